What follows belongs to an exercise in optimizing a design on an open flow for small area, a short achievable clock period and few clock cycles; a production flow would make more cautious choices. Where RTL was checked, it was by simulation tests only, not by an equivalence proof against the original. Order is by start time. A run may have started before the one above it ended, and the first run may already hold edits. Not every run is shown, and edits may drop behaviour that the tests do not exercise. No functional check of the RTL was part of run 6.

==> flow/design.v <==
module md_sched #(
    parameter int unsigned MULT_CYCLES = 0,
    parameter int unsigned DIV_STEPS   = 8
) (
    input  logic        clk,
    input  logic        reset,
    input  logic        start,
    input  logic [3:0]  md_op,
    input  logic [31:0] rs,
    input  logic [31:0] rt,
    input  logic        id_md_use,
    output logic        busy,
    output logic        stall,
    output logic [31:0] hi,
    output logic [31:0] lo
);
    localparam int K    = DIV_STEPS;
    localparam int NCH  = 32 / K;
    localparam int CW   = (NCH >= 16) ? 5 : (NCH >= 8) ? 4 : (NCH >= 4) ? 3 : (NCH >= 2) ? 2 : 1;
    logic [31:0]   hi_q, lo_q, b_q;
    logic          hi_neg, lo_neg;
    logic          busy_q;
    logic [CW-1:0] cnt;
    logic op_mul_s, op_mul_u, op_div_s, op_div_u, op_mthi, op_mtlo;
    logic op_macc, macc_signed, macc_sub;
    always_comb begin
        op_mul_s    = 1'b0;
        op_mul_u    = 1'b0;
        op_div_s    = 1'b0;
        op_div_u    = 1'b0;
        op_mthi     = 1'b0;
        op_mtlo     = 1'b0;
        op_macc     = 1'b0;
        macc_signed = 1'b0;
        macc_sub    = 1'b0;
        case (md_op)
            4'd0: op_mul_s = 1'b1;
            4'd1: op_mul_u = 1'b1;
            4'd2: op_div_s = 1'b1;
            4'd3: op_div_u = 1'b1;
            4'd4: op_mthi  = 1'b1;
            4'd5: op_mtlo  = 1'b1;
            4'd6: begin op_macc = 1'b1; macc_signed = 1'b1; end
            4'd7: begin op_macc = 1'b1; end
            4'd8: begin op_macc = 1'b1; macc_signed = 1'b1; macc_sub = 1'b1; end
            4'd9: begin op_macc = 1'b1; macc_sub = 1'b1; end
            default: ;
        endcase
    end
    logic op_div, op_mul, mul_signed;
    assign op_div     = op_div_s | op_div_u;
    assign op_mul     = op_mul_s | op_mul_u | op_macc;
    assign mul_signed = op_mul_s | (op_macc & macc_signed);
    logic [31:0] hi_t, lo_t;
    assign hi_t = (hi_q ^ {32{hi_neg}}) + {31'd0, hi_neg};
    assign lo_t = (lo_q ^ {32{lo_neg}}) + {31'd0, lo_neg};
    logic [32:0] mx, my;
    logic        msub_t;
    logic [63:0] mres;
    assign mx     = {mul_signed & rs[31], rs};
    assign my     = {mul_signed & rt[31], rt} ^ {33{op_macc & macc_sub}};
    assign msub_t = op_macc & macc_sub & mx[32];
    always_comb begin
        logic [63:0] s;
        s = op_macc ? {hi_t, lo_t} : 64'd0;
        for (int j = 0; j < 32; j++)
            s = s + (64'({~(mx[32] & my[j]), mx[31:0] & {32{my[j]}}}) << j);
        s = s + {~(mx[31:0] & {32{my[32]}}), 32'd0};
        s = s + 64'({~msub_t, mx[31:0] & {32{op_macc & macc_sub}}});
        s = s + 64'h0000_0001_0000_0000;
        mres = s;
    end
    logic        a_neg, b_neg, div_zero;
    logic [31:0] a_mag, b_mag;
    assign a_neg    = op_div_s & rs[31];
    assign b_neg    = op_div_s & rt[31];
    assign a_mag    = a_neg ? -rs : rs;
    assign b_mag    = b_neg ? -rt : rt;
    assign div_zero = (rt == 32'd0);
    logic [CW-1:0] nchunk;
    logic [31:0]   r_init, q_init;
    always_comb begin
        nchunk = CW'(NCH);
        for (int c = NCH - 1; c >= 0; c--)
            if ((a_mag >> (K * c)) < b_mag) nchunk = CW'(c);
        r_init = 32'd0;
        q_init = 32'd0;
        for (int c = 0; c <= NCH; c++)
            if (nchunk == CW'(c)) begin
                r_init = 32'(64'(a_mag) >> (K * c));
                q_init = 32'(64'(a_mag) << (32 - K * c));
            end
    end
    logic [31:0] r_step, q_step;
    always_comb begin
        logic [32:0] r2, d;
        r_step = hi_q;
        q_step = lo_q;
        for (int t = 0; t < K; t++) begin
            r2 = {r_step, q_step[31]};
            d  = r2 - {1'b0, b_q};
            q_step = {q_step[30:0], ~d[32]};
            r_step = d[32] ? r2[31:0] : d[31:0];
        end
    end
    always_ff @(posedge clk or negedge reset) begin
        if (!reset) begin
            hi_q   <= '0;
            lo_q   <= '0;
            hi_neg <= 1'b0;
            lo_neg <= 1'b0;
            busy_q <= 1'b0;
            cnt    <= '0;
        end else if (busy_q) begin
            hi_q <= r_step;
            lo_q <= q_step;
            cnt  <= cnt - CW'(1);
            if (cnt == CW'(1)) busy_q <= 1'b0;
        end else if (start) begin
            if (op_mul) begin
                {hi_q, lo_q} <= mres;
                hi_neg <= 1'b0;
                lo_neg <= 1'b0;
            end else if (op_div & ~div_zero) begin
                hi_q   <= r_init;
                lo_q   <= q_init;
                hi_neg <= a_neg;
                lo_neg <= a_neg ^ b_neg;
                cnt    <= nchunk;
                busy_q <= (nchunk != '0);
            end else if (op_mthi) begin
                hi_q   <= rs;
                hi_neg <= 1'b0;
            end else if (op_mtlo) begin
                lo_q   <= rs;
                lo_neg <= 1'b0;
            end
        end
    end
    always_ff @(posedge clk) begin
        if (!busy_q && start && op_div) b_q <= b_mag;
    end
    assign busy  = busy_q;
    assign stall = id_md_use & (busy_q | (start & (op_mul | op_div)));
    assign hi    = hi_t;
    assign lo    = lo_t;
endmodule
==> flow/run.sh <==
#!/bin/bash
# synth_recipe.tcl (not shown) runs the flow's synth.tcl, then flattens the netlist and writes it again
# the make line also repeats each setting of config.mk as NAME=value (left out here)
make -C /OpenROAD-flow-scripts/flow DESIGN_CONFIG=/design/flow/config.mk WORK_HOME=/design/flow/orfs CLKGATE_MAP_FILE= SYNTH_SCRIPT=/design/flow/synth_recipe.tcl finish
==> flow/config.mk <==
export PLATFORM = sky130hd
export DESIGN_NAME = md_sched
export DESIGN_NICKNAME = md_sched
export VERILOG_FILES = /design/flow/design.v
export SDC_FILE = /design/flow/constraint.sdc
export NUM_CORES = 4
export LEC_CHECK = 0
export CAP_MARGIN = 20
export CORE_MARGIN = 2
export CORE_UTILIZATION = 40
export SLEW_MARGIN = 20
==> flow/constraint.sdc <==
create_clock -name core_clock -period 110.0 [get_ports {clk}]
set_input_delay 22.0000 -clock core_clock [delete_from_list [all_inputs] [get_ports {clk}]]
set_output_delay 22.0000 -clock core_clock [all_outputs]
set_load 0.01 [all_outputs]
==> results of run 1 <==
cells by family (layout without fill, tap and decap cells):
group                      after synthesis  in the layout  synth area share, %
buffers and inverters                 1552           1424                 9.37
xor gates and xnor gates               443            443                 6.23
and+or+nand+nor                       2424           2424                 17.7
other                                    0              5                    0
AOI/OAI and AO/OA                     1459           1459                 14.7
DFF                                    102            102                 4.33
muxes                                  115            115                 1.99
adders and majority gates             1649           1649                 45.7
per-stage QoR:
step	std cells	cell area, µm²	setup WS, ps	hold WS, ps	utilization (%)
finish	9679	66500	63380	523	42.6
global route	9675	66400	63320	551	42.6
CTS	9674	66400	63430	520	42.6
detailed placement	9658	66100	63430	503	42.4
global placement	9658	66100	62980	498	42.4
floorplan	7744	62600	65150	475	-
synth_stat cells, drive strengths merged, types with 32 or more instances:
cell,instances
fa,1065
and3,80
nor2b,146
edfxtp,32
o22ai,34
nand3,92
a21o,146
xnor2,295
a31oi,50
dfrtp,70
o21bai,44
nand2,1250
o21a,63
and2,171
a211oi,38
nand2b,104
clkbuf,373
mux2i,45
a21oi,464
ha,584
xor2,148
o31ai,48
nor3,67
or3,38
nor2,364
mux2,70
buf,44
o21ai,334
inv,1135
nand4,36
layer usage:
metal | wire, µm | share of wire [%] | vias up | GRT usage, %
met5 | 79 | 0.034 | - | 0
met2 | 106000 | 45 | 2440 | 46.9
met3 | 17600 | 7.5 | 454 | 3.36
met4 | 11700 | 5.0 | 12 | 12.5
li1 | - | - | 24762 | -
met1 | 98600 | 42 | 28227 | 39.9
how the worst min path moves through the flow:
stage                 start  endpoint  slack [ps]  cells past startpoint
floorplan            cnt[0]    cnt[0]         470                      1
global placement    lo_q[0]   lo_q[0]         500                      1
detailed placement  lo_q[0]   lo_q[0]         500                      1
CTS                 lo_q[0]   lo_q[0]         520                      1
global route        lo_q[0]   lo_q[0]         550                      1
finish              lo_q[0]   lo_q[0]         520                      1
final cells by class:
cell class,count,area (µm²)
multi-input combinational,6090,54400
inverter,1135,4260
clock inverter,6,53.8
clock buffer,10,229
sequential,102,2720
tap,2058,2570
timing repair buffer,273,2240
fill,15681,89400
antenna,5,12.5
state kept, by name, summed over array words and instances, names as in the netlist:
name / count
lo_neg: 1
cnt: 3
busy_q: 1
hi_neg: 1
b_q: 32
lo_q: 32
hi_q: 32
worst max-delay path, delay by kind of cell:
kind / cells / cell delay, ps
buffers and inverters: 3 / 1650
and+or+nand+nor: 1 / 80
AOI/OAI and AO/OA: 2 / 870
layout by cell type (no fill, tap or decap), drive strengths merged, types with 36 or more instances in the layout:
| master | n |
|---|---|
| o21a | 63 |
| o31ai | 48 |
| a21o | 146 |
| a31oi | 50 |
| a211oi | 38 |
| or3 | 38 |
| dfrtp | 70 |
| nand3 | 92 |
| mux2i | 45 |
| o21ai | 334 |
| mux2 | 70 |
| nor2 | 364 |
| and2 | 171 |
| xor2 | 148 |
| nand4 | 36 |
| buf | 167 |
| and3 | 80 |
| nand2b | 104 |
| xnor2 | 295 |
| o21bai | 44 |
| nor2b | 146 |
| a21oi | 464 |
| fa | 1065 |
| ha | 584 |
| clkdlybuf4s50 | 106 |
| nand2 | 1250 |
| nor3 | 67 |
| inv | 1138 |
==> impl_results.md, run 1 <==
* Status: complete, no violations
* Synth top area cells: fa_1 (34%), ha_1 (12%), nand2_1 (7.5%), inv_1 (6.8%), xnor2_1 (4.1%)
* Total congestion overflow at 0
* Postcts setup bufs at 0
* Share of cells above drive strength 1 at 4.75%
* Synthesized cell area at 62600 µm²
* Minimum clock period at 46620 ps
* Fmax at 0.0215 GHz
* Syn Nets at 9465
* CTS max path bufs at 2
* Port Buffer Count at 137
* Sink Count at 102
* CP max stage cell: clkdlybuf4s50_1
* Actual slew at the worst max-slew pin at 1290 ps
* WS Path Type: in -> out
* Setup TNS at 0 ps
* Yosys warns at 1
* CP Launch Point: md_op[2]
* CP max FO at 25
* Async set-reset flop share out of synthesis at 68.6%
* Sequential fraction of the synthesis area at 4.33%
* Relative slew slack at 13.7%
* Placement row count at 145
* Core area at 156000 µm²
* Routed Wire Length at 234000 µm
* Crit-path cells: clkdlybuf4s50_1 -> nor2_2 -> buf_4 -> o21ai_1 -> a21boi_0 -> clkdlybuf4s50_1
* DR iter-0 viols at 4943
* Setup Skew at 18.4 ps
* Hold-fix buffers at CTS at 0
* Number of flops mapped to enable cells by yosys at 32
* GR Util All Layers at 29.2%
* Vias post-DR at 55895
* CTS tree: built
* Post-synthesis cell type count at 91
* # setup viols final at 0
* CTS HTree Levels at 3
* Setup crit end: stall
* CTS buffer count at 9
* Startpoint type of the worst setup path: input pin
* R2r startpoint: b_q[1]
* Hpwl dp at 187000 µm
* Synthesis-stage register bit count at 102
* Final Cycle Share at 42.4%
* Nets at 9332
* Initial Util at 40.2%
* Reg2Reg Capture Point: hi_q[30]
* Ports at 138
* First-pass GRT wire length at 352000 µm
* Largest net degree at the start of global routing at 71
* Worst Path Arrival at 24620 ps
* Worst skew pair latency at 380 ps
* Die width at 400 µm
* Cell count after synthesis at 7744
* Detail Route Antenna Nets at 0
* Fin. Hold Viols at 0
* Average routed wire per standard cell at 24.1 µm
* Crit. End Element: primary output
* Worst-path clk slew at 80 ps
* R2r setup slk at 74660 ps
* Placer Congestion at 0.998
* # DRC at 0
* Yosys top cell by area: fa_1
* CP most frequent cell: clkdlybuf4s50_1
* Max Slew Vio Count at 0
* Critical Path Max Stage Delay at 890 ps
* Die footprint at 160000 µm²
* Root Buffer Master: clkbuf_16
* Die Span Y at 400 µm
* RSZ-0062 raised after global routing: false
* Top FF cell, synth: dfrtp_1
* Max-cap violations at 0
* Pre-Repair DR Iteration Count at 6
* Vias per cell at 5.77
* Post-CTS sizing at 0
* Vias in the first global route at 56432
* Synth Area per Inst at 8.08 µm²
* Antenna violations before repair at 19
* Yosys top cell area share at 34.1%
* P&R area growth vs syn at 6.18%
* Hold crit path type: reg -> reg
* R2R depth at 131
* Crit path required time at 88000 ps
Testbench counts, summed over its fixed seeds: cycles 4,057.
Power of run 1 is left out: the tool's default activity adds up to more than one toggle a clock period on the data nets, which glitch-free logic cannot reach.
==> run 2: too many edits to list; what changed since run 1 <==
flow/design.v: 147 -> 2840 lines; modules unchanged: 0
  md_sched: edited, 147 -> 141 lines
  md_mul: new, 2691 lines, shown in part
  md_fa: new, 4 lines
  md_ha: new, 4 lines
==> module md_sched, changes in run 2 <==
@@ -56,18 +56,12 @@
     assign lo_t = (lo_q ^ {32{lo_neg}}) + {31'd0, lo_neg};
-    logic [32:0] mx, my;
-    logic        msub_t;
+    logic [32:0] mx;
     logic [63:0] mres;
-    assign mx     = {mul_signed & rs[31], rs};
-    assign my     = {mul_signed & rt[31], rt} ^ {33{op_macc & macc_sub}};
-    assign msub_t = op_macc & macc_sub & mx[32];
-    always_comb begin
-        logic [63:0] s;
-        s = op_macc ? {hi_t, lo_t} : 64'd0;
-        for (int j = 0; j < 32; j++)
-            s = s + (64'({~(mx[32] & my[j]), mx[31:0] & {32{my[j]}}}) << j);
-        s = s + {~(mx[31:0] & {32{my[32]}}), 32'd0};
-        s = s + 64'({~msub_t, mx[31:0] & {32{op_macc & macc_sub}}});
-        s = s + 64'h0000_0001_0000_0000;
-        mres = s;
-    end
+    assign mx = {mul_signed & rs[31], rs};
+    md_mul u_mul (
+        .x   (mx),
+        .y   ({mul_signed & rt[31], rt}),
+        .neg (op_macc & macc_sub),
+        .acc (op_macc ? {hi_t, lo_t} : 64'd0),
+        .p   (mres)
+    );
     logic        a_neg, b_neg, div_zero;
==> module md_mul as of run 2, first 98 of 2691 lines <==
module md_mul (
    input  logic [32:0] x,
    input  logic [32:0] y,
    input  logic        neg,
    input  logic [63:0] acc,
    output logic [63:0] p
);
    logic bone0;
    logic btwo0;
    logic bsgn0;
    logic [33:0] pp0;
    logic ppn0;
    logic bone1;
    logic btwo1;
    logic bsgn1;
    logic [33:0] pp1;
    logic ppn1;
    logic bone2;
    logic btwo2;
    logic bsgn2;
    logic [33:0] pp2;
    logic ppn2;
    logic bone3;
    logic btwo3;
    logic bsgn3;
    logic [33:0] pp3;
    logic ppn3;
    logic bone4;
    logic btwo4;
    logic bsgn4;
    logic [33:0] pp4;
    logic ppn4;
    logic bone5;
    logic btwo5;
    logic bsgn5;
    logic [33:0] pp5;
    logic ppn5;
    logic bone6;
    logic btwo6;
    logic bsgn6;
    logic [33:0] pp6;
    logic ppn6;
    logic bone7;
    logic btwo7;
    logic bsgn7;
    logic [33:0] pp7;
    logic ppn7;
    logic bone8;
    logic btwo8;
    logic bsgn8;
    logic [33:0] pp8;
    logic ppn8;
    logic bone9;
    logic btwo9;
    logic bsgn9;
    logic [33:0] pp9;
    logic ppn9;
    logic bone10;
    logic btwo10;
    logic bsgn10;
    logic [33:0] pp10;
    logic ppn10;
    logic bone11;
    logic btwo11;
    logic bsgn11;
    logic [33:0] pp11;
    logic ppn11;
    logic bone12;
    logic btwo12;
    logic bsgn12;
    logic [33:0] pp12;
    logic ppn12;
    logic bone13;
    logic btwo13;
    logic bsgn13;
    logic [33:0] pp13;
    logic ppn13;
    logic bone14;
    logic btwo14;
    logic bsgn14;
    logic [33:0] pp14;
    logic ppn14;
    logic bone15;
    logic btwo15;
    logic bsgn15;
    logic [33:0] pp15;
    logic ppn15;
    logic bone16;
    logic btwo16;
    logic bsgn16;
    logic [33:0] pp16;
    logic s1;
    logic c2;
    logic s3;
    logic c4;
    logic s5;
    logic c6;
    logic s7;
==> module md_fa as of run 2 <==
module md_fa (input logic a, input logic b, input logic ci, output logic s, output logic co);
    assign s  = a ^ b ^ ci;
    assign co = (a & b) | (a & ci) | (b & ci);
endmodule
==> module md_ha as of run 2 <==
module md_ha (input logic a, input logic b, output logic s, output logic co);
    assign s  = a ^ b;
    assign co = a & b;
endmodule
--- a/flow/config.mk
+++ b/flow/config.mk
@@ -11 +11,3 @@
 export SLEW_MARGIN = 20
+export SYNTH_HIERARCHICAL = 1
+export SYNTH_MINIMUM_KEEP_SIZE = 0
==> impl_results.md, run 2 <==
* Status: complete, no violations
* Most common cell in the netlist: xnor2_1
* Die footprint at 136000 µm² (-15%)
* Crit-path cells: clkdlybuf4s50_1 -> nor2_1 -> o21ai_0 -> a21boi_0 -> clkdlybuf4s50_1
* Commonest cells post-synth: xnor2_1 (845), fa_1 (571), a22oi_1 (500)
* Die width at 368 µm (-7.8%)
* Max Slew Vio Count at 0 (unchanged)
* Largest net degree at the start of global routing at 73 (+2.8%)
* Number of flops mapped to enable cells by yosys at 32 (unchanged)
* CTS max path bufs at 2 (unchanged)
* Port Buffer Count at 137 (unchanged)
* Worst Path Arrival at 24140 ps (-480 ps)
* First-pass GRT wire length at 333000 µm (-5.2%)
* GR Util All Layers at 32.3% (+3.1 points)
* Uppermost layer routed: met5
* Minimum clock period at 46140 ps (-474 ps)
* Relative slew slack at 21.6% (+7.9 points)
* CP max FO at 6 (-76%)
* Synth top area cells: fa_1 (22%), xnor2_1 (14%), ha_1 (10%), a22oi_1 (7.1%), a21oi_1 (4.5%)
* Synthesis-stage register bit count at 102 (unchanged)
* Async set-reset flop share out of synthesis at 68.6% (unchanged)
* Antenna violations before repair at 5 (-14)
* Wire length on met3 at 24600 µm (+40%)
* Core area at 132000 µm² (-16%)
* Routed Wire Length at 227000 µm (-2.9%)
* Post-CTS sizing at 0 (unchanged)
* Biggest regs: b_q x32, hi_q x32, lo_q x32
* Top FF cell, synth: dfrtp_1
* Final Cycle Share at 41.9% (-0.43 points)
* Root Buffer Master: clkbuf_16
* DR iter-0 viols at 6166 (+25%)
* Crit. End Element: primary output
* Placer Congestion at 1.01 (+0.80%)
* # DRC at 0 (unchanged)
* CTS buffer count at 9 (unchanged)
* Initial Util at 40.4% (+0.21 points)
* Setup TNS at 0 ps (unchanged)
* Filler cells at 13093 (-17%)
* Yosys top cell area share at 21.5% (-13 points)
* Fin. Hold Viols at 0 (unchanged)
* Sequential fraction of the synthesis area at 5.10% (+0.77 points)
* Detail Route Antenna Nets at 0 (unchanged)
* Worst-path clk slew at 80 ps (about the same)
* Crit path required time at 88000 ps (about the same)
* Average routed wire per standard cell at 28.0 µm (+16%)
* WS Path Type: in -> out
* Placement row count at 133 (-8.3%)
* Vias in the first global route at 50950 (-9.7%)
* Die Span Y at 368 µm (-7.8%)
* Length of routed met2 wiring at 98700 µm (-6.7%)
* Pre-Repair DR Iteration Count at 6 (unchanged)
* Critical Path Max Stage Delay at 580 ps (-310 ps)
* # setup viols final at 0 (unchanged)
* Commonest non-fill, non-tap cell in the layout: xnor2_1
* Hold crit path type: reg -> reg
* Actual slew at the worst max-slew pin at 1170 ps (-117 ps)
* Yosys top cell by area: fa_1
* Fmax at 0.0217 GHz (+1.0%)
* Post-synthesis cell type count at 103 (+13%)
* Startpoint type of the worst setup path: input pin
* CTS tree: built
* Nets at 7411 (-21%)
* Total congestion overflow at 0 (unchanged)
* Commonest non-fill, non-tap cells in the layout: xnor2_1 (845), fa_1 (571), a22oi_1 (500)
* Hpwl dp at 169000 µm (-9.5%)
* Synth Area per Inst at 8.17 µm² (+1.1%)
* Share of cells above drive strength 1 at 6.57% (+1.8 points)
* Cell count after synthesis at 6503 (-16%)
* Max-cap violations at 0 (unchanged)
* Sink Count at 102 (unchanged)
* Vias post-DR at 52374 (-6.3%)
* CTS HTree Levels at 3 (unchanged)
* Synthesized cell area at 53100 µm² (-15%)
* RSZ-0062 raised after global routing: false
* P&R area growth vs syn at 6.43%
* Setup Skew at 13.7 ps (-4.69 ps)
* Syn Nets at 7576 (-20%)
* Hold-fix buffers at CTS at 0 (unchanged)
* Vias per cell at 6.47 (+12%)
* CP most frequent cell: clkdlybuf4s50_1
* Postcts setup bufs at 0 (unchanged)
* CP max stage cell: clkdlybuf4s50_1
* Met1 WL at 91900 µm (-6.8%)
* Worst skew pair latency at 380 ps (about the same)
* Ports at 138 (unchanged)
* Yosys warns at 7 (+6)
==> run 2: cell count changes in the layout (fill, tap and decap cells not counted), sizes merged, moves of 39 or more <==
cell / change
buf: +54
xnor2: +552
nor3: +52
inv: -855
o21a: +57
nand2: -826
fa: -494
a22oi: +494
nand3: +50
and3: -39
ha: -154
nor2b: -94
and2: -144
==> run 2: final cells by class <==
type | count | area (µm²) | area share [%]
inverter | 280 | 1050 | 1.86
multi-input combinational | 5621 | 47700 | 84.3
clock inverter | 7 | 66.3 | 0.117
clock buffer | 9 | 225 | 0.398
antenna | 2 | 5.00 | 0.00885
sequential | 102 | 2720 | 4.81
timing repair buffer | 324 | 2610 | 4.61
tap | 1755 | 2200 | 3.88
==> run 2: final timing paths <==
kind	startpoint	to	slack [ps]	depth (start not counted)
setup / recovery	md_op[1]	stall	63860	5
hold / removal	lo_q[0]	lo_q[8]	490	2
setup reg to reg	b_q[1]	hi_q[6]	74680	121
hold reg to reg	lo_q[0]	lo_q[8]	490	2
max in group asynchronous	reset	busy_q	87410	2
min in group asynchronous	reset	lo_q[6]	21430	1
==> run 2: cells by family (layout without fill, tap and decap cells) <==
group | after synthesis | after routing | synth area share [%]
XOR/XNOR | 1020 | 1020 | 16.8
buffers and inverters | 780 | 620 | 5.72
other | 1 | 3 | 0.00706
multiplexers | 94 | 94 | 1.92
flip-flops | 102 | 102 | 5.10
adder cells (fa/ha/maj) | 1001 | 1001 | 31.6
AO/OA/AOI/OAI | 2061 | 2061 | 25.7
AND/OR/NAND/NOR | 1444 | 1444 | 13.1
==> run 2: critical path: cells and delay by family <==
| kind | cells | cell delay (ps) |
|---|---|---|
| AOI/OAI and AO/OA | 2 | 660 |
| and+or+nand+nor | 1 | 380 |
| buffers and inverters | 2 | 1100 |
==> run 2: metrics by stage <==
| stage | instance area, µm² | hold WS, ps | utilization, % | setup WS [ps] | instances |
|---|---|---|---|---|---|
| final | 56600 | 492 | 43.0 | 63860 | 8100 |
| after CTS | 56600 | 495 | 43.0 | 63890 | 8098 |
| after detailed placement | 56300 | 475 | 42.7 | 63900 | 8082 |
| after global routing | 56600 | 523 | 43.0 | 63770 | 8098 |
| after global placement | 56300 | 479 | 42.7 | 63920 | 8082 |
| after floorplan | 53100 | 453 | - | 65420 | 6503 |
==> run 2: Yosys stat by module (local to each module, per instance) <==
module    area [µm²]  cells inside
md_mul         13400          1930
md_sched       28000          3966
md_fa           20.0             1
md_ha           12.5             1
==> run 2: layer usage <==
layer	vias to the layer above	GRT usage [%]
met1	25821	42.8
met3	557	7.50
li1	22850	-
met2	3140	49.8
met5	-	0
met4	6	14.8
Testbench counts for the RTL of run 2, summed over its fixed seeds: cycles 4,057.
Power of run 2 is left out for the same reason.
## Run 3: large edit since run 2, in outline
flow/design.v: 2840 -> 5149 lines; modules unchanged: 3
  md_sched: edited, 141 -> 148 lines
  md_div: new, 2302 lines, shown in part
==> module md_sched, changes in run 3 <==
@@ -17,3 +17,3 @@
     localparam int K    = DIV_STEPS;
-    localparam int NCH  = 32 / K;
+    localparam int NCH  = (32 + K - 1) / K;
     localparam int CW   = (NCH >= 16) ? 5 : (NCH >= 8) ? 4 : (NCH >= 4) ? 3 : (NCH >= 2) ? 2 : 1;
@@ -73,4 +73,18 @@
     assign div_zero = (rt == 32'd0);
+    logic [NCH:0] lt;
+    assign lt[NCH] = 1'b1;
+    for (genvar c = 0; c < NCH; c++) begin : g_cmp
+        localparam int W = 32 - K * c;
+        logic [W:0] br;
+        assign br[0] = 1'b0;
+        for (genvar i = 0; i < W; i++) begin : g_bit
+            assign br[i+1] = (~a_mag[i + K*c] & b_mag[i]) | (~a_mag[i + K*c] & br[i]) | (b_mag[i] & br[i]);
+        end
+        if (c == 0) begin : g_full
+            assign lt[c] = br[W];
+        end else begin : g_part
+            assign lt[c] = br[W] | (|b_mag[31:W]);
+        end
+    end
     logic [CW-1:0] nchunk;
-    logic [31:0]   r_init, q_init;
     always_comb begin
@@ -78,23 +92,16 @@
         for (int c = NCH - 1; c >= 0; c--)
-            if ((a_mag >> (K * c)) < b_mag) nchunk = CW'(c);
-        r_init = 32'd0;
-        q_init = 32'd0;
-        for (int c = 0; c <= NCH; c++)
-            if (nchunk == CW'(c)) begin
-                r_init = 32'(64'(a_mag) >> (K * c));
-                q_init = 32'(64'(a_mag) << (32 - K * c));
-            end
+            if (lt[c]) nchunk = CW'(c);
+    end
+    logic [31:0] rot, qmask, r_init, q_init;
+    always_comb begin
+        rot = a_mag;
+        for (int s = 0; s < CW; s++)
+            if (nchunk[s] && (K << s) < 32) rot = (rot >> (K << s)) | (rot << (32 - (K << s)));
+        for (int i = 0; i < 32; i++)
+            qmask[i] = (32 - i) <= K * int'(nchunk);
+        r_init = rot & ~qmask;
+        q_init = rot & qmask;
     end
     logic [31:0] r_step, q_step;
-    always_comb begin
-        logic [32:0] r2, d;
-        r_step = hi_q;
-        q_step = lo_q;
-        for (int t = 0; t < K; t++) begin
-            r2 = {r_step, q_step[31]};
-            d  = r2 - {1'b0, b_q};
-            q_step = {q_step[30:0], ~d[32]};
-            r_step = d[32] ? r2[31:0] : d[31:0];
-        end
-    end
+    md_div u_div (.r(hi_q), .q(lo_q), .b(b_q), .r_o(r_step), .q_o(q_step));
     always_ff @(posedge clk or negedge reset) begin
==> module md_div as of run 3, first 49 of 2302 lines <==
module md_div (
    input  logic [31:0] r,
    input  logic [31:0] q,
    input  logic [31:0] b,
    output logic [31:0] r_o,
    output logic [31:0] q_o
);
    logic [31:0] rs [0:8];
    logic [31:0] qs [0:8];
    assign rs[0] = r;
    assign qs[0] = q;
    logic [32:0] t0_r2, t0_d;
    logic        t0_nb;
    assign t0_r2 = {rs[0], qs[0][31]};
    logic [32:0] t0_g0, t0_p0;
    assign t0_g0[0] = t0_r2[0] & ~b[0];
    assign t0_p0[0] = t0_r2[0] ^ ~b[0];
    assign t0_g0[1] = t0_r2[1] & ~b[1];
    assign t0_p0[1] = t0_r2[1] ^ ~b[1];
    assign t0_g0[2] = t0_r2[2] & ~b[2];
    assign t0_p0[2] = t0_r2[2] ^ ~b[2];
    assign t0_g0[3] = t0_r2[3] & ~b[3];
    assign t0_p0[3] = t0_r2[3] ^ ~b[3];
    assign t0_g0[4] = t0_r2[4] & ~b[4];
    assign t0_p0[4] = t0_r2[4] ^ ~b[4];
    assign t0_g0[5] = t0_r2[5] & ~b[5];
    assign t0_p0[5] = t0_r2[5] ^ ~b[5];
    assign t0_g0[6] = t0_r2[6] & ~b[6];
    assign t0_p0[6] = t0_r2[6] ^ ~b[6];
    assign t0_g0[7] = t0_r2[7] & ~b[7];
    assign t0_p0[7] = t0_r2[7] ^ ~b[7];
    assign t0_g0[8] = t0_r2[8] & ~b[8];
    assign t0_p0[8] = t0_r2[8] ^ ~b[8];
    assign t0_g0[9] = t0_r2[9] & ~b[9];
    assign t0_p0[9] = t0_r2[9] ^ ~b[9];
    assign t0_g0[10] = t0_r2[10] & ~b[10];
    assign t0_p0[10] = t0_r2[10] ^ ~b[10];
    assign t0_g0[11] = t0_r2[11] & ~b[11];
    assign t0_p0[11] = t0_r2[11] ^ ~b[11];
    assign t0_g0[12] = t0_r2[12] & ~b[12];
    assign t0_p0[12] = t0_r2[12] ^ ~b[12];
    assign t0_g0[13] = t0_r2[13] & ~b[13];
    assign t0_p0[13] = t0_r2[13] ^ ~b[13];
    assign t0_g0[14] = t0_r2[14] & ~b[14];
    assign t0_p0[14] = t0_r2[14] ^ ~b[14];
    assign t0_g0[15] = t0_r2[15] & ~b[15];
    assign t0_p0[15] = t0_r2[15] ^ ~b[15];
    assign t0_g0[16] = t0_r2[16] & ~b[16];
    assign t0_p0[16] = t0_r2[16] ^ ~b[16];
==> impl_results.md, run 3 <==
* Post-CTS sizing at 0 (unchanged)
* Nets at 6675 (-9.9%)
* CP max stage cell: clkdlybuf4s50_1
* Final Cycle Share at 41.5% (-0.44 points)
* CTS tree: built
* Placer Congestion at 0.981 (-2.5%)
* Largest net degree at the start of global routing at 68 (-6.8%)
* Hold crit path type: reg -> reg
* Total congestion overflow at 0 (unchanged)
* Vias in the first global route at 46486 (-8.8%)
* Antenna violations before repair at 5 (unchanged)
* Detail Route Antenna Nets at 0 (unchanged)
* Actual slew at the worst max-slew pin at 1270 ps (+103 ps)
* Hpwl dp at 157000 µm (-7.5%)
* Cell count after synthesis at 5759 (-11%)
* Adder-cell share of the synthesized area at 36.0% (+4.3 points)
* CP most frequent cell: clkdlybuf4s50_1
* CTS HTree Levels at 3 (unchanged)
* Sequential fraction of the synthesis area at 5.32% (+0.22 points)
* P&R area growth vs syn at 5.75%
* Crit. End Element: primary output
* DR iter-0 viols at 5621 (-8.8%)
* Fin. Hold Viols at 0 (unchanged)
* Top FF cell, synth: dfrtp_1
* Fmax at 0.0219 GHz (+1.1%)
* Simple-Gate Fraction of Synth Area at 9.65% (-3.4 points)
* Vias post-DR at 46505 (-11%)
* First-pass GRT wire length at 306000 µm (-8.2%)
* Share of cells above drive strength 1 at 6.87% (+0.30 points)
* Filler cells at 12462 (-4.8%)
* Port Buffer Count at 137 (unchanged)
* Main combinational cell family by area after synthesis: adder cells
* RSZ-0062 raised after global routing: false
* XOR/XNOR share of the synthesized area at 16.3% (-0.51 points)
* Status: complete, no violations
* Placement row count at 130 (-2.3%)
* Startpoint type of the worst setup path: input pin
* Setup Skew at 12.3 ps (-1.38 ps)
* Ports at 138 (unchanged)
* Vias per cell at 6.44 (-0.42%)
* Postcts setup bufs at 0 (unchanged)
* Sink Count at 102 (unchanged)
* Max Slew Vio Count at 0 (unchanged)
* Biggest regs: b_q x32, hi_q x32, lo_q x32
* Root Buffer Master: clkbuf_16
* Commonest cells post-synth: xnor2_1 (783), fa_1 (683), a22oi_1 (545)
* WS Path Type: in -> out
* Async set-reset flop share out of synthesis at 68.6% (unchanged)
* Commonest non-fill, non-tap cells in the layout: xnor2_1 (782), fa_1 (683), a22oi_1 (545)
* Yosys warns at 10 (+3)
* Core area at 126000 µm² (-4.2%)
* Synth Area per Inst at 8.85 µm² (+8.2%)
* Post-synthesis mux area share at 4.43% (+2.5 points)
* Most common cell in the netlist: xnor2_1
* Number of flops mapped to enable cells by yosys at 32 (unchanged)
* Synthesis-stage register bit count at 102 (unchanged)
* CP max FO at 10 (+4)
* Average routed wire per standard cell at 28.7 µm (+2.5%)
* # DRC at 0 (unchanged)
* GR Util All Layers at 31.1% (-1.2 points)
* R2r startpoint: b_q[1]
* Die width at 361 µm (-2.1%)
* CTS max path bufs at 2 (unchanged)
* Worst-path clk slew at 70 ps (about the same)
* Yosys top cell area share at 26.8% (+5.3 points)
* Post-synthesis cell type count at 116 (+13%)
* CP Launch Point: md_op[3]
* Synthesized cell area at 50900 µm² (-4.1%)
* # setup viols final at 0 (unchanged)
* Commonest non-fill, non-tap cell in the layout: xnor2_1
* Reg2Reg Capture Point: hi_q[12]
* Setup crit end: stall
* Max-cap violations at 0 (unchanged)
* Critical Path Max Stage Delay at 640 ps (+60 ps)
* CTS buffer count at 9 (unchanged)
* Synth top area cells: fa_1 (27%), xnor2_1 (13%), ha_1 (8.7%), a22oi_1 (8.0%), a21oi_1 (3.8%)
* Yosys top cell by area: fa_1
* Worst skew pair latency at 370 ps (about the same)
* Crit-path cells: clkdlybuf4s50_1 -> mux2i_1 -> a21oi_1 -> nor2b_1 -> clkdlybuf4s50_1
* Initial Util at 40.4% (about the same)
* Worst Path Arrival at 23660 ps (-480 ps)
* R2R depth at 120 (-0.83%)
* Crit path required time at 88000 ps (about the same)
* Relative slew slack at 15.0% (-6.6 points)
* R2r setup slk at 76790 ps (+2110 ps)
* Minimum clock period at 45660 ps (-480 ps)
* Syn Nets at 6868 (-9.3%)
* Setup TNS at 0 ps (unchanged)
* Complex-gate fraction of the synthesized area at 21.7% (-4.0 points)
* Die footprint at 130000 µm² (-4.1%)
* Routed Wire Length at 207000 µm (-8.6%)
* Pre-Repair DR Iteration Count at 7 (+1)
* Hold-fix buffers at CTS at 0 (unchanged)
* Die Span Y at 361 µm (-2.1%)
run 3: cell types whose count changed in the layout (fill, tap and decap cells not counted), moves of 53 or more:
cell,previous run,this run
nand2_1,422,277
o21ai_0,325,157
mux2i_1,31,160
xnor2_1,845,782
o221ai_1,8,61
ha_1,430,354
a21oi_1,471,384
nor3_1,116,41
nor2_1,350,263
fa_1,571,683
nand3_1,141,66
run 3: critical path: cells and delay by family:
kind	cells	cell delay, ps
AO/OA/AOI/OAI	1	100
buffers and inverters	2	1180
AND/OR/NAND/NOR	1	120
multiplexers	1	260
run 3: layout make-up:
type	count	area (µm²)	area share, %
Multi-Input combinational cell	4842	45200	84.0
Sequential cell	102	2720	5.05
Timing Repair Buffer	292	2360	4.39
Tap cell	1650	2060	3.83
Inverter	319	1200	2.23
Clock buffer	11	243	0.451
Clock inverter	5	42.5	0.0790
Antenna cell	2	5.00	0.00929
run 3: how the worst min path moves through the flow:
stage              to  cells past startpoint  startpoint
5_1_grt        cnt[2]                      1      cnt[2]
2_1_floorplan  cnt[2]                      1      cnt[2]
4_1_cts        cnt[2]                      1      cnt[2]
3_5_place_dp   cnt[2]                      1      cnt[2]
6_report       cnt[2]                      1      cnt[2]
3_3_place_gp   cnt[2]                      1      cnt[2]
run 3: logic make-up (layout without fill, tap and decap cells):
family / Yosys count / count (layout)
adder cells (fa/ha/maj): 1058 / 1058
flip-flops: 102 / 102
AO/OA/AOI/OAI: 1633 / 1633
buffers and inverters: 815 / 627
AND/OR/NAND/NOR: 986 / 986
multiplexers: 214 / 214
XOR/XNOR: 950 / 950
other: 1 / 3
run 3: metrics by stage:
step | cells | hold WS (ps) | utilization, % | setup slack (ps) | area, µm²
6_report | 7223 | 522 | 42.7 | 64340 | 53900
3_5_place_dp | 7205 | 507 | 42.5 | 64330 | 53600
3_3_place_gp | 7205 | 499 | 42.5 | 64270 | 53600
4_1_cts | 7221 | 520 | 42.7 | 64330 | 53900
2_1_floorplan | 5759 | 472 | - | 65400 | 50900
5_1_grt | 7221 | 539 | 42.7 | 64240 | 53900
run 3: Yosys stat by module, one instance, submodules excluded:
module    flip-flops and latches  area, µm²
md_fa                          0       20.0
md_ha                          0       12.5
md_div                         0      14100
md_sched                     102      11700
md_mul                         0      13400
run 3: layer usage:
metal / routed length [µm] / GRT usage, % / up-vias
li1: - / - / 19829
met1: 82100 / 40.6 / 23228
met2: 90500 / 47.9 / 2854
met3: 22300 / 7.30 / 588
met4: 12400 / 16.4 / 6
met5: 39 / 0 / -
Testbench counts for the RTL of run 3, summed over its fixed seeds: cycles 4,057.
Power of run 3 is left out for the same reason.
==> run 4: changes to the inputs <==
--- a/flow/config.mk
+++ b/flow/config.mk
@@ -7,6 +7,6 @@
 export LEC_CHECK = 0
-export CAP_MARGIN = 20
+export CAP_MARGIN = 0
 export CORE_MARGIN = 2
-export CORE_UTILIZATION = 40
-export SLEW_MARGIN = 20
+export CORE_UTILIZATION = 55
+export SLEW_MARGIN = 0
 export SYNTH_HIERARCHICAL = 1
==> impl_results.md, run 4 <==
* Status: complete, no violations
* Worst-path clk slew at 80 ps (about the same)
* Setup TNS at 0 ps (unchanged)
* WS Path Type: in -> out
* RSZ-0062 raised after global routing: false
* Commonest non-fill, non-tap cell in the layout: xnor2_1
* Max-cap violations at 0 (unchanged)
* Ports at 138 (unchanged)
* Relative slew slack at 15.6% (+0.65 points)
* Worst Path Arrival at 23640 ps (-20 ps)
* Final Cycle Share at 41.5% (about the same)
* Sink Count at 102 (unchanged)
* Synth Area per Inst at 8.85 µm² (unchanged)
* Largest net degree at the start of global routing at 77 (+13%)
* Postcts setup bufs at 0 (unchanged)
* Placement row count at 111 (-15%)
* Commonest non-fill, non-tap cells in the layout: xnor2_1 (783), fa_1 (683), a22oi_1 (545)
* Vias in the first global route at 45807 (-1.5%)
* DR iter-0 viols at 5364 (-4.6%)
* CTS buffer count at 9 (unchanged)
* Total congestion overflow at 0 (unchanged)
* CTS HTree Levels at 3 (unchanged)
* Post-CTS sizing at 0 (unchanged)
* Design Area, Final at 53200 µm² (-1.2%)
* Antenna violations before repair at 8 (+3)
* Placer Congestion at 1.01 (+3.0%)
* Die width at 308 µm (-15%)
* Vias per cell at 6.93 (+7.6%)
* Non-Filler Instances at 6747 (-6.6%)
* Average routed wire per standard cell at 31.1 µm (+8.4%)
* CTS tree: built
* Number of flops mapped to enable cells by yosys at 32 (unchanged)
* First-pass GRT wire length at 307000 µm (+0.34%)
* Most common cell in the netlist: xnor2_1
* Die footprint at 95100 µm² (-27%)
* Vias post-DR at 46739 (+0.50%)
* Setup Skew at 11.0 ps (-1.26 ps)
* Hold-fix buffers at CTS at 0 (unchanged)
* CTS max path bufs at 2 (unchanged)
* Actual slew at the worst max-slew pin at 1260 ps (-15.8 ps)
* Yosys warns at 10 (unchanged)
* Port Buffer Count at 137 (unchanged)
* Die Span Y at 308 µm (-15%)
* Synthesis-stage register bit count at 102 (unchanged)
* Hpwl dp at 155000 µm (-1.4%)
* Fin. Hold Viols at 0 (unchanged)
* CP max stage cell: clkdlybuf4s50_1
* Hold crit path type: reg -> reg
* Nets at 6660 (-0.22%)
* Core area at 91700 µm² (-27%)
* CP max FO at 10 (unchanged)
* Max Slew Vio Count at 0 (unchanged)
* # DRC at 0 (unchanged)
* Fmax at 0.0219 GHz (about the same)
* Synthesized cell area at 50900 µm² (unchanged)
* Sequential fraction of the synthesis area at 5.32% (unchanged)
* Synth top area cells: fa_1 (27%), xnor2_1 (13%), ha_1 (8.7%), a22oi_1 (8.0%), a21oi_1 (3.8%)
* Yosys top cell area share at 26.8% (unchanged)
* Critical Path Max Stage Delay at 620 ps (-20 ps)
* GR Util All Layers at 43.6% (+12 points)
* Cell count after synthesis at 5759 (unchanged)
* Startpoint type of the worst setup path: input pin
* # setup viols final at 0 (unchanged)
* Routed Wire Length at 210000 µm (+1.2%)
* Syn Nets at 6868 (unchanged)
* Share of cells above drive strength 1 at 6.61% (-0.27 points)
* Root Buffer Master: clkbuf_16
* Crit path required time at 88000 ps (about the same)
* Top FF cell, synth: dfrtp_1
* Post-synthesis cell type count at 116 (unchanged)
* Biggest regs: b_q x32, hi_q x32, lo_q x32
* Async set-reset flop share out of synthesis at 68.6% (unchanged)
* Detail Route Antenna Nets at 0 (unchanged)
* Crit-path cells: clkdlybuf4s50_1 -> mux2i_1 -> a21oi_1 -> nor2b_1 -> clkdlybuf4s50_1
* Worst Path Buf+Inv at 2 (unchanged)
* Commonest cells post-synth: xnor2_1 (783), fa_1 (683), a22oi_1 (545)
* Initial Util at 55.6% (+15 points)
* Placed Area at 52900 µm² (-1.3%)
* Pre-Repair DR Iteration Count at 6 (-1)
* Minimum clock period at 45640 ps (-18.8 ps)
* Largest delay share family, worst path: buffers and inverters
* Crit. End Element: primary output
* Yosys top cell by area: fa_1
* CP most frequent cell: clkdlybuf4s50_1
* Inst Count DP at 6726 (-6.6%)
* P&R area growth vs syn at 4.44%
* Worst skew pair latency at 380 ps (about the same)
-- run 4: kinds of logic (layout without fill, tap and decap cells) --
logic type	Yosys count	in the layout	synth area share, %
AO/OA/AOI/OAI	1633	1633	21.7
adder cells (fa/ha/maj)	1058	1058	36.0
AND/OR/NAND/NOR	986	986	9.65
XOR/XNOR	950	950	16.3
buffers and inverters	815	612	6.56
multiplexers	214	214	4.43
flip-flops	102	102	5.32
other	1	6	0.00736
-- run 4: area by class of cell --
class	count	area, µm²
clock inverter	6	63.8
clock buffer	10	239
fill	8462	38500
sequential	102	2720
inverter	319	1200
multi-input combinational	4842	45200
antenna	5	12.5
tap	1186	1480
timing repair buffer	277	2250
-- run 4: path summary, 6_finish.rpt --
path,start,endpoint,slack (ps),cells past startpoint
hold / removal,cnt[2],cnt[2],530,1
min in group asynchronous,reset,lo_neg,21400,1
max in group asynchronous,reset,hi_neg,87450,2
hold reg to reg,cnt[2],cnt[2],530,1
setup reg to reg,b_q[1],hi_q[12],75810,116
setup / recovery,md_op[3],stall,64360,5
-- run 4: Yosys stat by module, one instance, submodules excluded --
module    flip-flops and latches  cells  cell area (µm²)
md_mul                         0   1930            13400
md_sched                     102   1575            11700
md_ha                          0      1             12.5
md_div                         0   1647            14100
md_fa                          0      1             20.0
-- run 4: metrics by stage --
step,hold WS [ps],worst slack (ps),utilization [%]
3_3_place_gp,488,64350,57.7
2_1_floorplan,472,65400,-
4_1_cts,534,64370,58.0
3_5_place_dp,520,64380,57.7
6_report,534,64360,58.0
5_1_grt,567,64230,58.0
-- run 4: worst reg2reg max path, delay by kind of cell, from the launching register on --
kind            cells  cell delay [ps]
compound gates     60            17620
simple gates       25             5610
buf+inv            15             4440
fa+ha+maj           9             3000
flops               1              740
mux                 7             2610
-- run 4: metal layers --
| layer | routed length (µm) | track usage [%] | share of wire, % |
|---|---|---|---|
| met1 | 78500 | 55.7 | 37 |
| met2 | 93900 | 68.3 | 45 |
| met3 | 22700 | 8.83 | 11 |
| met4 | 14900 | 26.1 | 7.1 |
| met5 | 25 | 0 | 0.012 |
Power of run 4 is left out for the same reason.
==> run 5: changes to the inputs <==
--- a/flow/design.v
+++ b/flow/design.v
@@ -20,2 +20,3 @@
     logic [31:0]   hi_q, lo_q, b_q;
+    logic          bci_q;
     logic          hi_neg, lo_neg;
@@ -54,4 +55,4 @@
     logic [31:0] hi_t, lo_t;
-    assign hi_t = (hi_q ^ {32{hi_neg}}) + {31'd0, hi_neg};
-    assign lo_t = (lo_q ^ {32{lo_neg}}) + {31'd0, lo_neg};
+    md_neg u_hi_neg (.x(hi_q), .n(hi_neg), .y(hi_t));
+    md_neg u_lo_neg (.x(lo_q), .n(lo_neg), .y(lo_t));
     logic [32:0] mx;
@@ -66,4 +67,4 @@
     );
-    logic        a_neg, b_neg, div_zero;
-    logic [31:0] a_mag, b_mag;
+    logic        a_neg, b_neg, div_zero, b_ci;
+    logic [31:0] a_mag, b_y;
     assign a_neg    = op_div_s & rs[31];
@@ -71,3 +72,4 @@
     assign a_mag    = a_neg ? -rs : rs;
-    assign b_mag    = b_neg ? -rt : rt;
+    assign b_y      = rt ^ {32{~b_neg}};
+    assign b_ci     = ~b_neg;
     assign div_zero = (rt == 32'd0);
@@ -77,11 +79,11 @@
         localparam int W = 32 - K * c;
-        logic [W:0] br;
-        assign br[0] = 1'b0;
+        logic [W:0] cy;
+        assign cy[0] = b_ci;
         for (genvar i = 0; i < W; i++) begin : g_bit
-            assign br[i+1] = (~a_mag[i + K*c] & b_mag[i]) | (~a_mag[i + K*c] & br[i]) | (b_mag[i] & br[i]);
+            assign cy[i+1] = (a_mag[i + K*c] & b_y[i]) | (a_mag[i + K*c] & cy[i]) | (b_y[i] & cy[i]);
         end
         if (c == 0) begin : g_full
-            assign lt[c] = br[W];
+            assign lt[c] = ~cy[W];
         end else begin : g_part
-            assign lt[c] = br[W] | (|b_mag[31:W]);
+            assign lt[c] = ~(cy[W] & (&b_y[31:W]));
         end
@@ -105,3 +107,3 @@
     logic [31:0] r_step, q_step;
-    md_div u_div (.r(hi_q), .q(lo_q), .b(b_q), .r_o(r_step), .q_o(q_step));
+    md_div u_div (.r(hi_q), .q(lo_q), .y(b_q), .ci(bci_q), .r_o(r_step), .q_o(q_step));
     always_ff @(posedge clk or negedge reset) begin
@@ -141,3 +143,6 @@
     always_ff @(posedge clk) begin
-        if (!busy_q && start && op_div) b_q <= b_mag;
+        if (!busy_q && start && op_div) begin
+            b_q   <= b_y;
+            bci_q <= b_ci;
+        end
     end
@@ -151,3 +156,4 @@
     input  logic [31:0] q,
-    input  logic [31:0] b,
+    input  logic [31:0] y,
+    input  logic        ci,
     output logic [31:0] r_o,
@@ -163,66 +169,66 @@
     logic [32:0] t0_g0, t0_p0;
-    assign t0_g0[0] = t0_r2[0] & ~b[0];
-    assign t0_p0[0] = t0_r2[0] ^ ~b[0];
-    assign t0_g0[1] = t0_r2[1] & ~b[1];
-    assign t0_p0[1] = t0_r2[1] ^ ~b[1];
-    assign t0_g0[2] = t0_r2[2] & ~b[2];
-    assign t0_p0[2] = t0_r2[2] ^ ~b[2];
-    assign t0_g0[3] = t0_r2[3] & ~b[3];
-    assign t0_p0[3] = t0_r2[3] ^ ~b[3];
-    assign t0_g0[4] = t0_r2[4] & ~b[4];
-    assign t0_p0[4] = t0_r2[4] ^ ~b[4];
-    assign t0_g0[5] = t0_r2[5] & ~b[5];
-    assign t0_p0[5] = t0_r2[5] ^ ~b[5];
-    assign t0_g0[6] = t0_r2[6] & ~b[6];
-    assign t0_p0[6] = t0_r2[6] ^ ~b[6];
-    assign t0_g0[7] = t0_r2[7] & ~b[7];
-    assign t0_p0[7] = t0_r2[7] ^ ~b[7];
-    assign t0_g0[8] = t0_r2[8] & ~b[8];
-    assign t0_p0[8] = t0_r2[8] ^ ~b[8];
-    assign t0_g0[9] = t0_r2[9] & ~b[9];
-    assign t0_p0[9] = t0_r2[9] ^ ~b[9];
-    assign t0_g0[10] = t0_r2[10] & ~b[10];
-    assign t0_p0[10] = t0_r2[10] ^ ~b[10];
-    assign t0_g0[11] = t0_r2[11] & ~b[11];
-    assign t0_p0[11] = t0_r2[11] ^ ~b[11];
-    assign t0_g0[12] = t0_r2[12] & ~b[12];
-    assign t0_p0[12] = t0_r2[12] ^ ~b[12];
-    assign t0_g0[13] = t0_r2[13] & ~b[13];
-    assign t0_p0[13] = t0_r2[13] ^ ~b[13];
-    assign t0_g0[14] = t0_r2[14] & ~b[14];
-    assign t0_p0[14] = t0_r2[14] ^ ~b[14];
-    assign t0_g0[15] = t0_r2[15] & ~b[15];
-    assign t0_p0[15] = t0_r2[15] ^ ~b[15];
-    assign t0_g0[16] = t0_r2[16] & ~b[16];
-    assign t0_p0[16] = t0_r2[16] ^ ~b[16];
-    assign t0_g0[17] = t0_r2[17] & ~b[17];
-    assign t0_p0[17] = t0_r2[17] ^ ~b[17];
-    assign t0_g0[18] = t0_r2[18] & ~b[18];
-    assign t0_p0[18] = t0_r2[18] ^ ~b[18];
-    assign t0_g0[19] = t0_r2[19] & ~b[19];
-    assign t0_p0[19] = t0_r2[19] ^ ~b[19];
-    assign t0_g0[20] = t0_r2[20] & ~b[20];
-    assign t0_p0[20] = t0_r2[20] ^ ~b[20];
-    assign t0_g0[21] = t0_r2[21] & ~b[21];
-    assign t0_p0[21] = t0_r2[21] ^ ~b[21];
-    assign t0_g0[22] = t0_r2[22] & ~b[22];
-    assign t0_p0[22] = t0_r2[22] ^ ~b[22];
-    assign t0_g0[23] = t0_r2[23] & ~b[23];
-    assign t0_p0[23] = t0_r2[23] ^ ~b[23];
-    assign t0_g0[24] = t0_r2[24] & ~b[24];
-    assign t0_p0[24] = t0_r2[24] ^ ~b[24];
-    assign t0_g0[25] = t0_r2[25] & ~b[25];
-    assign t0_p0[25] = t0_r2[25] ^ ~b[25];
-    assign t0_g0[26] = t0_r2[26] & ~b[26];
-    assign t0_p0[26] = t0_r2[26] ^ ~b[26];
-    assign t0_g0[27] = t0_r2[27] & ~b[27];
-    assign t0_p0[27] = t0_r2[27] ^ ~b[27];
-    assign t0_g0[28] = t0_r2[28] & ~b[28];
-    assign t0_p0[28] = t0_r2[28] ^ ~b[28];
-    assign t0_g0[29] = t0_r2[29] & ~b[29];
-    assign t0_p0[29] = t0_r2[29] ^ ~b[29];
-    assign t0_g0[30] = t0_r2[30] & ~b[30];
-    assign t0_p0[30] = t0_r2[30] ^ ~b[30];
-    assign t0_g0[31] = t0_r2[31] & ~b[31];
-    assign t0_p0[31] = t0_r2[31] ^ ~b[31];
+    assign t0_g0[0] = t0_r2[0] & y[0];
+    assign t0_p0[0] = t0_r2[0] ^ y[0];
+    assign t0_g0[1] = t0_r2[1] & y[1];
+    assign t0_p0[1] = t0_r2[1] ^ y[1];
+    assign t0_g0[2] = t0_r2[2] & y[2];
+    assign t0_p0[2] = t0_r2[2] ^ y[2];
+    assign t0_g0[3] = t0_r2[3] & y[3];
+    assign t0_p0[3] = t0_r2[3] ^ y[3];
+    assign t0_g0[4] = t0_r2[4] & y[4];
+    assign t0_p0[4] = t0_r2[4] ^ y[4];
+    assign t0_g0[5] = t0_r2[5] & y[5];
+    assign t0_p0[5] = t0_r2[5] ^ y[5];
+    assign t0_g0[6] = t0_r2[6] & y[6];
+    assign t0_p0[6] = t0_r2[6] ^ y[6];
+    assign t0_g0[7] = t0_r2[7] & y[7];
+    assign t0_p0[7] = t0_r2[7] ^ y[7];
+    assign t0_g0[8] = t0_r2[8] & y[8];
+    assign t0_p0[8] = t0_r2[8] ^ y[8];
+    assign t0_g0[9] = t0_r2[9] & y[9];
+    assign t0_p0[9] = t0_r2[9] ^ y[9];
+    assign t0_g0[10] = t0_r2[10] & y[10];
+    assign t0_p0[10] = t0_r2[10] ^ y[10];
+    assign t0_g0[11] = t0_r2[11] & y[11];
+    assign t0_p0[11] = t0_r2[11] ^ y[11];
+    assign t0_g0[12] = t0_r2[12] & y[12];
+    assign t0_p0[12] = t0_r2[12] ^ y[12];
+    assign t0_g0[13] = t0_r2[13] & y[13];
+    assign t0_p0[13] = t0_r2[13] ^ y[13];
+    assign t0_g0[14] = t0_r2[14] & y[14];
+    assign t0_p0[14] = t0_r2[14] ^ y[14];
+    assign t0_g0[15] = t0_r2[15] & y[15];
+    assign t0_p0[15] = t0_r2[15] ^ y[15];
+    assign t0_g0[16] = t0_r2[16] & y[16];
+    assign t0_p0[16] = t0_r2[16] ^ y[16];
+    assign t0_g0[17] = t0_r2[17] & y[17];
+    assign t0_p0[17] = t0_r2[17] ^ y[17];
+    assign t0_g0[18] = t0_r2[18] & y[18];
+    assign t0_p0[18] = t0_r2[18] ^ y[18];
+    assign t0_g0[19] = t0_r2[19] & y[19];
+    assign t0_p0[19] = t0_r2[19] ^ y[19];
+    assign t0_g0[20] = t0_r2[20] & y[20];
+    assign t0_p0[20] = t0_r2[20] ^ y[20];
+    assign t0_g0[21] = t0_r2[21] & y[21];
+    assign t0_p0[21] = t0_r2[21] ^ y[21];
+    assign t0_g0[22] = t0_r2[22] & y[22];
+    assign t0_p0[22] = t0_r2[22] ^ y[22];
+    assign t0_g0[23] = t0_r2[23] & y[23];
+    assign t0_p0[23] = t0_r2[23] ^ y[23];
+    assign t0_g0[24] = t0_r2[24] & y[24];
+    assign t0_p0[24] = t0_r2[24] ^ y[24];
+    assign t0_g0[25] = t0_r2[25] & y[25];
+    assign t0_p0[25] = t0_r2[25] ^ y[25];
+    assign t0_g0[26] = t0_r2[26] & y[26];
+    assign t0_p0[26] = t0_r2[26] ^ y[26];
+    assign t0_g0[27] = t0_r2[27] & y[27];
+    assign t0_p0[27] = t0_r2[27] ^ y[27];
+    assign t0_g0[28] = t0_r2[28] & y[28];
+    assign t0_p0[28] = t0_r2[28] ^ y[28];
+    assign t0_g0[29] = t0_r2[29] & y[29];
+    assign t0_p0[29] = t0_r2[29] ^ y[29];
+    assign t0_g0[30] = t0_r2[30] & y[30];
+    assign t0_p0[30] = t0_r2[30] ^ y[30];
+    assign t0_g0[31] = t0_r2[31] & y[31];
+    assign t0_p0[31] = t0_r2[31] ^ y[31];
     assign t0_g0[32] = t0_r2[32] & 1'b1;
@@ -230,3 +236,3 @@
     logic t0_g1_, t0_p1_;
-    assign t0_g1_ = t0_g0[0] | (t0_p0[0] & 1'b1);
+    assign t0_g1_ = t0_g0[0] | (t0_p0[0] & ci);
     assign t0_p1_ = t0_p0[0] & 1'b0;
@@ -409,3 +415,3 @@
     assign t0_p60_ = t0_p0[31] & t0_p32_;
-    assign t0_d[0] = t0_p0[0] ^ 1'b1;
+    assign t0_d[0] = t0_p0[0] ^ ci;
     assign t0_d[1] = t0_p0[1] ^ t0_g1_;
@@ -449,66 +455,66 @@
     logic [32:0] t1_g0, t1_p0;
-    assign t1_g0[0] = t1_r2[0] & ~b[0];
-    assign t1_p0[0] = t1_r2[0] ^ ~b[0];
-    assign t1_g0[1] = t1_r2[1] & ~b[1];
-    assign t1_p0[1] = t1_r2[1] ^ ~b[1];
-    assign t1_g0[2] = t1_r2[2] & ~b[2];
-    assign t1_p0[2] = t1_r2[2] ^ ~b[2];
-    assign t1_g0[3] = t1_r2[3] & ~b[3];
-    assign t1_p0[3] = t1_r2[3] ^ ~b[3];
-    assign t1_g0[4] = t1_r2[4] & ~b[4];
-    assign t1_p0[4] = t1_r2[4] ^ ~b[4];
-    assign t1_g0[5] = t1_r2[5] & ~b[5];
-    assign t1_p0[5] = t1_r2[5] ^ ~b[5];
-    assign t1_g0[6] = t1_r2[6] & ~b[6];
-    assign t1_p0[6] = t1_r2[6] ^ ~b[6];
-    assign t1_g0[7] = t1_r2[7] & ~b[7];
-    assign t1_p0[7] = t1_r2[7] ^ ~b[7];
-    assign t1_g0[8] = t1_r2[8] & ~b[8];
-    assign t1_p0[8] = t1_r2[8] ^ ~b[8];
-    assign t1_g0[9] = t1_r2[9] & ~b[9];
-    assign t1_p0[9] = t1_r2[9] ^ ~b[9];
-    assign t1_g0[10] = t1_r2[10] & ~b[10];
-    assign t1_p0[10] = t1_r2[10] ^ ~b[10];
-    assign t1_g0[11] = t1_r2[11] & ~b[11];
-    assign t1_p0[11] = t1_r2[11] ^ ~b[11];
-    assign t1_g0[12] = t1_r2[12] & ~b[12];
-    assign t1_p0[12] = t1_r2[12] ^ ~b[12];
-    assign t1_g0[13] = t1_r2[13] & ~b[13];
-    assign t1_p0[13] = t1_r2[13] ^ ~b[13];
-    assign t1_g0[14] = t1_r2[14] & ~b[14];
-    assign t1_p0[14] = t1_r2[14] ^ ~b[14];
-    assign t1_g0[15] = t1_r2[15] & ~b[15];
-    assign t1_p0[15] = t1_r2[15] ^ ~b[15];
-    assign t1_g0[16] = t1_r2[16] & ~b[16];
-    assign t1_p0[16] = t1_r2[16] ^ ~b[16];
-    assign t1_g0[17] = t1_r2[17] & ~b[17];
-    assign t1_p0[17] = t1_r2[17] ^ ~b[17];
-    assign t1_g0[18] = t1_r2[18] & ~b[18];
-    assign t1_p0[18] = t1_r2[18] ^ ~b[18];
-    assign t1_g0[19] = t1_r2[19] & ~b[19];
-    assign t1_p0[19] = t1_r2[19] ^ ~b[19];
-    assign t1_g0[20] = t1_r2[20] & ~b[20];
-    assign t1_p0[20] = t1_r2[20] ^ ~b[20];
-    assign t1_g0[21] = t1_r2[21] & ~b[21];
-    assign t1_p0[21] = t1_r2[21] ^ ~b[21];
-    assign t1_g0[22] = t1_r2[22] & ~b[22];
-    assign t1_p0[22] = t1_r2[22] ^ ~b[22];
-    assign t1_g0[23] = t1_r2[23] & ~b[23];
-    assign t1_p0[23] = t1_r2[23] ^ ~b[23];
-    assign t1_g0[24] = t1_r2[24] & ~b[24];
-    assign t1_p0[24] = t1_r2[24] ^ ~b[24];
-    assign t1_g0[25] = t1_r2[25] & ~b[25];
-    assign t1_p0[25] = t1_r2[25] ^ ~b[25];
-    assign t1_g0[26] = t1_r2[26] & ~b[26];
-    assign t1_p0[26] = t1_r2[26] ^ ~b[26];
-    assign t1_g0[27] = t1_r2[27] & ~b[27];
-    assign t1_p0[27] = t1_r2[27] ^ ~b[27];
-    assign t1_g0[28] = t1_r2[28] & ~b[28];
-    assign t1_p0[28] = t1_r2[28] ^ ~b[28];
-    assign t1_g0[29] = t1_r2[29] & ~b[29];
-    assign t1_p0[29] = t1_r2[29] ^ ~b[29];
-    assign t1_g0[30] = t1_r2[30] & ~b[30];
-    assign t1_p0[30] = t1_r2[30] ^ ~b[30];
-    assign t1_g0[31] = t1_r2[31] & ~b[31];
-    assign t1_p0[31] = t1_r2[31] ^ ~b[31];
+    assign t1_g0[0] = t1_r2[0] & y[0];
+    assign t1_p0[0] = t1_r2[0] ^ y[0];
+    assign t1_g0[1] = t1_r2[1] & y[1];
+    assign t1_p0[1] = t1_r2[1] ^ y[1];
+    assign t1_g0[2] = t1_r2[2] & y[2];
+    assign t1_p0[2] = t1_r2[2] ^ y[2];
+    assign t1_g0[3] = t1_r2[3] & y[3];
+    assign t1_p0[3] = t1_r2[3] ^ y[3];
+    assign t1_g0[4] = t1_r2[4] & y[4];
+    assign t1_p0[4] = t1_r2[4] ^ y[4];
+    assign t1_g0[5] = t1_r2[5] & y[5];
+    assign t1_p0[5] = t1_r2[5] ^ y[5];
+    assign t1_g0[6] = t1_r2[6] & y[6];
+    assign t1_p0[6] = t1_r2[6] ^ y[6];
+    assign t1_g0[7] = t1_r2[7] & y[7];
+    assign t1_p0[7] = t1_r2[7] ^ y[7];
+    assign t1_g0[8] = t1_r2[8] & y[8];
+    assign t1_p0[8] = t1_r2[8] ^ y[8];
+    assign t1_g0[9] = t1_r2[9] & y[9];
+    assign t1_p0[9] = t1_r2[9] ^ y[9];
+    assign t1_g0[10] = t1_r2[10] & y[10];
+    assign t1_p0[10] = t1_r2[10] ^ y[10];
+    assign t1_g0[11] = t1_r2[11] & y[11];
+    assign t1_p0[11] = t1_r2[11] ^ y[11];
+    assign t1_g0[12] = t1_r2[12] & y[12];
+    assign t1_p0[12] = t1_r2[12] ^ y[12];
+    assign t1_g0[13] = t1_r2[13] & y[13];
+    assign t1_p0[13] = t1_r2[13] ^ y[13];
+    assign t1_g0[14] = t1_r2[14] & y[14];
+    assign t1_p0[14] = t1_r2[14] ^ y[14];
+    assign t1_g0[15] = t1_r2[15] & y[15];
+    assign t1_p0[15] = t1_r2[15] ^ y[15];
+    assign t1_g0[16] = t1_r2[16] & y[16];
+    assign t1_p0[16] = t1_r2[16] ^ y[16];
+    assign t1_g0[17] = t1_r2[17] & y[17];
+    assign t1_p0[17] = t1_r2[17] ^ y[17];
+    assign t1_g0[18] = t1_r2[18] & y[18];
+    assign t1_p0[18] = t1_r2[18] ^ y[18];
+    assign t1_g0[19] = t1_r2[19] & y[19];
+    assign t1_p0[19] = t1_r2[19] ^ y[19];
+    assign t1_g0[20] = t1_r2[20] & y[20];
+    assign t1_p0[20] = t1_r2[20] ^ y[20];
+    assign t1_g0[21] = t1_r2[21] & y[21];
+    assign t1_p0[21] = t1_r2[21] ^ y[21];
+    assign t1_g0[22] = t1_r2[22] & y[22];
+    assign t1_p0[22] = t1_r2[22] ^ y[22];
+    assign t1_g0[23] = t1_r2[23] & y[23];
+    assign t1_p0[23] = t1_r2[23] ^ y[23];
+    assign t1_g0[24] = t1_r2[24] & y[24];
+    assign t1_p0[24] = t1_r2[24] ^ y[24];
+    assign t1_g0[25] = t1_r2[25] & y[25];
+    assign t1_p0[25] = t1_r2[25] ^ y[25];
+    assign t1_g0[26] = t1_r2[26] & y[26];
+    assign t1_p0[26] = t1_r2[26] ^ y[26];
+    assign t1_g0[27] = t1_r2[27] & y[27];
+    assign t1_p0[27] = t1_r2[27] ^ y[27];
+    assign t1_g0[28] = t1_r2[28] & y[28];
+    assign t1_p0[28] = t1_r2[28] ^ y[28];
+    assign t1_g0[29] = t1_r2[29] & y[29];
+    assign t1_p0[29] = t1_r2[29] ^ y[29];
+    assign t1_g0[30] = t1_r2[30] & y[30];
+    assign t1_p0[30] = t1_r2[30] ^ y[30];
+    assign t1_g0[31] = t1_r2[31] & y[31];
+    assign t1_p0[31] = t1_r2[31] ^ y[31];
     assign t1_g0[32] = t1_r2[32] & 1'b1;
@@ -516,3 +522,3 @@
     logic t1_g1_, t1_p1_;
-    assign t1_g1_ = t1_g0[0] | (t1_p0[0] & 1'b1);
+    assign t1_g1_ = t1_g0[0] | (t1_p0[0] & ci);
     assign t1_p1_ = t1_p0[0] & 1'b0;
@@ -695,3 +701,3 @@
     assign t1_p60_ = t1_p0[31] & t1_p32_;
-    assign t1_d[0] = t1_p0[0] ^ 1'b1;
+    assign t1_d[0] = t1_p0[0] ^ ci;
     assign t1_d[1] = t1_p0[1] ^ t1_g1_;
@@ -735,66 +741,66 @@
     logic [32:0] t2_g0, t2_p0;
-    assign t2_g0[0] = t2_r2[0] & ~b[0];
-    assign t2_p0[0] = t2_r2[0] ^ ~b[0];
-    assign t2_g0[1] = t2_r2[1] & ~b[1];
-    assign t2_p0[1] = t2_r2[1] ^ ~b[1];
-    assign t2_g0[2] = t2_r2[2] & ~b[2];
-    assign t2_p0[2] = t2_r2[2] ^ ~b[2];
-    assign t2_g0[3] = t2_r2[3] & ~b[3];
-    assign t2_p0[3] = t2_r2[3] ^ ~b[3];
-    assign t2_g0[4] = t2_r2[4] & ~b[4];
-    assign t2_p0[4] = t2_r2[4] ^ ~b[4];
-    assign t2_g0[5] = t2_r2[5] & ~b[5];
-    assign t2_p0[5] = t2_r2[5] ^ ~b[5];
-    assign t2_g0[6] = t2_r2[6] & ~b[6];
-    assign t2_p0[6] = t2_r2[6] ^ ~b[6];
-    assign t2_g0[7] = t2_r2[7] & ~b[7];
-    assign t2_p0[7] = t2_r2[7] ^ ~b[7];
-    assign t2_g0[8] = t2_r2[8] & ~b[8];
-    assign t2_p0[8] = t2_r2[8] ^ ~b[8];
-    assign t2_g0[9] = t2_r2[9] & ~b[9];
-    assign t2_p0[9] = t2_r2[9] ^ ~b[9];
-    assign t2_g0[10] = t2_r2[10] & ~b[10];
-    assign t2_p0[10] = t2_r2[10] ^ ~b[10];
-    assign t2_g0[11] = t2_r2[11] & ~b[11];
-    assign t2_p0[11] = t2_r2[11] ^ ~b[11];
-    assign t2_g0[12] = t2_r2[12] & ~b[12];
-    assign t2_p0[12] = t2_r2[12] ^ ~b[12];
-    assign t2_g0[13] = t2_r2[13] & ~b[13];
-    assign t2_p0[13] = t2_r2[13] ^ ~b[13];
-    assign t2_g0[14] = t2_r2[14] & ~b[14];
-    assign t2_p0[14] = t2_r2[14] ^ ~b[14];
-    assign t2_g0[15] = t2_r2[15] & ~b[15];
-    assign t2_p0[15] = t2_r2[15] ^ ~b[15];
-    assign t2_g0[16] = t2_r2[16] & ~b[16];
-    assign t2_p0[16] = t2_r2[16] ^ ~b[16];
-    assign t2_g0[17] = t2_r2[17] & ~b[17];
-    assign t2_p0[17] = t2_r2[17] ^ ~b[17];
-    assign t2_g0[18] = t2_r2[18] & ~b[18];
-    assign t2_p0[18] = t2_r2[18] ^ ~b[18];
-    assign t2_g0[19] = t2_r2[19] & ~b[19];
-    assign t2_p0[19] = t2_r2[19] ^ ~b[19];
-    assign t2_g0[20] = t2_r2[20] & ~b[20];
-    assign t2_p0[20] = t2_r2[20] ^ ~b[20];
-    assign t2_g0[21] = t2_r2[21] & ~b[21];
-    assign t2_p0[21] = t2_r2[21] ^ ~b[21];
-    assign t2_g0[22] = t2_r2[22] & ~b[22];
-    assign t2_p0[22] = t2_r2[22] ^ ~b[22];
-    assign t2_g0[23] = t2_r2[23] & ~b[23];
-    assign t2_p0[23] = t2_r2[23] ^ ~b[23];
-    assign t2_g0[24] = t2_r2[24] & ~b[24];
-    assign t2_p0[24] = t2_r2[24] ^ ~b[24];
-    assign t2_g0[25] = t2_r2[25] & ~b[25];
-    assign t2_p0[25] = t2_r2[25] ^ ~b[25];
-    assign t2_g0[26] = t2_r2[26] & ~b[26];
-    assign t2_p0[26] = t2_r2[26] ^ ~b[26];
-    assign t2_g0[27] = t2_r2[27] & ~b[27];
-    assign t2_p0[27] = t2_r2[27] ^ ~b[27];
-    assign t2_g0[28] = t2_r2[28] & ~b[28];
-    assign t2_p0[28] = t2_r2[28] ^ ~b[28];
-    assign t2_g0[29] = t2_r2[29] & ~b[29];
-    assign t2_p0[29] = t2_r2[29] ^ ~b[29];
-    assign t2_g0[30] = t2_r2[30] & ~b[30];
-    assign t2_p0[30] = t2_r2[30] ^ ~b[30];
-    assign t2_g0[31] = t2_r2[31] & ~b[31];
-    assign t2_p0[31] = t2_r2[31] ^ ~b[31];
+    assign t2_g0[0] = t2_r2[0] & y[0];
+    assign t2_p0[0] = t2_r2[0] ^ y[0];
+    assign t2_g0[1] = t2_r2[1] & y[1];
+    assign t2_p0[1] = t2_r2[1] ^ y[1];
+    assign t2_g0[2] = t2_r2[2] & y[2];
+    assign t2_p0[2] = t2_r2[2] ^ y[2];
+    assign t2_g0[3] = t2_r2[3] & y[3];
+    assign t2_p0[3] = t2_r2[3] ^ y[3];
+    assign t2_g0[4] = t2_r2[4] & y[4];
+    assign t2_p0[4] = t2_r2[4] ^ y[4];
+    assign t2_g0[5] = t2_r2[5] & y[5];
+    assign t2_p0[5] = t2_r2[5] ^ y[5];
+    assign t2_g0[6] = t2_r2[6] & y[6];
+    assign t2_p0[6] = t2_r2[6] ^ y[6];
+    assign t2_g0[7] = t2_r2[7] & y[7];
+    assign t2_p0[7] = t2_r2[7] ^ y[7];
+    assign t2_g0[8] = t2_r2[8] & y[8];
+    assign t2_p0[8] = t2_r2[8] ^ y[8];
+    assign t2_g0[9] = t2_r2[9] & y[9];
+    assign t2_p0[9] = t2_r2[9] ^ y[9];
+    assign t2_g0[10] = t2_r2[10] & y[10];
+    assign t2_p0[10] = t2_r2[10] ^ y[10];
+    assign t2_g0[11] = t2_r2[11] & y[11];
+    assign t2_p0[11] = t2_r2[11] ^ y[11];
+    assign t2_g0[12] = t2_r2[12] & y[12];
+    assign t2_p0[12] = t2_r2[12] ^ y[12];
+    assign t2_g0[13] = t2_r2[13] & y[13];
+    assign t2_p0[13] = t2_r2[13] ^ y[13];
+    assign t2_g0[14] = t2_r2[14] & y[14];
+    assign t2_p0[14] = t2_r2[14] ^ y[14];
+    assign t2_g0[15] = t2_r2[15] & y[15];
+    assign t2_p0[15] = t2_r2[15] ^ y[15];
+    assign t2_g0[16] = t2_r2[16] & y[16];
+    assign t2_p0[16] = t2_r2[16] ^ y[16];
+    assign t2_g0[17] = t2_r2[17] & y[17];
+    assign t2_p0[17] = t2_r2[17] ^ y[17];
+    assign t2_g0[18] = t2_r2[18] & y[18];
+    assign t2_p0[18] = t2_r2[18] ^ y[18];
+    assign t2_g0[19] = t2_r2[19] & y[19];
+    assign t2_p0[19] = t2_r2[19] ^ y[19];
+    assign t2_g0[20] = t2_r2[20] & y[20];
+    assign t2_p0[20] = t2_r2[20] ^ y[20];
+    assign t2_g0[21] = t2_r2[21] & y[21];
+    assign t2_p0[21] = t2_r2[21] ^ y[21];
+    assign t2_g0[22] = t2_r2[22] & y[22];
+    assign t2_p0[22] = t2_r2[22] ^ y[22];
+    assign t2_g0[23] = t2_r2[23] & y[23];
+    assign t2_p0[23] = t2_r2[23] ^ y[23];
+    assign t2_g0[24] = t2_r2[24] & y[24];
+    assign t2_p0[24] = t2_r2[24] ^ y[24];
+    assign t2_g0[25] = t2_r2[25] & y[25];
+    assign t2_p0[25] = t2_r2[25] ^ y[25];
+    assign t2_g0[26] = t2_r2[26] & y[26];
+    assign t2_p0[26] = t2_r2[26] ^ y[26];
+    assign t2_g0[27] = t2_r2[27] & y[27];
+    assign t2_p0[27] = t2_r2[27] ^ y[27];
+    assign t2_g0[28] = t2_r2[28] & y[28];
+    assign t2_p0[28] = t2_r2[28] ^ y[28];
+    assign t2_g0[29] = t2_r2[29] & y[29];
+    assign t2_p0[29] = t2_r2[29] ^ y[29];
+    assign t2_g0[30] = t2_r2[30] & y[30];
+    assign t2_p0[30] = t2_r2[30] ^ y[30];
+    assign t2_g0[31] = t2_r2[31] & y[31];
+    assign t2_p0[31] = t2_r2[31] ^ y[31];
     assign t2_g0[32] = t2_r2[32] & 1'b1;
@@ -802,3 +808,3 @@
     logic t2_g1_, t2_p1_;
-    assign t2_g1_ = t2_g0[0] | (t2_p0[0] & 1'b1);
+    assign t2_g1_ = t2_g0[0] | (t2_p0[0] & ci);
     assign t2_p1_ = t2_p0[0] & 1'b0;
@@ -981,3 +987,3 @@
     assign t2_p60_ = t2_p0[31] & t2_p32_;
-    assign t2_d[0] = t2_p0[0] ^ 1'b1;
+    assign t2_d[0] = t2_p0[0] ^ ci;
     assign t2_d[1] = t2_p0[1] ^ t2_g1_;
@@ -1021,66 +1027,66 @@
     logic [32:0] t3_g0, t3_p0;
-    assign t3_g0[0] = t3_r2[0] & ~b[0];
-    assign t3_p0[0] = t3_r2[0] ^ ~b[0];
-    assign t3_g0[1] = t3_r2[1] & ~b[1];
-    assign t3_p0[1] = t3_r2[1] ^ ~b[1];
-    assign t3_g0[2] = t3_r2[2] & ~b[2];
-    assign t3_p0[2] = t3_r2[2] ^ ~b[2];
-    assign t3_g0[3] = t3_r2[3] & ~b[3];
-    assign t3_p0[3] = t3_r2[3] ^ ~b[3];
-    assign t3_g0[4] = t3_r2[4] & ~b[4];
-    assign t3_p0[4] = t3_r2[4] ^ ~b[4];
-    assign t3_g0[5] = t3_r2[5] & ~b[5];
-    assign t3_p0[5] = t3_r2[5] ^ ~b[5];
-    assign t3_g0[6] = t3_r2[6] & ~b[6];
-    assign t3_p0[6] = t3_r2[6] ^ ~b[6];
-    assign t3_g0[7] = t3_r2[7] & ~b[7];
-    assign t3_p0[7] = t3_r2[7] ^ ~b[7];
-    assign t3_g0[8] = t3_r2[8] & ~b[8];
-    assign t3_p0[8] = t3_r2[8] ^ ~b[8];
-    assign t3_g0[9] = t3_r2[9] & ~b[9];
-    assign t3_p0[9] = t3_r2[9] ^ ~b[9];
-    assign t3_g0[10] = t3_r2[10] & ~b[10];
-    assign t3_p0[10] = t3_r2[10] ^ ~b[10];
-    assign t3_g0[11] = t3_r2[11] & ~b[11];
-    assign t3_p0[11] = t3_r2[11] ^ ~b[11];
-    assign t3_g0[12] = t3_r2[12] & ~b[12];
-    assign t3_p0[12] = t3_r2[12] ^ ~b[12];
-    assign t3_g0[13] = t3_r2[13] & ~b[13];
-    assign t3_p0[13] = t3_r2[13] ^ ~b[13];
-    assign t3_g0[14] = t3_r2[14] & ~b[14];
-    assign t3_p0[14] = t3_r2[14] ^ ~b[14];
-    assign t3_g0[15] = t3_r2[15] & ~b[15];
-    assign t3_p0[15] = t3_r2[15] ^ ~b[15];
-    assign t3_g0[16] = t3_r2[16] & ~b[16];
-    assign t3_p0[16] = t3_r2[16] ^ ~b[16];
-    assign t3_g0[17] = t3_r2[17] & ~b[17];
-    assign t3_p0[17] = t3_r2[17] ^ ~b[17];
-    assign t3_g0[18] = t3_r2[18] & ~b[18];
-    assign t3_p0[18] = t3_r2[18] ^ ~b[18];
-    assign t3_g0[19] = t3_r2[19] & ~b[19];
-    assign t3_p0[19] = t3_r2[19] ^ ~b[19];
-    assign t3_g0[20] = t3_r2[20] & ~b[20];
-    assign t3_p0[20] = t3_r2[20] ^ ~b[20];
-    assign t3_g0[21] = t3_r2[21] & ~b[21];
-    assign t3_p0[21] = t3_r2[21] ^ ~b[21];
-    assign t3_g0[22] = t3_r2[22] & ~b[22];
-    assign t3_p0[22] = t3_r2[22] ^ ~b[22];
-    assign t3_g0[23] = t3_r2[23] & ~b[23];
-    assign t3_p0[23] = t3_r2[23] ^ ~b[23];
-    assign t3_g0[24] = t3_r2[24] & ~b[24];
-    assign t3_p0[24] = t3_r2[24] ^ ~b[24];
-    assign t3_g0[25] = t3_r2[25] & ~b[25];
-    assign t3_p0[25] = t3_r2[25] ^ ~b[25];
-    assign t3_g0[26] = t3_r2[26] & ~b[26];
-    assign t3_p0[26] = t3_r2[26] ^ ~b[26];
-    assign t3_g0[27] = t3_r2[27] & ~b[27];
-    assign t3_p0[27] = t3_r2[27] ^ ~b[27];
-    assign t3_g0[28] = t3_r2[28] & ~b[28];
-    assign t3_p0[28] = t3_r2[28] ^ ~b[28];
-    assign t3_g0[29] = t3_r2[29] & ~b[29];
-    assign t3_p0[29] = t3_r2[29] ^ ~b[29];
-    assign t3_g0[30] = t3_r2[30] & ~b[30];
-    assign t3_p0[30] = t3_r2[30] ^ ~b[30];
-    assign t3_g0[31] = t3_r2[31] & ~b[31];
-    assign t3_p0[31] = t3_r2[31] ^ ~b[31];
+    assign t3_g0[0] = t3_r2[0] & y[0];
+    assign t3_p0[0] = t3_r2[0] ^ y[0];
+    assign t3_g0[1] = t3_r2[1] & y[1];
+    assign t3_p0[1] = t3_r2[1] ^ y[1];
+    assign t3_g0[2] = t3_r2[2] & y[2];
+    assign t3_p0[2] = t3_r2[2] ^ y[2];
+    assign t3_g0[3] = t3_r2[3] & y[3];
+    assign t3_p0[3] = t3_r2[3] ^ y[3];
+    assign t3_g0[4] = t3_r2[4] & y[4];
+    assign t3_p0[4] = t3_r2[4] ^ y[4];
+    assign t3_g0[5] = t3_r2[5] & y[5];
+    assign t3_p0[5] = t3_r2[5] ^ y[5];
+    assign t3_g0[6] = t3_r2[6] & y[6];
+    assign t3_p0[6] = t3_r2[6] ^ y[6];
+    assign t3_g0[7] = t3_r2[7] & y[7];
+    assign t3_p0[7] = t3_r2[7] ^ y[7];
+    assign t3_g0[8] = t3_r2[8] & y[8];
+    assign t3_p0[8] = t3_r2[8] ^ y[8];
+    assign t3_g0[9] = t3_r2[9] & y[9];
+    assign t3_p0[9] = t3_r2[9] ^ y[9];
+    assign t3_g0[10] = t3_r2[10] & y[10];
+    assign t3_p0[10] = t3_r2[10] ^ y[10];
+    assign t3_g0[11] = t3_r2[11] & y[11];
+    assign t3_p0[11] = t3_r2[11] ^ y[11];
+    assign t3_g0[12] = t3_r2[12] & y[12];
+    assign t3_p0[12] = t3_r2[12] ^ y[12];
+    assign t3_g0[13] = t3_r2[13] & y[13];
+    assign t3_p0[13] = t3_r2[13] ^ y[13];
+    assign t3_g0[14] = t3_r2[14] & y[14];
+    assign t3_p0[14] = t3_r2[14] ^ y[14];
+    assign t3_g0[15] = t3_r2[15] & y[15];
+    assign t3_p0[15] = t3_r2[15] ^ y[15];
+    assign t3_g0[16] = t3_r2[16] & y[16];
+    assign t3_p0[16] = t3_r2[16] ^ y[16];
+    assign t3_g0[17] = t3_r2[17] & y[17];
+    assign t3_p0[17] = t3_r2[17] ^ y[17];
+    assign t3_g0[18] = t3_r2[18] & y[18];
+    assign t3_p0[18] = t3_r2[18] ^ y[18];
+    assign t3_g0[19] = t3_r2[19] & y[19];
+    assign t3_p0[19] = t3_r2[19] ^ y[19];
+    assign t3_g0[20] = t3_r2[20] & y[20];
+    assign t3_p0[20] = t3_r2[20] ^ y[20];
+    assign t3_g0[21] = t3_r2[21] & y[21];
+    assign t3_p0[21] = t3_r2[21] ^ y[21];
+    assign t3_g0[22] = t3_r2[22] & y[22];
+    assign t3_p0[22] = t3_r2[22] ^ y[22];
+    assign t3_g0[23] = t3_r2[23] & y[23];
+    assign t3_p0[23] = t3_r2[23] ^ y[23];
+    assign t3_g0[24] = t3_r2[24] & y[24];
+    assign t3_p0[24] = t3_r2[24] ^ y[24];
+    assign t3_g0[25] = t3_r2[25] & y[25];
+    assign t3_p0[25] = t3_r2[25] ^ y[25];
+    assign t3_g0[26] = t3_r2[26] & y[26];
+    assign t3_p0[26] = t3_r2[26] ^ y[26];
+    assign t3_g0[27] = t3_r2[27] & y[27];
+    assign t3_p0[27] = t3_r2[27] ^ y[27];
+    assign t3_g0[28] = t3_r2[28] & y[28];
+    assign t3_p0[28] = t3_r2[28] ^ y[28];
+    assign t3_g0[29] = t3_r2[29] & y[29];
+    assign t3_p0[29] = t3_r2[29] ^ y[29];
+    assign t3_g0[30] = t3_r2[30] & y[30];
+    assign t3_p0[30] = t3_r2[30] ^ y[30];
+    assign t3_g0[31] = t3_r2[31] & y[31];
+    assign t3_p0[31] = t3_r2[31] ^ y[31];
     assign t3_g0[32] = t3_r2[32] & 1'b1;
@@ -1088,3 +1094,3 @@
     logic t3_g1_, t3_p1_;
-    assign t3_g1_ = t3_g0[0] | (t3_p0[0] & 1'b1);
+    assign t3_g1_ = t3_g0[0] | (t3_p0[0] & ci);
     assign t3_p1_ = t3_p0[0] & 1'b0;
@@ -1267,3 +1273,3 @@
     assign t3_p60_ = t3_p0[31] & t3_p32_;
-    assign t3_d[0] = t3_p0[0] ^ 1'b1;
+    assign t3_d[0] = t3_p0[0] ^ ci;
     assign t3_d[1] = t3_p0[1] ^ t3_g1_;
@@ -1307,66 +1313,66 @@
     logic [32:0] t4_g0, t4_p0;
-    assign t4_g0[0] = t4_r2[0] & ~b[0];
-    assign t4_p0[0] = t4_r2[0] ^ ~b[0];
-    assign t4_g0[1] = t4_r2[1] & ~b[1];
-    assign t4_p0[1] = t4_r2[1] ^ ~b[1];
-    assign t4_g0[2] = t4_r2[2] & ~b[2];
-    assign t4_p0[2] = t4_r2[2] ^ ~b[2];
-    assign t4_g0[3] = t4_r2[3] & ~b[3];
-    assign t4_p0[3] = t4_r2[3] ^ ~b[3];
-    assign t4_g0[4] = t4_r2[4] & ~b[4];
-    assign t4_p0[4] = t4_r2[4] ^ ~b[4];
-    assign t4_g0[5] = t4_r2[5] & ~b[5];
-    assign t4_p0[5] = t4_r2[5] ^ ~b[5];
-    assign t4_g0[6] = t4_r2[6] & ~b[6];
-    assign t4_p0[6] = t4_r2[6] ^ ~b[6];
-    assign t4_g0[7] = t4_r2[7] & ~b[7];
-    assign t4_p0[7] = t4_r2[7] ^ ~b[7];
-    assign t4_g0[8] = t4_r2[8] & ~b[8];
-    assign t4_p0[8] = t4_r2[8] ^ ~b[8];
-    assign t4_g0[9] = t4_r2[9] & ~b[9];
-    assign t4_p0[9] = t4_r2[9] ^ ~b[9];
-    assign t4_g0[10] = t4_r2[10] & ~b[10];
-    assign t4_p0[10] = t4_r2[10] ^ ~b[10];
-    assign t4_g0[11] = t4_r2[11] & ~b[11];
-    assign t4_p0[11] = t4_r2[11] ^ ~b[11];
-    assign t4_g0[12] = t4_r2[12] & ~b[12];
-    assign t4_p0[12] = t4_r2[12] ^ ~b[12];
-    assign t4_g0[13] = t4_r2[13] & ~b[13];
-    assign t4_p0[13] = t4_r2[13] ^ ~b[13];
-    assign t4_g0[14] = t4_r2[14] & ~b[14];
-    assign t4_p0[14] = t4_r2[14] ^ ~b[14];
-    assign t4_g0[15] = t4_r2[15] & ~b[15];
-    assign t4_p0[15] = t4_r2[15] ^ ~b[15];
-    assign t4_g0[16] = t4_r2[16] & ~b[16];
-    assign t4_p0[16] = t4_r2[16] ^ ~b[16];
-    assign t4_g0[17] = t4_r2[17] & ~b[17];
-    assign t4_p0[17] = t4_r2[17] ^ ~b[17];
-    assign t4_g0[18] = t4_r2[18] & ~b[18];
-    assign t4_p0[18] = t4_r2[18] ^ ~b[18];
-    assign t4_g0[19] = t4_r2[19] & ~b[19];
-    assign t4_p0[19] = t4_r2[19] ^ ~b[19];
-    assign t4_g0[20] = t4_r2[20] & ~b[20];
-    assign t4_p0[20] = t4_r2[20] ^ ~b[20];
-    assign t4_g0[21] = t4_r2[21] & ~b[21];
-    assign t4_p0[21] = t4_r2[21] ^ ~b[21];
-    assign t4_g0[22] = t4_r2[22] & ~b[22];
-    assign t4_p0[22] = t4_r2[22] ^ ~b[22];
-    assign t4_g0[23] = t4_r2[23] & ~b[23];
-    assign t4_p0[23] = t4_r2[23] ^ ~b[23];
-    assign t4_g0[24] = t4_r2[24] & ~b[24];
-    assign t4_p0[24] = t4_r2[24] ^ ~b[24];
-    assign t4_g0[25] = t4_r2[25] & ~b[25];
-    assign t4_p0[25] = t4_r2[25] ^ ~b[25];
-    assign t4_g0[26] = t4_r2[26] & ~b[26];
-    assign t4_p0[26] = t4_r2[26] ^ ~b[26];
-    assign t4_g0[27] = t4_r2[27] & ~b[27];
-    assign t4_p0[27] = t4_r2[27] ^ ~b[27];
-    assign t4_g0[28] = t4_r2[28] & ~b[28];
-    assign t4_p0[28] = t4_r2[28] ^ ~b[28];
-    assign t4_g0[29] = t4_r2[29] & ~b[29];
-    assign t4_p0[29] = t4_r2[29] ^ ~b[29];
-    assign t4_g0[30] = t4_r2[30] & ~b[30];
-    assign t4_p0[30] = t4_r2[30] ^ ~b[30];
-    assign t4_g0[31] = t4_r2[31] & ~b[31];
-    assign t4_p0[31] = t4_r2[31] ^ ~b[31];
+    assign t4_g0[0] = t4_r2[0] & y[0];
+    assign t4_p0[0] = t4_r2[0] ^ y[0];
+    assign t4_g0[1] = t4_r2[1] & y[1];
+    assign t4_p0[1] = t4_r2[1] ^ y[1];
+    assign t4_g0[2] = t4_r2[2] & y[2];
+    assign t4_p0[2] = t4_r2[2] ^ y[2];
+    assign t4_g0[3] = t4_r2[3] & y[3];
+    assign t4_p0[3] = t4_r2[3] ^ y[3];
+    assign t4_g0[4] = t4_r2[4] & y[4];
+    assign t4_p0[4] = t4_r2[4] ^ y[4];
+    assign t4_g0[5] = t4_r2[5] & y[5];
+    assign t4_p0[5] = t4_r2[5] ^ y[5];
+    assign t4_g0[6] = t4_r2[6] & y[6];
+    assign t4_p0[6] = t4_r2[6] ^ y[6];
+    assign t4_g0[7] = t4_r2[7] & y[7];
+    assign t4_p0[7] = t4_r2[7] ^ y[7];
+    assign t4_g0[8] = t4_r2[8] & y[8];
+    assign t4_p0[8] = t4_r2[8] ^ y[8];
+    assign t4_g0[9] = t4_r2[9] & y[9];
+    assign t4_p0[9] = t4_r2[9] ^ y[9];
+    assign t4_g0[10] = t4_r2[10] & y[10];
+    assign t4_p0[10] = t4_r2[10] ^ y[10];
+    assign t4_g0[11] = t4_r2[11] & y[11];
+    assign t4_p0[11] = t4_r2[11] ^ y[11];
+    assign t4_g0[12] = t4_r2[12] & y[12];
+    assign t4_p0[12] = t4_r2[12] ^ y[12];
+    assign t4_g0[13] = t4_r2[13] & y[13];
+    assign t4_p0[13] = t4_r2[13] ^ y[13];
+    assign t4_g0[14] = t4_r2[14] & y[14];
+    assign t4_p0[14] = t4_r2[14] ^ y[14];
+    assign t4_g0[15] = t4_r2[15] & y[15];
+    assign t4_p0[15] = t4_r2[15] ^ y[15];
+    assign t4_g0[16] = t4_r2[16] & y[16];
+    assign t4_p0[16] = t4_r2[16] ^ y[16];
+    assign t4_g0[17] = t4_r2[17] & y[17];
+    assign t4_p0[17] = t4_r2[17] ^ y[17];
+    assign t4_g0[18] = t4_r2[18] & y[18];
+    assign t4_p0[18] = t4_r2[18] ^ y[18];
+    assign t4_g0[19] = t4_r2[19] & y[19];
+    assign t4_p0[19] = t4_r2[19] ^ y[19];
+    assign t4_g0[20] = t4_r2[20] & y[20];
+    assign t4_p0[20] = t4_r2[20] ^ y[20];
+    assign t4_g0[21] = t4_r2[21] & y[21];
+    assign t4_p0[21] = t4_r2[21] ^ y[21];
+    assign t4_g0[22] = t4_r2[22] & y[22];
+    assign t4_p0[22] = t4_r2[22] ^ y[22];
+    assign t4_g0[23] = t4_r2[23] & y[23];
+    assign t4_p0[23] = t4_r2[23] ^ y[23];
+    assign t4_g0[24] = t4_r2[24] & y[24];
+    assign t4_p0[24] = t4_r2[24] ^ y[24];
+    assign t4_g0[25] = t4_r2[25] & y[25];
+    assign t4_p0[25] = t4_r2[25] ^ y[25];
+    assign t4_g0[26] = t4_r2[26] & y[26];
+    assign t4_p0[26] = t4_r2[26] ^ y[26];
+    assign t4_g0[27] = t4_r2[27] & y[27];
+    assign t4_p0[27] = t4_r2[27] ^ y[27];
+    assign t4_g0[28] = t4_r2[28] & y[28];
+    assign t4_p0[28] = t4_r2[28] ^ y[28];
+    assign t4_g0[29] = t4_r2[29] & y[29];
+    assign t4_p0[29] = t4_r2[29] ^ y[29];
+    assign t4_g0[30] = t4_r2[30] & y[30];
+    assign t4_p0[30] = t4_r2[30] ^ y[30];
+    assign t4_g0[31] = t4_r2[31] & y[31];
+    assign t4_p0[31] = t4_r2[31] ^ y[31];
     assign t4_g0[32] = t4_r2[32] & 1'b1;
@@ -1374,3 +1380,3 @@
     logic t4_g1_, t4_p1_;
-    assign t4_g1_ = t4_g0[0] | (t4_p0[0] & 1'b1);
+    assign t4_g1_ = t4_g0[0] | (t4_p0[0] & ci);
     assign t4_p1_ = t4_p0[0] & 1'b0;
@@ -1553,3 +1559,3 @@
     assign t4_p60_ = t4_p0[31] & t4_p32_;
-    assign t4_d[0] = t4_p0[0] ^ 1'b1;
+    assign t4_d[0] = t4_p0[0] ^ ci;
     assign t4_d[1] = t4_p0[1] ^ t4_g1_;
@@ -1593,66 +1599,66 @@
     logic [32:0] t5_g0, t5_p0;
-    assign t5_g0[0] = t5_r2[0] & ~b[0];
-    assign t5_p0[0] = t5_r2[0] ^ ~b[0];
-    assign t5_g0[1] = t5_r2[1] & ~b[1];
-    assign t5_p0[1] = t5_r2[1] ^ ~b[1];
-    assign t5_g0[2] = t5_r2[2] & ~b[2];
-    assign t5_p0[2] = t5_r2[2] ^ ~b[2];
-    assign t5_g0[3] = t5_r2[3] & ~b[3];
-    assign t5_p0[3] = t5_r2[3] ^ ~b[3];
-    assign t5_g0[4] = t5_r2[4] & ~b[4];
-    assign t5_p0[4] = t5_r2[4] ^ ~b[4];
-    assign t5_g0[5] = t5_r2[5] & ~b[5];
-    assign t5_p0[5] = t5_r2[5] ^ ~b[5];
-    assign t5_g0[6] = t5_r2[6] & ~b[6];
-    assign t5_p0[6] = t5_r2[6] ^ ~b[6];
-    assign t5_g0[7] = t5_r2[7] & ~b[7];
-    assign t5_p0[7] = t5_r2[7] ^ ~b[7];
-    assign t5_g0[8] = t5_r2[8] & ~b[8];
-    assign t5_p0[8] = t5_r2[8] ^ ~b[8];
-    assign t5_g0[9] = t5_r2[9] & ~b[9];
-    assign t5_p0[9] = t5_r2[9] ^ ~b[9];
-    assign t5_g0[10] = t5_r2[10] & ~b[10];
-    assign t5_p0[10] = t5_r2[10] ^ ~b[10];
-    assign t5_g0[11] = t5_r2[11] & ~b[11];
-    assign t5_p0[11] = t5_r2[11] ^ ~b[11];
-    assign t5_g0[12] = t5_r2[12] & ~b[12];
-    assign t5_p0[12] = t5_r2[12] ^ ~b[12];
-    assign t5_g0[13] = t5_r2[13] & ~b[13];
-    assign t5_p0[13] = t5_r2[13] ^ ~b[13];
-    assign t5_g0[14] = t5_r2[14] & ~b[14];
-    assign t5_p0[14] = t5_r2[14] ^ ~b[14];
-    assign t5_g0[15] = t5_r2[15] & ~b[15];
-    assign t5_p0[15] = t5_r2[15] ^ ~b[15];
-    assign t5_g0[16] = t5_r2[16] & ~b[16];
-    assign t5_p0[16] = t5_r2[16] ^ ~b[16];
-    assign t5_g0[17] = t5_r2[17] & ~b[17];
-    assign t5_p0[17] = t5_r2[17] ^ ~b[17];
-    assign t5_g0[18] = t5_r2[18] & ~b[18];
-    assign t5_p0[18] = t5_r2[18] ^ ~b[18];
-    assign t5_g0[19] = t5_r2[19] & ~b[19];
-    assign t5_p0[19] = t5_r2[19] ^ ~b[19];
-    assign t5_g0[20] = t5_r2[20] & ~b[20];
-    assign t5_p0[20] = t5_r2[20] ^ ~b[20];
-    assign t5_g0[21] = t5_r2[21] & ~b[21];
-    assign t5_p0[21] = t5_r2[21] ^ ~b[21];
-    assign t5_g0[22] = t5_r2[22] & ~b[22];
-    assign t5_p0[22] = t5_r2[22] ^ ~b[22];
-    assign t5_g0[23] = t5_r2[23] & ~b[23];
-    assign t5_p0[23] = t5_r2[23] ^ ~b[23];
-    assign t5_g0[24] = t5_r2[24] & ~b[24];
-    assign t5_p0[24] = t5_r2[24] ^ ~b[24];
-    assign t5_g0[25] = t5_r2[25] & ~b[25];
-    assign t5_p0[25] = t5_r2[25] ^ ~b[25];
-    assign t5_g0[26] = t5_r2[26] & ~b[26];
-    assign t5_p0[26] = t5_r2[26] ^ ~b[26];
-    assign t5_g0[27] = t5_r2[27] & ~b[27];
-    assign t5_p0[27] = t5_r2[27] ^ ~b[27];
-    assign t5_g0[28] = t5_r2[28] & ~b[28];
-    assign t5_p0[28] = t5_r2[28] ^ ~b[28];
-    assign t5_g0[29] = t5_r2[29] & ~b[29];
-    assign t5_p0[29] = t5_r2[29] ^ ~b[29];
-    assign t5_g0[30] = t5_r2[30] & ~b[30];
-    assign t5_p0[30] = t5_r2[30] ^ ~b[30];
-    assign t5_g0[31] = t5_r2[31] & ~b[31];
-    assign t5_p0[31] = t5_r2[31] ^ ~b[31];
+    assign t5_g0[0] = t5_r2[0] & y[0];
+    assign t5_p0[0] = t5_r2[0] ^ y[0];
+    assign t5_g0[1] = t5_r2[1] & y[1];
+    assign t5_p0[1] = t5_r2[1] ^ y[1];
+    assign t5_g0[2] = t5_r2[2] & y[2];
+    assign t5_p0[2] = t5_r2[2] ^ y[2];
+    assign t5_g0[3] = t5_r2[3] & y[3];
+    assign t5_p0[3] = t5_r2[3] ^ y[3];
+    assign t5_g0[4] = t5_r2[4] & y[4];
+    assign t5_p0[4] = t5_r2[4] ^ y[4];
+    assign t5_g0[5] = t5_r2[5] & y[5];
+    assign t5_p0[5] = t5_r2[5] ^ y[5];
+    assign t5_g0[6] = t5_r2[6] & y[6];
+    assign t5_p0[6] = t5_r2[6] ^ y[6];
+    assign t5_g0[7] = t5_r2[7] & y[7];
+    assign t5_p0[7] = t5_r2[7] ^ y[7];
+    assign t5_g0[8] = t5_r2[8] & y[8];
+    assign t5_p0[8] = t5_r2[8] ^ y[8];
+    assign t5_g0[9] = t5_r2[9] & y[9];
+    assign t5_p0[9] = t5_r2[9] ^ y[9];
+    assign t5_g0[10] = t5_r2[10] & y[10];
+    assign t5_p0[10] = t5_r2[10] ^ y[10];
+    assign t5_g0[11] = t5_r2[11] & y[11];
+    assign t5_p0[11] = t5_r2[11] ^ y[11];
+    assign t5_g0[12] = t5_r2[12] & y[12];
+    assign t5_p0[12] = t5_r2[12] ^ y[12];
+    assign t5_g0[13] = t5_r2[13] & y[13];
+    assign t5_p0[13] = t5_r2[13] ^ y[13];
+    assign t5_g0[14] = t5_r2[14] & y[14];
+    assign t5_p0[14] = t5_r2[14] ^ y[14];
+    assign t5_g0[15] = t5_r2[15] & y[15];
+    assign t5_p0[15] = t5_r2[15] ^ y[15];
+    assign t5_g0[16] = t5_r2[16] & y[16];
+    assign t5_p0[16] = t5_r2[16] ^ y[16];
+    assign t5_g0[17] = t5_r2[17] & y[17];
+    assign t5_p0[17] = t5_r2[17] ^ y[17];
+    assign t5_g0[18] = t5_r2[18] & y[18];
+    assign t5_p0[18] = t5_r2[18] ^ y[18];
+    assign t5_g0[19] = t5_r2[19] & y[19];
+    assign t5_p0[19] = t5_r2[19] ^ y[19];
+    assign t5_g0[20] = t5_r2[20] & y[20];
+    assign t5_p0[20] = t5_r2[20] ^ y[20];
+    assign t5_g0[21] = t5_r2[21] & y[21];
+    assign t5_p0[21] = t5_r2[21] ^ y[21];
+    assign t5_g0[22] = t5_r2[22] & y[22];
+    assign t5_p0[22] = t5_r2[22] ^ y[22];
+    assign t5_g0[23] = t5_r2[23] & y[23];
+    assign t5_p0[23] = t5_r2[23] ^ y[23];
+    assign t5_g0[24] = t5_r2[24] & y[24];
+    assign t5_p0[24] = t5_r2[24] ^ y[24];
+    assign t5_g0[25] = t5_r2[25] & y[25];
+    assign t5_p0[25] = t5_r2[25] ^ y[25];
+    assign t5_g0[26] = t5_r2[26] & y[26];
+    assign t5_p0[26] = t5_r2[26] ^ y[26];
+    assign t5_g0[27] = t5_r2[27] & y[27];
+    assign t5_p0[27] = t5_r2[27] ^ y[27];
+    assign t5_g0[28] = t5_r2[28] & y[28];
+    assign t5_p0[28] = t5_r2[28] ^ y[28];
+    assign t5_g0[29] = t5_r2[29] & y[29];
+    assign t5_p0[29] = t5_r2[29] ^ y[29];
+    assign t5_g0[30] = t5_r2[30] & y[30];
+    assign t5_p0[30] = t5_r2[30] ^ y[30];
+    assign t5_g0[31] = t5_r2[31] & y[31];
+    assign t5_p0[31] = t5_r2[31] ^ y[31];
     assign t5_g0[32] = t5_r2[32] & 1'b1;
@@ -1660,3 +1666,3 @@
     logic t5_g1_, t5_p1_;
-    assign t5_g1_ = t5_g0[0] | (t5_p0[0] & 1'b1);
+    assign t5_g1_ = t5_g0[0] | (t5_p0[0] & ci);
     assign t5_p1_ = t5_p0[0] & 1'b0;
@@ -1839,3 +1845,3 @@
     assign t5_p60_ = t5_p0[31] & t5_p32_;
-    assign t5_d[0] = t5_p0[0] ^ 1'b1;
+    assign t5_d[0] = t5_p0[0] ^ ci;
     assign t5_d[1] = t5_p0[1] ^ t5_g1_;
@@ -1879,66 +1885,66 @@
     logic [32:0] t6_g0, t6_p0;
-    assign t6_g0[0] = t6_r2[0] & ~b[0];
-    assign t6_p0[0] = t6_r2[0] ^ ~b[0];
-    assign t6_g0[1] = t6_r2[1] & ~b[1];
-    assign t6_p0[1] = t6_r2[1] ^ ~b[1];
-    assign t6_g0[2] = t6_r2[2] & ~b[2];
-    assign t6_p0[2] = t6_r2[2] ^ ~b[2];
-    assign t6_g0[3] = t6_r2[3] & ~b[3];
-    assign t6_p0[3] = t6_r2[3] ^ ~b[3];
-    assign t6_g0[4] = t6_r2[4] & ~b[4];
-    assign t6_p0[4] = t6_r2[4] ^ ~b[4];
-    assign t6_g0[5] = t6_r2[5] & ~b[5];
-    assign t6_p0[5] = t6_r2[5] ^ ~b[5];
-    assign t6_g0[6] = t6_r2[6] & ~b[6];
-    assign t6_p0[6] = t6_r2[6] ^ ~b[6];
-    assign t6_g0[7] = t6_r2[7] & ~b[7];
-    assign t6_p0[7] = t6_r2[7] ^ ~b[7];
-    assign t6_g0[8] = t6_r2[8] & ~b[8];
-    assign t6_p0[8] = t6_r2[8] ^ ~b[8];
-    assign t6_g0[9] = t6_r2[9] & ~b[9];
-    assign t6_p0[9] = t6_r2[9] ^ ~b[9];
-    assign t6_g0[10] = t6_r2[10] & ~b[10];
-    assign t6_p0[10] = t6_r2[10] ^ ~b[10];
-    assign t6_g0[11] = t6_r2[11] & ~b[11];
-    assign t6_p0[11] = t6_r2[11] ^ ~b[11];
-    assign t6_g0[12] = t6_r2[12] & ~b[12];
-    assign t6_p0[12] = t6_r2[12] ^ ~b[12];
-    assign t6_g0[13] = t6_r2[13] & ~b[13];
-    assign t6_p0[13] = t6_r2[13] ^ ~b[13];
-    assign t6_g0[14] = t6_r2[14] & ~b[14];
-    assign t6_p0[14] = t6_r2[14] ^ ~b[14];
-    assign t6_g0[15] = t6_r2[15] & ~b[15];
-    assign t6_p0[15] = t6_r2[15] ^ ~b[15];
-    assign t6_g0[16] = t6_r2[16] & ~b[16];
-    assign t6_p0[16] = t6_r2[16] ^ ~b[16];
-    assign t6_g0[17] = t6_r2[17] & ~b[17];
-    assign t6_p0[17] = t6_r2[17] ^ ~b[17];
-    assign t6_g0[18] = t6_r2[18] & ~b[18];
-    assign t6_p0[18] = t6_r2[18] ^ ~b[18];
-    assign t6_g0[19] = t6_r2[19] & ~b[19];
-    assign t6_p0[19] = t6_r2[19] ^ ~b[19];
-    assign t6_g0[20] = t6_r2[20] & ~b[20];
-    assign t6_p0[20] = t6_r2[20] ^ ~b[20];
-    assign t6_g0[21] = t6_r2[21] & ~b[21];
-    assign t6_p0[21] = t6_r2[21] ^ ~b[21];
-    assign t6_g0[22] = t6_r2[22] & ~b[22];
-    assign t6_p0[22] = t6_r2[22] ^ ~b[22];
-    assign t6_g0[23] = t6_r2[23] & ~b[23];
-    assign t6_p0[23] = t6_r2[23] ^ ~b[23];
-    assign t6_g0[24] = t6_r2[24] & ~b[24];
-    assign t6_p0[24] = t6_r2[24] ^ ~b[24];
-    assign t6_g0[25] = t6_r2[25] & ~b[25];
-    assign t6_p0[25] = t6_r2[25] ^ ~b[25];
-    assign t6_g0[26] = t6_r2[26] & ~b[26];
-    assign t6_p0[26] = t6_r2[26] ^ ~b[26];
-    assign t6_g0[27] = t6_r2[27] & ~b[27];
-    assign t6_p0[27] = t6_r2[27] ^ ~b[27];
-    assign t6_g0[28] = t6_r2[28] & ~b[28];
-    assign t6_p0[28] = t6_r2[28] ^ ~b[28];
-    assign t6_g0[29] = t6_r2[29] & ~b[29];
-    assign t6_p0[29] = t6_r2[29] ^ ~b[29];
-    assign t6_g0[30] = t6_r2[30] & ~b[30];
-    assign t6_p0[30] = t6_r2[30] ^ ~b[30];
-    assign t6_g0[31] = t6_r2[31] & ~b[31];
-    assign t6_p0[31] = t6_r2[31] ^ ~b[31];
+    assign t6_g0[0] = t6_r2[0] & y[0];
+    assign t6_p0[0] = t6_r2[0] ^ y[0];
+    assign t6_g0[1] = t6_r2[1] & y[1];
+    assign t6_p0[1] = t6_r2[1] ^ y[1];
+    assign t6_g0[2] = t6_r2[2] & y[2];
+    assign t6_p0[2] = t6_r2[2] ^ y[2];
+    assign t6_g0[3] = t6_r2[3] & y[3];
+    assign t6_p0[3] = t6_r2[3] ^ y[3];
+    assign t6_g0[4] = t6_r2[4] & y[4];
+    assign t6_p0[4] = t6_r2[4] ^ y[4];
+    assign t6_g0[5] = t6_r2[5] & y[5];
+    assign t6_p0[5] = t6_r2[5] ^ y[5];
+    assign t6_g0[6] = t6_r2[6] & y[6];
+    assign t6_p0[6] = t6_r2[6] ^ y[6];
+    assign t6_g0[7] = t6_r2[7] & y[7];
+    assign t6_p0[7] = t6_r2[7] ^ y[7];
+    assign t6_g0[8] = t6_r2[8] & y[8];
+    assign t6_p0[8] = t6_r2[8] ^ y[8];
+    assign t6_g0[9] = t6_r2[9] & y[9];
+    assign t6_p0[9] = t6_r2[9] ^ y[9];
+    assign t6_g0[10] = t6_r2[10] & y[10];
+    assign t6_p0[10] = t6_r2[10] ^ y[10];
+    assign t6_g0[11] = t6_r2[11] & y[11];
+    assign t6_p0[11] = t6_r2[11] ^ y[11];
+    assign t6_g0[12] = t6_r2[12] & y[12];
+    assign t6_p0[12] = t6_r2[12] ^ y[12];
+    assign t6_g0[13] = t6_r2[13] & y[13];
+    assign t6_p0[13] = t6_r2[13] ^ y[13];
+    assign t6_g0[14] = t6_r2[14] & y[14];
+    assign t6_p0[14] = t6_r2[14] ^ y[14];
+    assign t6_g0[15] = t6_r2[15] & y[15];
+    assign t6_p0[15] = t6_r2[15] ^ y[15];
+    assign t6_g0[16] = t6_r2[16] & y[16];
+    assign t6_p0[16] = t6_r2[16] ^ y[16];
+    assign t6_g0[17] = t6_r2[17] & y[17];
+    assign t6_p0[17] = t6_r2[17] ^ y[17];
+    assign t6_g0[18] = t6_r2[18] & y[18];
+    assign t6_p0[18] = t6_r2[18] ^ y[18];
+    assign t6_g0[19] = t6_r2[19] & y[19];
+    assign t6_p0[19] = t6_r2[19] ^ y[19];
+    assign t6_g0[20] = t6_r2[20] & y[20];
+    assign t6_p0[20] = t6_r2[20] ^ y[20];
+    assign t6_g0[21] = t6_r2[21] & y[21];
+    assign t6_p0[21] = t6_r2[21] ^ y[21];
+    assign t6_g0[22] = t6_r2[22] & y[22];
+    assign t6_p0[22] = t6_r2[22] ^ y[22];
+    assign t6_g0[23] = t6_r2[23] & y[23];
+    assign t6_p0[23] = t6_r2[23] ^ y[23];
+    assign t6_g0[24] = t6_r2[24] & y[24];
+    assign t6_p0[24] = t6_r2[24] ^ y[24];
+    assign t6_g0[25] = t6_r2[25] & y[25];
+    assign t6_p0[25] = t6_r2[25] ^ y[25];
+    assign t6_g0[26] = t6_r2[26] & y[26];
+    assign t6_p0[26] = t6_r2[26] ^ y[26];
+    assign t6_g0[27] = t6_r2[27] & y[27];
+    assign t6_p0[27] = t6_r2[27] ^ y[27];
+    assign t6_g0[28] = t6_r2[28] & y[28];
+    assign t6_p0[28] = t6_r2[28] ^ y[28];
+    assign t6_g0[29] = t6_r2[29] & y[29];
+    assign t6_p0[29] = t6_r2[29] ^ y[29];
+    assign t6_g0[30] = t6_r2[30] & y[30];
+    assign t6_p0[30] = t6_r2[30] ^ y[30];
+    assign t6_g0[31] = t6_r2[31] & y[31];
+    assign t6_p0[31] = t6_r2[31] ^ y[31];
     assign t6_g0[32] = t6_r2[32] & 1'b1;
@@ -1946,3 +1952,3 @@
     logic t6_g1_, t6_p1_;
-    assign t6_g1_ = t6_g0[0] | (t6_p0[0] & 1'b1);
+    assign t6_g1_ = t6_g0[0] | (t6_p0[0] & ci);
     assign t6_p1_ = t6_p0[0] & 1'b0;
@@ -2125,3 +2131,3 @@
     assign t6_p60_ = t6_p0[31] & t6_p32_;
-    assign t6_d[0] = t6_p0[0] ^ 1'b1;
+    assign t6_d[0] = t6_p0[0] ^ ci;
     assign t6_d[1] = t6_p0[1] ^ t6_g1_;
@@ -2165,66 +2171,66 @@
     logic [32:0] t7_g0, t7_p0;
-    assign t7_g0[0] = t7_r2[0] & ~b[0];
-    assign t7_p0[0] = t7_r2[0] ^ ~b[0];
-    assign t7_g0[1] = t7_r2[1] & ~b[1];
-    assign t7_p0[1] = t7_r2[1] ^ ~b[1];
-    assign t7_g0[2] = t7_r2[2] & ~b[2];
-    assign t7_p0[2] = t7_r2[2] ^ ~b[2];
-    assign t7_g0[3] = t7_r2[3] & ~b[3];
-    assign t7_p0[3] = t7_r2[3] ^ ~b[3];
-    assign t7_g0[4] = t7_r2[4] & ~b[4];
-    assign t7_p0[4] = t7_r2[4] ^ ~b[4];
-    assign t7_g0[5] = t7_r2[5] & ~b[5];
-    assign t7_p0[5] = t7_r2[5] ^ ~b[5];
-    assign t7_g0[6] = t7_r2[6] & ~b[6];
-    assign t7_p0[6] = t7_r2[6] ^ ~b[6];
-    assign t7_g0[7] = t7_r2[7] & ~b[7];
-    assign t7_p0[7] = t7_r2[7] ^ ~b[7];
-    assign t7_g0[8] = t7_r2[8] & ~b[8];
-    assign t7_p0[8] = t7_r2[8] ^ ~b[8];
-    assign t7_g0[9] = t7_r2[9] & ~b[9];
-    assign t7_p0[9] = t7_r2[9] ^ ~b[9];
-    assign t7_g0[10] = t7_r2[10] & ~b[10];
-    assign t7_p0[10] = t7_r2[10] ^ ~b[10];
-    assign t7_g0[11] = t7_r2[11] & ~b[11];
-    assign t7_p0[11] = t7_r2[11] ^ ~b[11];
-    assign t7_g0[12] = t7_r2[12] & ~b[12];
-    assign t7_p0[12] = t7_r2[12] ^ ~b[12];
-    assign t7_g0[13] = t7_r2[13] & ~b[13];
-    assign t7_p0[13] = t7_r2[13] ^ ~b[13];
-    assign t7_g0[14] = t7_r2[14] & ~b[14];
-    assign t7_p0[14] = t7_r2[14] ^ ~b[14];
-    assign t7_g0[15] = t7_r2[15] & ~b[15];
-    assign t7_p0[15] = t7_r2[15] ^ ~b[15];
-    assign t7_g0[16] = t7_r2[16] & ~b[16];
-    assign t7_p0[16] = t7_r2[16] ^ ~b[16];
-    assign t7_g0[17] = t7_r2[17] & ~b[17];
-    assign t7_p0[17] = t7_r2[17] ^ ~b[17];
-    assign t7_g0[18] = t7_r2[18] & ~b[18];
-    assign t7_p0[18] = t7_r2[18] ^ ~b[18];
-    assign t7_g0[19] = t7_r2[19] & ~b[19];
-    assign t7_p0[19] = t7_r2[19] ^ ~b[19];
-    assign t7_g0[20] = t7_r2[20] & ~b[20];
-    assign t7_p0[20] = t7_r2[20] ^ ~b[20];
-    assign t7_g0[21] = t7_r2[21] & ~b[21];
-    assign t7_p0[21] = t7_r2[21] ^ ~b[21];
-    assign t7_g0[22] = t7_r2[22] & ~b[22];
-    assign t7_p0[22] = t7_r2[22] ^ ~b[22];
-    assign t7_g0[23] = t7_r2[23] & ~b[23];
-    assign t7_p0[23] = t7_r2[23] ^ ~b[23];
-    assign t7_g0[24] = t7_r2[24] & ~b[24];
-    assign t7_p0[24] = t7_r2[24] ^ ~b[24];
-    assign t7_g0[25] = t7_r2[25] & ~b[25];
-    assign t7_p0[25] = t7_r2[25] ^ ~b[25];
-    assign t7_g0[26] = t7_r2[26] & ~b[26];
-    assign t7_p0[26] = t7_r2[26] ^ ~b[26];
-    assign t7_g0[27] = t7_r2[27] & ~b[27];
-    assign t7_p0[27] = t7_r2[27] ^ ~b[27];
-    assign t7_g0[28] = t7_r2[28] & ~b[28];
-    assign t7_p0[28] = t7_r2[28] ^ ~b[28];
-    assign t7_g0[29] = t7_r2[29] & ~b[29];
-    assign t7_p0[29] = t7_r2[29] ^ ~b[29];
-    assign t7_g0[30] = t7_r2[30] & ~b[30];
-    assign t7_p0[30] = t7_r2[30] ^ ~b[30];
-    assign t7_g0[31] = t7_r2[31] & ~b[31];
-    assign t7_p0[31] = t7_r2[31] ^ ~b[31];
+    assign t7_g0[0] = t7_r2[0] & y[0];
+    assign t7_p0[0] = t7_r2[0] ^ y[0];
+    assign t7_g0[1] = t7_r2[1] & y[1];
+    assign t7_p0[1] = t7_r2[1] ^ y[1];
+    assign t7_g0[2] = t7_r2[2] & y[2];
+    assign t7_p0[2] = t7_r2[2] ^ y[2];
+    assign t7_g0[3] = t7_r2[3] & y[3];
+    assign t7_p0[3] = t7_r2[3] ^ y[3];
+    assign t7_g0[4] = t7_r2[4] & y[4];
+    assign t7_p0[4] = t7_r2[4] ^ y[4];
+    assign t7_g0[5] = t7_r2[5] & y[5];
+    assign t7_p0[5] = t7_r2[5] ^ y[5];
+    assign t7_g0[6] = t7_r2[6] & y[6];
+    assign t7_p0[6] = t7_r2[6] ^ y[6];
+    assign t7_g0[7] = t7_r2[7] & y[7];
+    assign t7_p0[7] = t7_r2[7] ^ y[7];
+    assign t7_g0[8] = t7_r2[8] & y[8];
+    assign t7_p0[8] = t7_r2[8] ^ y[8];
+    assign t7_g0[9] = t7_r2[9] & y[9];
+    assign t7_p0[9] = t7_r2[9] ^ y[9];
+    assign t7_g0[10] = t7_r2[10] & y[10];
+    assign t7_p0[10] = t7_r2[10] ^ y[10];
+    assign t7_g0[11] = t7_r2[11] & y[11];
+    assign t7_p0[11] = t7_r2[11] ^ y[11];
+    assign t7_g0[12] = t7_r2[12] & y[12];
+    assign t7_p0[12] = t7_r2[12] ^ y[12];
+    assign t7_g0[13] = t7_r2[13] & y[13];
+    assign t7_p0[13] = t7_r2[13] ^ y[13];
+    assign t7_g0[14] = t7_r2[14] & y[14];
+    assign t7_p0[14] = t7_r2[14] ^ y[14];
+    assign t7_g0[15] = t7_r2[15] & y[15];
+    assign t7_p0[15] = t7_r2[15] ^ y[15];
+    assign t7_g0[16] = t7_r2[16] & y[16];
+    assign t7_p0[16] = t7_r2[16] ^ y[16];
+    assign t7_g0[17] = t7_r2[17] & y[17];
+    assign t7_p0[17] = t7_r2[17] ^ y[17];
+    assign t7_g0[18] = t7_r2[18] & y[18];
+    assign t7_p0[18] = t7_r2[18] ^ y[18];
+    assign t7_g0[19] = t7_r2[19] & y[19];
+    assign t7_p0[19] = t7_r2[19] ^ y[19];
+    assign t7_g0[20] = t7_r2[20] & y[20];
+    assign t7_p0[20] = t7_r2[20] ^ y[20];
+    assign t7_g0[21] = t7_r2[21] & y[21];
+    assign t7_p0[21] = t7_r2[21] ^ y[21];
+    assign t7_g0[22] = t7_r2[22] & y[22];
+    assign t7_p0[22] = t7_r2[22] ^ y[22];
+    assign t7_g0[23] = t7_r2[23] & y[23];
+    assign t7_p0[23] = t7_r2[23] ^ y[23];
+    assign t7_g0[24] = t7_r2[24] & y[24];
+    assign t7_p0[24] = t7_r2[24] ^ y[24];
+    assign t7_g0[25] = t7_r2[25] & y[25];
+    assign t7_p0[25] = t7_r2[25] ^ y[25];
+    assign t7_g0[26] = t7_r2[26] & y[26];
+    assign t7_p0[26] = t7_r2[26] ^ y[26];
+    assign t7_g0[27] = t7_r2[27] & y[27];
+    assign t7_p0[27] = t7_r2[27] ^ y[27];
+    assign t7_g0[28] = t7_r2[28] & y[28];
+    assign t7_p0[28] = t7_r2[28] ^ y[28];
+    assign t7_g0[29] = t7_r2[29] & y[29];
+    assign t7_p0[29] = t7_r2[29] ^ y[29];
+    assign t7_g0[30] = t7_r2[30] & y[30];
+    assign t7_p0[30] = t7_r2[30] ^ y[30];
+    assign t7_g0[31] = t7_r2[31] & y[31];
+    assign t7_p0[31] = t7_r2[31] ^ y[31];
     assign t7_g0[32] = t7_r2[32] & 1'b1;
@@ -2232,3 +2238,3 @@
     logic t7_g1_, t7_p1_;
-    assign t7_g1_ = t7_g0[0] | (t7_p0[0] & 1'b1);
+    assign t7_g1_ = t7_g0[0] | (t7_p0[0] & ci);
     assign t7_p1_ = t7_p0[0] & 1'b0;
@@ -2411,3 +2417,3 @@
     assign t7_p60_ = t7_p0[31] & t7_p32_;
-    assign t7_d[0] = t7_p0[0] ^ 1'b1;
+    assign t7_d[0] = t7_p0[0] ^ ci;
     assign t7_d[1] = t7_p0[1] ^ t7_g1_;
@@ -5149 +5155,14 @@
 endmodule
+module md_neg (
+    input  logic [31:0] x,
+    input  logic        n,
+    output logic [31:0] y
+);
+    logic [32:0] c;
+    logic [31:0] t;
+    assign c[0] = n;
+    for (genvar i = 0; i < 32; i++) begin : g_bit
+        assign t[i] = x[i] ^ n;
+        md_ha u_ha (.a(t[i]), .b(c[i]), .s(y[i]), .co(c[i+1]));
+    end
+endmodule
--- a/flow/config.mk
+++ b/flow/config.mk
@@ -7,6 +7,6 @@
 export LEC_CHECK = 0
-export CAP_MARGIN = 0
+export CAP_MARGIN = 20
 export CORE_MARGIN = 2
-export CORE_UTILIZATION = 55
-export SLEW_MARGIN = 0
+export CORE_UTILIZATION = 40
+export SLEW_MARGIN = 20
 export SYNTH_HIERARCHICAL = 1
==> impl_results.md, run 5 <==
* Status: complete, no violations
* Vias per cell at 6.37 (-8.1%)
* Detail Route Antenna Nets at 0 (unchanged)
* RSZ-0062 raised after global routing: false
* Synthesized cell area at 50400 µm² (-1.2%)
* Worst Hold Launch: cnt[0]
* Most common cell in the netlist: xnor2_1
* DR iter-0 viols at 4619 (-14%)
* R2r startpoint: b_q[3]
* Async set-reset flop share out of synthesis at 68.0% (-0.67 points)
* Routed Wire Length at 199000 µm (-5.2%)
* Ports at 138 (unchanged)
* Top FF cell, synth: dfrtp_1
* Filler cells at 12436 (+47%)
* Biggest regs: b_q x32, hi_q x32, lo_q x32
* Die footprint at 129000 µm² (+35%)
* Minimum clock period at 46000 ps (+353 ps)
* Hold path depth at 1 (unchanged)
* Vias post-DR at 43990 (-5.9%)
* Actual slew at the worst max-slew pin at 1130 ps (-123 ps)
* Reg2Reg Capture Point: hi_q[16]
* Hold-fix buffers at CTS at 0 (unchanged)
* Commonest cells post-synth: xnor2_1 (722), fa_1 (691), a22oi_1 (509)
* Post-synthesis cell type count at 118 (+1.7%)
* Port Buffer Count at 137 (unchanged)
* # setup viols final at 0 (unchanged)
* Worst Path Arrival at 24000 ps (+360 ps)
* Max Slew Vio Count at 0 (unchanged)
* Sequential fraction of the synthesis area at 5.45% (+0.12 points)
* Nets at 6413 (-3.7%)
* # DRC at 0 (unchanged)
* Crit path required time at 88000 ps (about the same)
* Setup TNS at 0 ps (unchanged)
* Post-CTS sizing at 0 (unchanged)
* Setup Skew at 17.7 ps (+6.68 ps)
* Commonest non-fill, non-tap cells in the layout: xnor2_1 (721), fa_1 (691), a22oi_1 (509)
* Die width at 359 µm (+16%)
* Placer Congestion at 0.999 (-1.1%)
* Hold endpoint: cnt[0]
* Relative slew slack at 24.0% (+8.4 points)
* Multi-input gate area at 45000 µm² (-0.61%)
* Worst skew pair latency at 390 ps (about the same)
* Core area at 125000 µm² (+37%)
* Synth top area cells: fa_1 (27%), xnor2_1 (13%), ha_1 (10%), a22oi_1 (7.6%), xor2_1 (3.7%)
* Syn Nets at 6581 (-4.2%)
* Hold crit path type: reg -> reg
* Fin. Hold Viols at 0 (unchanged)
* Synthesis-stage register bit count at 103 (+0.98%)
* Average routed wire per standard cell at 28.8 µm (-7.4%)
* Largest net degree at the start of global routing at 77 (unchanged)
* Total congestion overflow at 0 (unchanged)
* Postcts setup bufs at 0 (unchanged)
* Yosys top cell by area: fa_1
* CTS max path bufs at 2 (unchanged)
* Pre-Repair DR Iteration Count at 7 (+1)
* Startpoint type of the worst setup path: input pin
* Fmax at 0.0217 GHz (-0.77%)
* Vias in the first global route at 43754 (-4.5%)
* GR Util All Layers at 30.5% (-13 points)
* CTS HTree Levels at 3 (unchanged)
* Share of cells above drive strength 1 at 9.83% (+3.2 points)
* Yosys warns at 10 (unchanged)
* Commonest non-fill, non-tap cell in the layout: xnor2_1
* Number of flops mapped to enable cells by yosys at 33 (+3.1%)
* Storage cell area at 2740 µm² (+0.92%)
* Antenna violations before repair at 15 (+7)
* Initial Util at 40.2% (-15 points)
* First-pass GRT wire length at 293000 µm (-4.5%)
* Worst-path clk slew at 70 ps (about the same)
* Final Cycle Share at 41.8% (+0.32 points)
* CTS buffer count at 9 (unchanged)
* Synth Area per Inst at 9.30 µm² (+5.2%)
* Max-cap violations at 0 (unchanged)
* Cell count after synthesis at 5413 (-6.0%)
* R2r setup slk at 79210 ps (+3400 ps)
* Root Buffer Master: clkbuf_16
* Hpwl dp at 151000 µm (-2.3%)
* Yosys top cell area share at 27.5% (+0.63 points)
* WS Path Type: in -> out
* Placement row count at 130 (+17%)
* R2R depth at 112 (-3.4%)
* Die Span Y at 359 µm (+16%)
* CTS tree: built
* CP max FO at 10 (unchanged)
* Sink Count at 103 (+0.98%)
* Crit. End Element: primary output
* P&R area growth vs syn at 5.85%
run 5: cell families (layout without fill, tap and decap cells):
| family | Yosys count | count (layout) | share of synthesized area, % |
|---|---|---|---|
| AOI/OAI and AO/OA | 1498 | 1498 | 20.8 |
| adders and majority gates | 1110 | 1110 | 37.8 |
| xor gates and xnor gates | 936 | 936 | 16.3 |
| and+or+nand+nor | 855 | 855 | 8.59 |
| buffers and inverters | 684 | 520 | 5.98 |
| muxes | 226 | 226 | 5.09 |
| DFF | 103 | 103 | 5.45 |
| other | 1 | 9 | 0.00745 |
run 5: metrics by stage:
step,hold WS (ps),instances,setup slack (ps),util [%],instance area [µm²]
2_1_floorplan,466,5413,65390,-,50400
3_3_place_gp,484,6884,64060,42.3,53000
3_5_place_dp,497,6884,64050,42.3,53000
4_1_cts,507,6899,64040,42.5,53300
5_1_grt,529,6903,63900,42.5,53300
6_report,508,6907,64000,42.6,53300
run 5: layer usage:
layer	vias to the layer above	track usage, %	routed length (µm)	part of all wire, %
met5	-	0	57	0.029
met4	8	14.6	10900	5.5
met3	550	6.86	20200	10
met2	2508	46.9	88100	44
met1	22099	40.4	79900	40
li1	18825	-	-	-
run 5: worst max path at each step:
stage	startpoint	endpoint	slack, ps
after floorplan	md_op[1]	stall	65390
after global placement	md_op[1]	stall	64060
after detailed placement	md_op[1]	stall	64050
after CTS	md_op[1]	stall	64040
after global routing	md_op[1]	stall	63900
final	md_op[1]	stall	64000
run 5: area by class of cell:
cell class | count | share of cell area (%)
Multi-Input combinational cell | 4626 | 84.4
Sequential cell | 103 | 5.15
Timing Repair Buffer | 308 | 4.66
Tap cell | 1650 | 3.87
Inverter | 197 | 1.39
Clock buffer | 10 | 0.470
Clock inverter | 5 | 0.0704
Antenna cell | 8 | 0.0376
run 5: per-module statistics from Yosys (local to each module, per instance):
module    cell area [µm²]  flip-flops and latches  times used
md_div              13800                       0           1
md_fa                20.0                       0         561
md_ha                12.5                       0         110
md_mul              13600                       0           1
md_neg                352                       0           2
md_sched             9570                     103           1
run 5: worst max-delay path: stages:
cell	delay, ps
clkdlybuf4s50_1	730
mux2i_1	350
a21oi_1	230
nor2b_1	160
clkdlybuf4s50_1	540
Testbench counts for the RTL of run 5, summed over its fixed seeds: cycles 4,057.
Power of run 5 is left out for the same reason.
==> run 6: changes to the inputs <==
--- a/flow/design.v
+++ b/flow/design.v
@@ -2,3 +2,3 @@
     parameter int unsigned MULT_CYCLES = 0,
-    parameter int unsigned DIV_STEPS   = 8
+    parameter int unsigned DIV_STEPS   = 4
 ) (
@@ -22,3 +22,3 @@
     logic          hi_neg, lo_neg;
-    logic          busy_q;
+    logic          busy_q, pend_q;
     logic [CW-1:0] cnt;
@@ -51,2 +51,3 @@
     logic op_div, op_mul, mul_signed;
+    logic [31:0] r_step, q_step;
     assign op_div     = op_div_s | op_div_u;
@@ -55,4 +56,7 @@
     logic [31:0] hi_t, lo_t;
-    md_neg u_hi_neg (.x(hi_q), .n(hi_neg), .y(hi_t));
-    md_neg u_lo_neg (.x(lo_q), .n(lo_neg), .y(lo_t));
+    logic [31:0] hi_v, lo_v;
+    assign hi_v = pend_q ? r_step : hi_q;
+    assign lo_v = pend_q ? q_step : lo_q;
+    md_neg u_hi_neg (.x(hi_v), .n(hi_neg), .y(hi_t));
+    md_neg u_lo_neg (.x(lo_v), .n(lo_neg), .y(lo_t));
     logic [32:0] mx;
@@ -82,3 +86,3 @@
         for (genvar i = 0; i < W; i++) begin : g_bit
-            assign cy[i+1] = (a_mag[i + K*c] & b_y[i]) | (a_mag[i + K*c] & cy[i]) | (b_y[i] & cy[i]);
+            md_maj u_maj (.a(a_mag[i + K*c]), .b(b_y[i]), .c(cy[i]), .y(cy[i+1]));
         end
@@ -106,3 +110,2 @@
     end
-    logic [31:0] r_step, q_step;
     md_div u_div (.r(hi_q), .q(lo_q), .y(b_q), .ci(bci_q), .r_o(r_step), .q_o(q_step));
@@ -115,2 +118,3 @@
             busy_q <= 1'b0;
+            pend_q <= 1'b0;
             cnt    <= '0;
@@ -121,20 +125,28 @@
             if (cnt == CW'(1)) busy_q <= 1'b0;
-        end else if (start) begin
-            if (op_mul) begin
-                {hi_q, lo_q} <= mres;
-                hi_neg <= 1'b0;
-                lo_neg <= 1'b0;
-            end else if (op_div & ~div_zero) begin
-                hi_q   <= r_init;
-                lo_q   <= q_init;
-                hi_neg <= a_neg;
-                lo_neg <= a_neg ^ b_neg;
-                cnt    <= nchunk;
-                busy_q <= (nchunk != '0);
-            end else if (op_mthi) begin
-                hi_q   <= rs;
-                hi_neg <= 1'b0;
-            end else if (op_mtlo) begin
-                lo_q   <= rs;
-                lo_neg <= 1'b0;
+        end else begin
+            if (pend_q) begin
+                hi_q   <= r_step;
+                lo_q   <= q_step;
+                pend_q <= 1'b0;
+            end
+            if (start) begin
+                if (op_mul) begin
+                    {hi_q, lo_q} <= mres;
+                    hi_neg <= 1'b0;
+                    lo_neg <= 1'b0;
+                end else if (op_div & ~div_zero) begin
+                    hi_q   <= r_init;
+                    lo_q   <= q_init;
+                    hi_neg <= a_neg;
+                    lo_neg <= a_neg ^ b_neg;
+                    cnt    <= nchunk - CW'(1);
+                    busy_q <= (nchunk > CW'(1));
+                    pend_q <= (nchunk != '0);
+                end else if (op_mthi) begin
+                    hi_q   <= rs;
+                    hi_neg <= 1'b0;
+                end else if (op_mtlo) begin
+                    lo_q   <= rs;
+                    lo_neg <= 1'b0;
+                end
             end
@@ -153,2 +165,23 @@
 endmodule
+module md_neg (
+    input  logic [31:0] x,
+    input  logic        n,
+    output logic [31:0] y
+);
+    logic [32:0] c;
+    logic [31:0] t;
+    assign c[0] = n;
+    for (genvar i = 0; i < 32; i++) begin : g_bit
+        assign t[i] = x[i] ^ n;
+        md_ha u_ha (.a(t[i]), .b(c[i]), .s(y[i]), .co(c[i+1]));
+    end
+endmodule
+module md_maj (
+    input  logic a,
+    input  logic b,
+    input  logic c,
+    output logic y
+);
+    assign y = (a & b) | (a & c) | (b & c);
+endmodule
 module md_div (
@@ -161,4 +194,4 @@
 );
-    logic [31:0] rs [0:8];
-    logic [31:0] qs [0:8];
+    logic [31:0] rs [0:4];
+    logic [31:0] qs [0:4];
     assign rs[0] = r;
@@ -1309,1148 +1342,4 @@
     assign rs[4] = t3_nb ? t3_d[31:0] : t3_r2[31:0];
-    logic [32:0] t4_r2, t4_d;
-    logic        t4_nb;
-    assign t4_r2 = {rs[4], qs[4][31]};
-    logic [32:0] t4_g0, t4_p0;
-    assign t4_g0[0] = t4_r2[0] & y[0];
-    assign t4_p0[0] = t4_r2[0] ^ y[0];
-    assign t4_g0[1] = t4_r2[1] & y[1];
-    assign t4_p0[1] = t4_r2[1] ^ y[1];
-    assign t4_g0[2] = t4_r2[2] & y[2];
-    assign t4_p0[2] = t4_r2[2] ^ y[2];
-    assign t4_g0[3] = t4_r2[3] & y[3];
-    assign t4_p0[3] = t4_r2[3] ^ y[3];
-    assign t4_g0[4] = t4_r2[4] & y[4];
-    assign t4_p0[4] = t4_r2[4] ^ y[4];
-    assign t4_g0[5] = t4_r2[5] & y[5];
-    assign t4_p0[5] = t4_r2[5] ^ y[5];
-    assign t4_g0[6] = t4_r2[6] & y[6];
-    assign t4_p0[6] = t4_r2[6] ^ y[6];
-    assign t4_g0[7] = t4_r2[7] & y[7];
-    assign t4_p0[7] = t4_r2[7] ^ y[7];
-    assign t4_g0[8] = t4_r2[8] & y[8];
-    assign t4_p0[8] = t4_r2[8] ^ y[8];
-    assign t4_g0[9] = t4_r2[9] & y[9];
-    assign t4_p0[9] = t4_r2[9] ^ y[9];
-    assign t4_g0[10] = t4_r2[10] & y[10];
-    assign t4_p0[10] = t4_r2[10] ^ y[10];
-    assign t4_g0[11] = t4_r2[11] & y[11];
-    assign t4_p0[11] = t4_r2[11] ^ y[11];
-    assign t4_g0[12] = t4_r2[12] & y[12];
-    assign t4_p0[12] = t4_r2[12] ^ y[12];
-    assign t4_g0[13] = t4_r2[13] & y[13];
-    assign t4_p0[13] = t4_r2[13] ^ y[13];
-    assign t4_g0[14] = t4_r2[14] & y[14];
-    assign t4_p0[14] = t4_r2[14] ^ y[14];
-    assign t4_g0[15] = t4_r2[15] & y[15];
-    assign t4_p0[15] = t4_r2[15] ^ y[15];
-    assign t4_g0[16] = t4_r2[16] & y[16];
-    assign t4_p0[16] = t4_r2[16] ^ y[16];
-    assign t4_g0[17] = t4_r2[17] & y[17];
-    assign t4_p0[17] = t4_r2[17] ^ y[17];
-    assign t4_g0[18] = t4_r2[18] & y[18];
-    assign t4_p0[18] = t4_r2[18] ^ y[18];
-    assign t4_g0[19] = t4_r2[19] & y[19];
-    assign t4_p0[19] = t4_r2[19] ^ y[19];
-    assign t4_g0[20] = t4_r2[20] & y[20];
-    assign t4_p0[20] = t4_r2[20] ^ y[20];
-    assign t4_g0[21] = t4_r2[21] & y[21];
-    assign t4_p0[21] = t4_r2[21] ^ y[21];
-    assign t4_g0[22] = t4_r2[22] & y[22];
-    assign t4_p0[22] = t4_r2[22] ^ y[22];
-    assign t4_g0[23] = t4_r2[23] & y[23];
-    assign t4_p0[23] = t4_r2[23] ^ y[23];
-    assign t4_g0[24] = t4_r2[24] & y[24];
-    assign t4_p0[24] = t4_r2[24] ^ y[24];
-    assign t4_g0[25] = t4_r2[25] & y[25];
-    assign t4_p0[25] = t4_r2[25] ^ y[25];
-    assign t4_g0[26] = t4_r2[26] & y[26];
-    assign t4_p0[26] = t4_r2[26] ^ y[26];
-    assign t4_g0[27] = t4_r2[27] & y[27];
-    assign t4_p0[27] = t4_r2[27] ^ y[27];
-    assign t4_g0[28] = t4_r2[28] & y[28];
-    assign t4_p0[28] = t4_r2[28] ^ y[28];
-    assign t4_g0[29] = t4_r2[29] & y[29];
-    assign t4_p0[29] = t4_r2[29] ^ y[29];
-    assign t4_g0[30] = t4_r2[30] & y[30];
-    assign t4_p0[30] = t4_r2[30] ^ y[30];
-    assign t4_g0[31] = t4_r2[31] & y[31];
-    assign t4_p0[31] = t4_r2[31] ^ y[31];
-    assign t4_g0[32] = t4_r2[32] & 1'b1;
-    assign t4_p0[32] = t4_r2[32] ^ 1'b1;
-    logic t4_g1_, t4_p1_;
-    assign t4_g1_ = t4_g0[0] | (t4_p0[0] & ci);
-    assign t4_p1_ = t4_p0[0] & 1'b0;
-    logic t4_g2_, t4_p2_;
-    assign t4_g2_ = t4_g0[2] | (t4_p0[2] & t4_g0[1]);
-    assign t4_p2_ = t4_p0[2] & t4_p0[1];
-    logic t4_g3_, t4_p3_;
-    assign t4_g3_ = t4_g0[4] | (t4_p0[4] & t4_g0[3]);
-    assign t4_p3_ = t4_p0[4] & t4_p0[3];
-    logic t4_g4_, t4_p4_;
-    assign t4_g4_ = t4_g0[6] | (t4_p0[6] & t4_g0[5]);
-    assign t4_p4_ = t4_p0[6] & t4_p0[5];
-    logic t4_g5_, t4_p5_;
-    assign t4_g5_ = t4_g0[8] | (t4_p0[8] & t4_g0[7]);
-    assign t4_p5_ = t4_p0[8] & t4_p0[7];
-    logic t4_g6_, t4_p6_;
-    assign t4_g6_ = t4_g0[10] | (t4_p0[10] & t4_g0[9]);
-    assign t4_p6_ = t4_p0[10] & t4_p0[9];
-    logic t4_g7_, t4_p7_;
-    assign t4_g7_ = t4_g0[12] | (t4_p0[12] & t4_g0[11]);
-    assign t4_p7_ = t4_p0[12] & t4_p0[11];
-    logic t4_g8_, t4_p8_;
-    assign t4_g8_ = t4_g0[14] | (t4_p0[14] & t4_g0[13]);
-    assign t4_p8_ = t4_p0[14] & t4_p0[13];
-    logic t4_g9_, t4_p9_;
-    assign t4_g9_ = t4_g0[16] | (t4_p0[16] & t4_g0[15]);
-    assign t4_p9_ = t4_p0[16] & t4_p0[15];
-    logic t4_g10_, t4_p10_;
-    assign t4_g10_ = t4_g0[18] | (t4_p0[18] & t4_g0[17]);
-    assign t4_p10_ = t4_p0[18] & t4_p0[17];
-    logic t4_g11_, t4_p11_;
-    assign t4_g11_ = t4_g0[20] | (t4_p0[20] & t4_g0[19]);
-    assign t4_p11_ = t4_p0[20] & t4_p0[19];
-    logic t4_g12_, t4_p12_;
-    assign t4_g12_ = t4_g0[22] | (t4_p0[22] & t4_g0[21]);
-    assign t4_p12_ = t4_p0[22] & t4_p0[21];
-    logic t4_g13_, t4_p13_;
-    assign t4_g13_ = t4_g0[24] | (t4_p0[24] & t4_g0[23]);
-    assign t4_p13_ = t4_p0[24] & t4_p0[23];
-    logic t4_g14_, t4_p14_;
-    assign t4_g14_ = t4_g0[26] | (t4_p0[26] & t4_g0[25]);
-    assign t4_p14_ = t4_p0[26] & t4_p0[25];
-    logic t4_g15_, t4_p15_;
-    assign t4_g15_ = t4_g0[28] | (t4_p0[28] & t4_g0[27]);
-    assign t4_p15_ = t4_p0[28] & t4_p0[27];
-    logic t4_g16_, t4_p16_;
-    assign t4_g16_ = t4_g0[30] | (t4_p0[30] & t4_g0[29]);
-    assign t4_p16_ = t4_p0[30] & t4_p0[29];
-    logic t4_g17_, t4_p17_;
-    assign t4_g17_ = t4_g0[32] | (t4_p0[32] & t4_g0[31]);
-    assign t4_p17_ = t4_p0[32] & t4_p0[31];
-    logic t4_g18_, t4_p18_;
-    assign t4_g18_ = t4_g2_ | (t4_p2_ & t4_g1_);
-    assign t4_p18_ = t4_p2_ & t4_p1_;
-    logic t4_g19_, t4_p19_;
-    assign t4_g19_ = t4_g4_ | (t4_p4_ & t4_g3_);
-    assign t4_p19_ = t4_p4_ & t4_p3_;
-    logic t4_g20_, t4_p20_;
-    assign t4_g20_ = t4_g6_ | (t4_p6_ & t4_g5_);
-    assign t4_p20_ = t4_p6_ & t4_p5_;
-    logic t4_g21_, t4_p21_;
-    assign t4_g21_ = t4_g8_ | (t4_p8_ & t4_g7_);
-    assign t4_p21_ = t4_p8_ & t4_p7_;
-    logic t4_g22_, t4_p22_;
-    assign t4_g22_ = t4_g10_ | (t4_p10_ & t4_g9_);
-    assign t4_p22_ = t4_p10_ & t4_p9_;
-    logic t4_g23_, t4_p23_;
-    assign t4_g23_ = t4_g12_ | (t4_p12_ & t4_g11_);
-    assign t4_p23_ = t4_p12_ & t4_p11_;
-    logic t4_g24_, t4_p24_;
-    assign t4_g24_ = t4_g14_ | (t4_p14_ & t4_g13_);
-    assign t4_p24_ = t4_p14_ & t4_p13_;
-    logic t4_g25_, t4_p25_;
-    assign t4_g25_ = t4_g16_ | (t4_p16_ & t4_g15_);
-    assign t4_p25_ = t4_p16_ & t4_p15_;
-    logic t4_g26_, t4_p26_;
-    assign t4_g26_ = t4_g19_ | (t4_p19_ & t4_g18_);
-    assign t4_p26_ = t4_p19_ & t4_p18_;
-    logic t4_g27_, t4_p27_;
-    assign t4_g27_ = t4_g21_ | (t4_p21_ & t4_g20_);
-    assign t4_p27_ = t4_p21_ & t4_p20_;
-    logic t4_g28_, t4_p28_;
-    assign t4_g28_ = t4_g23_ | (t4_p23_ & t4_g22_);
-    assign t4_p28_ = t4_p23_ & t4_p22_;
-    logic t4_g29_, t4_p29_;
-    assign t4_g29_ = t4_g25_ | (t4_p25_ & t4_g24_);
-    assign t4_p29_ = t4_p25_ & t4_p24_;
-    logic t4_g30_, t4_p30_;
-    assign t4_g30_ = t4_g27_ | (t4_p27_ & t4_g26_);
-    assign t4_p30_ = t4_p27_ & t4_p26_;
-    logic t4_g31_, t4_p31_;
-    assign t4_g31_ = t4_g29_ | (t4_p29_ & t4_g28_);
-    assign t4_p31_ = t4_p29_ & t4_p28_;
-    logic t4_g32_, t4_p32_;
-    assign t4_g32_ = t4_g31_ | (t4_p31_ & t4_g30_);
-    assign t4_p32_ = t4_p31_ & t4_p30_;
-    logic t4_g33_, t4_p33_;
-    assign t4_g33_ = t4_g28_ | (t4_p28_ & t4_g30_);
-    assign t4_p33_ = t4_p28_ & t4_p30_;
-    logic t4_g34_, t4_p34_;
-    assign t4_g34_ = t4_g20_ | (t4_p20_ & t4_g26_);
-    assign t4_p34_ = t4_p20_ & t4_p26_;
-    logic t4_g35_, t4_p35_;
-    assign t4_g35_ = t4_g22_ | (t4_p22_ & t4_g30_);
-    assign t4_p35_ = t4_p22_ & t4_p30_;
-    logic t4_g36_, t4_p36_;
-    assign t4_g36_ = t4_g24_ | (t4_p24_ & t4_g33_);
-    assign t4_p36_ = t4_p24_ & t4_p33_;
-    logic t4_g37_, t4_p37_;
-    assign t4_g37_ = t4_g3_ | (t4_p3_ & t4_g18_);
-    assign t4_p37_ = t4_p3_ & t4_p18_;
-    logic t4_g38_, t4_p38_;
-    assign t4_g38_ = t4_g5_ | (t4_p5_ & t4_g26_);
-    assign t4_p38_ = t4_p5_ & t4_p26_;
-    logic t4_g39_, t4_p39_;
-    assign t4_g39_ = t4_g7_ | (t4_p7_ & t4_g34_);
-    assign t4_p39_ = t4_p7_ & t4_p34_;
-    logic t4_g40_, t4_p40_;
-    assign t4_g40_ = t4_g9_ | (t4_p9_ & t4_g30_);
-    assign t4_p40_ = t4_p9_ & t4_p30_;
-    logic t4_g41_, t4_p41_;
-    assign t4_g41_ = t4_g11_ | (t4_p11_ & t4_g35_);
-    assign t4_p41_ = t4_p11_ & t4_p35_;
-    logic t4_g42_, t4_p42_;
-    assign t4_g42_ = t4_g13_ | (t4_p13_ & t4_g33_);
-    assign t4_p42_ = t4_p13_ & t4_p33_;
-    logic t4_g43_, t4_p43_;
-    assign t4_g43_ = t4_g15_ | (t4_p15_ & t4_g36_);
-    assign t4_p43_ = t4_p15_ & t4_p36_;
-    logic t4_g44_, t4_p44_;
-    assign t4_g44_ = t4_g17_ | (t4_p17_ & t4_g32_);
-    assign t4_p44_ = t4_p17_ & t4_p32_;
-    logic t4_g45_, t4_p45_;
-    assign t4_g45_ = t4_g0[1] | (t4_p0[1] & t4_g1_);
-    assign t4_p45_ = t4_p0[1] & t4_p1_;
-    logic t4_g46_, t4_p46_;
-    assign t4_g46_ = t4_g0[3] | (t4_p0[3] & t4_g18_);
-    assign t4_p46_ = t4_p0[3] & t4_p18_;
-    logic t4_g47_, t4_p47_;
-    assign t4_g47_ = t4_g0[5] | (t4_p0[5] & t4_g37_);
-    assign t4_p47_ = t4_p0[5] & t4_p37_;
-    logic t4_g48_, t4_p48_;
-    assign t4_g48_ = t4_g0[7] | (t4_p0[7] & t4_g26_);
-    assign t4_p48_ = t4_p0[7] & t4_p26_;
-    logic t4_g49_, t4_p49_;
-    assign t4_g49_ = t4_g0[9] | (t4_p0[9] & t4_g38_);
-    assign t4_p49_ = t4_p0[9] & t4_p38_;
-    logic t4_g50_, t4_p50_;
-    assign t4_g50_ = t4_g0[11] | (t4_p0[11] & t4_g34_);
-    assign t4_p50_ = t4_p0[11] & t4_p34_;
-    logic t4_g51_, t4_p51_;
-    assign t4_g51_ = t4_g0[13] | (t4_p0[13] & t4_g39_);
-    assign t4_p51_ = t4_p0[13] & t4_p39_;
-    logic t4_g52_, t4_p52_;
-    assign t4_g52_ = t4_g0[15] | (t4_p0[15] & t4_g30_);
-    assign t4_p52_ = t4_p0[15] & t4_p30_;
-    logic t4_g53_, t4_p53_;
-    assign t4_g53_ = t4_g0[17] | (t4_p0[17] & t4_g40_);
-    assign t4_p53_ = t4_p0[17] & t4_p40_;
-    logic t4_g54_, t4_p54_;
-    assign t4_g54_ = t4_g0[19] | (t4_p0[19] & t4_g35_);
-    assign t4_p54_ = t4_p0[19] & t4_p35_;
-    logic t4_g55_, t4_p55_;
-    assign t4_g55_ = t4_g0[21] | (t4_p0[21] & t4_g41_);
-    assign t4_p55_ = t4_p0[21] & t4_p41_;
-    logic t4_g56_, t4_p56_;
-    assign t4_g56_ = t4_g0[23] | (t4_p0[23] & t4_g33_);
-    assign t4_p56_ = t4_p0[23] & t4_p33_;
-    logic t4_g57_, t4_p57_;
-    assign t4_g57_ = t4_g0[25] | (t4_p0[25] & t4_g42_);
-    assign t4_p57_ = t4_p0[25] & t4_p42_;
-    logic t4_g58_, t4_p58_;
-    assign t4_g58_ = t4_g0[27] | (t4_p0[27] & t4_g36_);
-    assign t4_p58_ = t4_p0[27] & t4_p36_;
-    logic t4_g59_, t4_p59_;
-    assign t4_g59_ = t4_g0[29] | (t4_p0[29] & t4_g43_);
-    assign t4_p59_ = t4_p0[29] & t4_p43_;
-    logic t4_g60_, t4_p60_;
-    assign t4_g60_ = t4_g0[31] | (t4_p0[31] & t4_g32_);
-    assign t4_p60_ = t4_p0[31] & t4_p32_;
-    assign t4_d[0] = t4_p0[0] ^ ci;
-    assign t4_d[1] = t4_p0[1] ^ t4_g1_;
-    assign t4_d[2] = t4_p0[2] ^ t4_g45_;
-    assign t4_d[3] = t4_p0[3] ^ t4_g18_;
-    assign t4_d[4] = t4_p0[4] ^ t4_g46_;
-    assign t4_d[5] = t4_p0[5] ^ t4_g37_;
-    assign t4_d[6] = t4_p0[6] ^ t4_g47_;
-    assign t4_d[7] = t4_p0[7] ^ t4_g26_;
-    assign t4_d[8] = t4_p0[8] ^ t4_g48_;
-    assign t4_d[9] = t4_p0[9] ^ t4_g38_;
-    assign t4_d[10] = t4_p0[10] ^ t4_g49_;
-    assign t4_d[11] = t4_p0[11] ^ t4_g34_;
-    assign t4_d[12] = t4_p0[12] ^ t4_g50_;
-    assign t4_d[13] = t4_p0[13] ^ t4_g39_;
-    assign t4_d[14] = t4_p0[14] ^ t4_g51_;
-    assign t4_d[15] = t4_p0[15] ^ t4_g30_;
-    assign t4_d[16] = t4_p0[16] ^ t4_g52_;
-    assign t4_d[17] = t4_p0[17] ^ t4_g40_;
-    assign t4_d[18] = t4_p0[18] ^ t4_g53_;
-    assign t4_d[19] = t4_p0[19] ^ t4_g35_;
-    assign t4_d[20] = t4_p0[20] ^ t4_g54_;
-    assign t4_d[21] = t4_p0[21] ^ t4_g41_;
-    assign t4_d[22] = t4_p0[22] ^ t4_g55_;
-    assign t4_d[23] = t4_p0[23] ^ t4_g33_;
-    assign t4_d[24] = t4_p0[24] ^ t4_g56_;
-    assign t4_d[25] = t4_p0[25] ^ t4_g42_;
-    assign t4_d[26] = t4_p0[26] ^ t4_g57_;
-    assign t4_d[27] = t4_p0[27] ^ t4_g36_;
-    assign t4_d[28] = t4_p0[28] ^ t4_g58_;
-    assign t4_d[29] = t4_p0[29] ^ t4_g43_;
-    assign t4_d[30] = t4_p0[30] ^ t4_g59_;
-    assign t4_d[31] = t4_p0[31] ^ t4_g32_;
-    assign t4_d[32] = t4_p0[32] ^ t4_g60_;
-    assign t4_nb = t4_g44_;
-    assign qs[5] = {qs[4][30:0], t4_nb};
-    assign rs[5] = t4_nb ? t4_d[31:0] : t4_r2[31:0];
-    logic [32:0] t5_r2, t5_d;
-    logic        t5_nb;
-    assign t5_r2 = {rs[5], qs[5][31]};
-    logic [32:0] t5_g0, t5_p0;
-    assign t5_g0[0] = t5_r2[0] & y[0];
-    assign t5_p0[0] = t5_r2[0] ^ y[0];
-    assign t5_g0[1] = t5_r2[1] & y[1];
-    assign t5_p0[1] = t5_r2[1] ^ y[1];
-    assign t5_g0[2] = t5_r2[2] & y[2];
-    assign t5_p0[2] = t5_r2[2] ^ y[2];
-    assign t5_g0[3] = t5_r2[3] & y[3];
-    assign t5_p0[3] = t5_r2[3] ^ y[3];
-    assign t5_g0[4] = t5_r2[4] & y[4];
-    assign t5_p0[4] = t5_r2[4] ^ y[4];
-    assign t5_g0[5] = t5_r2[5] & y[5];
-    assign t5_p0[5] = t5_r2[5] ^ y[5];
-    assign t5_g0[6] = t5_r2[6] & y[6];
-    assign t5_p0[6] = t5_r2[6] ^ y[6];
-    assign t5_g0[7] = t5_r2[7] & y[7];
-    assign t5_p0[7] = t5_r2[7] ^ y[7];
-    assign t5_g0[8] = t5_r2[8] & y[8];
-    assign t5_p0[8] = t5_r2[8] ^ y[8];
-    assign t5_g0[9] = t5_r2[9] & y[9];
-    assign t5_p0[9] = t5_r2[9] ^ y[9];
-    assign t5_g0[10] = t5_r2[10] & y[10];
-    assign t5_p0[10] = t5_r2[10] ^ y[10];
-    assign t5_g0[11] = t5_r2[11] & y[11];
-    assign t5_p0[11] = t5_r2[11] ^ y[11];
-    assign t5_g0[12] = t5_r2[12] & y[12];
-    assign t5_p0[12] = t5_r2[12] ^ y[12];
-    assign t5_g0[13] = t5_r2[13] & y[13];
-    assign t5_p0[13] = t5_r2[13] ^ y[13];
-    assign t5_g0[14] = t5_r2[14] & y[14];
-    assign t5_p0[14] = t5_r2[14] ^ y[14];
-    assign t5_g0[15] = t5_r2[15] & y[15];
-    assign t5_p0[15] = t5_r2[15] ^ y[15];
-    assign t5_g0[16] = t5_r2[16] & y[16];
-    assign t5_p0[16] = t5_r2[16] ^ y[16];
-    assign t5_g0[17] = t5_r2[17] & y[17];
-    assign t5_p0[17] = t5_r2[17] ^ y[17];
-    assign t5_g0[18] = t5_r2[18] & y[18];
-    assign t5_p0[18] = t5_r2[18] ^ y[18];
-    assign t5_g0[19] = t5_r2[19] & y[19];
-    assign t5_p0[19] = t5_r2[19] ^ y[19];
-    assign t5_g0[20] = t5_r2[20] & y[20];
-    assign t5_p0[20] = t5_r2[20] ^ y[20];
-    assign t5_g0[21] = t5_r2[21] & y[21];
-    assign t5_p0[21] = t5_r2[21] ^ y[21];
-    assign t5_g0[22] = t5_r2[22] & y[22];
-    assign t5_p0[22] = t5_r2[22] ^ y[22];
-    assign t5_g0[23] = t5_r2[23] & y[23];
-    assign t5_p0[23] = t5_r2[23] ^ y[23];
-    assign t5_g0[24] = t5_r2[24] & y[24];
-    assign t5_p0[24] = t5_r2[24] ^ y[24];
-    assign t5_g0[25] = t5_r2[25] & y[25];
-    assign t5_p0[25] = t5_r2[25] ^ y[25];
-    assign t5_g0[26] = t5_r2[26] & y[26];
-    assign t5_p0[26] = t5_r2[26] ^ y[26];
-    assign t5_g0[27] = t5_r2[27] & y[27];
-    assign t5_p0[27] = t5_r2[27] ^ y[27];
-    assign t5_g0[28] = t5_r2[28] & y[28];
-    assign t5_p0[28] = t5_r2[28] ^ y[28];
-    assign t5_g0[29] = t5_r2[29] & y[29];
-    assign t5_p0[29] = t5_r2[29] ^ y[29];
-    assign t5_g0[30] = t5_r2[30] & y[30];
-    assign t5_p0[30] = t5_r2[30] ^ y[30];
-    assign t5_g0[31] = t5_r2[31] & y[31];
-    assign t5_p0[31] = t5_r2[31] ^ y[31];
-    assign t5_g0[32] = t5_r2[32] & 1'b1;
-    assign t5_p0[32] = t5_r2[32] ^ 1'b1;
-    logic t5_g1_, t5_p1_;
-    assign t5_g1_ = t5_g0[0] | (t5_p0[0] & ci);
-    assign t5_p1_ = t5_p0[0] & 1'b0;
-    logic t5_g2_, t5_p2_;
-    assign t5_g2_ = t5_g0[2] | (t5_p0[2] & t5_g0[1]);
-    assign t5_p2_ = t5_p0[2] & t5_p0[1];
-    logic t5_g3_, t5_p3_;
-    assign t5_g3_ = t5_g0[4] | (t5_p0[4] & t5_g0[3]);
-    assign t5_p3_ = t5_p0[4] & t5_p0[3];
-    logic t5_g4_, t5_p4_;
-    assign t5_g4_ = t5_g0[6] | (t5_p0[6] & t5_g0[5]);
-    assign t5_p4_ = t5_p0[6] & t5_p0[5];
-    logic t5_g5_, t5_p5_;
-    assign t5_g5_ = t5_g0[8] | (t5_p0[8] & t5_g0[7]);
-    assign t5_p5_ = t5_p0[8] & t5_p0[7];
-    logic t5_g6_, t5_p6_;
-    assign t5_g6_ = t5_g0[10] | (t5_p0[10] & t5_g0[9]);
-    assign t5_p6_ = t5_p0[10] & t5_p0[9];
-    logic t5_g7_, t5_p7_;
-    assign t5_g7_ = t5_g0[12] | (t5_p0[12] & t5_g0[11]);
-    assign t5_p7_ = t5_p0[12] & t5_p0[11];
-    logic t5_g8_, t5_p8_;
-    assign t5_g8_ = t5_g0[14] | (t5_p0[14] & t5_g0[13]);
-    assign t5_p8_ = t5_p0[14] & t5_p0[13];
-    logic t5_g9_, t5_p9_;
-    assign t5_g9_ = t5_g0[16] | (t5_p0[16] & t5_g0[15]);
-    assign t5_p9_ = t5_p0[16] & t5_p0[15];
-    logic t5_g10_, t5_p10_;
-    assign t5_g10_ = t5_g0[18] | (t5_p0[18] & t5_g0[17]);
-    assign t5_p10_ = t5_p0[18] & t5_p0[17];
-    logic t5_g11_, t5_p11_;
-    assign t5_g11_ = t5_g0[20] | (t5_p0[20] & t5_g0[19]);
-    assign t5_p11_ = t5_p0[20] & t5_p0[19];
-    logic t5_g12_, t5_p12_;
-    assign t5_g12_ = t5_g0[22] | (t5_p0[22] & t5_g0[21]);
-    assign t5_p12_ = t5_p0[22] & t5_p0[21];
-    logic t5_g13_, t5_p13_;
-    assign t5_g13_ = t5_g0[24] | (t5_p0[24] & t5_g0[23]);
-    assign t5_p13_ = t5_p0[24] & t5_p0[23];
-    logic t5_g14_, t5_p14_;
-    assign t5_g14_ = t5_g0[26] | (t5_p0[26] & t5_g0[25]);
-    assign t5_p14_ = t5_p0[26] & t5_p0[25];
-    logic t5_g15_, t5_p15_;
-    assign t5_g15_ = t5_g0[28] | (t5_p0[28] & t5_g0[27]);
-    assign t5_p15_ = t5_p0[28] & t5_p0[27];
-    logic t5_g16_, t5_p16_;
-    assign t5_g16_ = t5_g0[30] | (t5_p0[30] & t5_g0[29]);
-    assign t5_p16_ = t5_p0[30] & t5_p0[29];
-    logic t5_g17_, t5_p17_;
-    assign t5_g17_ = t5_g0[32] | (t5_p0[32] & t5_g0[31]);
-    assign t5_p17_ = t5_p0[32] & t5_p0[31];
-    logic t5_g18_, t5_p18_;
-    assign t5_g18_ = t5_g2_ | (t5_p2_ & t5_g1_);
-    assign t5_p18_ = t5_p2_ & t5_p1_;
-    logic t5_g19_, t5_p19_;
-    assign t5_g19_ = t5_g4_ | (t5_p4_ & t5_g3_);
-    assign t5_p19_ = t5_p4_ & t5_p3_;
-    logic t5_g20_, t5_p20_;
-    assign t5_g20_ = t5_g6_ | (t5_p6_ & t5_g5_);
-    assign t5_p20_ = t5_p6_ & t5_p5_;
-    logic t5_g21_, t5_p21_;
-    assign t5_g21_ = t5_g8_ | (t5_p8_ & t5_g7_);
-    assign t5_p21_ = t5_p8_ & t5_p7_;
-    logic t5_g22_, t5_p22_;
-    assign t5_g22_ = t5_g10_ | (t5_p10_ & t5_g9_);
-    assign t5_p22_ = t5_p10_ & t5_p9_;
-    logic t5_g23_, t5_p23_;
-    assign t5_g23_ = t5_g12_ | (t5_p12_ & t5_g11_);
-    assign t5_p23_ = t5_p12_ & t5_p11_;
-    logic t5_g24_, t5_p24_;
-    assign t5_g24_ = t5_g14_ | (t5_p14_ & t5_g13_);
-    assign t5_p24_ = t5_p14_ & t5_p13_;
-    logic t5_g25_, t5_p25_;
-    assign t5_g25_ = t5_g16_ | (t5_p16_ & t5_g15_);
-    assign t5_p25_ = t5_p16_ & t5_p15_;
-    logic t5_g26_, t5_p26_;
-    assign t5_g26_ = t5_g19_ | (t5_p19_ & t5_g18_);
-    assign t5_p26_ = t5_p19_ & t5_p18_;
-    logic t5_g27_, t5_p27_;
-    assign t5_g27_ = t5_g21_ | (t5_p21_ & t5_g20_);
-    assign t5_p27_ = t5_p21_ & t5_p20_;
-    logic t5_g28_, t5_p28_;
-    assign t5_g28_ = t5_g23_ | (t5_p23_ & t5_g22_);
-    assign t5_p28_ = t5_p23_ & t5_p22_;
-    logic t5_g29_, t5_p29_;
-    assign t5_g29_ = t5_g25_ | (t5_p25_ & t5_g24_);
-    assign t5_p29_ = t5_p25_ & t5_p24_;
-    logic t5_g30_, t5_p30_;
-    assign t5_g30_ = t5_g27_ | (t5_p27_ & t5_g26_);
-    assign t5_p30_ = t5_p27_ & t5_p26_;
-    logic t5_g31_, t5_p31_;
-    assign t5_g31_ = t5_g29_ | (t5_p29_ & t5_g28_);
-    assign t5_p31_ = t5_p29_ & t5_p28_;
-    logic t5_g32_, t5_p32_;
-    assign t5_g32_ = t5_g31_ | (t5_p31_ & t5_g30_);
-    assign t5_p32_ = t5_p31_ & t5_p30_;
-    logic t5_g33_, t5_p33_;
-    assign t5_g33_ = t5_g28_ | (t5_p28_ & t5_g30_);
-    assign t5_p33_ = t5_p28_ & t5_p30_;
-    logic t5_g34_, t5_p34_;
-    assign t5_g34_ = t5_g20_ | (t5_p20_ & t5_g26_);
-    assign t5_p34_ = t5_p20_ & t5_p26_;
-    logic t5_g35_, t5_p35_;
-    assign t5_g35_ = t5_g22_ | (t5_p22_ & t5_g30_);
-    assign t5_p35_ = t5_p22_ & t5_p30_;
-    logic t5_g36_, t5_p36_;
-    assign t5_g36_ = t5_g24_ | (t5_p24_ & t5_g33_);
-    assign t5_p36_ = t5_p24_ & t5_p33_;
-    logic t5_g37_, t5_p37_;
-    assign t5_g37_ = t5_g3_ | (t5_p3_ & t5_g18_);
-    assign t5_p37_ = t5_p3_ & t5_p18_;
-    logic t5_g38_, t5_p38_;
-    assign t5_g38_ = t5_g5_ | (t5_p5_ & t5_g26_);
-    assign t5_p38_ = t5_p5_ & t5_p26_;
-    logic t5_g39_, t5_p39_;
-    assign t5_g39_ = t5_g7_ | (t5_p7_ & t5_g34_);
-    assign t5_p39_ = t5_p7_ & t5_p34_;
-    logic t5_g40_, t5_p40_;
-    assign t5_g40_ = t5_g9_ | (t5_p9_ & t5_g30_);
-    assign t5_p40_ = t5_p9_ & t5_p30_;
-    logic t5_g41_, t5_p41_;
-    assign t5_g41_ = t5_g11_ | (t5_p11_ & t5_g35_);
-    assign t5_p41_ = t5_p11_ & t5_p35_;
-    logic t5_g42_, t5_p42_;
-    assign t5_g42_ = t5_g13_ | (t5_p13_ & t5_g33_);
-    assign t5_p42_ = t5_p13_ & t5_p33_;
-    logic t5_g43_, t5_p43_;
-    assign t5_g43_ = t5_g15_ | (t5_p15_ & t5_g36_);
-    assign t5_p43_ = t5_p15_ & t5_p36_;
-    logic t5_g44_, t5_p44_;
-    assign t5_g44_ = t5_g17_ | (t5_p17_ & t5_g32_);
-    assign t5_p44_ = t5_p17_ & t5_p32_;
-    logic t5_g45_, t5_p45_;
-    assign t5_g45_ = t5_g0[1] | (t5_p0[1] & t5_g1_);
-    assign t5_p45_ = t5_p0[1] & t5_p1_;
-    logic t5_g46_, t5_p46_;
-    assign t5_g46_ = t5_g0[3] | (t5_p0[3] & t5_g18_);
-    assign t5_p46_ = t5_p0[3] & t5_p18_;
-    logic t5_g47_, t5_p47_;
-    assign t5_g47_ = t5_g0[5] | (t5_p0[5] & t5_g37_);
-    assign t5_p47_ = t5_p0[5] & t5_p37_;
-    logic t5_g48_, t5_p48_;
-    assign t5_g48_ = t5_g0[7] | (t5_p0[7] & t5_g26_);
-    assign t5_p48_ = t5_p0[7] & t5_p26_;
-    logic t5_g49_, t5_p49_;
-    assign t5_g49_ = t5_g0[9] | (t5_p0[9] & t5_g38_);
-    assign t5_p49_ = t5_p0[9] & t5_p38_;
-    logic t5_g50_, t5_p50_;
-    assign t5_g50_ = t5_g0[11] | (t5_p0[11] & t5_g34_);
-    assign t5_p50_ = t5_p0[11] & t5_p34_;
-    logic t5_g51_, t5_p51_;
-    assign t5_g51_ = t5_g0[13] | (t5_p0[13] & t5_g39_);
-    assign t5_p51_ = t5_p0[13] & t5_p39_;
-    logic t5_g52_, t5_p52_;
-    assign t5_g52_ = t5_g0[15] | (t5_p0[15] & t5_g30_);
-    assign t5_p52_ = t5_p0[15] & t5_p30_;
-    logic t5_g53_, t5_p53_;
-    assign t5_g53_ = t5_g0[17] | (t5_p0[17] & t5_g40_);
-    assign t5_p53_ = t5_p0[17] & t5_p40_;
-    logic t5_g54_, t5_p54_;
-    assign t5_g54_ = t5_g0[19] | (t5_p0[19] & t5_g35_);
-    assign t5_p54_ = t5_p0[19] & t5_p35_;
-    logic t5_g55_, t5_p55_;
-    assign t5_g55_ = t5_g0[21] | (t5_p0[21] & t5_g41_);
-    assign t5_p55_ = t5_p0[21] & t5_p41_;
-    logic t5_g56_, t5_p56_;
-    assign t5_g56_ = t5_g0[23] | (t5_p0[23] & t5_g33_);
-    assign t5_p56_ = t5_p0[23] & t5_p33_;
-    logic t5_g57_, t5_p57_;
-    assign t5_g57_ = t5_g0[25] | (t5_p0[25] & t5_g42_);
-    assign t5_p57_ = t5_p0[25] & t5_p42_;
-    logic t5_g58_, t5_p58_;
-    assign t5_g58_ = t5_g0[27] | (t5_p0[27] & t5_g36_);
-    assign t5_p58_ = t5_p0[27] & t5_p36_;
-    logic t5_g59_, t5_p59_;
-    assign t5_g59_ = t5_g0[29] | (t5_p0[29] & t5_g43_);
-    assign t5_p59_ = t5_p0[29] & t5_p43_;
-    logic t5_g60_, t5_p60_;
-    assign t5_g60_ = t5_g0[31] | (t5_p0[31] & t5_g32_);
-    assign t5_p60_ = t5_p0[31] & t5_p32_;
-    assign t5_d[0] = t5_p0[0] ^ ci;
-    assign t5_d[1] = t5_p0[1] ^ t5_g1_;
-    assign t5_d[2] = t5_p0[2] ^ t5_g45_;
-    assign t5_d[3] = t5_p0[3] ^ t5_g18_;
-    assign t5_d[4] = t5_p0[4] ^ t5_g46_;
-    assign t5_d[5] = t5_p0[5] ^ t5_g37_;
-    assign t5_d[6] = t5_p0[6] ^ t5_g47_;
-    assign t5_d[7] = t5_p0[7] ^ t5_g26_;
-    assign t5_d[8] = t5_p0[8] ^ t5_g48_;
-    assign t5_d[9] = t5_p0[9] ^ t5_g38_;
-    assign t5_d[10] = t5_p0[10] ^ t5_g49_;
-    assign t5_d[11] = t5_p0[11] ^ t5_g34_;
-    assign t5_d[12] = t5_p0[12] ^ t5_g50_;
-    assign t5_d[13] = t5_p0[13] ^ t5_g39_;
-    assign t5_d[14] = t5_p0[14] ^ t5_g51_;
-    assign t5_d[15] = t5_p0[15] ^ t5_g30_;
-    assign t5_d[16] = t5_p0[16] ^ t5_g52_;
-    assign t5_d[17] = t5_p0[17] ^ t5_g40_;
-    assign t5_d[18] = t5_p0[18] ^ t5_g53_;
-    assign t5_d[19] = t5_p0[19] ^ t5_g35_;
-    assign t5_d[20] = t5_p0[20] ^ t5_g54_;
-    assign t5_d[21] = t5_p0[21] ^ t5_g41_;
-    assign t5_d[22] = t5_p0[22] ^ t5_g55_;
-    assign t5_d[23] = t5_p0[23] ^ t5_g33_;
-    assign t5_d[24] = t5_p0[24] ^ t5_g56_;
-    assign t5_d[25] = t5_p0[25] ^ t5_g42_;
-    assign t5_d[26] = t5_p0[26] ^ t5_g57_;
-    assign t5_d[27] = t5_p0[27] ^ t5_g36_;
-    assign t5_d[28] = t5_p0[28] ^ t5_g58_;
-    assign t5_d[29] = t5_p0[29] ^ t5_g43_;
-    assign t5_d[30] = t5_p0[30] ^ t5_g59_;
-    assign t5_d[31] = t5_p0[31] ^ t5_g32_;
-    assign t5_d[32] = t5_p0[32] ^ t5_g60_;
-    assign t5_nb = t5_g44_;
-    assign qs[6] = {qs[5][30:0], t5_nb};
-    assign rs[6] = t5_nb ? t5_d[31:0] : t5_r2[31:0];
-    logic [32:0] t6_r2, t6_d;
-    logic        t6_nb;
-    assign t6_r2 = {rs[6], qs[6][31]};
-    logic [32:0] t6_g0, t6_p0;
-    assign t6_g0[0] = t6_r2[0] & y[0];
-    assign t6_p0[0] = t6_r2[0] ^ y[0];
-    assign t6_g0[1] = t6_r2[1] & y[1];
-    assign t6_p0[1] = t6_r2[1] ^ y[1];
-    assign t6_g0[2] = t6_r2[2] & y[2];
-    assign t6_p0[2] = t6_r2[2] ^ y[2];
-    assign t6_g0[3] = t6_r2[3] & y[3];
-    assign t6_p0[3] = t6_r2[3] ^ y[3];
-    assign t6_g0[4] = t6_r2[4] & y[4];
-    assign t6_p0[4] = t6_r2[4] ^ y[4];
-    assign t6_g0[5] = t6_r2[5] & y[5];
-    assign t6_p0[5] = t6_r2[5] ^ y[5];
-    assign t6_g0[6] = t6_r2[6] & y[6];
-    assign t6_p0[6] = t6_r2[6] ^ y[6];
-    assign t6_g0[7] = t6_r2[7] & y[7];
-    assign t6_p0[7] = t6_r2[7] ^ y[7];
-    assign t6_g0[8] = t6_r2[8] & y[8];
-    assign t6_p0[8] = t6_r2[8] ^ y[8];
-    assign t6_g0[9] = t6_r2[9] & y[9];
-    assign t6_p0[9] = t6_r2[9] ^ y[9];
-    assign t6_g0[10] = t6_r2[10] & y[10];
-    assign t6_p0[10] = t6_r2[10] ^ y[10];
-    assign t6_g0[11] = t6_r2[11] & y[11];
-    assign t6_p0[11] = t6_r2[11] ^ y[11];
-    assign t6_g0[12] = t6_r2[12] & y[12];
-    assign t6_p0[12] = t6_r2[12] ^ y[12];
-    assign t6_g0[13] = t6_r2[13] & y[13];
-    assign t6_p0[13] = t6_r2[13] ^ y[13];
-    assign t6_g0[14] = t6_r2[14] & y[14];
-    assign t6_p0[14] = t6_r2[14] ^ y[14];
-    assign t6_g0[15] = t6_r2[15] & y[15];
-    assign t6_p0[15] = t6_r2[15] ^ y[15];
-    assign t6_g0[16] = t6_r2[16] & y[16];
-    assign t6_p0[16] = t6_r2[16] ^ y[16];
-    assign t6_g0[17] = t6_r2[17] & y[17];
-    assign t6_p0[17] = t6_r2[17] ^ y[17];
-    assign t6_g0[18] = t6_r2[18] & y[18];
-    assign t6_p0[18] = t6_r2[18] ^ y[18];
-    assign t6_g0[19] = t6_r2[19] & y[19];
-    assign t6_p0[19] = t6_r2[19] ^ y[19];
-    assign t6_g0[20] = t6_r2[20] & y[20];
-    assign t6_p0[20] = t6_r2[20] ^ y[20];
-    assign t6_g0[21] = t6_r2[21] & y[21];
-    assign t6_p0[21] = t6_r2[21] ^ y[21];
-    assign t6_g0[22] = t6_r2[22] & y[22];
-    assign t6_p0[22] = t6_r2[22] ^ y[22];
-    assign t6_g0[23] = t6_r2[23] & y[23];
-    assign t6_p0[23] = t6_r2[23] ^ y[23];
-    assign t6_g0[24] = t6_r2[24] & y[24];
-    assign t6_p0[24] = t6_r2[24] ^ y[24];
-    assign t6_g0[25] = t6_r2[25] & y[25];
-    assign t6_p0[25] = t6_r2[25] ^ y[25];
-    assign t6_g0[26] = t6_r2[26] & y[26];
-    assign t6_p0[26] = t6_r2[26] ^ y[26];
-    assign t6_g0[27] = t6_r2[27] & y[27];
-    assign t6_p0[27] = t6_r2[27] ^ y[27];
-    assign t6_g0[28] = t6_r2[28] & y[28];
-    assign t6_p0[28] = t6_r2[28] ^ y[28];
-    assign t6_g0[29] = t6_r2[29] & y[29];
-    assign t6_p0[29] = t6_r2[29] ^ y[29];
-    assign t6_g0[30] = t6_r2[30] & y[30];
-    assign t6_p0[30] = t6_r2[30] ^ y[30];
-    assign t6_g0[31] = t6_r2[31] & y[31];
-    assign t6_p0[31] = t6_r2[31] ^ y[31];
-    assign t6_g0[32] = t6_r2[32] & 1'b1;
-    assign t6_p0[32] = t6_r2[32] ^ 1'b1;
-    logic t6_g1_, t6_p1_;
-    assign t6_g1_ = t6_g0[0] | (t6_p0[0] & ci);
-    assign t6_p1_ = t6_p0[0] & 1'b0;
-    logic t6_g2_, t6_p2_;
-    assign t6_g2_ = t6_g0[2] | (t6_p0[2] & t6_g0[1]);
-    assign t6_p2_ = t6_p0[2] & t6_p0[1];
-    logic t6_g3_, t6_p3_;
-    assign t6_g3_ = t6_g0[4] | (t6_p0[4] & t6_g0[3]);
-    assign t6_p3_ = t6_p0[4] & t6_p0[3];
-    logic t6_g4_, t6_p4_;
-    assign t6_g4_ = t6_g0[6] | (t6_p0[6] & t6_g0[5]);
-    assign t6_p4_ = t6_p0[6] & t6_p0[5];
-    logic t6_g5_, t6_p5_;
-    assign t6_g5_ = t6_g0[8] | (t6_p0[8] & t6_g0[7]);
-    assign t6_p5_ = t6_p0[8] & t6_p0[7];
-    logic t6_g6_, t6_p6_;
-    assign t6_g6_ = t6_g0[10] | (t6_p0[10] & t6_g0[9]);
-    assign t6_p6_ = t6_p0[10] & t6_p0[9];
-    logic t6_g7_, t6_p7_;
-    assign t6_g7_ = t6_g0[12] | (t6_p0[12] & t6_g0[11]);
-    assign t6_p7_ = t6_p0[12] & t6_p0[11];
-    logic t6_g8_, t6_p8_;
-    assign t6_g8_ = t6_g0[14] | (t6_p0[14] & t6_g0[13]);
-    assign t6_p8_ = t6_p0[14] & t6_p0[13];
-    logic t6_g9_, t6_p9_;
-    assign t6_g9_ = t6_g0[16] | (t6_p0[16] & t6_g0[15]);
-    assign t6_p9_ = t6_p0[16] & t6_p0[15];
-    logic t6_g10_, t6_p10_;
-    assign t6_g10_ = t6_g0[18] | (t6_p0[18] & t6_g0[17]);
-    assign t6_p10_ = t6_p0[18] & t6_p0[17];
-    logic t6_g11_, t6_p11_;
-    assign t6_g11_ = t6_g0[20] | (t6_p0[20] & t6_g0[19]);
-    assign t6_p11_ = t6_p0[20] & t6_p0[19];
-    logic t6_g12_, t6_p12_;
-    assign t6_g12_ = t6_g0[22] | (t6_p0[22] & t6_g0[21]);
-    assign t6_p12_ = t6_p0[22] & t6_p0[21];
-    logic t6_g13_, t6_p13_;
-    assign t6_g13_ = t6_g0[24] | (t6_p0[24] & t6_g0[23]);
-    assign t6_p13_ = t6_p0[24] & t6_p0[23];
-    logic t6_g14_, t6_p14_;
-    assign t6_g14_ = t6_g0[26] | (t6_p0[26] & t6_g0[25]);
-    assign t6_p14_ = t6_p0[26] & t6_p0[25];
-    logic t6_g15_, t6_p15_;
-    assign t6_g15_ = t6_g0[28] | (t6_p0[28] & t6_g0[27]);
-    assign t6_p15_ = t6_p0[28] & t6_p0[27];
-    logic t6_g16_, t6_p16_;
-    assign t6_g16_ = t6_g0[30] | (t6_p0[30] & t6_g0[29]);
-    assign t6_p16_ = t6_p0[30] & t6_p0[29];
-    logic t6_g17_, t6_p17_;
-    assign t6_g17_ = t6_g0[32] | (t6_p0[32] & t6_g0[31]);
-    assign t6_p17_ = t6_p0[32] & t6_p0[31];
-    logic t6_g18_, t6_p18_;
-    assign t6_g18_ = t6_g2_ | (t6_p2_ & t6_g1_);
-    assign t6_p18_ = t6_p2_ & t6_p1_;
-    logic t6_g19_, t6_p19_;
-    assign t6_g19_ = t6_g4_ | (t6_p4_ & t6_g3_);
-    assign t6_p19_ = t6_p4_ & t6_p3_;
-    logic t6_g20_, t6_p20_;
-    assign t6_g20_ = t6_g6_ | (t6_p6_ & t6_g5_);
-    assign t6_p20_ = t6_p6_ & t6_p5_;
-    logic t6_g21_, t6_p21_;
-    assign t6_g21_ = t6_g8_ | (t6_p8_ & t6_g7_);
-    assign t6_p21_ = t6_p8_ & t6_p7_;
-    logic t6_g22_, t6_p22_;
-    assign t6_g22_ = t6_g10_ | (t6_p10_ & t6_g9_);
-    assign t6_p22_ = t6_p10_ & t6_p9_;
-    logic t6_g23_, t6_p23_;
-    assign t6_g23_ = t6_g12_ | (t6_p12_ & t6_g11_);
-    assign t6_p23_ = t6_p12_ & t6_p11_;
-    logic t6_g24_, t6_p24_;
-    assign t6_g24_ = t6_g14_ | (t6_p14_ & t6_g13_);
-    assign t6_p24_ = t6_p14_ & t6_p13_;
-    logic t6_g25_, t6_p25_;
-    assign t6_g25_ = t6_g16_ | (t6_p16_ & t6_g15_);
-    assign t6_p25_ = t6_p16_ & t6_p15_;
-    logic t6_g26_, t6_p26_;
-    assign t6_g26_ = t6_g19_ | (t6_p19_ & t6_g18_);
-    assign t6_p26_ = t6_p19_ & t6_p18_;
-    logic t6_g27_, t6_p27_;
-    assign t6_g27_ = t6_g21_ | (t6_p21_ & t6_g20_);
-    assign t6_p27_ = t6_p21_ & t6_p20_;
-    logic t6_g28_, t6_p28_;
-    assign t6_g28_ = t6_g23_ | (t6_p23_ & t6_g22_);
-    assign t6_p28_ = t6_p23_ & t6_p22_;
-    logic t6_g29_, t6_p29_;
-    assign t6_g29_ = t6_g25_ | (t6_p25_ & t6_g24_);
-    assign t6_p29_ = t6_p25_ & t6_p24_;
-    logic t6_g30_, t6_p30_;
-    assign t6_g30_ = t6_g27_ | (t6_p27_ & t6_g26_);
-    assign t6_p30_ = t6_p27_ & t6_p26_;
-    logic t6_g31_, t6_p31_;
-    assign t6_g31_ = t6_g29_ | (t6_p29_ & t6_g28_);
-    assign t6_p31_ = t6_p29_ & t6_p28_;
-    logic t6_g32_, t6_p32_;
-    assign t6_g32_ = t6_g31_ | (t6_p31_ & t6_g30_);
-    assign t6_p32_ = t6_p31_ & t6_p30_;
-    logic t6_g33_, t6_p33_;
-    assign t6_g33_ = t6_g28_ | (t6_p28_ & t6_g30_);
-    assign t6_p33_ = t6_p28_ & t6_p30_;
-    logic t6_g34_, t6_p34_;
-    assign t6_g34_ = t6_g20_ | (t6_p20_ & t6_g26_);
-    assign t6_p34_ = t6_p20_ & t6_p26_;
-    logic t6_g35_, t6_p35_;
-    assign t6_g35_ = t6_g22_ | (t6_p22_ & t6_g30_);
-    assign t6_p35_ = t6_p22_ & t6_p30_;
-    logic t6_g36_, t6_p36_;
-    assign t6_g36_ = t6_g24_ | (t6_p24_ & t6_g33_);
-    assign t6_p36_ = t6_p24_ & t6_p33_;
-    logic t6_g37_, t6_p37_;
-    assign t6_g37_ = t6_g3_ | (t6_p3_ & t6_g18_);
-    assign t6_p37_ = t6_p3_ & t6_p18_;
-    logic t6_g38_, t6_p38_;
-    assign t6_g38_ = t6_g5_ | (t6_p5_ & t6_g26_);
-    assign t6_p38_ = t6_p5_ & t6_p26_;
-    logic t6_g39_, t6_p39_;
-    assign t6_g39_ = t6_g7_ | (t6_p7_ & t6_g34_);
-    assign t6_p39_ = t6_p7_ & t6_p34_;
-    logic t6_g40_, t6_p40_;
-    assign t6_g40_ = t6_g9_ | (t6_p9_ & t6_g30_);
-    assign t6_p40_ = t6_p9_ & t6_p30_;
-    logic t6_g41_, t6_p41_;
-    assign t6_g41_ = t6_g11_ | (t6_p11_ & t6_g35_);
-    assign t6_p41_ = t6_p11_ & t6_p35_;
-    logic t6_g42_, t6_p42_;
-    assign t6_g42_ = t6_g13_ | (t6_p13_ & t6_g33_);
-    assign t6_p42_ = t6_p13_ & t6_p33_;
-    logic t6_g43_, t6_p43_;
-    assign t6_g43_ = t6_g15_ | (t6_p15_ & t6_g36_);
-    assign t6_p43_ = t6_p15_ & t6_p36_;
-    logic t6_g44_, t6_p44_;
-    assign t6_g44_ = t6_g17_ | (t6_p17_ & t6_g32_);
-    assign t6_p44_ = t6_p17_ & t6_p32_;
-    logic t6_g45_, t6_p45_;
-    assign t6_g45_ = t6_g0[1] | (t6_p0[1] & t6_g1_);
-    assign t6_p45_ = t6_p0[1] & t6_p1_;
-    logic t6_g46_, t6_p46_;
-    assign t6_g46_ = t6_g0[3] | (t6_p0[3] & t6_g18_);
-    assign t6_p46_ = t6_p0[3] & t6_p18_;
-    logic t6_g47_, t6_p47_;
-    assign t6_g47_ = t6_g0[5] | (t6_p0[5] & t6_g37_);
-    assign t6_p47_ = t6_p0[5] & t6_p37_;
-    logic t6_g48_, t6_p48_;
-    assign t6_g48_ = t6_g0[7] | (t6_p0[7] & t6_g26_);
-    assign t6_p48_ = t6_p0[7] & t6_p26_;
-    logic t6_g49_, t6_p49_;
-    assign t6_g49_ = t6_g0[9] | (t6_p0[9] & t6_g38_);
-    assign t6_p49_ = t6_p0[9] & t6_p38_;
-    logic t6_g50_, t6_p50_;
-    assign t6_g50_ = t6_g0[11] | (t6_p0[11] & t6_g34_);
-    assign t6_p50_ = t6_p0[11] & t6_p34_;
-    logic t6_g51_, t6_p51_;
-    assign t6_g51_ = t6_g0[13] | (t6_p0[13] & t6_g39_);
-    assign t6_p51_ = t6_p0[13] & t6_p39_;
-    logic t6_g52_, t6_p52_;
-    assign t6_g52_ = t6_g0[15] | (t6_p0[15] & t6_g30_);
-    assign t6_p52_ = t6_p0[15] & t6_p30_;
-    logic t6_g53_, t6_p53_;
-    assign t6_g53_ = t6_g0[17] | (t6_p0[17] & t6_g40_);
-    assign t6_p53_ = t6_p0[17] & t6_p40_;
-    logic t6_g54_, t6_p54_;
-    assign t6_g54_ = t6_g0[19] | (t6_p0[19] & t6_g35_);
-    assign t6_p54_ = t6_p0[19] & t6_p35_;
-    logic t6_g55_, t6_p55_;
-    assign t6_g55_ = t6_g0[21] | (t6_p0[21] & t6_g41_);
-    assign t6_p55_ = t6_p0[21] & t6_p41_;
-    logic t6_g56_, t6_p56_;
-    assign t6_g56_ = t6_g0[23] | (t6_p0[23] & t6_g33_);
-    assign t6_p56_ = t6_p0[23] & t6_p33_;
-    logic t6_g57_, t6_p57_;
-    assign t6_g57_ = t6_g0[25] | (t6_p0[25] & t6_g42_);
-    assign t6_p57_ = t6_p0[25] & t6_p42_;
-    logic t6_g58_, t6_p58_;
-    assign t6_g58_ = t6_g0[27] | (t6_p0[27] & t6_g36_);
-    assign t6_p58_ = t6_p0[27] & t6_p36_;
-    logic t6_g59_, t6_p59_;
-    assign t6_g59_ = t6_g0[29] | (t6_p0[29] & t6_g43_);
-    assign t6_p59_ = t6_p0[29] & t6_p43_;
-    logic t6_g60_, t6_p60_;
-    assign t6_g60_ = t6_g0[31] | (t6_p0[31] & t6_g32_);
-    assign t6_p60_ = t6_p0[31] & t6_p32_;
-    assign t6_d[0] = t6_p0[0] ^ ci;
-    assign t6_d[1] = t6_p0[1] ^ t6_g1_;
-    assign t6_d[2] = t6_p0[2] ^ t6_g45_;
-    assign t6_d[3] = t6_p0[3] ^ t6_g18_;
-    assign t6_d[4] = t6_p0[4] ^ t6_g46_;
-    assign t6_d[5] = t6_p0[5] ^ t6_g37_;
-    assign t6_d[6] = t6_p0[6] ^ t6_g47_;
-    assign t6_d[7] = t6_p0[7] ^ t6_g26_;
-    assign t6_d[8] = t6_p0[8] ^ t6_g48_;
-    assign t6_d[9] = t6_p0[9] ^ t6_g38_;
-    assign t6_d[10] = t6_p0[10] ^ t6_g49_;
-    assign t6_d[11] = t6_p0[11] ^ t6_g34_;
-    assign t6_d[12] = t6_p0[12] ^ t6_g50_;
-    assign t6_d[13] = t6_p0[13] ^ t6_g39_;
-    assign t6_d[14] = t6_p0[14] ^ t6_g51_;
-    assign t6_d[15] = t6_p0[15] ^ t6_g30_;
-    assign t6_d[16] = t6_p0[16] ^ t6_g52_;
-    assign t6_d[17] = t6_p0[17] ^ t6_g40_;
-    assign t6_d[18] = t6_p0[18] ^ t6_g53_;
-    assign t6_d[19] = t6_p0[19] ^ t6_g35_;
-    assign t6_d[20] = t6_p0[20] ^ t6_g54_;
-    assign t6_d[21] = t6_p0[21] ^ t6_g41_;
-    assign t6_d[22] = t6_p0[22] ^ t6_g55_;
-    assign t6_d[23] = t6_p0[23] ^ t6_g33_;
-    assign t6_d[24] = t6_p0[24] ^ t6_g56_;
-    assign t6_d[25] = t6_p0[25] ^ t6_g42_;
-    assign t6_d[26] = t6_p0[26] ^ t6_g57_;
-    assign t6_d[27] = t6_p0[27] ^ t6_g36_;
-    assign t6_d[28] = t6_p0[28] ^ t6_g58_;
-    assign t6_d[29] = t6_p0[29] ^ t6_g43_;
-    assign t6_d[30] = t6_p0[30] ^ t6_g59_;
-    assign t6_d[31] = t6_p0[31] ^ t6_g32_;
-    assign t6_d[32] = t6_p0[32] ^ t6_g60_;
-    assign t6_nb = t6_g44_;
-    assign qs[7] = {qs[6][30:0], t6_nb};
-    assign rs[7] = t6_nb ? t6_d[31:0] : t6_r2[31:0];
-    logic [32:0] t7_r2, t7_d;
-    logic        t7_nb;
-    assign t7_r2 = {rs[7], qs[7][31]};
-    logic [32:0] t7_g0, t7_p0;
-    assign t7_g0[0] = t7_r2[0] & y[0];
-    assign t7_p0[0] = t7_r2[0] ^ y[0];
-    assign t7_g0[1] = t7_r2[1] & y[1];
-    assign t7_p0[1] = t7_r2[1] ^ y[1];
-    assign t7_g0[2] = t7_r2[2] & y[2];
-    assign t7_p0[2] = t7_r2[2] ^ y[2];
-    assign t7_g0[3] = t7_r2[3] & y[3];
-    assign t7_p0[3] = t7_r2[3] ^ y[3];
-    assign t7_g0[4] = t7_r2[4] & y[4];
-    assign t7_p0[4] = t7_r2[4] ^ y[4];
-    assign t7_g0[5] = t7_r2[5] & y[5];
-    assign t7_p0[5] = t7_r2[5] ^ y[5];
-    assign t7_g0[6] = t7_r2[6] & y[6];
-    assign t7_p0[6] = t7_r2[6] ^ y[6];
-    assign t7_g0[7] = t7_r2[7] & y[7];
-    assign t7_p0[7] = t7_r2[7] ^ y[7];
-    assign t7_g0[8] = t7_r2[8] & y[8];
-    assign t7_p0[8] = t7_r2[8] ^ y[8];
-    assign t7_g0[9] = t7_r2[9] & y[9];
-    assign t7_p0[9] = t7_r2[9] ^ y[9];
-    assign t7_g0[10] = t7_r2[10] & y[10];
-    assign t7_p0[10] = t7_r2[10] ^ y[10];
-    assign t7_g0[11] = t7_r2[11] & y[11];
-    assign t7_p0[11] = t7_r2[11] ^ y[11];
-    assign t7_g0[12] = t7_r2[12] & y[12];
-    assign t7_p0[12] = t7_r2[12] ^ y[12];
-    assign t7_g0[13] = t7_r2[13] & y[13];
-    assign t7_p0[13] = t7_r2[13] ^ y[13];
-    assign t7_g0[14] = t7_r2[14] & y[14];
-    assign t7_p0[14] = t7_r2[14] ^ y[14];
-    assign t7_g0[15] = t7_r2[15] & y[15];
-    assign t7_p0[15] = t7_r2[15] ^ y[15];
-    assign t7_g0[16] = t7_r2[16] & y[16];
-    assign t7_p0[16] = t7_r2[16] ^ y[16];
-    assign t7_g0[17] = t7_r2[17] & y[17];
-    assign t7_p0[17] = t7_r2[17] ^ y[17];
-    assign t7_g0[18] = t7_r2[18] & y[18];
-    assign t7_p0[18] = t7_r2[18] ^ y[18];
-    assign t7_g0[19] = t7_r2[19] & y[19];
-    assign t7_p0[19] = t7_r2[19] ^ y[19];
-    assign t7_g0[20] = t7_r2[20] & y[20];
-    assign t7_p0[20] = t7_r2[20] ^ y[20];
-    assign t7_g0[21] = t7_r2[21] & y[21];
-    assign t7_p0[21] = t7_r2[21] ^ y[21];
-    assign t7_g0[22] = t7_r2[22] & y[22];
-    assign t7_p0[22] = t7_r2[22] ^ y[22];
-    assign t7_g0[23] = t7_r2[23] & y[23];
-    assign t7_p0[23] = t7_r2[23] ^ y[23];
-    assign t7_g0[24] = t7_r2[24] & y[24];
-    assign t7_p0[24] = t7_r2[24] ^ y[24];
-    assign t7_g0[25] = t7_r2[25] & y[25];
-    assign t7_p0[25] = t7_r2[25] ^ y[25];
-    assign t7_g0[26] = t7_r2[26] & y[26];
-    assign t7_p0[26] = t7_r2[26] ^ y[26];
-    assign t7_g0[27] = t7_r2[27] & y[27];
-    assign t7_p0[27] = t7_r2[27] ^ y[27];
-    assign t7_g0[28] = t7_r2[28] & y[28];
-    assign t7_p0[28] = t7_r2[28] ^ y[28];
-    assign t7_g0[29] = t7_r2[29] & y[29];
-    assign t7_p0[29] = t7_r2[29] ^ y[29];
-    assign t7_g0[30] = t7_r2[30] & y[30];
-    assign t7_p0[30] = t7_r2[30] ^ y[30];
-    assign t7_g0[31] = t7_r2[31] & y[31];
-    assign t7_p0[31] = t7_r2[31] ^ y[31];
-    assign t7_g0[32] = t7_r2[32] & 1'b1;
-    assign t7_p0[32] = t7_r2[32] ^ 1'b1;
-    logic t7_g1_, t7_p1_;
-    assign t7_g1_ = t7_g0[0] | (t7_p0[0] & ci);
-    assign t7_p1_ = t7_p0[0] & 1'b0;
-    logic t7_g2_, t7_p2_;
-    assign t7_g2_ = t7_g0[2] | (t7_p0[2] & t7_g0[1]);
-    assign t7_p2_ = t7_p0[2] & t7_p0[1];
-    logic t7_g3_, t7_p3_;
-    assign t7_g3_ = t7_g0[4] | (t7_p0[4] & t7_g0[3]);
-    assign t7_p3_ = t7_p0[4] & t7_p0[3];
-    logic t7_g4_, t7_p4_;
-    assign t7_g4_ = t7_g0[6] | (t7_p0[6] & t7_g0[5]);
-    assign t7_p4_ = t7_p0[6] & t7_p0[5];
-    logic t7_g5_, t7_p5_;
-    assign t7_g5_ = t7_g0[8] | (t7_p0[8] & t7_g0[7]);
-    assign t7_p5_ = t7_p0[8] & t7_p0[7];
-    logic t7_g6_, t7_p6_;
-    assign t7_g6_ = t7_g0[10] | (t7_p0[10] & t7_g0[9]);
-    assign t7_p6_ = t7_p0[10] & t7_p0[9];
-    logic t7_g7_, t7_p7_;
-    assign t7_g7_ = t7_g0[12] | (t7_p0[12] & t7_g0[11]);
-    assign t7_p7_ = t7_p0[12] & t7_p0[11];
-    logic t7_g8_, t7_p8_;
-    assign t7_g8_ = t7_g0[14] | (t7_p0[14] & t7_g0[13]);
-    assign t7_p8_ = t7_p0[14] & t7_p0[13];
-    logic t7_g9_, t7_p9_;
-    assign t7_g9_ = t7_g0[16] | (t7_p0[16] & t7_g0[15]);
-    assign t7_p9_ = t7_p0[16] & t7_p0[15];
-    logic t7_g10_, t7_p10_;
-    assign t7_g10_ = t7_g0[18] | (t7_p0[18] & t7_g0[17]);
-    assign t7_p10_ = t7_p0[18] & t7_p0[17];
-    logic t7_g11_, t7_p11_;
-    assign t7_g11_ = t7_g0[20] | (t7_p0[20] & t7_g0[19]);
-    assign t7_p11_ = t7_p0[20] & t7_p0[19];
-    logic t7_g12_, t7_p12_;
-    assign t7_g12_ = t7_g0[22] | (t7_p0[22] & t7_g0[21]);
-    assign t7_p12_ = t7_p0[22] & t7_p0[21];
-    logic t7_g13_, t7_p13_;
-    assign t7_g13_ = t7_g0[24] | (t7_p0[24] & t7_g0[23]);
-    assign t7_p13_ = t7_p0[24] & t7_p0[23];
-    logic t7_g14_, t7_p14_;
-    assign t7_g14_ = t7_g0[26] | (t7_p0[26] & t7_g0[25]);
-    assign t7_p14_ = t7_p0[26] & t7_p0[25];
-    logic t7_g15_, t7_p15_;
-    assign t7_g15_ = t7_g0[28] | (t7_p0[28] & t7_g0[27]);
-    assign t7_p15_ = t7_p0[28] & t7_p0[27];
-    logic t7_g16_, t7_p16_;
-    assign t7_g16_ = t7_g0[30] | (t7_p0[30] & t7_g0[29]);
-    assign t7_p16_ = t7_p0[30] & t7_p0[29];
-    logic t7_g17_, t7_p17_;
-    assign t7_g17_ = t7_g0[32] | (t7_p0[32] & t7_g0[31]);
-    assign t7_p17_ = t7_p0[32] & t7_p0[31];
-    logic t7_g18_, t7_p18_;
-    assign t7_g18_ = t7_g2_ | (t7_p2_ & t7_g1_);
-    assign t7_p18_ = t7_p2_ & t7_p1_;
-    logic t7_g19_, t7_p19_;
-    assign t7_g19_ = t7_g4_ | (t7_p4_ & t7_g3_);
-    assign t7_p19_ = t7_p4_ & t7_p3_;
-    logic t7_g20_, t7_p20_;
-    assign t7_g20_ = t7_g6_ | (t7_p6_ & t7_g5_);
-    assign t7_p20_ = t7_p6_ & t7_p5_;
-    logic t7_g21_, t7_p21_;
-    assign t7_g21_ = t7_g8_ | (t7_p8_ & t7_g7_);
-    assign t7_p21_ = t7_p8_ & t7_p7_;
-    logic t7_g22_, t7_p22_;
-    assign t7_g22_ = t7_g10_ | (t7_p10_ & t7_g9_);
-    assign t7_p22_ = t7_p10_ & t7_p9_;
-    logic t7_g23_, t7_p23_;
-    assign t7_g23_ = t7_g12_ | (t7_p12_ & t7_g11_);
-    assign t7_p23_ = t7_p12_ & t7_p11_;
-    logic t7_g24_, t7_p24_;
-    assign t7_g24_ = t7_g14_ | (t7_p14_ & t7_g13_);
-    assign t7_p24_ = t7_p14_ & t7_p13_;
-    logic t7_g25_, t7_p25_;
-    assign t7_g25_ = t7_g16_ | (t7_p16_ & t7_g15_);
-    assign t7_p25_ = t7_p16_ & t7_p15_;
-    logic t7_g26_, t7_p26_;
-    assign t7_g26_ = t7_g19_ | (t7_p19_ & t7_g18_);
-    assign t7_p26_ = t7_p19_ & t7_p18_;
-    logic t7_g27_, t7_p27_;
-    assign t7_g27_ = t7_g21_ | (t7_p21_ & t7_g20_);
-    assign t7_p27_ = t7_p21_ & t7_p20_;
-    logic t7_g28_, t7_p28_;
-    assign t7_g28_ = t7_g23_ | (t7_p23_ & t7_g22_);
-    assign t7_p28_ = t7_p23_ & t7_p22_;
-    logic t7_g29_, t7_p29_;
-    assign t7_g29_ = t7_g25_ | (t7_p25_ & t7_g24_);
-    assign t7_p29_ = t7_p25_ & t7_p24_;
-    logic t7_g30_, t7_p30_;
-    assign t7_g30_ = t7_g27_ | (t7_p27_ & t7_g26_);
-    assign t7_p30_ = t7_p27_ & t7_p26_;
-    logic t7_g31_, t7_p31_;
-    assign t7_g31_ = t7_g29_ | (t7_p29_ & t7_g28_);
-    assign t7_p31_ = t7_p29_ & t7_p28_;
-    logic t7_g32_, t7_p32_;
-    assign t7_g32_ = t7_g31_ | (t7_p31_ & t7_g30_);
-    assign t7_p32_ = t7_p31_ & t7_p30_;
-    logic t7_g33_, t7_p33_;
-    assign t7_g33_ = t7_g28_ | (t7_p28_ & t7_g30_);
-    assign t7_p33_ = t7_p28_ & t7_p30_;
-    logic t7_g34_, t7_p34_;
-    assign t7_g34_ = t7_g20_ | (t7_p20_ & t7_g26_);
-    assign t7_p34_ = t7_p20_ & t7_p26_;
-    logic t7_g35_, t7_p35_;
-    assign t7_g35_ = t7_g22_ | (t7_p22_ & t7_g30_);
-    assign t7_p35_ = t7_p22_ & t7_p30_;
-    logic t7_g36_, t7_p36_;
-    assign t7_g36_ = t7_g24_ | (t7_p24_ & t7_g33_);
-    assign t7_p36_ = t7_p24_ & t7_p33_;
-    logic t7_g37_, t7_p37_;
-    assign t7_g37_ = t7_g3_ | (t7_p3_ & t7_g18_);
-    assign t7_p37_ = t7_p3_ & t7_p18_;
-    logic t7_g38_, t7_p38_;
-    assign t7_g38_ = t7_g5_ | (t7_p5_ & t7_g26_);
-    assign t7_p38_ = t7_p5_ & t7_p26_;
-    logic t7_g39_, t7_p39_;
-    assign t7_g39_ = t7_g7_ | (t7_p7_ & t7_g34_);
-    assign t7_p39_ = t7_p7_ & t7_p34_;
-    logic t7_g40_, t7_p40_;
-    assign t7_g40_ = t7_g9_ | (t7_p9_ & t7_g30_);
-    assign t7_p40_ = t7_p9_ & t7_p30_;
-    logic t7_g41_, t7_p41_;
-    assign t7_g41_ = t7_g11_ | (t7_p11_ & t7_g35_);
-    assign t7_p41_ = t7_p11_ & t7_p35_;
-    logic t7_g42_, t7_p42_;
-    assign t7_g42_ = t7_g13_ | (t7_p13_ & t7_g33_);
-    assign t7_p42_ = t7_p13_ & t7_p33_;
-    logic t7_g43_, t7_p43_;
-    assign t7_g43_ = t7_g15_ | (t7_p15_ & t7_g36_);
-    assign t7_p43_ = t7_p15_ & t7_p36_;
-    logic t7_g44_, t7_p44_;
-    assign t7_g44_ = t7_g17_ | (t7_p17_ & t7_g32_);
-    assign t7_p44_ = t7_p17_ & t7_p32_;
-    logic t7_g45_, t7_p45_;
-    assign t7_g45_ = t7_g0[1] | (t7_p0[1] & t7_g1_);
-    assign t7_p45_ = t7_p0[1] & t7_p1_;
-    logic t7_g46_, t7_p46_;
-    assign t7_g46_ = t7_g0[3] | (t7_p0[3] & t7_g18_);
-    assign t7_p46_ = t7_p0[3] & t7_p18_;
-    logic t7_g47_, t7_p47_;
-    assign t7_g47_ = t7_g0[5] | (t7_p0[5] & t7_g37_);
-    assign t7_p47_ = t7_p0[5] & t7_p37_;
-    logic t7_g48_, t7_p48_;
-    assign t7_g48_ = t7_g0[7] | (t7_p0[7] & t7_g26_);
-    assign t7_p48_ = t7_p0[7] & t7_p26_;
-    logic t7_g49_, t7_p49_;
-    assign t7_g49_ = t7_g0[9] | (t7_p0[9] & t7_g38_);
-    assign t7_p49_ = t7_p0[9] & t7_p38_;
-    logic t7_g50_, t7_p50_;
-    assign t7_g50_ = t7_g0[11] | (t7_p0[11] & t7_g34_);
-    assign t7_p50_ = t7_p0[11] & t7_p34_;
-    logic t7_g51_, t7_p51_;
-    assign t7_g51_ = t7_g0[13] | (t7_p0[13] & t7_g39_);
-    assign t7_p51_ = t7_p0[13] & t7_p39_;
-    logic t7_g52_, t7_p52_;
-    assign t7_g52_ = t7_g0[15] | (t7_p0[15] & t7_g30_);
-    assign t7_p52_ = t7_p0[15] & t7_p30_;
-    logic t7_g53_, t7_p53_;
-    assign t7_g53_ = t7_g0[17] | (t7_p0[17] & t7_g40_);
-    assign t7_p53_ = t7_p0[17] & t7_p40_;
-    logic t7_g54_, t7_p54_;
-    assign t7_g54_ = t7_g0[19] | (t7_p0[19] & t7_g35_);
-    assign t7_p54_ = t7_p0[19] & t7_p35_;
-    logic t7_g55_, t7_p55_;
-    assign t7_g55_ = t7_g0[21] | (t7_p0[21] & t7_g41_);
-    assign t7_p55_ = t7_p0[21] & t7_p41_;
-    logic t7_g56_, t7_p56_;
-    assign t7_g56_ = t7_g0[23] | (t7_p0[23] & t7_g33_);
-    assign t7_p56_ = t7_p0[23] & t7_p33_;
-    logic t7_g57_, t7_p57_;
-    assign t7_g57_ = t7_g0[25] | (t7_p0[25] & t7_g42_);
-    assign t7_p57_ = t7_p0[25] & t7_p42_;
-    logic t7_g58_, t7_p58_;
-    assign t7_g58_ = t7_g0[27] | (t7_p0[27] & t7_g36_);
-    assign t7_p58_ = t7_p0[27] & t7_p36_;
-    logic t7_g59_, t7_p59_;
-    assign t7_g59_ = t7_g0[29] | (t7_p0[29] & t7_g43_);
-    assign t7_p59_ = t7_p0[29] & t7_p43_;
-    logic t7_g60_, t7_p60_;
-    assign t7_g60_ = t7_g0[31] | (t7_p0[31] & t7_g32_);
-    assign t7_p60_ = t7_p0[31] & t7_p32_;
-    assign t7_d[0] = t7_p0[0] ^ ci;
-    assign t7_d[1] = t7_p0[1] ^ t7_g1_;
-    assign t7_d[2] = t7_p0[2] ^ t7_g45_;
-    assign t7_d[3] = t7_p0[3] ^ t7_g18_;
-    assign t7_d[4] = t7_p0[4] ^ t7_g46_;
-    assign t7_d[5] = t7_p0[5] ^ t7_g37_;
-    assign t7_d[6] = t7_p0[6] ^ t7_g47_;
-    assign t7_d[7] = t7_p0[7] ^ t7_g26_;
-    assign t7_d[8] = t7_p0[8] ^ t7_g48_;
-    assign t7_d[9] = t7_p0[9] ^ t7_g38_;
-    assign t7_d[10] = t7_p0[10] ^ t7_g49_;
-    assign t7_d[11] = t7_p0[11] ^ t7_g34_;
-    assign t7_d[12] = t7_p0[12] ^ t7_g50_;
-    assign t7_d[13] = t7_p0[13] ^ t7_g39_;
-    assign t7_d[14] = t7_p0[14] ^ t7_g51_;
-    assign t7_d[15] = t7_p0[15] ^ t7_g30_;
-    assign t7_d[16] = t7_p0[16] ^ t7_g52_;
-    assign t7_d[17] = t7_p0[17] ^ t7_g40_;
-    assign t7_d[18] = t7_p0[18] ^ t7_g53_;
-    assign t7_d[19] = t7_p0[19] ^ t7_g35_;
-    assign t7_d[20] = t7_p0[20] ^ t7_g54_;
-    assign t7_d[21] = t7_p0[21] ^ t7_g41_;
-    assign t7_d[22] = t7_p0[22] ^ t7_g55_;
-    assign t7_d[23] = t7_p0[23] ^ t7_g33_;
-    assign t7_d[24] = t7_p0[24] ^ t7_g56_;
-    assign t7_d[25] = t7_p0[25] ^ t7_g42_;
-    assign t7_d[26] = t7_p0[26] ^ t7_g57_;
-    assign t7_d[27] = t7_p0[27] ^ t7_g36_;
-    assign t7_d[28] = t7_p0[28] ^ t7_g58_;
-    assign t7_d[29] = t7_p0[29] ^ t7_g43_;
-    assign t7_d[30] = t7_p0[30] ^ t7_g59_;
-    assign t7_d[31] = t7_p0[31] ^ t7_g32_;
-    assign t7_d[32] = t7_p0[32] ^ t7_g60_;
-    assign t7_nb = t7_g44_;
-    assign qs[8] = {qs[7][30:0], t7_nb};
-    assign rs[8] = t7_nb ? t7_d[31:0] : t7_r2[31:0];
-    assign r_o = rs[8];
-    assign q_o = qs[8];
+    assign r_o = rs[4];
+    assign q_o = qs[4];
 endmodule
@@ -5155,14 +4044 @@
 endmodule
-module md_neg (
-    input  logic [31:0] x,
-    input  logic        n,
-    output logic [31:0] y
-);
-    logic [32:0] c;
-    logic [31:0] t;
-    assign c[0] = n;
-    for (genvar i = 0; i < 32; i++) begin : g_bit
-        assign t[i] = x[i] ^ n;
-        md_ha u_ha (.a(t[i]), .b(c[i]), .s(y[i]), .co(c[i+1]));
-    end
-endmodule
==> flow/flow/run.sh (new file) <==
#!/bin/bash
# The standard layout (standard.sh, unchanged synthesis and steps), except that the port
# buffers are buf_2 cells instead of the default delay-buffer cells.
set -o pipefail
export BUFFER_PORTS_ARGS="-buffer_cell sky130_fd_sc_hd__buf_2"
bash standard.sh > standard.log 2>&1
==> flow/standard.sh (new file) <==
#!/bin/bash
# synth_recipe.tcl (not shown) runs the flow's synth.tcl, then flattens the netlist and writes it again
# the make line also repeats each setting of config.mk as NAME=value (left out here)
make -C /OpenROAD-flow-scripts/flow DESIGN_CONFIG=/design/flow/config.mk WORK_HOME=/design/flow/orfs CLKGATE_MAP_FILE= SYNTH_SCRIPT=/design/flow/synth_recipe.tcl "${@:-finish}"
removed: flow/run.sh
==> impl_results.md, run 6 <==
* Status: complete, no violations
* DR iter-0 viols at 5137 (+11%)
* Vias post-DR at 41284 (-6.2%)
* Setup Skew at 22.6 ps (+4.89 ps)
* Worst Path Arrival at 22890 ps (-1110 ps)
* Root Buffer Master: clkbuf_16
* Final Cycle Share at 40.8% (-1.0 points)
* Startpoint type of the worst setup path: input pin
* CP max stage cell: nor2_1
* Synth Area per Inst at 9.30 µm² (about the same)
* Slack of the critical path at 65110 ps (+1110 ps)
* Commonest cells post-synth: xnor2_1 (680), fa_1 (627), a22oi_1 (516)
* Initial Util at 40.2% (+0.041 points)
* Total congestion overflow at 0 (unchanged)
* Fin. Hold Viols at 0 (unchanged)
* Largest net degree at the start of global routing at 67 (-13%)
* First-pass GRT wire length at 289000 µm (-1.4%)
* Sink Count at 105 (+1.9%)
* Share of cells above drive strength 1 at 14.7% (+4.9 points)
* Synthesis-stage register bit count at 105 (+1.9%)
* WS Path Type: in -> out
* Minimum clock period at 44890 ps (-1110 ps)
* Post-synthesis cell type count at 105 (-11%)
* Average routed wire per standard cell at 31.8 µm (+10%)
* Sequential fraction of the synthesis area at 6.09% (+0.64 points)
* Worst-path clk slew at 90 ps (+20 ps)
* Nets at 5768 (-10%)
* Vias in the first global route at 41678 (-4.7%)
* Yosys top cell area share at 27.4% (-0.12 points)
* Syn Nets at 5917 (-10%)
* Max Slew Vio Count at 0 (unchanged)
* Fmax at 0.0223 GHz (+2.5%)
* Setup TNS at 0 ps (unchanged)
* Relative slew slack at 25.6% (+1.6 points)
* Detail Route Antenna Nets at 0 (unchanged)
* Synth top area cells: fa_1 (27%), xnor2_1 (13%), a22oi_1 (8.4%), ha_1 (7.8%), dfrtp_1 (3.9%)
* Hold crit path type: reg -> reg
* CP most frequent cell: buf_2
* # setup viols final at 0 (unchanged)
* Max-cap violations at 0 (unchanged)
* Actual slew at the worst max-slew pin at 1090 ps (-46.9 ps)
* Crit path required time at 88000 ps (about the same)
* Post-CTS sizing at 0 (unchanged)
* Core area at 114000 µm² (-9.0%)
* Die footprint at 117000 µm² (-8.8%)
* Ports at 138 (unchanged)
* Most common cell in the netlist: xnor2_1
* Biggest regs: b_q x32, hi_q x32, lo_q x32
* Largest delay share family, worst path: buffers and inverters
* Crit. End Element: primary output
* Critical Path Max Stage Delay at 250 ps (-480 ps)
* RSZ-0062 raised after global routing: false
* Crit-path cells: buf_2 -> nor2_1 -> o21ai_0 -> a21boi_0 -> buf_2
* Number of flops mapped to enable cells by yosys at 33 (unchanged)
* Die width at 343 µm (-4.5%)
* # DRC at 0 (unchanged)
* Vias per cell at 6.54 (+2.8%)
* Yosys warns at 10 (unchanged)
* Pre-CTS setup slack at 65110 ps (+1060 ps)
* Top FF cell, synth: dfrtp_1
* Placement row count at 124 (-4.6%)
* Pre-Repair DR Iteration Count at 8 (+1)
* Antenna violations before repair at 19 (+4)
* GR Util All Layers at 33.5% (+3.0 points)
* P&R area growth vs syn at 5.42%
* CTS buffer count at 9 (unchanged)
* CP max FO at 10 (unchanged)
* Postcts setup bufs at 0 (unchanged)
* Async set-reset flop share out of synthesis at 68.6% (+0.61 points)
* Placer Congestion at 1.05 (+4.7%)
* Worst skew pair latency at 380 ps (about the same)
* Cell count after synthesis at 4933 (-8.9%)
* Die Span Y at 343 µm (-4.5%)
* Yosys top cell by area: fa_1
* CTS tree: built
* Commonest non-fill, non-tap cell in the layout: xnor2_1
* Hold-fix buffers at CTS at 0 (unchanged)
* Hpwl dp at 147000 µm (-2.8%)
* Commonest non-fill, non-tap cells in the layout: xnor2_1 (680), fa_1 (627), a22oi_1 (516)
* Routed Wire Length at 200000 µm (+0.61%)
* Synthesized cell area at 45900 µm² (-8.9%)
* CTS HTree Levels at 3 (unchanged)
* CTS max path bufs at 2 (unchanged)
* Port Buffer Count at 137 (unchanged)
* Worst Path Buf+Inv at 2 (unchanged)
==> run 6: cell count changes in the layout (fill, tap and decap cells not counted), moves of 60 or more <==
| cell | delta |
|---|---|
| fa_1 | -64 |
| a21o_1 | -62 |
| buf_2 | +102 |
| maj3_2 | +142 |
| ha_1 | -120 |
| nand2_1 | -65 |
| clkdlybuf4s50_1 | -102 |
| mux2i_1 | +60 |
==> run 6: path summary, 6_finish.rpt <==
| path | start | to | slack (ps) | cells past startpoint |
|---|---|---|---|---|
| setup / recovery | md_op[1] | stall | 65110 | 5 |
| hold / removal | lo_q[19] | lo_q[23] | 540 | 2 |
| setup reg to reg | b_q[0] | hi_q[30] | 79100 | 101 |
| hold reg to reg | lo_q[19] | lo_q[23] | 540 | 2 |
| max in group asynchronous | reset | hi_neg | 87320 | 2 |
| min in group asynchronous | reset | lo_q[15] | 21450 | 1 |
==> run 6: Yosys stat by module, one instance, submodules excluded <==
module / flops+latches / area (µm²)
md_ha: 0 / 12.5
md_maj: 0 / 11.3
md_sched: 105 / 10400
md_div: 0 / 7180
md_fa: 0 / 20.0
md_mul: 0 / 13400
md_neg: 0 / 352
==> run 6: cells by family after synthesis <==
logic type	share of synthesized area (%)
flops	6.09
buf+inv	6.38
other cells	0.00817
fa+ha+maj	38.7
simple gates	7.93
mux	5.99
compound gates	18.6
xor+xnor	16.3
==> run 6: worst reg2reg max path, delay by kind of cell, from the launching register on <==
kind | cells | cell delay, ps
xor+xnor | 3 | 470
flops | 1 | 510
buf+inv | 6 | 1780
compound gates | 35 | 7940
simple gates | 12 | 3050
fa+ha+maj | 42 | 16010
mux | 3 | 1050
==> run 6: final cells by class <==
cell class                      instances  area (µm²)
Multi-Input combinational cell       4159       40600
Tap cell                             1512        1890
Timing Repair Buffer                  316        2060
Antenna cell                            7        17.5
Inverter                              193         728
Clock inverter                          7        77.6
Clock buffer                            9         225
Fill cell                           11145       65700
Sequential cell                       105        2800
==> run 6: per-layer routing <==
metal | part of all wire (%) | GRT usage, % | vias up
li1 | - | - | 16969
met1 | 38 | 43.3 | 20649
met2 | 43 | 49.6 | 2986
met3 | 12 | 8.70 | 674
met4 | 7.2 | 21.5 | 6
met5 | 0.017 | 0 | -
==> run 6: through the flow <==
step | std cells | util [%] | cell area (µm²) | hold WS, ps
floorplan | 4933 | - | 45900 | 495
global placement | 6284 | 42.1 | 48000 | 518
detailed placement | 6284 | 42.1 | 48000 | 523
CTS | 6300 | 42.4 | 48300 | 544
global route | 6303 | 42.4 | 48400 | 574
finish | 6308 | 42.4 | 48400 | 540
Power of run 6 is left out for the same reason.
==> run 7: changes to the inputs <==
==> flow/design.v: back to that of run 5 <==
==> impl_results.md, run 7 <==
* Yosys top cell area share at 27.5% (+0.12 points)
* Met3 Usage GRT at 6.29% (-2.4 points)
* Commonest non-fill, non-tap cells in the layout: xnor2_1 (719), fa_1 (691), a22oi_1 (509)
* Fmax at 0.0222 GHz (-0.41%)
* Worst skew pair latency at 380 ps (about the same)
* Ports at 138 (unchanged)
* Filler cells at 12440 (+12%)
* Synth top area cells: fa_1 (27%), xnor2_1 (13%), ha_1 (10%), a22oi_1 (7.6%), xor2_1 (3.7%)
* RSZ-0062 raised after global routing: false
* GR Util All Layers at 30.9% (-2.6 points)
* CTS HTree Levels at 3 (unchanged)
* Actual slew at the worst max-slew pin at 1180 ps (+91.5 ps)
* CP max FO at 10 (unchanged)
* Inst Count DP at 6880 (+9.5%)
* Hold WS at 502 ps (-37.7 ps)
* Non-Filler Instances at 6907 (+9.5%)
* Startpoint type of the worst setup path: input pin
* Post-synthesis cell type count at 118 (+12%)
* CP most frequent cell: buf_2
* Placement row count at 130 (+4.8%)
* Postcts setup bufs at 0 (unchanged)
* Die footprint at 129000 µm² (+9.6%)
* Port Buffer Count at 137 (unchanged)
* Hold crit path type: reg -> reg
* Synth Area per Inst at 9.30 µm² (about the same)
* Core area at 125000 µm² (+9.8%)
* Largest delay share family, worst path: multiplexers
* DR iter-0 viols at 4390 (-15%)
* # DRC at 0 (unchanged)
* Routed Wire Length at 201000 µm (+0.12%)
* Pre-Repair DR Iteration Count at 8 (unchanged)
* Worst Path Arrival at 23070 ps (+180 ps)
* Fin. Hold Viols at 0 (unchanged)
* CTS tree: built
* Placer Congestion at 0.985 (-5.8%)
* Number of flops mapped to enable cells by yosys at 33 (unchanged)
* Post-CTS sizing at 0 (unchanged)
* Worst-path clk slew at 70 ps (-20 ps)
* Most common cell in the netlist: xnor2_1
* Placed Area at 52500 µm² (+9.2%)
* Max-cap violations at 0 (unchanged)
* Sequential fraction of the synthesis area at 5.45% (-0.64 points)
* Design Area, Final at 52800 µm² (+9.1%)
* WS Path Type: in -> out
* Sink Count at 103 (-1.9%)
* Root Buffer Master: clkbuf_16
* Synthesis-stage register bit count at 103 (-1.9%)
* Initial Util at 40.2% (-0.041 points)
* Largest net degree at the start of global routing at 71 (+6.0%)
* Critical Path Max Stage Delay at 340 ps (+90 ps)
* Syn Nets at 6581 (+11%)
* Met2 Track Usage GR at 47.0% (-2.6 points)
* Total congestion overflow at 0 (unchanged)
* Crit. End Element: primary output
* Biggest regs: b_q x32, hi_q x32, lo_q x32
* GR Util met1 at 41.2% (-2.1 points)
* CTS buffer count at 9 (unchanged)
* Nets at 6410 (+11%)
* CTS max path bufs at 2 (unchanged)
* First-pass GRT wire length at 297000 µm (+2.9%)
* Yosys top cell by area: fa_1
* R2r setup slk at 78620 ps (-480 ps)
* Max Slew Vio Count at 0 (unchanged)
* Vias in the first global route at 44227 (+6.1%)
* Detail Route Antenna Nets at 0 (unchanged)
* Vias per cell at 6.37 (-2.6%)
* Die Span Y at 359 µm (+4.7%)
* Share of cells above drive strength 1 at 11.7% (-3.0 points)
* Hpwl dp at 153000 µm (+4.1%)
* Commonest non-fill, non-tap cell in the layout: xnor2_1
* Antenna violations before repair at 15 (-4)
* Vias post-DR at 44018 (+6.6%)
* Setup TNS at 0 ps (unchanged)
* # setup viols final at 0 (unchanged)
* P&R area growth vs syn at 4.83%
* Crit-path cells: buf_2 -> mux2i_1 -> a21oi_1 -> nor2b_1 -> buf_2
* Setup Skew at 26.9 ps (+4.27 ps)
* Worst Path Buf+Inv at 2 (unchanged)
* Final Cycle Share at 41.0% (+0.17 points)
* Minimum clock period at 45070 ps (+186 ps)
* Async set-reset flop share out of synthesis at 68.0% (-0.61 points)
* Hold-fix buffers at CTS at 0 (unchanged)
* Average routed wire per standard cell at 29.1 µm (-8.6%)
* Yosys warns at 10 (unchanged)
* Cell count after synthesis at 5413 (+9.7%)
* GR peak layer: met2
* Synthesized cell area at 50400 µm² (+9.7%)
* Relative slew slack at 21.0% (-4.6 points)
* Crit path required time at 88000 ps (about the same)
* Status: complete, no violations
* Die width at 359 µm (+4.7%)
* Commonest cells post-synth: xnor2_1 (722), fa_1 (691), a22oi_1 (509)
* Top FF cell, synth: dfrtp_1
* CP max stage cell: mux2i_1
## run 7: cell count changes in the layout (fill, tap and decap cells not counted), sizes merged, moves of 59 or more
cell / delta
a21o: +63
fa: +64
ha: +120
maj3: -130
mux2i: -59
nand2: +64
## run 7: layout make-up
cell class	instances	area, µm²	area share, %
Antenna cell	10	25.0	0.0474
Clock buffer	11	233	0.441
Clock inverter	5	56.3	0.107
Inverter	197	739	1.40
Multi-Input combinational cell	4626	45000	85.2
Sequential cell	103	2740	5.20
Tap cell	1650	2060	3.91
Timing Repair Buffer	305	1950	3.69
## run 7: modules after synthesis (local to each module, per instance)
module,cells inside,area [µm²],times used
md_sched,1198,9570,1
md_fa,1,20.0,561
md_mul,1962,13600,1
md_ha,1,12.5,110
md_neg,36,352,2
md_div,1510,13800,1
## run 7: path summary, 6_finish.rpt
path	startpoint	depth (start not counted)	end
worst min-delay path	cnt[0]	1	cnt[0]
worst max-delay path	md_op[1]	5	stall
worst min register to register	cnt[0]	1	cnt[0]
max in group asynchronous	reset	1	hi_q[17]
worst max register to register	b_q[3]	113	hi_q[7]
min in group asynchronous	reset	1	lo_q[9]
## run 7: layer usage
metal	wire length [µm]	vias to the layer above
met3	19500	485
li1	-	18833
met4	12000	8
met5	56	-
met2	88000	2449
met1	81000	22243
## run 7: worst register-to-register path, delay by kind of cell, from the launching register on
kind	cells	cell delay, ps
flip-flops	1	700
buffers and inverters	11	3940
AO/OA/AOI/OAI	65	16290
AND/OR/NAND/NOR	22	4770
multiplexers	7	2990
adder cells (fa/ha/maj)	8	2520
## run 7: cells by family (layout without fill, tap and decap cells)
| logic type | Yosys count | in the layout | synth area share (%) |
|---|---|---|---|
| AOI/OAI and AO/OA | 1498 | 1498 | 20.8 |
| adders and majority gates | 1110 | 1110 | 37.8 |
| xor gates and xnor gates | 936 | 936 | 16.3 |
| and+or+nand+nor | 855 | 855 | 8.59 |
| buffers and inverters | 684 | 518 | 5.98 |
| muxes | 226 | 226 | 5.09 |
| DFF | 103 | 103 | 5.45 |
| other | 1 | 11 | 0.00745 |
## run 7: stage by stage
| step | utilization [%] | worst slack, ps |
|---|---|---|
| floorplan | - | 65390 |
| global placement | 41.9 | 64980 |
| detailed placement | 41.9 | 64990 |
| CTS | 42.1 | 64980 |
| global route | 42.1 | 64870 |
| finish | 42.1 | 64930 |
Testbench counts for the RTL of run 7, summed over its fixed seeds: cycles 4,057.
Power of run 7 is left out for the same reason.
==> run 8: changes to the inputs <==
--- a/flow/design.v
+++ b/flow/design.v
@@ -82,3 +82,3 @@
         for (genvar i = 0; i < W; i++) begin : g_bit
-            assign cy[i+1] = (a_mag[i + K*c] & b_y[i]) | (a_mag[i + K*c] & cy[i]) | (b_y[i] & cy[i]);
+            md_maj u_maj (.a(a_mag[i + K*c]), .b(b_y[i]), .c(cy[i]), .y(cy[i+1]));
         end
@@ -153,2 +153,23 @@
 endmodule
+module md_neg (
+    input  logic [31:0] x,
+    input  logic        n,
+    output logic [31:0] y
+);
+    logic [32:0] c;
+    logic [31:0] t;
+    assign c[0] = n;
+    for (genvar i = 0; i < 32; i++) begin : g_bit
+        assign t[i] = x[i] ^ n;
+        md_ha u_ha (.a(t[i]), .b(c[i]), .s(y[i]), .co(c[i+1]));
+    end
+endmodule
+module md_maj (
+    input  logic a,
+    input  logic b,
+    input  logic c,
+    output logic y
+);
+    assign y = (a & b) | (a & c) | (b & c);
+endmodule
 module md_div (
@@ -5155,14 +5176 @@
 endmodule
-module md_neg (
-    input  logic [31:0] x,
-    input  logic        n,
-    output logic [31:0] y
-);
-    logic [32:0] c;
-    logic [31:0] t;
-    assign c[0] = n;
-    for (genvar i = 0; i < 32; i++) begin : g_bit
-        assign t[i] = x[i] ^ n;
-        md_ha u_ha (.a(t[i]), .b(c[i]), .s(y[i]), .co(c[i+1]));
-    end
-endmodule
==> impl_results.md, run 8 <==
* Status: complete, no violations
* Post-CTS sizing at 0 (unchanged)
* First-pass GRT wire length at 308000 µm (+3.6%)
* Synth top area cells: fa_1 (28%), xnor2_1 (12%), ha_1 (10%), a22oi_1 (7.6%), xor2_1 (4.0%)
* Root Buffer Master: clkbuf_16
* Cell count after synthesis at 5303 (-2.0%)
* Synth Area per Inst at 9.40 µm² (+1.1%)
* Slack of the critical path at 64650 ps (-276 ps)
* Placer Congestion at 1.02 (+3.9%)
* Yosys top cell area share at 27.7% (+0.27 points)
* # setup viols final at 0 (unchanged)
* Top FF cell, synth: dfrtp_1
* Minimum clock period at 45350 ps (+276 ps)
* Biggest regs: b_q x32, hi_q x32, lo_q x32
* Syn Nets at 6471 (-1.7%)
* Vias in the first global route at 44262 (+0.079%)
* Post-synthesis cell type count at 105 (-11%)
* Detail Route Antenna Nets at 0 (unchanged)
* Die Span Y at 357 µm (-0.47%)
* Postcts setup bufs at 0 (unchanged)
* Worst Path Arrival at 23350 ps (+280 ps)
* Hold-fix buffers at CTS at 0 (unchanged)
* Worst skew pair latency at 400 ps (+20 ps)
* Max Slew Vio Count at 0 (unchanged)
* CTS HTree Levels at 3 (unchanged)
* Sequential fraction of the synthesis area at 5.50% (+0.053 points)
* # DRC at 0 (unchanged)
* Port Buffer Count at 137 (unchanged)
* Max-cap violations at 0 (unchanged)
* Initial Util at 40.3% (+0.13 points)
* Placement row count at 129 (-0.77%)
* DR iter-0 viols at 5145 (+17%)
* Die footprint at 128000 µm² (-0.95%)
* Total congestion overflow at 0 (unchanged)
* Relative slew slack at 21.5% (+0.52 points)
* Ports at 138 (unchanged)
* Routed Wire Length at 212000 µm (+5.6%)
* Pre-Repair DR Iteration Count at 8 (unchanged)
* Core area at 124000 µm² (-1.3%)
* Yosys warns at 10 (unchanged)
* Antenna violations before repair at 29 (+14)
* Nets at 6313 (-1.5%)
* Final core occ at 42.4% (+0.21 points)
* GR Util All Layers at 32.8% (+1.8 points)
* RSZ-0062 raised after global routing: false
* Filler cells at 12261 (-1.4%)
* Commonest cells post-synth: fa_1 (691), xnor2_1 (685), a22oi_1 (506)
* Pre-CTS setup slack at 64690 ps (-299 ps)
* Vias post-DR at 44063 (+0.10%)
* Number of flops mapped to enable cells by yosys at 33 (unchanged)
* Crit path required time at 88000 ps (about the same)
* Async set-reset flop share out of synthesis at 68.0% (unchanged)
* Commonest non-fill, non-tap cell in the layout: fa_1
* Actual slew at the worst max-slew pin at 1170 ps (-4.87 ps)
* Setup Skew at 25.1 ps (-1.81 ps)
* Die width at 357 µm (-0.47%)
* Hold crit path type: reg -> reg
* CTS max path bufs at 2 (unchanged)
* Worst-path clk slew at 70 ps (about the same)
* CTS tree: built
* Synthesized cell area at 49900 µm² (-0.96%)
* Final Cycle Share at 41.2% (+0.25 points)
* Sink Count at 103 (unchanged)
* Commonest non-fill, non-tap cells in the layout: fa_1 (691), xnor2_1 (685), a22oi_1 (506)
* Largest net degree at the start of global routing at 70 (-1.4%)
* Share of cells above drive strength 1 at 13.3% (+1.5 points)
* Setup TNS at 0 ps (unchanged)
* Vias per cell at 6.48 (+1.7%)
* WS Path Type: in -> out
* P&R area growth vs syn at 5.00%
* Most common cell in the netlist: fa_1
* CTS buffer count at 9 (unchanged)
* CP max FO at 10 (unchanged)
* Fin. Hold Viols at 0 (unchanged)
* Synthesis-stage register bit count at 103 (unchanged)
* Fmax at 0.0221 GHz (-0.61%)
* Average routed wire per standard cell at 31.2 µm (+7.2%)
* Yosys top cell by area: fa_1
* Startpoint type of the worst setup path: input pin
* Hpwl dp at 158000 µm (+3.4%)
* Crit. End Element: primary output
## run 8: metal layers
metal / up-vias / wire length, µm / track usage [%]
met2: 2903 / 90900 / 49.1
met3: 606 / 24400 / 9.16
met5: - / 83 / 0
li1: 18418 / - / -
met4: 12 / 13400 / 17.8
met1: 22124 / 83100 / 42.7
## run 8: logic make-up after synthesis
kind of cell | synth area share (%)
fa+ha+maj | 39.7
flops | 5.50
other cells | 0.00752
compound gates | 19.2
simple gates | 8.42
mux | 5.25
buf+inv | 5.84
xor+xnor | 16.1
## run 8: area by class of cell
| cell class | instances | area (µm²) | area share [%] |
|---|---|---|---|
| clock inverter | 7 | 88.8 | 0.170 |
| antenna | 14 | 35.0 | 0.0669 |
| multi-input combinational | 4530 | 44600 | 85.1 |
| clock buffer | 9 | 225 | 0.430 |
| timing repair buffer | 291 | 1840 | 3.52 |
| tap | 1637 | 2050 | 3.91 |
| inverter | 210 | 790 | 1.51 |
| sequential | 103 | 2750 | 5.24 |
## run 8: worst max-delay path, stage by stage
cell      delay (ps)
buf_2            220
nor2_1           140
o21ai_0          600
a21boi_0         190
buf_2            180
## run 8: stage by stage
stage | std cells | cell area, µm² | hold WS [ps]
final | 6801 | 52400 | 496
after global routing | 6795 | 52300 | 511
after CTS | 6787 | 52300 | 493
after detailed placement | 6771 | 52000 | 484
after global placement | 6771 | 52000 | 486
after floorplan | 5303 | 49900 | 452
## run 8: per-module statistics from Yosys (local to each module, per instance), excerpt
module | flip-flops and latches | cell area (µm²) | cells
md_fa | 0 | 20.0 | 1
md_sched | 103 | 8560 | 1045
md_mul | 0 | 13400 | 1930
md_maj | 0 | 11.3 | 1
md_ha | 0 | 12.5 | 1
md_neg | 0 | 352 | 36
## run 8: path summary, 6_finish.rpt
kind                       startpoint  endpoint  slack, ps  depth (start not counted)
min in group asynchronous       reset   lo_q[4]      21410                          1
max                          md_op[2]     stall      64650                          5
max in group asynchronous       reset    hi_neg      87290                          2
min                            cnt[0]    cnt[0]        500                          1
max reg2reg                    b_q[5]  hi_q[13]      78370                        113
min reg2reg                    cnt[0]    cnt[0]        500                          1
Testbench counts for the RTL of run 8, summed over its fixed seeds: cycles 4,057.
Power of run 8 is left out for the same reason.
==> run 9: changes to the inputs <==
--- a/flow/design.v
+++ b/flow/design.v
@@ -1,4 +1,4 @@
 module md_sched #(
-    parameter int unsigned MULT_CYCLES = 0,
-    parameter int unsigned DIV_STEPS   = 8
+    parameter int unsigned MULT_CYCLES = 5,
+    parameter int unsigned DIV_CYCLES  = 10
 ) (
@@ -16,3 +16,3 @@
 );
-    localparam int K    = DIV_STEPS;
+    localparam int K    = 8;            
     localparam int NCH  = (32 + K - 1) / K;
==> impl_results.md, run 9 <==
* Status: complete, no violations
* Yosys top cell area share at 27.7% (unchanged)
* Worst Hold Launch: cnt[0]
* Postcts setup bufs at 0 (unchanged)
* Setup Skew at 25.1 ps (unchanged)
* Ports at 138 (unchanged)
* Fmax at 0.0221 GHz (unchanged)
* CTS HTree Levels at 3 (unchanged)
* Worst Path Arrival at 23350 ps (about the same)
* Synth top area cells: fa_1 (28%), xnor2_1 (12%), ha_1 (10%), a22oi_1 (7.6%), xor2_1 (4.0%)
* Synthesized cell area at 49900 µm² (unchanged)
* R2r startpoint: b_q[5]
* Final Cycle Share at 41.2% (unchanged)
* Minimum clock period at 45350 ps (unchanged)
* Yosys top cell by area: fa_1
* Die footprint at 128000 µm² (unchanged)
* Vias in the first global route at 44262 (unchanged)
* Core area at 124000 µm² (unchanged)
* Worst skew pair latency at 400 ps (about the same)
* # setup viols final at 0 (unchanged)
* Number of flops mapped to enable cells by yosys at 33 (unchanged)
* Post-synthesis cell type count at 105 (unchanged)
* Hold endpoint: cnt[0]
* Commonest non-fill, non-tap cell in the layout: fa_1
* Hold-fix buffers at CTS at 0 (unchanged)
* Actual slew at the worst max-slew pin at 1170 ps (unchanged)
* Hpwl dp at 158000 µm (unchanged)
* R2R depth at 113 (unchanged)
* Async set-reset flop share out of synthesis at 68.0% (unchanged)
* Max-cap violations at 0 (unchanged)
* Routed Wire Length at 212000 µm (unchanged)
* WS Path Type: in -> out
* CP max FO at 10 (unchanged)
* Cell count after synthesis at 5303 (unchanged)
* Commonest cells post-synth: fa_1 (691), xnor2_1 (685), a22oi_1 (506)
* Biggest regs: b_q x32, hi_q x32, lo_q x32
* Vias post-DR at 44063 (unchanged)
* Setup TNS at 0 ps (unchanged)
* Top FF cell, synth: dfrtp_1
* Synthesis-stage register bit count at 103 (unchanged)
* Hold crit path type: reg -> reg
* Average routed wire per standard cell at 31.2 µm (unchanged)
* Detail Route Antenna Nets at 0 (unchanged)
* DR iter-0 viols at 5145 (unchanged)
* Commonest non-fill, non-tap cells in the layout: fa_1 (691), xnor2_1 (685), a22oi_1 (506)
* Placed Area at 52000 µm² (unchanged)
* First-pass GRT wire length at 308000 µm (unchanged)
* Root Buffer Master: clkbuf_16
* Hold path depth at 1 (unchanged)
* RSZ-0062 raised after global routing: false
* Placement row count at 129 (unchanged)
* Nets at 6313 (unchanged)
* Antenna violations before repair at 29 (unchanged)
* Most common cell in the netlist: fa_1
* Startpoint type of the worst setup path: input pin
* Syn Nets at 6471 (unchanged)
* Worst-path clk slew at 70 ps (about the same)
* # DRC at 0 (unchanged)
* CTS buffer count at 9 (unchanged)
* Post-CTS sizing at 0 (unchanged)
* Design Area, Final at 52400 µm² (unchanged)
* Crit. End Element: primary output
* Placer Congestion at 1.02 (unchanged)
* Sink Count at 103 (unchanged)
* Fin. Hold Viols at 0 (unchanged)
* Vias per cell at 6.48 (unchanged)
* Yosys warns at 10 (unchanged)
* Relative slew slack at 21.5% (unchanged)
* Synth Area per Inst at 9.40 µm² (unchanged)
* Reg2Reg Capture Point: hi_q[13]
* Die width at 357 µm (unchanged)
* Crit path required time at 88000 ps (about the same)
* R2r setup slk at 78370 ps (about the same)
* Pre-Repair DR Iteration Count at 8 (unchanged)
* Largest net degree at the start of global routing at 70 (unchanged)
* Sequential fraction of the synthesis area at 5.50% (unchanged)
* Final core occ at 42.4% (unchanged)
* Max Slew Vio Count at 0 (unchanged)
* Die Span Y at 357 µm (unchanged)
* P&R area growth vs syn at 5.00% (unchanged)
* Initial Util at 40.3% (unchanged)
* Slack of the critical path at 64650 ps (unchanged)
* CTS max path bufs at 2 (unchanged)
* Port Buffer Count at 137 (unchanged)
* Share of cells above drive strength 1 at 13.3% (unchanged)
* Pre-CTS setup slack at 64690 ps (unchanged)
* GR Util All Layers at 32.8% (unchanged)
* CTS tree: built
* Total congestion overflow at 0 (unchanged)
-- run 9: cell counts after synthesis --
Identical to the previous run, type by type.
-- run 9: logic make-up (layout without fill, tap and decap cells) --
| kind of cell | after synthesis | in the layout | share of synthesized area, % |
|---|---|---|---|
| compound gates | 1376 | 1376 | 19.2 |
| fa+ha+maj | 1176 | 1176 | 39.7 |
| xor+xnor | 915 | 915 | 16.1 |
| simple gates | 830 | 830 | 8.42 |
| buf+inv | 670 | 517 | 5.84 |
| mux | 232 | 232 | 5.25 |
| flops | 103 | 103 | 5.50 |
| other cells | 1 | 15 | 0.00752 |
-- run 9: modules after synthesis, one instance, submodules excluded --
module / flops+latches / times used / area [µm²]
md_div: 0 / 1 / 13700
md_fa: 0 / 561 / 20.0
md_ha: 0 / 110 / 12.5
md_maj: 0 / 80 / 11.3
md_mul: 0 / 1 / 13400
md_neg: 0 / 2 / 352
md_sched: 103 / 1 / 8560
-- run 9: critical path, cell delays in order --
cell and delay (ps):
buf_2 220, nor2_1 140, o21ai_0 600, a21boi_0 190, buf_2 180
-- run 9: per-stage QoR --
step                      cells  hold slack [ps]
after floorplan            5303              452
after global placement     6771              486
after detailed placement   6771              484
after CTS                  6787              493
after global routing       6795              511
final                      6801              496
-- run 9: final cells by class --
cell class | instances | area, µm²
Clock inverter | 7 | 88.8
Inverter | 210 | 790
Sequential cell | 103 | 2750
Fill cell | 12261 | 71300
Multi-Input combinational cell | 4530 | 44600
Clock buffer | 9 | 225
Timing Repair Buffer | 291 | 1840
Tap cell | 1637 | 2050
Antenna cell | 14 | 35.0
-- run 9: worst max-delay path by stage --
stage	startpoint	to	slack (ps)	cells past startpoint
after CTS	md_op[1]	stall	64680	5
final	md_op[2]	stall	64650	5
after floorplan	start	stall	65330	3
after detailed placement	md_op[1]	stall	64690	5
after global routing	md_op[2]	stall	64620	5
after global placement	md_op[1]	stall	64700	5
-- run 9: layer usage --
layer  global-route usage (%)  wire length, µm  vias up
met4                     17.8            13400       12
met1                     42.7            83100    22124
met5                        0               83        -
li1                         -                -    18418
met2                     49.1            90900     2903
met3                     9.16            24400      606
Testbench counts for the RTL of run 9, summed over its fixed seeds: cycles 4,057.
Power of run 9 is left out for the same reason.

[re-timing with driven ports]
Ports are ideal in the flow. The routed layouts listed here were re-timed in OpenROAD.
Step 1 (the two cells are an assumption about what drives the block):
set clk [get_ports {clk}]
set_driving_cell -lib_cell sky130_fd_sc_hd__clkbuf_16 $clk
set_driving_cell -lib_cell sky130_fd_sc_hd__buf_2 [delete_from_list [all_inputs] $clk]
Step 2 adds t to the input delays and takes it off the output delays; t is the mean of the earliest and latest rising clock arrival at the registers after step 1. Input paths then give back, and output paths get back, about the clock's delay inside the block.
Three values: no drivers, after step 1, after step 2; two values: the first two.
run	shift t [ns]	setup slack, ns	clock arrival spread, ns	pins driven straight from the clock port
run 1	0.432	63.384 / 63.354 / 63.354	0.019 / 0.018	1
run 2	0.442	63.858 / 63.696 / 63.696	0.014 / 0.013	1
run 3	0.426	64.337 / 64.314 / 64.314	0.013 / 0.013	1
run 4	0.428	64.356 / 64.333 / 64.333	0.011 / 0.011	1
run 5	0.446	64.003 / 63.836 / 63.836	0.018 / 0.017	1
run 6	0.429	65.112 / 65.090 / 65.090	0.022 / 0.022	1
run 7	0.419	64.926 / 64.737 / 64.737	0.027 / 0.027	1
run 8	0.445	64.650 / 64.476 / 64.476	0.025 / 0.025	1
run 9	0.445	64.650 / 64.476 / 64.476	0.025 / 0.025	1
After both steps every run listed still meets setup and hold. For run 7, which loses most, drivers alone change the setup slack by -0.189 ns; drivers and shift together by -0.189 ns.
